This design comes from an exercise in tuning for a short achievable clock period and few clock cycles per item on the open sky130 flow, not from production work.
Only simulation tests tie the RTL to the original design; equivalence was not proved.
Runs are listed by start time; runs that overlapped did not see each other's results, and the first one shown may already differ from the original design.
The series may have gaps, and a smaller design here may also do less where the tests do not look.
In runs 4, 6 to 12 and 14 the design's own scripts or RTL, not TritonCTS, make the clock network.
No driver is modelled on the clock port, so clock power and skew are understated where the tree is cut down; a real chip needs a root buffer or a tree.
Power figures rest on the tool's default switching activity, not on a simulated workload.

`flow/config.mk`:
```
export PLATFORM = sky130hd
export DESIGN_NAME = fm_frontend_top
export DESIGN_NICKNAME = fm_frontend_top
export VERILOG_FILES = /design/flow/design.v
export SDC_FILE = /design/flow/constraint.sdc
export NUM_CORES = 4
export LEC_CHECK = 0
export CAP_MARGIN = 20
export CORE_MARGIN = 2
export CORE_UTILIZATION = 40
export SLEW_MARGIN = 20
```
`flow/constraint.sdc`:
```
create_clock -name core_clock -period 12.0 [get_ports {clock}]
set_input_delay 2.4000 -clock core_clock [delete_from_list [all_inputs] [get_ports {clock}]]
set_output_delay 2.4000 -clock core_clock [all_outputs]
set_load 0.01 [all_outputs]
```
`flow/design.v`:
```
`default_nettype none
package fm_sample_pkg;
    typedef logic [7:0] byte_t;
    typedef logic signed [32-1:0] sample_t;
    typedef logic signed [2*32-1:0] acc_t;
    typedef struct packed {
        sample_t i;
        sample_t q;
    } iq_t;
    typedef enum logic [1:0] {
        FIR_IDLE,
        FIR_ACCUMULATE,
        FIR_WRITE
    } fir_state_t;
endpackage
`default_nettype wire
`default_nettype none
package fm_coeff_pkg;
    typedef logic signed [32-1:0] coeff_t;
    localparam logic [20*32-1:0] CHANNEL_COEFFS = {
        32'h00000001,
        32'h00000008,
        32'hfffffff3,
        32'h00000009,
        32'h0000000b,
        32'hffffffd3,
        32'h00000045,
        32'hffffffd3,
        32'hffffff31,
        32'h00000257,
        32'h00000257,
        32'hffffff31,
        32'hffffffd3,
        32'h00000045,
        32'hffffffd3,
        32'h0000000b,
        32'h00000009,
        32'hfffffff3,
        32'h00000008,
        32'h00000001
    };
endpackage
`default_nettype wire
`default_nettype none
module sample_fifo #(
    parameter int unsigned WIDTH = 54,
    parameter int unsigned DEPTH = 4
) (
    input  logic             clock,
    input  logic             i_rst_n,
    input  logic             i_wr_en,
    input  logic [WIDTH-1:0] i_din,
    input  logic             i_rd_en,
    output logic [WIDTH-1:0] o_dout,
    output logic             o_empty,
    output logic             o_pop
);
    localparam int unsigned PTR_BITS = (DEPTH > 1) ? $clog2(DEPTH) : 1;
    localparam int unsigned CNT_BITS = $clog2(DEPTH + 1);
    localparam logic [PTR_BITS-1:0] LAST_PTR = PTR_BITS'(DEPTH - 1);
    logic [WIDTH-1:0]    mem [DEPTH];
    logic [PTR_BITS-1:0] wr_ptr;
    logic [PTR_BITS-1:0] rd_ptr;
    logic [CNT_BITS-1:0] count;
    logic                fifo_ne;
    logic                load;
    logic                bypass;
    logic                push;
    logic                pull;
    assign fifo_ne = (count != '0);
    assign load    = i_rd_en || o_empty;
    assign bypass  = load && !fifo_ne && i_wr_en;
    assign push    = i_wr_en && !bypass;
    assign pull    = load && fifo_ne;
    always_ff @(posedge clock) begin
        if (i_wr_en) begin
            mem[wr_ptr] <= i_din;
        end
        if (load) begin
            o_dout <= fifo_ne ? mem[rd_ptr] : i_din;
        end
    end
    always_ff @(posedge clock) begin
        if (!i_rst_n) begin
            wr_ptr  <= '0;
            rd_ptr  <= '0;
            count   <= '0;
            o_empty <= 1'b1;
            o_pop   <= 1'b0;
        end else begin
            o_pop <= i_rd_en && !o_empty;
            if (push) begin
                wr_ptr <= (wr_ptr == LAST_PTR) ? '0 : wr_ptr + 1'b1;
            end
            if (pull) begin
                rd_ptr <= (rd_ptr == LAST_PTR) ? '0 : rd_ptr + 1'b1;
            end
            case ({push, pull})
                2'b10:   count <= count + 1'b1;
                2'b01:   count <= count - 1'b1;
                default: count <= count;
            endcase
            if (load) begin
                o_empty <= !(fifo_ne || i_wr_en);
            end
        end
    end
endmodule
`default_nettype wire
`default_nettype none
module iq_decode (
    input  logic         clock,
    input  logic         i_rst_n,
    input  logic         i_acc,
    input  logic [7:0]   i_byte,
    output logic         o_done,
    output logic [15:0]  o_xi,
    output logic [15:0]  o_xq,
    output logic [303:0] o_hist_i,
    output logic [303:0] o_hist_q
);
    logic [1:0] byte_cnt;
    logic [7:0] i_lo;
    logic [7:0] i_hi;
    logic [7:0] q_lo;
    assign o_done = i_acc && (byte_cnt == 2'd3);
    assign o_xi   = {i_hi, i_lo};
    assign o_xq   = {i_byte, q_lo};
    always_ff @(posedge clock) begin
        if (!i_rst_n) begin
            byte_cnt <= 2'd0;
        end else if (i_acc) begin
            byte_cnt <= byte_cnt + 2'd1;
        end
    end
    always_ff @(posedge clock) begin
        if (i_acc) begin
            case (byte_cnt)
                2'd0:    i_lo <= i_byte;
                2'd1:    i_hi <= i_byte;
                2'd2:    q_lo <= i_byte;
                default: ;
            endcase
        end
    end
    always_ff @(posedge clock) begin
        if (!i_rst_n) begin
            o_hist_i <= '0;
            o_hist_q <= '0;
        end else if (o_done) begin
            o_hist_i <= {o_hist_i[287:0], o_xi};
            o_hist_q <= {o_hist_q[287:0], o_xq};
        end
    end
endmodule
`default_nettype wire
`default_nettype none
module fir_partial (
    input  logic          clock,
    input  logic [303:0]  i_hist,    
    output logic [26:0]   o_ps,
    output logic [26:0]   o_pc
);
    logic [16:0] p1;
    logic [16:0] p2;
    logic [16:0] p3;
    logic [16:0] p4;
    logic [16:0] p5;
    logic [16:0] p6;
    logic [16:0] p7;
    logic [16:0] p8;
    logic [16:0] p9;
    logic [15:0] r18;
    logic s2_639;
    logic s2_640;
    logic s2_641;
    logic s2_642;
    logic s2_643;
    logic s2_644;
    logic s2_645;
    logic s2_646;
    logic s2_647;
    logic s2_648;
    logic s2_649;
    logic s2_650;
    logic s2_651;
    logic s2_652;
    logic s2_653;
    logic s2_654;
    logic s2_655;
    logic s2_656;
    logic s2_657;
    logic s2_658;
    logic s2_659;
    logic s2_660;
    logic s2_661;
    logic s2_662;
    logic s2_663;
    logic s2_664;
    logic s2_665;
    logic s2_666;
    logic s2_667;
    logic s2_668;
    logic s2_669;
    logic s2_670;
    logic s2_671;
    logic s2_672;
    logic s2_673;
    logic s2_674;
    logic s2_675;
    logic s2_676;
    logic s2_677;
    logic s2_678;
    logic s2_679;
    logic s2_680;
    logic s2_681;
    logic s2_682;
    logic s2_683;
    logic s2_684;
    logic s2_685;
    logic s2_686;
    logic s2_687;
    logic s2_688;
    logic s2_689;
    logic s2_690;
    logic s2_691;
    logic s2_692;
    logic s2_693;
    logic s2_694;
    logic s2_695;
    logic s2_696;
    logic s2_697;
    logic s2_698;
    logic s2_699;
    logic s2_700;
    logic s2_701;
    logic s2_702;
    logic s2_703;
    logic s2_704;
    logic s2_705;
    logic s2_706;
    logic s2_707;
    logic s2_708;
    logic s2_709;
    logic s2_710;
    logic s2_711;
    logic s2_712;
    logic s2_713;
    logic s2_714;
    logic s2_715;
    logic s2_716;
    logic s2_717;
    logic s2_718;
    logic s2_719;
    logic s2_720;
    logic s2_721;
    logic s2_722;
    logic s2_723;
    logic s2_724;
    logic s2_725;
    logic s2_726;
    logic s2_727;
    logic s2_728;
    logic s2_729;
    logic s2_730;
    logic s2_731;
    logic s2_732;
    logic s2_733;
    logic s2_734;
    logic s2_735;
    logic s2_736;
    logic s2_737;
    logic s2_738;
    logic s2_739;
    logic s2_740;
    logic s2_741;
    logic s2_742;
    logic s2_743;
    logic s2_744;
    logic s2_745;
    logic s2_746;
    logic s2_747;
    logic s2_748;
    logic s2_749;
    logic s2_750;
    logic s2_751;
    logic s2_752;
    logic s2_753;
    logic s2_754;
    logic s2_755;
    logic s2_756;
    logic s2_757;
    logic s2_758;
    logic s2_759;
    logic s2_760;
    logic s2_761;
    logic s2_762;
    logic s2_763;
    logic s2_764;
    logic s2_765;
    logic s2_766;
    logic s2_767;
    logic s2_768;
    logic s2_769;
    logic s2_770;
    logic s2_771;
    logic s2_772;
    logic s2_773;
    logic s2_774;
    logic s2_775;
    logic s2_776;
    logic s2_777;
    logic s2_778;
    logic s2_779;
    logic s2_780;
    logic s2_781;
    logic s2_782;
    logic s2_783;
    logic s2_784;
    logic s2_785;
    logic s2_786;
    logic s2_787;
    logic s2_788;
    logic s2_789;
    logic s2_790;
    logic s2_791;
    logic s2_792;
    logic s2_793;
    logic s2_794;
    logic s2_795;
    logic s2_796;
    logic s2_797;
    logic s2_798;
    logic s2_799;
    logic s2_800;
    logic s2_801;
    logic s2_802;
    logic s2_803;
    logic s2_804;
    logic s2_805;
    logic s2_806;
    logic s2_807;
    logic s2_808;
    logic s2_809;
    logic s2_810;
    logic s2_811;
    logic s2_812;
    logic s2_813;
    logic s2_814;
    logic s2_815;
    logic s2_816;
    logic s2_817;
    logic s2_818;
    logic s2_819;
    logic s2_820;
    logic s2_821;
    logic s2_822;
    logic s2_823;
    logic s2_824;
    logic s2_825;
    logic s2_826;
    logic s2_827;
    logic s2_828;
    logic s2_829;
    logic s2_830;
    logic s2_831;
    logic s2_832;
    logic s2_833;
    logic s2_834;
    logic s2_835;
    logic s2_836;
    logic s2_837;
    logic s2_838;
    logic s2_839;
    logic s2_840;
    logic s2_841;
    logic s2_842;
    logic s2_843;
    logic s2_844;
    logic s2_845;
    logic s2_846;
    logic s2_847;
    logic s2_848;
    logic s2_849;
    logic s2_850;
    logic s2_851;
    logic s2_852;
    logic s2_853;
    logic w1;
    logic w2;
    logic w3;
    logic w4;
    logic w5;
    logic w6;
    logic w7;
    logic w8;
    logic w9;
    logic w10;
    logic w11;
    logic w12;
    logic w13;
    logic w14;
    logic w15;
    logic w16;
    logic w17;
    logic w18;
    logic w19;
    logic w20;
    logic w21;
    logic w22;
    logic w23;
    logic w24;
    logic w25;
    logic w26;
    logic w27;
    logic w28;
    logic w29;
    logic w30;
    logic w31;
    logic w32;
    logic w33;
    logic w34;
    logic w35;
    logic w36;
    logic w37;
    logic w38;
    logic w39;
    logic w40;
    logic w41;
    logic w42;
    logic w43;
    logic w44;
    logic w45;
    logic w46;
    logic w47;
    logic w48;
    logic w49;
    logic w50;
    logic w51;
    logic w52;
    logic w53;
    logic w54;
    logic w55;
    logic w56;
    logic w57;
    logic w58;
    logic w59;
    logic w60;
    logic w61;
    logic w62;
    logic w63;
    logic w64;
    logic w65;
    logic w66;
    logic w67;
    logic w68;
    logic w69;
    logic w70;
    logic w71;
    logic w72;
    logic w73;
    logic w74;
    logic w75;
    logic w76;
    logic w77;
    logic w78;
    logic w79;
    logic w80;
    logic w81;
    logic w82;
    logic w83;
    logic w84;
    logic w85;
    logic w86;
    logic w87;
    logic w88;
    logic w89;
    logic w90;
    logic w91;
    logic w92;
    logic w93;
    logic w94;
    logic w95;
    logic w96;
    logic w97;
    logic w98;
    logic w99;
    logic w100;
    logic w101;
    logic w102;
    logic w103;
    logic w104;
    logic w105;
    logic w106;
    logic w107;
    logic w108;
    logic w109;
    logic w110;
    logic w111;
    logic w112;
    logic w113;
    logic w114;
    logic w115;
    logic w116;
    logic w117;
    logic w118;
    logic w119;
    logic w120;
    logic w121;
    logic w122;
    logic w123;
    logic w124;
    logic w125;
    logic w126;
    logic w127;
    logic w128;
    logic w129;
    logic w130;
    logic w131;
    logic w132;
    logic w133;
    logic w134;
    logic w135;
    logic w136;
    logic w137;
    logic w138;
    logic w139;
    logic w140;
    logic w141;
    logic w142;
    logic w143;
    logic w144;
    logic w145;
    logic w146;
    logic w147;
    logic w148;
    logic w149;
    logic w150;
    logic w151;
    logic w152;
    logic w153;
    logic w154;
    logic w155;
    logic w156;
    logic w157;
    logic w158;
    logic w159;
    logic w160;
    logic w161;
    logic w162;
    logic w163;
    logic w164;
    logic w165;
    logic w166;
    logic w167;
    logic w168;
    logic w169;
    logic w170;
    logic w171;
    logic w172;
    logic w173;
    logic w174;
    logic w175;
    logic w176;
    logic w177;
    logic w178;
    logic w179;
    logic w180;
    logic w181;
    logic w182;
    logic w183;
    logic w184;
    logic w185;
    logic w186;
    logic w187;
    logic w188;
    logic w189;
    logic w190;
    logic w191;
    logic w192;
    logic w193;
    logic w194;
    logic w195;
    logic w196;
    logic w197;
    logic w198;
    logic w199;
    logic w200;
    logic w201;
    logic w202;
    logic w203;
    logic w204;
    logic w205;
    logic w206;
    logic w207;
    logic w208;
    logic w209;
    logic w210;
    logic w211;
    logic w212;
    logic w213;
    logic w214;
    logic w215;
    logic w216;
    logic w217;
    logic w218;
    logic w219;
    logic w220;
    logic w221;
    logic w222;
    logic w223;
    logic w224;
    logic w225;
    logic w226;
    logic w227;
    logic w228;
    logic w229;
    logic w230;
    logic w231;
    logic w232;
    logic w233;
    logic w234;
    logic w235;
    logic w236;
    logic w237;
    logic w238;
    logic w239;
    logic w240;
    logic w241;
    logic w242;
    logic w243;
    logic w244;
    logic w245;
    logic w246;
    logic w247;
    logic w248;
    logic w249;
    logic w250;
    logic w251;
    logic w252;
    logic w253;
    logic w254;
    logic w255;
    logic w256;
    logic w257;
    logic w258;
    logic w259;
    logic w260;
    logic w261;
    logic w262;
    logic w263;
    logic w264;
    logic w265;
    logic w266;
    logic w267;
    logic w268;
    logic w269;
    logic w270;
    logic w271;
    logic w272;
    logic w273;
    logic w274;
    logic w275;
    logic w276;
    logic w277;
    logic w278;
    logic w279;
    logic w280;
    logic w281;
    logic w282;
    logic w283;
    logic w284;
    logic w285;
    logic w286;
    logic w287;
    logic w288;
    logic w289;
    logic w290;
    logic w291;
    logic w292;
    logic w293;
    logic w294;
    logic w295;
    logic w296;
    logic w297;
    logic w298;
    logic w299;
    logic w300;
    logic w301;
    logic w302;
    logic w303;
    logic w304;
    logic w305;
    logic w306;
    logic w307;
    logic w308;
    logic w309;
    logic w310;
    logic w311;
    logic w312;
    logic w313;
    logic w314;
    logic w315;
    logic w316;
    logic w317;
    logic w318;
    logic w319;
    logic w320;
    logic w321;
    logic w322;
    logic w323;
    logic w324;
    logic w325;
    logic w326;
    logic w327;
    logic w328;
    logic w329;
    logic w330;
    logic w331;
    logic w332;
    logic w333;
    logic w334;
    logic w335;
    logic w336;
    logic w337;
    logic w338;
    logic w339;
    logic w340;
    logic w341;
    logic w342;
    logic w343;
    logic w344;
    logic w345;
    logic w346;
    logic w347;
    logic w348;
    logic w349;
    logic w350;
    logic w351;
    logic w352;
    logic w353;
    logic w354;
    logic w355;
    logic w356;
    logic w357;
    logic w358;
    logic w359;
    logic w360;
    logic w361;
    logic w362;
    logic w363;
    logic w364;
    logic w365;
    logic w366;
    logic w367;
    logic w368;
    logic w369;
    logic w370;
    logic w371;
    logic w372;
    logic w373;
    logic w374;
    logic w375;
    logic w376;
    logic w377;
    logic w378;
    logic w379;
    logic w380;
    logic w381;
    logic w382;
    logic w383;
    logic w384;
    logic w385;
    logic w386;
    logic w387;
    logic w388;
    logic w389;
    logic w390;
    logic w391;
    logic w392;
    logic w393;
    logic w394;
    logic w395;
    logic w396;
    logic w397;
    logic w398;
    logic w399;
    logic w400;
    logic w401;
    logic w402;
    logic w403;
    logic w404;
    logic w405;
    logic w406;
    logic w407;
    logic w408;
    logic w409;
    logic w410;
    logic w411;
    logic w412;
    logic w413;
    logic w414;
    logic w415;
    logic w416;
    logic w417;
    logic w418;
    logic w419;
    logic w420;
    logic w421;
    logic w422;
    logic w423;
    logic w424;
    logic w425;
    logic w426;
    logic w427;
    logic w428;
    logic w429;
    logic w430;
    logic w431;
    logic w432;
    logic w433;
    logic w434;
    logic w435;
    logic w436;
    logic w437;
    logic w438;
    logic w439;
    logic w440;
    logic w441;
    logic w442;
    logic w443;
    logic w444;
    logic w445;
    logic w446;
    logic w447;
    logic w448;
    logic w449;
    logic w450;
    logic w451;
    logic w452;
    logic w453;
    logic w454;
    logic w455;
    logic w456;
    logic w457;
    logic w458;
    logic w459;
    logic w460;
    logic w461;
    logic w462;
    logic w463;
    logic w464;
    logic w465;
    logic w466;
    logic w467;
    logic w468;
    logic w469;
    logic w470;
    logic w471;
    logic w472;
    logic w473;
    logic w474;
    logic w475;
    logic w476;
    logic w477;
    logic w478;
    logic w479;
    logic w480;
    logic w481;
    logic w482;
    logic w483;
    logic w484;
    logic w485;
    logic w486;
    logic w487;
    logic w488;
    logic w489;
    logic w490;
    logic w491;
    logic w492;
    logic w493;
    logic w494;
    logic w495;
    logic w496;
    logic w497;
    logic w498;
    logic w499;
    logic w500;
    logic w501;
    logic w502;
    logic w503;
    logic w504;
    logic w505;
    logic w506;
    logic w507;
    logic w508;
    logic w509;
    logic w510;
    logic w511;
    logic w512;
    logic w513;
    logic w514;
    logic w515;
    logic w516;
    logic w517;
    logic w518;
    logic w519;
    logic w520;
    logic w521;
    logic w522;
    logic w523;
    logic w524;
    logic w525;
    logic w526;
    logic w527;
    logic w528;
    logic w529;
    logic w530;
    logic w531;
    logic w532;
    logic w533;
    logic w534;
    logic w535;
    logic w536;
    logic w537;
    logic w538;
    logic w539;
    logic w540;
    logic w541;
    logic w542;
    logic w543;
    logic w544;
    logic w545;
    logic w546;
    logic w547;
    logic w548;
    logic w549;
    logic w550;
    logic w551;
    logic w552;
    logic w553;
    logic w554;
    logic w555;
    logic w556;
    logic w557;
    logic w558;
    logic w559;
    logic w560;
    logic w561;
    logic w562;
    logic w563;
    logic w564;
    logic w565;
    logic w566;
    logic w567;
    logic w568;
    logic w569;
    logic w570;
    logic w571;
    logic w572;
    logic w573;
    logic w574;
    logic w575;
    logic w576;
    logic w577;
    logic w578;
    logic w579;
    logic w580;
    logic w581;
    logic w582;
    logic w583;
    logic w584;
    logic w585;
    logic w586;
    logic w587;
    logic w588;
    logic w589;
    logic w590;
    logic w591;
    logic w592;
    logic w593;
    logic w594;
    logic w595;
    logic w596;
    logic w597;
    logic w598;
    logic w599;
    logic w600;
    logic w601;
    logic w602;
    logic w603;
    logic w604;
    logic w605;
    logic w606;
    logic w607;
    logic w608;
    logic w609;
    logic w610;
    logic w611;
    logic w612;
    logic w613;
    logic w614;
    logic w615;
    logic w616;
    logic w617;
    logic w618;
    logic w619;
    logic w620;
    logic w621;
    logic w622;
    logic w623;
    logic w624;
    logic w625;
    logic w626;
    logic w627;
    logic w628;
    logic w629;
    logic w630;
    logic w631;
    logic w632;
    logic w633;
    logic w634;
    logic w635;
    logic w636;
    logic w637;
    logic w638;
    logic w854;
    logic w855;
    logic w856;
    logic w857;
    logic w858;
    logic w859;
    logic w860;
    logic w861;
    logic w862;
    logic w863;
    logic w864;
    logic w865;
    logic w866;
    logic w867;
    logic w868;
    logic w869;
    logic w870;
    logic w871;
    logic w872;
    logic w873;
    logic w874;
    logic w875;
    logic w876;
    logic w877;
    logic w878;
    logic w879;
    logic w880;
    logic w881;
    logic w882;
    logic w883;
    logic w884;
    logic w885;
    logic w886;
    logic w887;
    logic w888;
    logic w889;
    logic w890;
    logic w891;
    logic w892;
    logic w893;
    logic w894;
    logic w895;
    logic w896;
    logic w897;
    logic w898;
    logic w899;
    logic w900;
    logic w901;
    logic w902;
    logic w903;
    logic w904;
    logic w905;
    logic w906;
    logic w907;
    logic w908;
    logic w909;
    logic w910;
    logic w911;
    logic w912;
    logic w913;
    logic w914;
    logic w915;
    logic w916;
    logic w917;
    logic w918;
    logic w919;
    logic w920;
    logic w921;
    logic w922;
    logic w923;
    logic w924;
    logic w925;
    logic w926;
    logic w927;
    logic w928;
    logic w929;
    logic w930;
    logic w931;
    logic w932;
    logic w933;
    logic w934;
    logic w935;
    logic w936;
    logic w937;
    logic w938;
    logic w939;
    logic w940;
    logic w941;
    logic w942;
    logic w943;
    logic w944;
    logic w945;
    logic w946;
    logic w947;
    logic w948;
    logic w949;
    logic w950;
    logic w951;
    logic w952;
    logic w953;
    logic w954;
    logic w955;
    logic w956;
    logic w957;
    logic w958;
    logic w959;
    logic w960;
    logic w961;
    logic w962;
    logic w963;
    logic w964;
    logic w965;
    logic w966;
    logic w967;
    logic w968;
    logic w969;
    logic w970;
    logic w971;
    logic w972;
    logic w973;
    logic w974;
    logic w975;
    logic w976;
    logic w977;
    logic w978;
    logic w979;
    logic w980;
    logic w981;
    logic w982;
    logic w983;
    logic w984;
    logic w985;
    logic w986;
    logic w987;
    logic w988;
    logic w989;
    logic w990;
    logic w991;
    logic w992;
    logic w993;
    logic w994;
    logic w995;
    logic w996;
    logic w997;
    logic w998;
    logic w999;
    logic w1000;
    logic w1001;
    logic w1002;
    logic w1003;
    logic w1004;
    logic w1005;
    logic w1006;
    logic w1007;
    logic w1008;
    logic w1009;
    logic w1010;
    logic w1011;
    logic w1012;
    logic w1013;
    logic w1014;
    logic w1015;
    logic w1016;
    logic w1017;
    logic w1018;
    logic w1019;
    logic w1020;
    logic w1021;
    logic w1022;
    logic w1023;
    logic w1024;
    logic w1025;
    logic w1026;
    logic w1027;
    logic w1028;
    logic w1029;
    logic w1030;
    logic w1031;
    logic w1032;
    logic w1033;
    logic w1034;
    logic w1035;
    logic w1036;
    logic w1037;
    logic w1038;
    logic w1039;
    logic w1040;
    logic w1041;
    logic w1042;
    logic w1043;
    logic w1044;
    logic w1045;
    logic w1046;
    logic w1047;
    logic w1048;
    logic w1049;
    logic w1050;
    logic w1051;
    logic w1052;
    logic w1053;
    logic w1054;
    logic w1055;
    logic w1056;
    logic w1057;
    logic w1058;
    logic w1059;
    logic w1060;
    logic w1061;
    logic w1062;
    logic w1063;
    logic w1064;
    logic w1065;
    logic w1066;
    logic w1067;
    logic w1068;
    logic w1069;
    logic w1070;
    logic w1071;
    logic w1072;
    logic w1073;
    logic w1074;
    logic w1075;
    logic w1076;
    logic w1077;
    logic w1078;
    logic w1079;
    logic w1080;
    logic w1081;
    logic w1082;
    logic w1083;
    logic w1084;
    logic w1085;
    logic w1086;
    logic w1087;
    logic w1088;
    logic w1089;
    logic w1090;
    logic w1091;
    logic w1092;
    logic w1093;
    logic w1094;
    logic w1095;
    logic w1096;
    logic w1097;
    logic w1098;
    logic w1099;
    logic w1100;
    logic w1101;
    logic w1102;
    logic w1103;
    logic w1104;
    logic w1105;
    logic w1106;
    logic w1107;
    logic w1108;
    logic w1109;
    logic w1110;
    logic w1111;
    logic w1112;
    logic w1113;
    logic w1114;
    logic w1115;
    logic w1116;
    logic w1117;
    logic w1118;
    logic w1119;
    logic w1120;
    logic w1121;
    logic w1122;
    logic w1123;
    logic w1124;
    logic w1125;
    logic w1126;
    logic w1127;
    logic w1128;
    logic w1129;
    logic w1130;
    logic w1131;
    logic w1132;
    logic w1133;
    logic w1134;
    logic w1135;
    logic w1136;
    logic w1137;
    logic w1138;
    logic w1139;
    logic w1140;
    logic w1141;
    logic w1142;
    logic w1143;
    logic w1144;
    logic w1145;
    logic w1146;
    logic w1147;
    logic w1148;
    logic w1149;
    logic w1150;
    logic w1151;
    logic w1152;
    logic w1153;
    logic w1154;
    logic w1155;
    logic w1156;
    logic w1157;
    logic w1158;
    logic w1159;
    logic w1160;
    logic w1161;
    logic w1162;
    logic w1163;
    logic w1164;
    logic w1165;
    logic w1166;
    logic w1167;
    logic w1168;
    logic w1169;
    logic w1170;
    logic w1171;
    logic w1172;
    logic w1173;
    logic w1174;
    logic w1175;
    logic w1176;
    logic w1177;
    logic w1178;
    logic w1179;
    logic w1180;
    logic w1181;
    logic w1182;
    logic w1183;
    logic w1184;
    logic w1185;
    logic w1186;
    logic w1187;
    logic w1188;
    logic w1189;
    logic w1190;
    logic w1191;
    logic w1192;
    always_ff @(posedge clock) begin
        p1 <= {i_hist[15], i_hist[0 +: 16]} + {i_hist[287], i_hist[272 +: 16]};
        p2 <= {i_hist[31], i_hist[16 +: 16]} + {i_hist[271], i_hist[256 +: 16]};
        p3 <= {i_hist[47], i_hist[32 +: 16]} + {i_hist[255], i_hist[240 +: 16]};
        p4 <= {i_hist[63], i_hist[48 +: 16]} + {i_hist[239], i_hist[224 +: 16]};
        p5 <= {i_hist[79], i_hist[64 +: 16]} + {i_hist[223], i_hist[208 +: 16]};
        p6 <= {i_hist[95], i_hist[80 +: 16]} + {i_hist[207], i_hist[192 +: 16]};
        p7 <= {i_hist[111], i_hist[96 +: 16]} + {i_hist[191], i_hist[176 +: 16]};
        p8 <= {i_hist[127], i_hist[112 +: 16]} + {i_hist[175], i_hist[160 +: 16]};
        p9 <= {i_hist[143], i_hist[128 +: 16]} + {i_hist[159], i_hist[144 +: 16]};
        r18 <= i_hist[288 +: 16];
    end
    assign w1 = ~(p1[4]);
    assign w2 = ~(p1[5] ^ ~p2[8]);
    assign w3 = p1[5] | ~p2[8];
    assign w4 = p2[6] ^ ~p2[4];
    assign w5 = p2[6] & ~p2[4];
    assign w6 = p1[6] ^ ~p2[9] ^ p2[7];
    assign w7 = (p1[6] & ~p2[9]) | (p1[6] & p2[7]) | (~p2[9] & p2[7]);
    assign w8 = ~p2[5] ^ p3[9] ^ p3[6];
    assign w9 = (~p2[5] & p3[9]) | (~p2[5] & p3[6]) | (p3[9] & p3[6]);
    assign w10 = p1[7] ^ ~p2[10] ^ p2[8];
    assign w11 = (p1[7] & ~p2[10]) | (p1[7] & p2[8]) | (~p2[10] & p2[8]);
    assign w12 = ~p2[6] ^ p3[10] ^ p3[7];
    assign w13 = (~p2[6] & p3[10]) | (~p2[6] & p3[7]) | (p3[10] & p3[7]);
    assign w14 = p1[8] ^ ~p2[11] ^ p2[9];
    assign w15 = (p1[8] & ~p2[11]) | (p1[8] & p2[9]) | (~p2[11] & p2[9]);
    assign w16 = ~p2[7] ^ p3[11] ^ p3[8];
    assign w17 = (~p2[7] & p3[11]) | (~p2[7] & p3[8]) | (p3[11] & p3[8]);
    assign w18 = p1[9] ^ ~p2[12] ^ p2[10];
    assign w19 = (p1[9] & ~p2[12]) | (p1[9] & p2[10]) | (~p2[12] & p2[10]);
    assign w20 = ~p2[8] ^ p3[12] ^ p3[9];
    assign w21 = (~p2[8] & p3[12]) | (~p2[8] & p3[9]) | (p3[12] & p3[9]);
    assign w22 = p1[10] ^ ~p2[13] ^ p2[11];
    assign w23 = (p1[10] & ~p2[13]) | (p1[10] & p2[11]) | (~p2[13] & p2[11]);
    assign w24 = ~p2[9] ^ p3[13] ^ p3[10];
    assign w25 = (~p2[9] & p3[13]) | (~p2[9] & p3[10]) | (p3[13] & p3[10]);
    assign w26 = p1[11] ^ ~p2[14] ^ p2[12];
    assign w27 = (p1[11] & ~p2[14]) | (p1[11] & p2[12]) | (~p2[14] & p2[12]);
    assign w28 = ~p2[10] ^ p3[14] ^ p3[11];
    assign w29 = (~p2[10] & p3[14]) | (~p2[10] & p3[11]) | (p3[14] & p3[11]);
    assign w30 = p1[12] ^ ~p2[15] ^ p2[13];
    assign w31 = (p1[12] & ~p2[15]) | (p1[12] & p2[13]) | (~p2[15] & p2[13]);
    assign w32 = ~p2[11] ^ p3[15] ^ p3[12];
    assign w33 = (~p2[11] & p3[15]) | (~p2[11] & p3[12]) | (p3[15] & p3[12]);
    assign w34 = ~(p1[13] ^ p2[16]);
    assign w35 = p1[13] | p2[16];
    assign w36 = p2[14] ^ ~p2[12] ^ ~p3[16];
    assign w37 = (p2[14] & ~p2[12]) | (p2[14] & ~p3[16]) | (~p2[12] & ~p3[16]);
    assign w38 = ~(p1[1] ^ ~p2[4]);
    assign w39 = p1[1] | ~p2[4];
    assign w40 = p2[2] ^ ~p2[0] ^ p3[4];
    assign w41 = (p2[2] & ~p2[0]) | (p2[2] & p3[4]) | (~p2[0] & p3[4]);
    assign w42 = p1[2] ^ ~p2[5] ^ p2[3];
    assign w43 = (p1[2] & ~p2[5]) | (p1[2] & p2[3]) | (~p2[5] & p2[3]);
    assign w44 = ~p2[1] ^ p3[5] ^ p3[2];
    assign w45 = (~p2[1] & p3[5]) | (~p2[1] & p3[2]) | (p3[5] & p3[2]);
    assign w46 = ~p4[5] ^ ~p4[3] ^ p4[1];
    assign w47 = (~p4[5] & ~p4[3]) | (~p4[5] & p4[1]) | (~p4[3] & p4[1]);
    assign w48 = ~(p1[3] ^ ~p2[6]);
    assign w49 = p1[3] | ~p2[6];
    assign w50 = p2[4] ^ ~p2[2] ^ p3[6];
    assign w51 = (p2[4] & ~p2[2]) | (p2[4] & p3[6]) | (~p2[2] & p3[6]);
    assign w52 = p3[3] ^ ~p4[6] ^ ~p4[4];
    assign w53 = (p3[3] & ~p4[6]) | (p3[3] & ~p4[4]) | (~p4[6] & ~p4[4]);
    assign w54 = p4[2] ^ ~p5[6] ^ p5[4];
    assign w55 = (p4[2] & ~p5[6]) | (p4[2] & p5[4]) | (~p5[6] & p5[4]);
    assign w56 = p5[2] ^ ~p5[0] ^ p6[6];
    assign w57 = (p5[2] & ~p5[0]) | (p5[2] & p6[6]) | (~p5[0] & p6[6]);
    assign w58 = p6[4] ^ p6[0] ^ ~p7[6];
    assign w59 = (p6[4] & p6[0]) | (p6[4] & ~p7[6]) | (p6[0] & ~p7[6]);
    assign w60 = w1 ^ ~p2[7] ^ p2[5];
    assign w61 = (w1 & ~p2[7]) | (w1 & p2[5]) | (~p2[7] & p2[5]);
    assign w62 = ~p2[3] ^ p3[7] ^ p3[4];
    assign w63 = (~p2[3] & p3[7]) | (~p2[3] & p3[4]) | (p3[7] & p3[4]);
    assign w64 = ~p4[7] ^ ~p4[5] ^ p4[3];
    assign w65 = (~p4[7] & ~p4[5]) | (~p4[7] & p4[3]) | (~p4[5] & p4[3]);
    assign w66 = ~p5[7] ^ p5[5] ^ p5[3];
    assign w67 = (~p5[7] & p5[5]) | (~p5[7] & p5[3]) | (p5[5] & p5[3]);
    assign w68 = ~p5[1] ^ p6[7] ^ p6[5];
    assign w69 = (~p5[1] & p6[7]) | (~p5[1] & p6[5]) | (p6[7] & p6[5]);
    assign w70 = p6[1] ^ ~p7[7] ^ p7[5];
    assign w71 = (p6[1] & ~p7[7]) | (p6[1] & p7[5]) | (~p7[7] & p7[5]);
    assign w72 = p7[3] ^ ~p7[1] ^ p8[7];
    assign w73 = (p7[3] & ~p7[1]) | (p7[3] & p8[7]) | (~p7[1] & p8[7]);
    assign w74 = ~p8[3] ^ p8[1];
    assign w75 = ~p8[3] & p8[1];
    assign w76 = p1[4] ^ w2 ^ w4;
    assign w77 = (p1[4] & w2) | (p1[4] & w4) | (w2 & w4);
    assign w78 = p3[8] ^ p3[5] ^ ~p4[8];
    assign w79 = (p3[8] & p3[5]) | (p3[8] & ~p4[8]) | (p3[5] & ~p4[8]);
    assign w80 = ~p4[6] ^ p4[4] ^ ~p5[8];
    assign w81 = (~p4[6] & p4[4]) | (~p4[6] & ~p5[8]) | (p4[4] & ~p5[8]);
    assign w82 = p5[6] ^ p5[4] ^ ~p5[2];
    assign w83 = (p5[6] & p5[4]) | (p5[6] & ~p5[2]) | (p5[4] & ~p5[2]);
    assign w84 = p6[8] ^ p6[6] ^ p6[2];
    assign w85 = (p6[8] & p6[6]) | (p6[8] & p6[2]) | (p6[6] & p6[2]);
    assign w86 = ~p7[8] ^ p7[6] ^ p7[4];
    assign w87 = (~p7[8] & p7[6]) | (~p7[8] & p7[4]) | (p7[6] & p7[4]);
    assign w88 = ~p7[2] ^ p8[8] ^ ~p8[4];
    assign w89 = (~p7[2] & p8[8]) | (~p7[2] & ~p8[4]) | (p8[8] & ~p8[4]);
    assign w90 = p8[2] ^ ~p8[0] ^ ~p9[8];
    assign w91 = (p8[2] & ~p8[0]) | (p8[2] & ~p9[8]) | (~p8[0] & ~p9[8]);
    assign w92 = ~p9[5] ^ ~p9[3];
    assign w93 = ~p9[5] & ~p9[3];
    assign w94 = w3 ^ w5 ^ w6;
    assign w95 = (w3 & w5) | (w3 & w6) | (w5 & w6);
    assign w96 = w8 ^ ~p4[9] ^ ~p4[7];
    assign w97 = (w8 & ~p4[9]) | (w8 & ~p4[7]) | (~p4[9] & ~p4[7]);
    assign w98 = p4[5] ^ ~p5[9] ^ p5[7];
    assign w99 = (p4[5] & ~p5[9]) | (p4[5] & p5[7]) | (~p5[9] & p5[7]);
    assign w100 = p5[5] ^ ~p5[3] ^ p6[9];
    assign w101 = (p5[5] & ~p5[3]) | (p5[5] & p6[9]) | (~p5[3] & p6[9]);
    assign w102 = p6[7] ^ p6[3] ^ ~p7[9];
    assign w103 = (p6[7] & p6[3]) | (p6[7] & ~p7[9]) | (p6[3] & ~p7[9]);
    assign w104 = p7[7] ^ p7[5] ^ ~p7[3];
    assign w105 = (p7[7] & p7[5]) | (p7[7] & ~p7[3]) | (p7[5] & ~p7[3]);
    assign w106 = p8[9] ^ ~p8[5] ^ p8[3];
    assign w107 = (p8[9] & ~p8[5]) | (p8[9] & p8[3]) | (~p8[5] & p8[3]);
    assign w108 = ~p8[1] ^ ~p9[9] ^ ~p9[6];
    assign w109 = (~p8[1] & ~p9[9]) | (~p8[1] & ~p9[6]) | (~p9[9] & ~p9[6]);
    assign w110 = ~p9[4] ^ p9[2] ^ p9[0];
    assign w111 = (~p9[4] & p9[2]) | (~p9[4] & p9[0]) | (p9[2] & p9[0]);
    assign w112 = w7 ^ w9 ^ w10;
    assign w113 = (w7 & w9) | (w7 & w10) | (w9 & w10);
    assign w114 = w12 ^ ~p4[10] ^ ~p4[8];
    assign w115 = (w12 & ~p4[10]) | (w12 & ~p4[8]) | (~p4[10] & ~p4[8]);
    assign w116 = p4[6] ^ ~p5[10] ^ p5[8];
    assign w117 = (p4[6] & ~p5[10]) | (p4[6] & p5[8]) | (~p5[10] & p5[8]);
    assign w118 = p5[6] ^ ~p5[4] ^ p6[10];
    assign w119 = (p5[6] & ~p5[4]) | (p5[6] & p6[10]) | (~p5[4] & p6[10]);
    assign w120 = p6[8] ^ p6[4] ^ ~p7[10];
    assign w121 = (p6[8] & p6[4]) | (p6[8] & ~p7[10]) | (p6[4] & ~p7[10]);
    assign w122 = p7[8] ^ p7[6] ^ ~p7[4];
    assign w123 = (p7[8] & p7[6]) | (p7[8] & ~p7[4]) | (p7[6] & ~p7[4]);
    assign w124 = p8[10] ^ ~p8[6] ^ p8[4];
    assign w125 = (p8[10] & ~p8[6]) | (p8[10] & p8[4]) | (~p8[6] & p8[4]);
    assign w126 = ~p8[2] ^ ~p9[10] ^ ~p9[7];
    assign w127 = (~p8[2] & ~p9[10]) | (~p8[2] & ~p9[7]) | (~p9[10] & ~p9[7]);
    assign w128 = ~p9[5] ^ p9[3] ^ p9[1];
    assign w129 = (~p9[5] & p9[3]) | (~p9[5] & p9[1]) | (p9[3] & p9[1]);
    assign w130 = w11 ^ w13 ^ w14;
    assign w131 = (w11 & w13) | (w11 & w14) | (w13 & w14);
    assign w132 = w16 ^ ~p4[11] ^ ~p4[9];
    assign w133 = (w16 & ~p4[11]) | (w16 & ~p4[9]) | (~p4[11] & ~p4[9]);
    assign w134 = p4[7] ^ ~p5[11] ^ p5[9];
    assign w135 = (p4[7] & ~p5[11]) | (p4[7] & p5[9]) | (~p5[11] & p5[9]);
    assign w136 = p5[7] ^ ~p5[5] ^ p6[11];
    assign w137 = (p5[7] & ~p5[5]) | (p5[7] & p6[11]) | (~p5[5] & p6[11]);
    assign w138 = p6[9] ^ p6[5] ^ ~p7[11];
    assign w139 = (p6[9] & p6[5]) | (p6[9] & ~p7[11]) | (p6[5] & ~p7[11]);
    assign w140 = p7[9] ^ p7[7] ^ ~p7[5];
    assign w141 = (p7[9] & p7[7]) | (p7[9] & ~p7[5]) | (p7[7] & ~p7[5]);
    assign w142 = p8[11] ^ ~p8[7] ^ p8[5];
    assign w143 = (p8[11] & ~p8[7]) | (p8[11] & p8[5]) | (~p8[7] & p8[5]);
    assign w144 = ~p8[3] ^ ~p9[11] ^ ~p9[8];
    assign w145 = (~p8[3] & ~p9[11]) | (~p8[3] & ~p9[8]) | (~p9[11] & ~p9[8]);
    assign w146 = ~p9[6] ^ p9[4] ^ p9[2];
    assign w147 = (~p9[6] & p9[4]) | (~p9[6] & p9[2]) | (p9[4] & p9[2]);
    assign w148 = w15 ^ w17 ^ w18;
    assign w149 = (w15 & w17) | (w15 & w18) | (w17 & w18);
    assign w150 = w20 ^ ~p4[12] ^ ~p4[10];
    assign w151 = (w20 & ~p4[12]) | (w20 & ~p4[10]) | (~p4[12] & ~p4[10]);
    assign w152 = p4[8] ^ ~p5[12] ^ p5[10];
    assign w153 = (p4[8] & ~p5[12]) | (p4[8] & p5[10]) | (~p5[12] & p5[10]);
    assign w154 = p5[8] ^ ~p5[6] ^ p6[12];
    assign w155 = (p5[8] & ~p5[6]) | (p5[8] & p6[12]) | (~p5[6] & p6[12]);
    assign w156 = p6[10] ^ p6[6] ^ ~p7[12];
    assign w157 = (p6[10] & p6[6]) | (p6[10] & ~p7[12]) | (p6[6] & ~p7[12]);
    assign w158 = p7[10] ^ p7[8] ^ ~p7[6];
    assign w159 = (p7[10] & p7[8]) | (p7[10] & ~p7[6]) | (p7[8] & ~p7[6]);
    assign w160 = p8[12] ^ ~p8[8] ^ p8[6];
    assign w161 = (p8[12] & ~p8[8]) | (p8[12] & p8[6]) | (~p8[8] & p8[6]);
    assign w162 = ~p8[4] ^ ~p9[12] ^ ~p9[9];
    assign w163 = (~p8[4] & ~p9[12]) | (~p8[4] & ~p9[9]) | (~p9[12] & ~p9[9]);
    assign w164 = ~p9[7] ^ p9[5] ^ p9[3];
    assign w165 = (~p9[7] & p9[5]) | (~p9[7] & p9[3]) | (p9[5] & p9[3]);
    assign w166 = w19 ^ w21 ^ w22;
    assign w167 = (w19 & w21) | (w19 & w22) | (w21 & w22);
    assign w168 = w24 ^ ~p4[13] ^ ~p4[11];
    assign w169 = (w24 & ~p4[13]) | (w24 & ~p4[11]) | (~p4[13] & ~p4[11]);
    assign w170 = p4[9] ^ ~p5[13] ^ p5[11];
    assign w171 = (p4[9] & ~p5[13]) | (p4[9] & p5[11]) | (~p5[13] & p5[11]);
    assign w172 = p5[9] ^ ~p5[7] ^ p6[13];
    assign w173 = (p5[9] & ~p5[7]) | (p5[9] & p6[13]) | (~p5[7] & p6[13]);
    assign w174 = p6[11] ^ p6[7] ^ ~p7[13];
    assign w175 = (p6[11] & p6[7]) | (p6[11] & ~p7[13]) | (p6[7] & ~p7[13]);
    assign w176 = p7[11] ^ p7[9] ^ ~p7[7];
    assign w177 = (p7[11] & p7[9]) | (p7[11] & ~p7[7]) | (p7[9] & ~p7[7]);
    assign w178 = p8[13] ^ ~p8[9] ^ p8[7];
    assign w179 = (p8[13] & ~p8[9]) | (p8[13] & p8[7]) | (~p8[9] & p8[7]);
    assign w180 = ~p8[5] ^ ~p9[13] ^ ~p9[10];
    assign w181 = (~p8[5] & ~p9[13]) | (~p8[5] & ~p9[10]) | (~p9[13] & ~p9[10]);
    assign w182 = ~p9[8] ^ p9[6] ^ p9[4];
    assign w183 = (~p9[8] & p9[6]) | (~p9[8] & p9[4]) | (p9[6] & p9[4]);
    assign w184 = w23 ^ w25 ^ w26;
    assign w185 = (w23 & w25) | (w23 & w26) | (w25 & w26);
    assign w186 = w28 ^ ~p4[14] ^ ~p4[12];
    assign w187 = (w28 & ~p4[14]) | (w28 & ~p4[12]) | (~p4[14] & ~p4[12]);
    assign w188 = p4[10] ^ ~p5[14] ^ p5[12];
    assign w189 = (p4[10] & ~p5[14]) | (p4[10] & p5[12]) | (~p5[14] & p5[12]);
    assign w190 = p5[10] ^ ~p5[8] ^ p6[14];
    assign w191 = (p5[10] & ~p5[8]) | (p5[10] & p6[14]) | (~p5[8] & p6[14]);
    assign w192 = p6[12] ^ p6[8] ^ ~p7[14];
    assign w193 = (p6[12] & p6[8]) | (p6[12] & ~p7[14]) | (p6[8] & ~p7[14]);
    assign w194 = p7[12] ^ p7[10] ^ ~p7[8];
    assign w195 = (p7[12] & p7[10]) | (p7[12] & ~p7[8]) | (p7[10] & ~p7[8]);
    assign w196 = p8[14] ^ ~p8[10] ^ p8[8];
    assign w197 = (p8[14] & ~p8[10]) | (p8[14] & p8[8]) | (~p8[10] & p8[8]);
    assign w198 = ~p8[6] ^ ~p9[14] ^ ~p9[11];
    assign w199 = (~p8[6] & ~p9[14]) | (~p8[6] & ~p9[11]) | (~p9[14] & ~p9[11]);
    assign w200 = ~p9[9] ^ p9[7] ^ p9[5];
    assign w201 = (~p9[9] & p9[7]) | (~p9[9] & p9[5]) | (p9[7] & p9[5]);
    assign w202 = w27 ^ w29 ^ w30;
    assign w203 = (w27 & w29) | (w27 & w30) | (w29 & w30);
    assign w204 = w32 ^ ~p4[15] ^ ~p4[13];
    assign w205 = (w32 & ~p4[15]) | (w32 & ~p4[13]) | (~p4[15] & ~p4[13]);
    assign w206 = p4[11] ^ ~p5[15] ^ p5[13];
    assign w207 = (p4[11] & ~p5[15]) | (p4[11] & p5[13]) | (~p5[15] & p5[13]);
    assign w208 = p5[11] ^ ~p5[9] ^ p6[15];
    assign w209 = (p5[11] & ~p5[9]) | (p5[11] & p6[15]) | (~p5[9] & p6[15]);
    assign w210 = p6[13] ^ p6[9] ^ ~p7[15];
    assign w211 = (p6[13] & p6[9]) | (p6[13] & ~p7[15]) | (p6[9] & ~p7[15]);
    assign w212 = p7[13] ^ p7[11] ^ ~p7[9];
    assign w213 = (p7[13] & p7[11]) | (p7[13] & ~p7[9]) | (p7[11] & ~p7[9]);
    assign w214 = p8[15] ^ ~p8[11] ^ p8[9];
    assign w215 = (p8[15] & ~p8[11]) | (p8[15] & p8[9]) | (~p8[11] & p8[9]);
    assign w216 = ~p8[7] ^ ~p9[15] ^ ~p9[12];
    assign w217 = (~p8[7] & ~p9[15]) | (~p8[7] & ~p9[12]) | (~p9[15] & ~p9[12]);
    assign w218 = ~p9[10] ^ p9[8] ^ p9[6];
    assign w219 = (~p9[10] & p9[8]) | (~p9[10] & p9[6]) | (p9[8] & p9[6]);
    assign w220 = w31 ^ w33 ^ w34;
    assign w221 = (w31 & w33) | (w31 & w34) | (w33 & w34);
    assign w222 = w36 ^ p3[13] ^ p4[16];
    assign w223 = (w36 & p3[13]) | (w36 & p4[16]) | (p3[13] & p4[16]);
    assign w224 = ~p4[14] ^ p4[12] ^ p5[16];
    assign w225 = (~p4[14] & p4[12]) | (~p4[14] & p5[16]) | (p4[12] & p5[16]);
    assign w226 = p5[14] ^ p5[12] ^ ~p5[10];
    assign w227 = (p5[14] & p5[12]) | (p5[14] & ~p5[10]) | (p5[12] & ~p5[10]);
    assign w228 = ~p6[16] ^ p6[14] ^ p6[10];
    assign w229 = (~p6[16] & p6[14]) | (~p6[16] & p6[10]) | (p6[14] & p6[10]);
    assign w230 = p7[16] ^ p7[14] ^ p7[12];
    assign w231 = (p7[16] & p7[14]) | (p7[16] & p7[12]) | (p7[14] & p7[12]);
    assign w232 = ~p7[10] ^ ~p8[16] ^ ~p8[12];
    assign w233 = (~p7[10] & ~p8[16]) | (~p7[10] & ~p8[12]) | (~p8[16] & ~p8[12]);
    assign w234 = p8[10] ^ ~p8[8] ^ p9[16];
    assign w235 = (p8[10] & ~p8[8]) | (p8[10] & p9[16]) | (~p8[8] & p9[16]);
    assign w236 = ~p9[13] ^ ~p9[11] ^ p9[9];
    assign w237 = (~p9[13] & ~p9[11]) | (~p9[13] & p9[9]) | (~p9[11] & p9[9]);
    assign w238 = ~(w35 ^ w37);
    assign w239 = w35 | w37;
    assign w240 = p1[14] ^ p2[15] ^ ~p2[13];
    assign w241 = (p1[14] & p2[15]) | (p1[14] & ~p2[13]) | (p2[15] & ~p2[13]);
    assign w242 = p3[14] ^ ~p4[15] ^ p4[13];
    assign w243 = (p3[14] & ~p4[15]) | (p3[14] & p4[13]) | (~p4[15] & p4[13]);
    assign w244 = p5[15] ^ p5[13] ^ ~p5[11];
    assign w245 = (p5[15] & p5[13]) | (p5[15] & ~p5[11]) | (p5[13] & ~p5[11]);
    assign w246 = p6[15] ^ p6[11] ^ p7[15];
    assign w247 = (p6[15] & p6[11]) | (p6[15] & p7[15]) | (p6[11] & p7[15]);
    assign w248 = p7[13] ^ ~p7[11] ^ ~p8[13];
    assign w249 = (p7[13] & ~p7[11]) | (p7[13] & ~p8[13]) | (~p7[11] & ~p8[13]);
    assign w250 = p8[11] ^ ~p8[9] ^ ~p9[14];
    assign w251 = (p8[11] & ~p8[9]) | (p8[11] & ~p9[14]) | (~p8[9] & ~p9[14]);
    assign w252 = p1[15] ^ ~p2[16] ^ ~p2[14];
    assign w253 = (p1[15] & ~p2[16]) | (p1[15] & ~p2[14]) | (~p2[16] & ~p2[14]);
    assign w254 = p3[15] ^ p4[16] ^ p4[14];
    assign w255 = (p3[15] & p4[16]) | (p3[15] & p4[14]) | (p4[16] & p4[14]);
    assign w256 = ~p5[16] ^ p5[14] ^ ~p5[12];
    assign w257 = (~p5[16] & p5[14]) | (~p5[16] & ~p5[12]) | (p5[14] & ~p5[12]);
    assign w258 = ~p6[16] ^ p6[12] ^ ~p7[16];
    assign w259 = (~p6[16] & p6[12]) | (~p6[16] & ~p7[16]) | (p6[12] & ~p7[16]);
    assign w260 = p7[14] ^ ~p7[12];
    assign w261 = p7[14] & ~p7[12];
    assign w262 = ~(~p1[16] ^ ~p2[15]);
    assign w263 = ~p1[16] | ~p2[15];
    assign w264 = ~p3[16] ^ p4[15];
    assign w265 = ~p3[16] & p4[15];
    assign w266 = ~p2[2] ^ p2[0];
    assign w267 = ~p2[2] & p2[0];
    assign w268 = p1[0] ^ ~p2[3] ^ p2[1];
    assign w269 = (p1[0] & ~p2[3]) | (p1[0] & p2[1]) | (~p2[3] & p2[1]);
    assign w270 = p3[3] ^ p3[0] ^ ~p4[3];
    assign w271 = (p3[3] & p3[0]) | (p3[3] & ~p4[3]) | (p3[0] & ~p4[3]);
    assign w272 = ~p4[1] ^ ~p5[3];
    assign w273 = ~p4[1] & ~p5[3];
    assign w274 = w38 ^ w40 ^ p3[1];
    assign w275 = (w38 & w40) | (w38 & p3[1]) | (w40 & p3[1]);
    assign w276 = ~p4[4] ^ ~p4[2] ^ p4[0];
    assign w277 = (~p4[4] & ~p4[2]) | (~p4[4] & p4[0]) | (~p4[2] & p4[0]);
    assign w278 = ~p5[4] ^ p5[2] ^ p5[0];
    assign w279 = (~p5[4] & p5[2]) | (~p5[4] & p5[0]) | (p5[2] & p5[0]);
    assign w280 = p6[4] ^ p6[2] ^ ~p7[4];
    assign w281 = (p6[4] & p6[2]) | (p6[4] & ~p7[4]) | (p6[2] & ~p7[4]);
    assign w282 = p7[2] ^ p7[0];
    assign w283 = p7[2] & p7[0];
    assign w284 = w39 ^ w41 ^ w42;
    assign w285 = (w39 & w41) | (w39 & w42) | (w41 & w42);
    assign w286 = w44 ^ w46 ^ ~p5[5];
    assign w287 = (w44 & w46) | (w44 & ~p5[5]) | (w46 & ~p5[5]);
    assign w288 = p5[3] ^ p5[1] ^ p6[5];
    assign w289 = (p5[3] & p5[1]) | (p5[3] & p6[5]) | (p5[1] & p6[5]);
    assign w290 = p6[3] ^ ~p7[5] ^ p7[3];
    assign w291 = (p6[3] & ~p7[5]) | (p6[3] & p7[3]) | (~p7[5] & p7[3]);
    assign w292 = p7[1] ^ p8[5] ^ ~p8[1];
    assign w293 = (p7[1] & p8[5]) | (p7[1] & ~p8[1]) | (p8[5] & ~p8[1]);
    assign w294 = ~p9[5] ^ ~p9[2];
    assign w295 = ~p9[5] & ~p9[2];
    assign w296 = w43 ^ w45 ^ w47;
    assign w297 = (w43 & w45) | (w43 & w47) | (w45 & w47);
    assign w298 = w48 ^ w50 ^ w52;
    assign w299 = (w48 & w50) | (w48 & w52) | (w50 & w52);
    assign w300 = w54 ^ w56 ^ w58;
    assign w301 = (w54 & w56) | (w54 & w58) | (w56 & w58);
    assign w302 = p7[4] ^ p7[2] ^ ~p7[0];
    assign w303 = (p7[4] & p7[2]) | (p7[4] & ~p7[0]) | (p7[2] & ~p7[0]);
    assign w304 = p8[6] ^ ~p8[2] ^ p8[0];
    assign w305 = (p8[6] & ~p8[2]) | (p8[6] & p8[0]) | (~p8[2] & p8[0]);
    assign w306 = ~p9[6] ^ ~p9[3] ^ ~p9[1];
    assign w307 = (~p9[6] & ~p9[3]) | (~p9[6] & ~p9[1]) | (~p9[3] & ~p9[1]);
    assign w308 = w49 ^ w51 ^ w53;
    assign w309 = (w49 & w51) | (w49 & w53) | (w51 & w53);
    assign w310 = w55 ^ w57 ^ w59;
    assign w311 = (w55 & w57) | (w55 & w59) | (w57 & w59);
    assign w312 = w60 ^ w62 ^ w64;
    assign w313 = (w60 & w62) | (w60 & w64) | (w62 & w64);
    assign w314 = w66 ^ w68 ^ w70;
    assign w315 = (w66 & w68) | (w66 & w70) | (w68 & w70);
    assign w316 = w72 ^ w74 ^ ~p9[7];
    assign w317 = (w72 & w74) | (w72 & ~p9[7]) | (w74 & ~p9[7]);
    assign w318 = ~p9[4] ^ ~p9[2] ^ p9[0];
    assign w319 = (~p9[4] & ~p9[2]) | (~p9[4] & p9[0]) | (~p9[2] & p9[0]);
    assign w320 = w61 ^ w63 ^ w65;
    assign w321 = (w61 & w63) | (w61 & w65) | (w63 & w65);
    assign w322 = w67 ^ w69 ^ w71;
    assign w323 = (w67 & w69) | (w67 & w71) | (w69 & w71);
    assign w324 = w73 ^ w75 ^ w76;
    assign w325 = (w73 & w75) | (w73 & w76) | (w75 & w76);
    assign w326 = w78 ^ w80 ^ w82;
    assign w327 = (w78 & w80) | (w78 & w82) | (w80 & w82);
    assign w328 = w84 ^ w86 ^ w88;
    assign w329 = (w84 & w86) | (w84 & w88) | (w86 & w88);
    assign w330 = w90 ^ w92 ^ p9[1];
    assign w331 = (w90 & w92) | (w90 & p9[1]) | (w92 & p9[1]);
    assign w332 = w77 ^ w79 ^ w81;
    assign w333 = (w77 & w79) | (w77 & w81) | (w79 & w81);
    assign w334 = w83 ^ w85 ^ w87;
    assign w335 = (w83 & w85) | (w83 & w87) | (w85 & w87);
    assign w336 = w89 ^ w91 ^ w93;
    assign w337 = (w89 & w91) | (w89 & w93) | (w91 & w93);
    assign w338 = w94 ^ w96 ^ w98;
    assign w339 = (w94 & w96) | (w94 & w98) | (w96 & w98);
    assign w340 = w100 ^ w102 ^ w104;
    assign w341 = (w100 & w102) | (w100 & w104) | (w102 & w104);
    assign w342 = w106 ^ w108 ^ w110;
    assign w343 = (w106 & w108) | (w106 & w110) | (w108 & w110);
    assign w344 = w95 ^ w97 ^ w99;
    assign w345 = (w95 & w97) | (w95 & w99) | (w97 & w99);
    assign w346 = w101 ^ w103 ^ w105;
    assign w347 = (w101 & w103) | (w101 & w105) | (w103 & w105);
    assign w348 = w107 ^ w109 ^ w111;
    assign w349 = (w107 & w109) | (w107 & w111) | (w109 & w111);
    assign w350 = w112 ^ w114 ^ w116;
    assign w351 = (w112 & w114) | (w112 & w116) | (w114 & w116);
    assign w352 = w118 ^ w120 ^ w122;
    assign w353 = (w118 & w120) | (w118 & w122) | (w120 & w122);
    assign w354 = w124 ^ w126 ^ w128;
    assign w355 = (w124 & w126) | (w124 & w128) | (w126 & w128);
    assign w356 = w113 ^ w115 ^ w117;
    assign w357 = (w113 & w115) | (w113 & w117) | (w115 & w117);
    assign w358 = w119 ^ w121 ^ w123;
    assign w359 = (w119 & w121) | (w119 & w123) | (w121 & w123);
    assign w360 = w125 ^ w127 ^ w129;
    assign w361 = (w125 & w127) | (w125 & w129) | (w127 & w129);
    assign w362 = w130 ^ w132 ^ w134;
    assign w363 = (w130 & w132) | (w130 & w134) | (w132 & w134);
    assign w364 = w136 ^ w138 ^ w140;
    assign w365 = (w136 & w138) | (w136 & w140) | (w138 & w140);
    assign w366 = w142 ^ w144 ^ w146;
    assign w367 = (w142 & w144) | (w142 & w146) | (w144 & w146);
    assign w368 = w131 ^ w133 ^ w135;
    assign w369 = (w131 & w133) | (w131 & w135) | (w133 & w135);
    assign w370 = w137 ^ w139 ^ w141;
    assign w371 = (w137 & w139) | (w137 & w141) | (w139 & w141);
    assign w372 = w143 ^ w145 ^ w147;
    assign w373 = (w143 & w145) | (w143 & w147) | (w145 & w147);
    assign w374 = w148 ^ w150 ^ w152;
    assign w375 = (w148 & w150) | (w148 & w152) | (w150 & w152);
    assign w376 = w154 ^ w156 ^ w158;
    assign w377 = (w154 & w156) | (w154 & w158) | (w156 & w158);
    assign w378 = w160 ^ w162 ^ w164;
    assign w379 = (w160 & w162) | (w160 & w164) | (w162 & w164);
    assign w380 = w149 ^ w151 ^ w153;
    assign w381 = (w149 & w151) | (w149 & w153) | (w151 & w153);
    assign w382 = w155 ^ w157 ^ w159;
    assign w383 = (w155 & w157) | (w155 & w159) | (w157 & w159);
    assign w384 = w161 ^ w163 ^ w165;
    assign w385 = (w161 & w163) | (w161 & w165) | (w163 & w165);
    assign w386 = w166 ^ w168 ^ w170;
    assign w387 = (w166 & w168) | (w166 & w170) | (w168 & w170);
    assign w388 = w172 ^ w174 ^ w176;
    assign w389 = (w172 & w174) | (w172 & w176) | (w174 & w176);
    assign w390 = w178 ^ w180 ^ w182;
    assign w391 = (w178 & w180) | (w178 & w182) | (w180 & w182);
    assign w392 = w167 ^ w169 ^ w171;
    assign w393 = (w167 & w169) | (w167 & w171) | (w169 & w171);
    assign w394 = w173 ^ w175 ^ w177;
    assign w395 = (w173 & w175) | (w173 & w177) | (w175 & w177);
    assign w396 = w179 ^ w181 ^ w183;
    assign w397 = (w179 & w181) | (w179 & w183) | (w181 & w183);
    assign w398 = w184 ^ w186 ^ w188;
    assign w399 = (w184 & w186) | (w184 & w188) | (w186 & w188);
    assign w400 = w190 ^ w192 ^ w194;
    assign w401 = (w190 & w192) | (w190 & w194) | (w192 & w194);
    assign w402 = w196 ^ w198 ^ w200;
    assign w403 = (w196 & w198) | (w196 & w200) | (w198 & w200);
    assign w404 = w185 ^ w187 ^ w189;
    assign w405 = (w185 & w187) | (w185 & w189) | (w187 & w189);
    assign w406 = w191 ^ w193 ^ w195;
    assign w407 = (w191 & w193) | (w191 & w195) | (w193 & w195);
    assign w408 = w197 ^ w199 ^ w201;
    assign w409 = (w197 & w199) | (w197 & w201) | (w199 & w201);
    assign w410 = w202 ^ w204 ^ w206;
    assign w411 = (w202 & w204) | (w202 & w206) | (w204 & w206);
    assign w412 = w208 ^ w210 ^ w212;
    assign w413 = (w208 & w210) | (w208 & w212) | (w210 & w212);
    assign w414 = w214 ^ w216 ^ w218;
    assign w415 = (w214 & w216) | (w214 & w218) | (w216 & w218);
    assign w416 = w203 ^ w205 ^ w207;
    assign w417 = (w203 & w205) | (w203 & w207) | (w205 & w207);
    assign w418 = w209 ^ w211 ^ w213;
    assign w419 = (w209 & w211) | (w209 & w213) | (w211 & w213);
    assign w420 = w215 ^ w217 ^ w219;
    assign w421 = (w215 & w217) | (w215 & w219) | (w217 & w219);
    assign w422 = w220 ^ w222 ^ w224;
    assign w423 = (w220 & w222) | (w220 & w224) | (w222 & w224);
    assign w424 = w226 ^ w228 ^ w230;
    assign w425 = (w226 & w228) | (w226 & w230) | (w228 & w230);
    assign w426 = w232 ^ w234 ^ w236;
    assign w427 = (w232 & w234) | (w232 & w236) | (w234 & w236);
    assign w428 = w221 ^ w223 ^ w225;
    assign w429 = (w221 & w223) | (w221 & w225) | (w223 & w225);
    assign w430 = w227 ^ w229 ^ w231;
    assign w431 = (w227 & w229) | (w227 & w231) | (w229 & w231);
    assign w432 = w233 ^ w235 ^ w237;
    assign w433 = (w233 & w235) | (w233 & w237) | (w235 & w237);
    assign w434 = w238 ^ w240 ^ w242;
    assign w435 = (w238 & w240) | (w238 & w242) | (w240 & w242);
    assign w436 = w244 ^ w246 ^ w248;
    assign w437 = (w244 & w246) | (w244 & w248) | (w246 & w248);
    assign w438 = w250 ^ ~p9[12] ^ p9[10];
    assign w439 = (w250 & ~p9[12]) | (w250 & p9[10]) | (~p9[12] & p9[10]);
    assign w440 = w239 ^ w241 ^ w243;
    assign w441 = (w239 & w241) | (w239 & w243) | (w241 & w243);
    assign w442 = w245 ^ w247 ^ w249;
    assign w443 = (w245 & w247) | (w245 & w249) | (w247 & w249);
    assign w444 = w251 ^ w252 ^ w254;
    assign w445 = (w251 & w252) | (w251 & w254) | (w252 & w254);
    assign w446 = w256 ^ w258 ^ w260;
    assign w447 = (w256 & w258) | (w256 & w260) | (w258 & w260);
    assign w448 = ~p8[14] ^ p8[12] ^ ~p8[10];
    assign w449 = (~p8[14] & p8[12]) | (~p8[14] & ~p8[10]) | (p8[12] & ~p8[10]);
    assign w450 = ~p9[15] ^ ~p9[13] ^ p9[11];
    assign w451 = (~p9[15] & ~p9[13]) | (~p9[15] & p9[11]) | (~p9[13] & p9[11]);
    assign w452 = w253 ^ w255 ^ w257;
    assign w453 = (w253 & w255) | (w253 & w257) | (w255 & w257);
    assign w454 = w259 ^ w261 ^ w262;
    assign w455 = (w259 & w261) | (w259 & w262) | (w261 & w262);
    assign w456 = w264 ^ p5[15] ^ ~p5[13];
    assign w457 = (w264 & p5[15]) | (w264 & ~p5[13]) | (p5[15] & ~p5[13]);
    assign w458 = p6[13] ^ p7[15] ^ ~p7[13];
    assign w459 = (p6[13] & p7[15]) | (p6[13] & ~p7[13]) | (p7[15] & ~p7[13]);
    assign w460 = ~p8[15] ^ p8[13] ^ ~p8[11];
    assign w461 = (~p8[15] & p8[13]) | (~p8[15] & ~p8[11]) | (p8[13] & ~p8[11]);
    assign w462 = p9[16] ^ ~p9[14] ^ p9[12];
    assign w463 = (p9[16] & ~p9[14]) | (p9[16] & p9[12]) | (~p9[14] & p9[12]);
    assign w464 = ~(w263 ^ w265);
    assign w465 = w263 | w265;
    assign w466 = p2[16] ^ ~p4[16] ^ ~p5[16];
    assign w467 = (p2[16] & ~p4[16]) | (p2[16] & ~p5[16]) | (~p4[16] & ~p5[16]);
    assign w468 = ~p5[14] ^ p6[14] ^ ~p7[16];
    assign w469 = (~p5[14] & p6[14]) | (~p5[14] & ~p7[16]) | (p6[14] & ~p7[16]);
    assign w470 = ~p7[14] ^ p8[16] ^ p8[14];
    assign w471 = (~p7[14] & p8[16]) | (~p7[14] & p8[14]) | (p8[16] & p8[14]);
    assign w472 = ~p8[12] ^ ~p9[15];
    assign w473 = ~p8[12] & ~p9[15];
    assign w474 = ~(~p2[0]);
    assign w475 = ~p2[1] ^ p3[1];
    assign w476 = ~p2[1] & p3[1];
    assign w477 = w266 ^ p3[2] ^ ~p4[2];
    assign w478 = (w266 & p3[2]) | (w266 & ~p4[2]) | (p3[2] & ~p4[2]);
    assign w479 = ~p4[0] ^ ~p5[2] ^ p5[0];
    assign w480 = (~p4[0] & ~p5[2]) | (~p4[0] & p5[0]) | (~p5[2] & p5[0]);
    assign w481 = p6[2] ^ p6[0];
    assign w482 = p6[2] & p6[0];
    assign w483 = w267 ^ w268 ^ w270;
    assign w484 = (w267 & w268) | (w267 & w270) | (w268 & w270);
    assign w485 = w272 ^ p5[1] ^ p6[3];
    assign w486 = (w272 & p5[1]) | (w272 & p6[3]) | (p5[1] & p6[3]);
    assign w487 = p6[1] ^ ~p7[3] ^ p7[1];
    assign w488 = (p6[1] & ~p7[3]) | (p6[1] & p7[1]) | (~p7[3] & p7[1]);
    assign w489 = p8[3] ^ ~p9[3];
    assign w490 = p8[3] & ~p9[3];
    assign w491 = w269 ^ w271 ^ w273;
    assign w492 = (w269 & w271) | (w269 & w273) | (w271 & w273);
    assign w493 = w274 ^ w276 ^ w278;
    assign w494 = (w274 & w276) | (w274 & w278) | (w276 & w278);
    assign w495 = w280 ^ w282 ^ p8[4];
    assign w496 = (w280 & w282) | (w280 & p8[4]) | (w282 & p8[4]);
    assign w497 = ~p8[0] ^ ~p9[4] ^ ~p9[1];
    assign w498 = (~p8[0] & ~p9[4]) | (~p8[0] & ~p9[1]) | (~p9[4] & ~p9[1]);
    assign w499 = w275 ^ w277 ^ w279;
    assign w500 = (w275 & w277) | (w275 & w279) | (w277 & w279);
    assign w501 = w281 ^ w283 ^ w284;
    assign w502 = (w281 & w283) | (w281 & w284) | (w283 & w284);
    assign w503 = w286 ^ w288 ^ w290;
    assign w504 = (w286 & w288) | (w286 & w290) | (w288 & w290);
    assign w505 = w292 ^ w294 ^ ~p9[0];
    assign w506 = (w292 & w294) | (w292 & ~p9[0]) | (w294 & ~p9[0]);
    assign w507 = w285 ^ w287 ^ w289;
    assign w508 = (w285 & w287) | (w285 & w289) | (w287 & w289);
    assign w509 = w291 ^ w293 ^ w295;
    assign w510 = (w291 & w293) | (w291 & w295) | (w293 & w295);
    assign w511 = w296 ^ w298 ^ w300;
    assign w512 = (w296 & w298) | (w296 & w300) | (w298 & w300);
    assign w513 = w302 ^ w304 ^ w306;
    assign w514 = (w302 & w304) | (w302 & w306) | (w304 & w306);
    assign w515 = w297 ^ w299 ^ w301;
    assign w516 = (w297 & w299) | (w297 & w301) | (w299 & w301);
    assign w517 = w303 ^ w305 ^ w307;
    assign w518 = (w303 & w305) | (w303 & w307) | (w305 & w307);
    assign w519 = w308 ^ w310 ^ w312;
    assign w520 = (w308 & w310) | (w308 & w312) | (w310 & w312);
    assign w521 = w314 ^ w316 ^ w318;
    assign w522 = (w314 & w316) | (w314 & w318) | (w316 & w318);
    assign w523 = w309 ^ w311 ^ w313;
    assign w524 = (w309 & w311) | (w309 & w313) | (w311 & w313);
    assign w525 = w315 ^ w317 ^ w319;
    assign w526 = (w315 & w317) | (w315 & w319) | (w317 & w319);
    assign w527 = w320 ^ w322 ^ w324;
    assign w528 = (w320 & w322) | (w320 & w324) | (w322 & w324);
    assign w529 = w326 ^ w328 ^ w330;
    assign w530 = (w326 & w328) | (w326 & w330) | (w328 & w330);
    assign w531 = w321 ^ w323 ^ w325;
    assign w532 = (w321 & w323) | (w321 & w325) | (w323 & w325);
    assign w533 = w327 ^ w329 ^ w331;
    assign w534 = (w327 & w329) | (w327 & w331) | (w329 & w331);
    assign w535 = w332 ^ w334 ^ w336;
    assign w536 = (w332 & w334) | (w332 & w336) | (w334 & w336);
    assign w537 = w338 ^ w340 ^ w342;
    assign w538 = (w338 & w340) | (w338 & w342) | (w340 & w342);
    assign w539 = w333 ^ w335 ^ w337;
    assign w540 = (w333 & w335) | (w333 & w337) | (w335 & w337);
    assign w541 = w339 ^ w341 ^ w343;
    assign w542 = (w339 & w341) | (w339 & w343) | (w341 & w343);
    assign w543 = w344 ^ w346 ^ w348;
    assign w544 = (w344 & w346) | (w344 & w348) | (w346 & w348);
    assign w545 = w350 ^ w352 ^ w354;
    assign w546 = (w350 & w352) | (w350 & w354) | (w352 & w354);
    assign w547 = w345 ^ w347 ^ w349;
    assign w548 = (w345 & w347) | (w345 & w349) | (w347 & w349);
    assign w549 = w351 ^ w353 ^ w355;
    assign w550 = (w351 & w353) | (w351 & w355) | (w353 & w355);
    assign w551 = w356 ^ w358 ^ w360;
    assign w552 = (w356 & w358) | (w356 & w360) | (w358 & w360);
    assign w553 = w362 ^ w364 ^ w366;
    assign w554 = (w362 & w364) | (w362 & w366) | (w364 & w366);
    assign w555 = w357 ^ w359 ^ w361;
    assign w556 = (w357 & w359) | (w357 & w361) | (w359 & w361);
    assign w557 = w363 ^ w365 ^ w367;
    assign w558 = (w363 & w365) | (w363 & w367) | (w365 & w367);
    assign w559 = w368 ^ w370 ^ w372;
    assign w560 = (w368 & w370) | (w368 & w372) | (w370 & w372);
    assign w561 = w374 ^ w376 ^ w378;
    assign w562 = (w374 & w376) | (w374 & w378) | (w376 & w378);
    assign w563 = w369 ^ w371 ^ w373;
    assign w564 = (w369 & w371) | (w369 & w373) | (w371 & w373);
    assign w565 = w375 ^ w377 ^ w379;
    assign w566 = (w375 & w377) | (w375 & w379) | (w377 & w379);
    assign w567 = w380 ^ w382 ^ w384;
    assign w568 = (w380 & w382) | (w380 & w384) | (w382 & w384);
    assign w569 = w386 ^ w388 ^ w390;
    assign w570 = (w386 & w388) | (w386 & w390) | (w388 & w390);
    assign w571 = w381 ^ w383 ^ w385;
    assign w572 = (w381 & w383) | (w381 & w385) | (w383 & w385);
    assign w573 = w387 ^ w389 ^ w391;
    assign w574 = (w387 & w389) | (w387 & w391) | (w389 & w391);
    assign w575 = w392 ^ w394 ^ w396;
    assign w576 = (w392 & w394) | (w392 & w396) | (w394 & w396);
    assign w577 = w398 ^ w400 ^ w402;
    assign w578 = (w398 & w400) | (w398 & w402) | (w400 & w402);
    assign w579 = w393 ^ w395 ^ w397;
    assign w580 = (w393 & w395) | (w393 & w397) | (w395 & w397);
    assign w581 = w399 ^ w401 ^ w403;
    assign w582 = (w399 & w401) | (w399 & w403) | (w401 & w403);
    assign w583 = w404 ^ w406 ^ w408;
    assign w584 = (w404 & w406) | (w404 & w408) | (w406 & w408);
    assign w585 = w410 ^ w412 ^ w414;
    assign w586 = (w410 & w412) | (w410 & w414) | (w412 & w414);
    assign w587 = w405 ^ w407 ^ w409;
    assign w588 = (w405 & w407) | (w405 & w409) | (w407 & w409);
    assign w589 = w411 ^ w413 ^ w415;
    assign w590 = (w411 & w413) | (w411 & w415) | (w413 & w415);
    assign w591 = w416 ^ w418 ^ w420;
    assign w592 = (w416 & w418) | (w416 & w420) | (w418 & w420);
    assign w593 = w422 ^ w424 ^ w426;
    assign w594 = (w422 & w424) | (w422 & w426) | (w424 & w426);
    assign w595 = w417 ^ w419 ^ w421;
    assign w596 = (w417 & w419) | (w417 & w421) | (w419 & w421);
    assign w597 = w423 ^ w425 ^ w427;
    assign w598 = (w423 & w425) | (w423 & w427) | (w425 & w427);
    assign w599 = w428 ^ w430 ^ w432;
    assign w600 = (w428 & w430) | (w428 & w432) | (w430 & w432);
    assign w601 = w434 ^ w436 ^ w438;
    assign w602 = (w434 & w436) | (w434 & w438) | (w436 & w438);
    assign w603 = w429 ^ w431 ^ w433;
    assign w604 = (w429 & w431) | (w429 & w433) | (w431 & w433);
    assign w605 = w435 ^ w437 ^ w439;
    assign w606 = (w435 & w437) | (w435 & w439) | (w437 & w439);
    assign w607 = w440 ^ w442 ^ w444;
    assign w608 = (w440 & w442) | (w440 & w444) | (w442 & w444);
    assign w609 = w446 ^ w448 ^ w450;
    assign w610 = (w446 & w448) | (w446 & w450) | (w448 & w450);
    assign w611 = w441 ^ w443 ^ w445;
    assign w612 = (w441 & w443) | (w441 & w445) | (w443 & w445);
    assign w613 = w447 ^ w449 ^ w451;
    assign w614 = (w447 & w449) | (w447 & w451) | (w449 & w451);
    assign w615 = w452 ^ w454 ^ w456;
    assign w616 = (w452 & w454) | (w452 & w456) | (w454 & w456);
    assign w617 = w458 ^ w460 ^ w462;
    assign w618 = (w458 & w460) | (w458 & w462) | (w460 & w462);
    assign w619 = w453 ^ w455 ^ w457;
    assign w620 = (w453 & w455) | (w453 & w457) | (w455 & w457);
    assign w621 = w459 ^ w461 ^ w463;
    assign w622 = (w459 & w461) | (w459 & w463) | (w461 & w463);
    assign w623 = w464 ^ w466 ^ w468;
    assign w624 = (w464 & w466) | (w464 & w468) | (w466 & w468);
    assign w625 = w470 ^ w472 ^ p9[13];
    assign w626 = (w470 & w472) | (w470 & p9[13]) | (w472 & p9[13]);
    assign w627 = w465 ^ w467 ^ w469;
    assign w628 = (w465 & w467) | (w465 & w469) | (w467 & w469);
    assign w629 = w471 ^ w473 ^ ~p5[15];
    assign w630 = (w471 & w473) | (w471 & ~p5[15]) | (w473 & ~p5[15]);
    assign w631 = p6[15] ^ ~p7[15] ^ p8[15];
    assign w632 = (p6[15] & ~p7[15]) | (p6[15] & p8[15]) | (~p7[15] & p8[15]);
    assign w633 = ~p8[13] ^ p9[16] ^ p9[14];
    assign w634 = (~p8[13] & p9[16]) | (~p8[13] & p9[14]) | (p9[16] & p9[14]);
    assign w635 = ~(p5[16] ^ ~p6[16]);
    assign w636 = p5[16] | ~p6[16];
    assign w637 = p7[16] ^ ~p8[16];
    assign w638 = p7[16] & ~p8[16];
    assign w854 = s2_639 ^ s2_640 ^ s2_641;
    assign w855 = (s2_639 & s2_640) | (s2_639 & s2_641) | (s2_640 & s2_641);
    assign w856 = s2_642 ^ s2_643;
    assign w857 = s2_642 & s2_643;
    assign w858 = s2_648 ^ s2_649 ^ s2_650;
    assign w859 = (s2_648 & s2_649) | (s2_648 & s2_650) | (s2_649 & s2_650);
    assign w860 = s2_651 ^ s2_652 ^ s2_653;
    assign w861 = (s2_651 & s2_652) | (s2_651 & s2_653) | (s2_652 & s2_653);
    assign w862 = s2_654 ^ s2_655;
    assign w863 = s2_654 & s2_655;
    assign w864 = s2_657 ^ s2_658 ^ s2_659;
    assign w865 = (s2_657 & s2_658) | (s2_657 & s2_659) | (s2_658 & s2_659);
    assign w866 = s2_660 ^ s2_661 ^ s2_662;
    assign w867 = (s2_660 & s2_661) | (s2_660 & s2_662) | (s2_661 & s2_662);
    assign w868 = s2_663 ^ s2_664 ^ s2_665;
    assign w869 = (s2_663 & s2_664) | (s2_663 & s2_665) | (s2_664 & s2_665);
    assign w870 = s2_666 ^ s2_667 ^ s2_668;
    assign w871 = (s2_666 & s2_667) | (s2_666 & s2_668) | (s2_667 & s2_668);
    assign w872 = s2_669 ^ s2_670 ^ s2_671;
    assign w873 = (s2_669 & s2_670) | (s2_669 & s2_671) | (s2_670 & s2_671);
    assign w874 = s2_672 ^ s2_673 ^ s2_674;
    assign w875 = (s2_672 & s2_673) | (s2_672 & s2_674) | (s2_673 & s2_674);
    assign w876 = s2_675 ^ s2_676 ^ s2_677;
    assign w877 = (s2_675 & s2_676) | (s2_675 & s2_677) | (s2_676 & s2_677);
    assign w878 = s2_678 ^ s2_679 ^ s2_680;
    assign w879 = (s2_678 & s2_679) | (s2_678 & s2_680) | (s2_679 & s2_680);
    assign w880 = s2_681 ^ s2_682 ^ s2_683;
    assign w881 = (s2_681 & s2_682) | (s2_681 & s2_683) | (s2_682 & s2_683);
    assign w882 = s2_684 ^ s2_685 ^ s2_686;
    assign w883 = (s2_684 & s2_685) | (s2_684 & s2_686) | (s2_685 & s2_686);
    assign w884 = s2_687 ^ s2_688 ^ s2_689;
    assign w885 = (s2_687 & s2_688) | (s2_687 & s2_689) | (s2_688 & s2_689);
    assign w886 = s2_690 ^ s2_691 ^ s2_692;
    assign w887 = (s2_690 & s2_691) | (s2_690 & s2_692) | (s2_691 & s2_692);
    assign w888 = s2_693 ^ s2_694 ^ s2_695;
    assign w889 = (s2_693 & s2_694) | (s2_693 & s2_695) | (s2_694 & s2_695);
    assign w890 = s2_696 ^ s2_697 ^ s2_698;
    assign w891 = (s2_696 & s2_697) | (s2_696 & s2_698) | (s2_697 & s2_698);
    assign w892 = s2_699 ^ s2_700 ^ s2_701;
    assign w893 = (s2_699 & s2_700) | (s2_699 & s2_701) | (s2_700 & s2_701);
    assign w894 = s2_702 ^ s2_703 ^ s2_704;
    assign w895 = (s2_702 & s2_703) | (s2_702 & s2_704) | (s2_703 & s2_704);
    assign w896 = s2_705 ^ s2_706 ^ s2_707;
    assign w897 = (s2_705 & s2_706) | (s2_705 & s2_707) | (s2_706 & s2_707);
    assign w898 = s2_708 ^ s2_709 ^ s2_710;
    assign w899 = (s2_708 & s2_709) | (s2_708 & s2_710) | (s2_709 & s2_710);
    assign w900 = s2_711 ^ s2_712 ^ s2_713;
    assign w901 = (s2_711 & s2_712) | (s2_711 & s2_713) | (s2_712 & s2_713);
    assign w902 = s2_714 ^ s2_715 ^ s2_716;
    assign w903 = (s2_714 & s2_715) | (s2_714 & s2_716) | (s2_715 & s2_716);
    assign w904 = s2_717 ^ s2_718 ^ s2_719;
    assign w905 = (s2_717 & s2_718) | (s2_717 & s2_719) | (s2_718 & s2_719);
    assign w906 = s2_720 ^ s2_721 ^ s2_722;
    assign w907 = (s2_720 & s2_721) | (s2_720 & s2_722) | (s2_721 & s2_722);
    assign w908 = s2_723 ^ s2_724 ^ s2_725;
    assign w909 = (s2_723 & s2_724) | (s2_723 & s2_725) | (s2_724 & s2_725);
    assign w910 = s2_726 ^ s2_727 ^ s2_728;
    assign w911 = (s2_726 & s2_727) | (s2_726 & s2_728) | (s2_727 & s2_728);
    assign w912 = s2_729 ^ s2_730 ^ s2_731;
    assign w913 = (s2_729 & s2_730) | (s2_729 & s2_731) | (s2_730 & s2_731);
    assign w914 = s2_732 ^ s2_733 ^ s2_734;
    assign w915 = (s2_732 & s2_733) | (s2_732 & s2_734) | (s2_733 & s2_734);
    assign w916 = s2_735 ^ s2_736 ^ s2_737;
    assign w917 = (s2_735 & s2_736) | (s2_735 & s2_737) | (s2_736 & s2_737);
    assign w918 = s2_738 ^ s2_739 ^ s2_740;
    assign w919 = (s2_738 & s2_739) | (s2_738 & s2_740) | (s2_739 & s2_740);
    assign w920 = s2_741 ^ s2_742 ^ s2_743;
    assign w921 = (s2_741 & s2_742) | (s2_741 & s2_743) | (s2_742 & s2_743);
    assign w922 = s2_744 ^ s2_745 ^ s2_746;
    assign w923 = (s2_744 & s2_745) | (s2_744 & s2_746) | (s2_745 & s2_746);
    assign w924 = s2_747 ^ s2_748 ^ s2_749;
    assign w925 = (s2_747 & s2_748) | (s2_747 & s2_749) | (s2_748 & s2_749);
    assign w926 = s2_750 ^ s2_751 ^ s2_752;
    assign w927 = (s2_750 & s2_751) | (s2_750 & s2_752) | (s2_751 & s2_752);
    assign w928 = s2_753 ^ s2_754 ^ s2_755;
    assign w929 = (s2_753 & s2_754) | (s2_753 & s2_755) | (s2_754 & s2_755);
    assign w930 = s2_756 ^ s2_757 ^ s2_758;
    assign w931 = (s2_756 & s2_757) | (s2_756 & s2_758) | (s2_757 & s2_758);
    assign w932 = s2_759 ^ s2_760 ^ s2_761;
    assign w933 = (s2_759 & s2_760) | (s2_759 & s2_761) | (s2_760 & s2_761);
    assign w934 = s2_762 ^ s2_763 ^ s2_764;
    assign w935 = (s2_762 & s2_763) | (s2_762 & s2_764) | (s2_763 & s2_764);
    assign w936 = s2_765 ^ s2_766 ^ s2_767;
    assign w937 = (s2_765 & s2_766) | (s2_765 & s2_767) | (s2_766 & s2_767);
    assign w938 = s2_768 ^ s2_769 ^ s2_770;
    assign w939 = (s2_768 & s2_769) | (s2_768 & s2_770) | (s2_769 & s2_770);
    assign w940 = s2_771 ^ s2_772 ^ s2_773;
    assign w941 = (s2_771 & s2_772) | (s2_771 & s2_773) | (s2_772 & s2_773);
    assign w942 = s2_774 ^ s2_775 ^ s2_776;
    assign w943 = (s2_774 & s2_775) | (s2_774 & s2_776) | (s2_775 & s2_776);
    assign w944 = s2_777 ^ s2_778 ^ s2_779;
    assign w945 = (s2_777 & s2_778) | (s2_777 & s2_779) | (s2_778 & s2_779);
    assign w946 = s2_780 ^ s2_781 ^ s2_782;
    assign w947 = (s2_780 & s2_781) | (s2_780 & s2_782) | (s2_781 & s2_782);
    assign w948 = s2_783 ^ s2_784 ^ s2_785;
    assign w949 = (s2_783 & s2_784) | (s2_783 & s2_785) | (s2_784 & s2_785);
    assign w950 = s2_786 ^ s2_787 ^ s2_788;
    assign w951 = (s2_786 & s2_787) | (s2_786 & s2_788) | (s2_787 & s2_788);
    assign w952 = s2_789 ^ s2_790 ^ s2_791;
    assign w953 = (s2_789 & s2_790) | (s2_789 & s2_791) | (s2_790 & s2_791);
    assign w954 = s2_792 ^ s2_793 ^ s2_794;
    assign w955 = (s2_792 & s2_793) | (s2_792 & s2_794) | (s2_793 & s2_794);
    assign w956 = s2_795 ^ s2_796 ^ s2_797;
    assign w957 = (s2_795 & s2_796) | (s2_795 & s2_797) | (s2_796 & s2_797);
    assign w958 = s2_798 ^ s2_799 ^ s2_800;
    assign w959 = (s2_798 & s2_799) | (s2_798 & s2_800) | (s2_799 & s2_800);
    assign w960 = s2_801 ^ s2_802 ^ s2_803;
    assign w961 = (s2_801 & s2_802) | (s2_801 & s2_803) | (s2_802 & s2_803);
    assign w962 = s2_804 ^ s2_805 ^ s2_806;
    assign w963 = (s2_804 & s2_805) | (s2_804 & s2_806) | (s2_805 & s2_806);
    assign w964 = s2_807 ^ s2_808 ^ s2_809;
    assign w965 = (s2_807 & s2_808) | (s2_807 & s2_809) | (s2_808 & s2_809);
    assign w966 = s2_810 ^ s2_811 ^ s2_812;
    assign w967 = (s2_810 & s2_811) | (s2_810 & s2_812) | (s2_811 & s2_812);
    assign w968 = s2_813 ^ s2_814 ^ s2_815;
    assign w969 = (s2_813 & s2_814) | (s2_813 & s2_815) | (s2_814 & s2_815);
    assign w970 = s2_816 ^ s2_817 ^ s2_818;
    assign w971 = (s2_816 & s2_817) | (s2_816 & s2_818) | (s2_817 & s2_818);
    assign w972 = s2_819 ^ s2_820 ^ s2_821;
    assign w973 = (s2_819 & s2_820) | (s2_819 & s2_821) | (s2_820 & s2_821);
    assign w974 = s2_822 ^ s2_823 ^ s2_824;
    assign w975 = (s2_822 & s2_823) | (s2_822 & s2_824) | (s2_823 & s2_824);
    assign w976 = s2_825 ^ s2_826 ^ s2_827;
    assign w977 = (s2_825 & s2_826) | (s2_825 & s2_827) | (s2_826 & s2_827);
    assign w978 = s2_828 ^ s2_829 ^ s2_830;
    assign w979 = (s2_828 & s2_829) | (s2_828 & s2_830) | (s2_829 & s2_830);
    assign w980 = s2_831 ^ s2_832 ^ s2_833;
    assign w981 = (s2_831 & s2_832) | (s2_831 & s2_833) | (s2_832 & s2_833);
    assign w982 = s2_834 ^ s2_835 ^ s2_836;
    assign w983 = (s2_834 & s2_835) | (s2_834 & s2_836) | (s2_835 & s2_836);
    assign w984 = s2_837 ^ s2_838 ^ s2_839;
    assign w985 = (s2_837 & s2_838) | (s2_837 & s2_839) | (s2_838 & s2_839);
    assign w986 = s2_840 ^ s2_841 ^ s2_842;
    assign w987 = (s2_840 & s2_841) | (s2_840 & s2_842) | (s2_841 & s2_842);
    assign w988 = s2_843 ^ s2_844 ^ s2_845;
    assign w989 = (s2_843 & s2_844) | (s2_843 & s2_845) | (s2_844 & s2_845);
    assign w990 = ~(s2_846 ^ s2_847);
    assign w991 = s2_846 | s2_847;
    assign w992 = s2_848 ^ s2_849;
    assign w993 = s2_848 & s2_849;
    assign w994 = w854 ^ w856 ^ s2_644;
    assign w995 = (w854 & w856) | (w854 & s2_644) | (w856 & s2_644);
    assign w996 = w855 ^ w857 ^ w858;
    assign w997 = (w855 & w857) | (w855 & w858) | (w857 & w858);
    assign w998 = w860 ^ w862;
    assign w999 = w860 & w862;
    assign w1000 = w859 ^ w861 ^ w863;
    assign w1001 = (w859 & w861) | (w859 & w863) | (w861 & w863);
    assign w1002 = w864 ^ w866 ^ w868;
    assign w1003 = (w864 & w866) | (w864 & w868) | (w866 & w868);
    assign w1004 = w865 ^ w867 ^ w869;
    assign w1005 = (w865 & w867) | (w865 & w869) | (w867 & w869);
    assign w1006 = w870 ^ w872 ^ w874;
    assign w1007 = (w870 & w872) | (w870 & w874) | (w872 & w874);
    assign w1008 = w871 ^ w873 ^ w875;
    assign w1009 = (w871 & w873) | (w871 & w875) | (w873 & w875);
    assign w1010 = w876 ^ w878 ^ w880;
    assign w1011 = (w876 & w878) | (w876 & w880) | (w878 & w880);
    assign w1012 = w877 ^ w879 ^ w881;
    assign w1013 = (w877 & w879) | (w877 & w881) | (w879 & w881);
    assign w1014 = w882 ^ w884 ^ w886;
    assign w1015 = (w882 & w884) | (w882 & w886) | (w884 & w886);
    assign w1016 = w883 ^ w885 ^ w887;
    assign w1017 = (w883 & w885) | (w883 & w887) | (w885 & w887);
    assign w1018 = w888 ^ w890 ^ w892;
    assign w1019 = (w888 & w890) | (w888 & w892) | (w890 & w892);
    assign w1020 = w889 ^ w891 ^ w893;
    assign w1021 = (w889 & w891) | (w889 & w893) | (w891 & w893);
    assign w1022 = w894 ^ w896 ^ w898;
    assign w1023 = (w894 & w896) | (w894 & w898) | (w896 & w898);
    assign w1024 = w895 ^ w897 ^ w899;
    assign w1025 = (w895 & w897) | (w895 & w899) | (w897 & w899);
    assign w1026 = w900 ^ w902 ^ w904;
    assign w1027 = (w900 & w902) | (w900 & w904) | (w902 & w904);
    assign w1028 = w901 ^ w903 ^ w905;
    assign w1029 = (w901 & w903) | (w901 & w905) | (w903 & w905);
    assign w1030 = w906 ^ w908 ^ w910;
    assign w1031 = (w906 & w908) | (w906 & w910) | (w908 & w910);
    assign w1032 = w907 ^ w909 ^ w911;
    assign w1033 = (w907 & w909) | (w907 & w911) | (w909 & w911);
    assign w1034 = w912 ^ w914 ^ w916;
    assign w1035 = (w912 & w914) | (w912 & w916) | (w914 & w916);
    assign w1036 = w913 ^ w915 ^ w917;
    assign w1037 = (w913 & w915) | (w913 & w917) | (w915 & w917);
    assign w1038 = w918 ^ w920 ^ w922;
    assign w1039 = (w918 & w920) | (w918 & w922) | (w920 & w922);
    assign w1040 = w919 ^ w921 ^ w923;
    assign w1041 = (w919 & w921) | (w919 & w923) | (w921 & w923);
    assign w1042 = w924 ^ w926 ^ w928;
    assign w1043 = (w924 & w926) | (w924 & w928) | (w926 & w928);
    assign w1044 = w925 ^ w927 ^ w929;
    assign w1045 = (w925 & w927) | (w925 & w929) | (w927 & w929);
    assign w1046 = w930 ^ w932 ^ w934;
    assign w1047 = (w930 & w932) | (w930 & w934) | (w932 & w934);
    assign w1048 = w931 ^ w933 ^ w935;
    assign w1049 = (w931 & w933) | (w931 & w935) | (w933 & w935);
    assign w1050 = w936 ^ w938 ^ w940;
    assign w1051 = (w936 & w938) | (w936 & w940) | (w938 & w940);
    assign w1052 = w937 ^ w939 ^ w941;
    assign w1053 = (w937 & w939) | (w937 & w941) | (w939 & w941);
    assign w1054 = w942 ^ w944 ^ w946;
    assign w1055 = (w942 & w944) | (w942 & w946) | (w944 & w946);
    assign w1056 = w943 ^ w945 ^ w947;
    assign w1057 = (w943 & w945) | (w943 & w947) | (w945 & w947);
    assign w1058 = w948 ^ w950 ^ w952;
    assign w1059 = (w948 & w950) | (w948 & w952) | (w950 & w952);
    assign w1060 = w949 ^ w951 ^ w953;
    assign w1061 = (w949 & w951) | (w949 & w953) | (w951 & w953);
    assign w1062 = w954 ^ w956 ^ w958;
    assign w1063 = (w954 & w956) | (w954 & w958) | (w956 & w958);
    assign w1064 = w955 ^ w957 ^ w959;
    assign w1065 = (w955 & w957) | (w955 & w959) | (w957 & w959);
    assign w1066 = w960 ^ w962 ^ w964;
    assign w1067 = (w960 & w962) | (w960 & w964) | (w962 & w964);
    assign w1068 = w961 ^ w963 ^ w965;
    assign w1069 = (w961 & w963) | (w961 & w965) | (w963 & w965);
    assign w1070 = w966 ^ w968 ^ w970;
    assign w1071 = (w966 & w968) | (w966 & w970) | (w968 & w970);
    assign w1072 = w967 ^ w969 ^ w971;
    assign w1073 = (w967 & w969) | (w967 & w971) | (w969 & w971);
    assign w1074 = w972 ^ w974 ^ w976;
    assign w1075 = (w972 & w974) | (w972 & w976) | (w974 & w976);
    assign w1076 = w973 ^ w975 ^ w977;
    assign w1077 = (w973 & w975) | (w973 & w977) | (w975 & w977);
    assign w1078 = w978 ^ w980 ^ w982;
    assign w1079 = (w978 & w980) | (w978 & w982) | (w980 & w982);
    assign w1080 = w979 ^ w981 ^ w983;
    assign w1081 = (w979 & w981) | (w979 & w983) | (w981 & w983);
    assign w1082 = w984 ^ w986 ^ w988;
    assign w1083 = (w984 & w986) | (w984 & w988) | (w986 & w988);
    assign w1084 = w985 ^ w987 ^ w989;
    assign w1085 = (w985 & w987) | (w985 & w989) | (w987 & w989);
    assign w1086 = w990 ^ w992 ^ s2_850;
    assign w1087 = (w990 & w992) | (w990 & s2_850) | (w992 & s2_850);
    assign w1088 = w991 ^ w993 ^ s2_851;
    assign w1089 = (w991 & w993) | (w991 & s2_851) | (w993 & s2_851);
    assign w1090 = w994 ^ s2_645;
    assign w1091 = w994 & s2_645;
    assign w1092 = w995 ^ w996 ^ w998;
    assign w1093 = (w995 & w996) | (w995 & w998) | (w996 & w998);
    assign w1094 = w997 ^ w999 ^ w1000;
    assign w1095 = (w997 & w999) | (w997 & w1000) | (w999 & w1000);
    assign w1096 = w1001 ^ w1003 ^ w1004;
    assign w1097 = (w1001 & w1003) | (w1001 & w1004) | (w1003 & w1004);
    assign w1098 = w1005 ^ w1007 ^ w1008;
    assign w1099 = (w1005 & w1007) | (w1005 & w1008) | (w1007 & w1008);
    assign w1100 = w1009 ^ w1011 ^ w1012;
    assign w1101 = (w1009 & w1011) | (w1009 & w1012) | (w1011 & w1012);
    assign w1102 = w1013 ^ w1015 ^ w1016;
    assign w1103 = (w1013 & w1015) | (w1013 & w1016) | (w1015 & w1016);
    assign w1104 = w1017 ^ w1019 ^ w1020;
    assign w1105 = (w1017 & w1019) | (w1017 & w1020) | (w1019 & w1020);
    assign w1106 = w1021 ^ w1023 ^ w1024;
    assign w1107 = (w1021 & w1023) | (w1021 & w1024) | (w1023 & w1024);
    assign w1108 = w1025 ^ w1027 ^ w1028;
    assign w1109 = (w1025 & w1027) | (w1025 & w1028) | (w1027 & w1028);
    assign w1110 = w1029 ^ w1031 ^ w1032;
    assign w1111 = (w1029 & w1031) | (w1029 & w1032) | (w1031 & w1032);
    assign w1112 = w1033 ^ w1035 ^ w1036;
    assign w1113 = (w1033 & w1035) | (w1033 & w1036) | (w1035 & w1036);
    assign w1114 = w1037 ^ w1039 ^ w1040;
    assign w1115 = (w1037 & w1039) | (w1037 & w1040) | (w1039 & w1040);
    assign w1116 = w1041 ^ w1043 ^ w1044;
    assign w1117 = (w1041 & w1043) | (w1041 & w1044) | (w1043 & w1044);
    assign w1118 = w1045 ^ w1047 ^ w1048;
    assign w1119 = (w1045 & w1047) | (w1045 & w1048) | (w1047 & w1048);
    assign w1120 = w1049 ^ w1051 ^ w1052;
    assign w1121 = (w1049 & w1051) | (w1049 & w1052) | (w1051 & w1052);
    assign w1122 = w1053 ^ w1055 ^ w1056;
    assign w1123 = (w1053 & w1055) | (w1053 & w1056) | (w1055 & w1056);
    assign w1124 = w1057 ^ w1059 ^ w1060;
    assign w1125 = (w1057 & w1059) | (w1057 & w1060) | (w1059 & w1060);
    assign w1126 = w1061 ^ w1063 ^ w1064;
    assign w1127 = (w1061 & w1063) | (w1061 & w1064) | (w1063 & w1064);
    assign w1128 = w1065 ^ w1067 ^ w1068;
    assign w1129 = (w1065 & w1067) | (w1065 & w1068) | (w1067 & w1068);
    assign w1130 = w1069 ^ w1071 ^ w1072;
    assign w1131 = (w1069 & w1071) | (w1069 & w1072) | (w1071 & w1072);
    assign w1132 = w1073 ^ w1075 ^ w1076;
    assign w1133 = (w1073 & w1075) | (w1073 & w1076) | (w1075 & w1076);
    assign w1134 = w1077 ^ w1079 ^ w1080;
    assign w1135 = (w1077 & w1079) | (w1077 & w1080) | (w1079 & w1080);
    assign w1136 = w1081 ^ w1083 ^ w1084;
    assign w1137 = (w1081 & w1083) | (w1081 & w1084) | (w1083 & w1084);
    assign w1138 = w1085 ^ w1087 ^ w1088;
    assign w1139 = (w1085 & w1087) | (w1085 & w1088) | (w1087 & w1088);
    assign w1140 = ~(w1089);
    assign w1141 = w1090 ^ s2_646;
    assign w1142 = w1090 & s2_646;
    assign w1143 = w1091 ^ w1092 ^ s2_656;
    assign w1144 = (w1091 & w1092) | (w1091 & s2_656) | (w1092 & s2_656);
    assign w1145 = w1093 ^ w1094 ^ w1002;
    assign w1146 = (w1093 & w1094) | (w1093 & w1002) | (w1094 & w1002);
    assign w1147 = w1095 ^ w1096 ^ w1006;
    assign w1148 = (w1095 & w1096) | (w1095 & w1006) | (w1096 & w1006);
    assign w1149 = w1097 ^ w1098 ^ w1010;
    assign w1150 = (w1097 & w1098) | (w1097 & w1010) | (w1098 & w1010);
    assign w1151 = w1099 ^ w1100 ^ w1014;
    assign w1152 = (w1099 & w1100) | (w1099 & w1014) | (w1100 & w1014);
    assign w1153 = w1101 ^ w1102 ^ w1018;
    assign w1154 = (w1101 & w1102) | (w1101 & w1018) | (w1102 & w1018);
    assign w1155 = w1103 ^ w1104 ^ w1022;
    assign w1156 = (w1103 & w1104) | (w1103 & w1022) | (w1104 & w1022);
    assign w1157 = w1105 ^ w1106 ^ w1026;
    assign w1158 = (w1105 & w1106) | (w1105 & w1026) | (w1106 & w1026);
    assign w1159 = w1107 ^ w1108 ^ w1030;
    assign w1160 = (w1107 & w1108) | (w1107 & w1030) | (w1108 & w1030);
    assign w1161 = w1109 ^ w1110 ^ w1034;
    assign w1162 = (w1109 & w1110) | (w1109 & w1034) | (w1110 & w1034);
    assign w1163 = w1111 ^ w1112 ^ w1038;
    assign w1164 = (w1111 & w1112) | (w1111 & w1038) | (w1112 & w1038);
    assign w1165 = w1113 ^ w1114 ^ w1042;
    assign w1166 = (w1113 & w1114) | (w1113 & w1042) | (w1114 & w1042);
    assign w1167 = w1115 ^ w1116 ^ w1046;
    assign w1168 = (w1115 & w1116) | (w1115 & w1046) | (w1116 & w1046);
    assign w1169 = w1117 ^ w1118 ^ w1050;
    assign w1170 = (w1117 & w1118) | (w1117 & w1050) | (w1118 & w1050);
    assign w1171 = w1119 ^ w1120 ^ w1054;
    assign w1172 = (w1119 & w1120) | (w1119 & w1054) | (w1120 & w1054);
    assign w1173 = w1121 ^ w1122 ^ w1058;
    assign w1174 = (w1121 & w1122) | (w1121 & w1058) | (w1122 & w1058);
    assign w1175 = w1123 ^ w1124 ^ w1062;
    assign w1176 = (w1123 & w1124) | (w1123 & w1062) | (w1124 & w1062);
    assign w1177 = w1125 ^ w1126 ^ w1066;
    assign w1178 = (w1125 & w1126) | (w1125 & w1066) | (w1126 & w1066);
    assign w1179 = w1127 ^ w1128 ^ w1070;
    assign w1180 = (w1127 & w1128) | (w1127 & w1070) | (w1128 & w1070);
    assign w1181 = w1129 ^ w1130 ^ w1074;
    assign w1182 = (w1129 & w1130) | (w1129 & w1074) | (w1130 & w1074);
    assign w1183 = w1131 ^ w1132 ^ w1078;
    assign w1184 = (w1131 & w1132) | (w1131 & w1078) | (w1132 & w1078);
    assign w1185 = w1133 ^ w1134 ^ w1082;
    assign w1186 = (w1133 & w1134) | (w1133 & w1082) | (w1134 & w1082);
    assign w1187 = w1135 ^ w1136 ^ w1086;
    assign w1188 = (w1135 & w1136) | (w1135 & w1086) | (w1136 & w1086);
    assign w1189 = w1137 ^ w1138 ^ s2_852;
    assign w1190 = (w1137 & w1138) | (w1137 & s2_852) | (w1138 & s2_852);
    assign w1191 = w1139 ^ w1140 ^ s2_853;
    assign w1192 = (w1139 & w1140) | (w1139 & s2_853) | (w1140 & s2_853);
    always_ff @(posedge clock) begin
        s2_639 <= w474;
        s2_640 <= p3[0];
        s2_641 <= ~p4[0];
        s2_642 <= ~p5[0];
        s2_643 <= p6[0];
        s2_644 <= ~p7[0];
        s2_645 <= p8[0];
        s2_646 <= ~p9[0];
        s2_647 <= r18[0];
        s2_648 <= ~p2[0];
        s2_649 <= w475;
        s2_650 <= ~p4[1];
        s2_651 <= ~p5[1];
        s2_652 <= p6[1];
        s2_653 <= ~p7[1];
        s2_654 <= p8[1];
        s2_655 <= ~p9[1];
        s2_656 <= r18[1];
        s2_657 <= w476;
        s2_658 <= w477;
        s2_659 <= w479;
        s2_660 <= w481;
        s2_661 <= ~p7[2];
        s2_662 <= p7[0];
        s2_663 <= p8[2];
        s2_664 <= ~p9[2];
        s2_665 <= r18[2];
        s2_666 <= w478;
        s2_667 <= w480;
        s2_668 <= w482;
        s2_669 <= w483;
        s2_670 <= w485;
        s2_671 <= w487;
        s2_672 <= w489;
        s2_673 <= ~p9[0];
        s2_674 <= r18[3];
        s2_675 <= w484;
        s2_676 <= w486;
        s2_677 <= w488;
        s2_678 <= w490;
        s2_679 <= w491;
        s2_680 <= w493;
        s2_681 <= w495;
        s2_682 <= w497;
        s2_683 <= r18[4];
        s2_684 <= w492;
        s2_685 <= w494;
        s2_686 <= w496;
        s2_687 <= w498;
        s2_688 <= w499;
        s2_689 <= w501;
        s2_690 <= w503;
        s2_691 <= w505;
        s2_692 <= r18[5];
        s2_693 <= w500;
        s2_694 <= w502;
        s2_695 <= w504;
        s2_696 <= w506;
        s2_697 <= w507;
        s2_698 <= w509;
        s2_699 <= w511;
        s2_700 <= w513;
        s2_701 <= r18[6];
        s2_702 <= w508;
        s2_703 <= w510;
        s2_704 <= w512;
        s2_705 <= w514;
        s2_706 <= w515;
        s2_707 <= w517;
        s2_708 <= w519;
        s2_709 <= w521;
        s2_710 <= r18[7];
        s2_711 <= w516;
        s2_712 <= w518;
        s2_713 <= w520;
        s2_714 <= w522;
        s2_715 <= w523;
        s2_716 <= w525;
        s2_717 <= w527;
        s2_718 <= w529;
        s2_719 <= r18[8];
        s2_720 <= w524;
        s2_721 <= w526;
        s2_722 <= w528;
        s2_723 <= w530;
        s2_724 <= w531;
        s2_725 <= w533;
        s2_726 <= w535;
        s2_727 <= w537;
        s2_728 <= r18[9];
        s2_729 <= w532;
        s2_730 <= w534;
        s2_731 <= w536;
        s2_732 <= w538;
        s2_733 <= w539;
        s2_734 <= w541;
        s2_735 <= w543;
        s2_736 <= w545;
        s2_737 <= r18[10];
        s2_738 <= w540;
        s2_739 <= w542;
        s2_740 <= w544;
        s2_741 <= w546;
        s2_742 <= w547;
        s2_743 <= w549;
        s2_744 <= w551;
        s2_745 <= w553;
        s2_746 <= r18[11];
        s2_747 <= w548;
        s2_748 <= w550;
        s2_749 <= w552;
        s2_750 <= w554;
        s2_751 <= w555;
        s2_752 <= w557;
        s2_753 <= w559;
        s2_754 <= w561;
        s2_755 <= r18[12];
        s2_756 <= w556;
        s2_757 <= w558;
        s2_758 <= w560;
        s2_759 <= w562;
        s2_760 <= w563;
        s2_761 <= w565;
        s2_762 <= w567;
        s2_763 <= w569;
        s2_764 <= r18[13];
        s2_765 <= w564;
        s2_766 <= w566;
        s2_767 <= w568;
        s2_768 <= w570;
        s2_769 <= w571;
        s2_770 <= w573;
        s2_771 <= w575;
        s2_772 <= w577;
        s2_773 <= r18[14];
        s2_774 <= w572;
        s2_775 <= w574;
        s2_776 <= w576;
        s2_777 <= w578;
        s2_778 <= w579;
        s2_779 <= w581;
        s2_780 <= w583;
        s2_781 <= w585;
        s2_782 <= ~r18[15];
        s2_783 <= w580;
        s2_784 <= w582;
        s2_785 <= w584;
        s2_786 <= w586;
        s2_787 <= w587;
        s2_788 <= w589;
        s2_789 <= w591;
        s2_790 <= w593;
        s2_791 <= p9[7];
        s2_792 <= w588;
        s2_793 <= w590;
        s2_794 <= w592;
        s2_795 <= w594;
        s2_796 <= w595;
        s2_797 <= w597;
        s2_798 <= w599;
        s2_799 <= w601;
        s2_800 <= p9[8];
        s2_801 <= w596;
        s2_802 <= w598;
        s2_803 <= w600;
        s2_804 <= w602;
        s2_805 <= w603;
        s2_806 <= w605;
        s2_807 <= w607;
        s2_808 <= w609;
        s2_809 <= p9[9];
        s2_810 <= w604;
        s2_811 <= w606;
        s2_812 <= w608;
        s2_813 <= w610;
        s2_814 <= w611;
        s2_815 <= w613;
        s2_816 <= w615;
        s2_817 <= w617;
        s2_818 <= p9[10];
        s2_819 <= w612;
        s2_820 <= w614;
        s2_821 <= w616;
        s2_822 <= w618;
        s2_823 <= w619;
        s2_824 <= w621;
        s2_825 <= w623;
        s2_826 <= w625;
        s2_827 <= p9[11];
        s2_828 <= w620;
        s2_829 <= w622;
        s2_830 <= w624;
        s2_831 <= w626;
        s2_832 <= w627;
        s2_833 <= w629;
        s2_834 <= w631;
        s2_835 <= w633;
        s2_836 <= p9[12];
        s2_837 <= w628;
        s2_838 <= w630;
        s2_839 <= w632;
        s2_840 <= w634;
        s2_841 <= w635;
        s2_842 <= w637;
        s2_843 <= ~p8[14];
        s2_844 <= p9[15];
        s2_845 <= p9[13];
        s2_846 <= w636;
        s2_847 <= w638;
        s2_848 <= ~p8[15];
        s2_849 <= ~p9[16];
        s2_850 <= p9[14];
        s2_851 <= p8[16];
        s2_852 <= p9[15];
        s2_853 <= ~p9[16];
    end
    always_ff @(posedge clock) begin
        o_ps <= {w1192, w1190, w1188, w1186, w1184, w1182, w1180, w1178, w1176, w1174, w1172, w1170, w1168, w1166, w1164, w1162, w1160, w1158, w1156, w1154, w1152, w1150, w1148, w1146, w1144, w1142, w1141};
        o_pc <= {w1089, w1191, w1189, w1187, w1185, w1183, w1181, w1179, w1177, w1175, w1173, w1171, w1169, w1167, w1165, w1163, w1161, w1159, w1157, w1155, w1153, w1151, w1149, w1147, w1145, w1143, s2_647};
    end
endmodule
`default_nettype wire
`default_nettype none
module fm_frontend_top (
    input  logic                 clock,
    input  logic                 i_rst_n,
    input  logic                 i_in_wr_en,
    input  fm_sample_pkg::byte_t i_in_din,
    output logic                 o_in_full,
    input  logic                 i_out_rd_en,
    output fm_sample_pkg::iq_t   o_out_iq,
    output logic                 o_out_empty
);
    localparam int unsigned YW = 27;    
    logic       rst_q;
    logic       acc_q;
    logic [7:0] din_q;
    logic       full_r;
    always_ff @(posedge clock) begin
        rst_q <= i_rst_n;
        acc_q <= i_in_wr_en && !full_r && i_rst_n;
        din_q <= i_in_din;
    end
    assign o_in_full = full_r;
    logic        done;
    logic [15:0] xi_new;
    logic [15:0] xq_new;
    logic [303:0] hist_i;
    logic [303:0] hist_q;
    iq_decode iq_decode_inst (
        .clock   (clock),
        .i_rst_n (rst_q),
        .i_acc   (acc_q),
        .i_byte  (din_q),
        .o_done  (done),
        .o_xi    (xi_new),
        .o_xq    (xq_new),
        .o_hist_i(hist_i),
        .o_hist_q(hist_q)
    );
    logic [YW-1:0] ps_i, pc_i, ps_q, pc_q;
    fir_partial fir_i_inst (.clock(clock), .i_hist(hist_i), .o_ps(ps_i), .o_pc(pc_i));
    fir_partial fir_q_inst (.clock(clock), .i_hist(hist_q), .o_ps(ps_q), .o_pc(pc_q));
    function automatic logic [YW-1:0] final_add(
        input logic [YW-1:0] ps,
        input logic [YW-1:0] pc,
        input logic [15:0]   x
    );
        logic [YW-1:0] ux;
        logic [YW-1:0] s;
        logic [YW-1:0] c;
        ux = {{(YW-16){1'b0}}, ~x[15], x[14:0]};
        s  = ps ^ pc ^ ux;
        c  = {((ps[YW-2:0] & pc[YW-2:0]) | (ps[YW-2:0] & ux[YW-2:0]) |
               (pc[YW-2:0] & ux[YW-2:0])), 1'b0};
        final_add = s + c;
    endfunction
    logic [YW-1:0] yi_r;
    logic [YW-1:0] yq_r;
    logic          yv_r;
    always_ff @(posedge clock) begin
        yi_r <= final_add(ps_i, pc_i, xi_new);
        yq_r <= final_add(ps_q, pc_q, xq_new);
        if (!rst_q) begin
            yv_r <= 1'b0;
        end else begin
            yv_r <= done;
        end
    end
    logic [2*YW-1:0] head;
    logic            head_empty;
    logic            pop_q;
    sample_fifo #(
        .WIDTH(2*YW),
        .DEPTH(4)
    ) out_fifo_inst (
        .clock  (clock),
        .i_rst_n(rst_q),
        .i_wr_en(yv_r),
        .i_din  ({yi_r, yq_r}),
        .i_rd_en(i_out_rd_en),
        .o_dout (head),
        .o_empty(head_empty),
        .o_pop  (pop_q)
    );
    assign o_out_empty = head_empty;
    assign o_out_iq = {{(32-YW){head[2*YW-1]}}, head[2*YW-1:YW],
                       {(32-YW){head[YW-1]}},   head[YW-1:0]};
    localparam int unsigned CAP = 4 + 1;
    localparam int unsigned CW  = $clog2(CAP + 2);
    logic [CW-1:0] commit_cnt;
    logic [CW-1:0] commit_nxt;
    always_comb begin
        commit_nxt = commit_cnt;
        if (!rst_q) begin
            commit_nxt = '0;
        end else begin
            case ({done, pop_q})
                2'b10:   commit_nxt = commit_cnt + 1'b1;
                2'b01:   commit_nxt = commit_cnt - 1'b1;
                default: commit_nxt = commit_cnt;
            endcase
        end
    end
    always_ff @(posedge clock) begin
        commit_cnt <= commit_nxt;
        full_r     <= !i_rst_n || (commit_nxt >= CW'(CAP - 1));
    end
endmodule
`default_nettype wire
```
`flow/run.sh`:
```
#!/bin/bash
# synth_recipe.tcl (not shown) runs the flow's synth.tcl, then flattens the netlist and writes it again
# the make line also repeats each setting of config.mk as NAME=value (left out here)
make -C /OpenROAD-flow-scripts/flow DESIGN_CONFIG=/design/flow/config.mk WORK_HOME=/design/flow/orfs CLKGATE_MAP_FILE= SYNTH_SCRIPT=/design/flow/synth_recipe.tcl finish
```
==> results of run 1 <==
==> critical path: cells and delay by family <==
kind / cells / cell delay (ns)
compound gates: 1 / 0.14
xor+xnor: 1 / 0.16
fa+ha+maj: 2 / 0.59
buf+inv: 4 / 1.27
simple gates: 4 / 0.84
==> cell type report <==
class	count	area share (%)
Clock inverter	85	1.13
Multi-Input combinational cell	4929	43.5
Antenna cell	6	0.0149
Sequential cell	1854	39.8
Inverter	1445	5.40
Tap cell	2992	3.72
Clock buffer	267	5.50
Timing Repair Buffer	102	0.989
==> worst max path at each step <==
stage / from / endpoint / slack [ns]
2_1_floorplan: i_out_rd_en / out_fifo_inst.count[2]$_SDFFE_PN0P_ / 6.90
3_3_place_gp: i_out_rd_en / out_fifo_inst.count[2]$_SDFFE_PN0P_ / 6.38
3_5_place_dp: i_out_rd_en / out_fifo_inst.count[2]$_SDFFE_PN0P_ / 6.44
4_1_cts: i_out_rd_en / out_fifo_inst.count[2]$_SDFFE_PN0P_ / 7.33
5_1_grt: iq_decode_inst.byte_cnt[0]$_SDFFE_PN0P_ / iq_decode_inst.o_hist_q[70]$_SDFFE_PN0P_ / 7.13
6_report: i_out_rd_en / out_fifo_inst.count[2]$_SDFFE_PN0P_ / 7.35
==> power by group through the flow <==
stage / clock [mW] / sequential, mW / combinational [mW]
6_report: 6.22 / 6.58 / 0.927
5_1_grt: 6.59 / 6.59 / 1.00
4_1_cts: 6.34 / 6.58 / 0.939
3_5_place_dp: 0 / 6.72 / 0.934
3_3_place_gp: 0 / 6.71 / 0.943
2_1_floorplan: 0 / 6.72 / 0.502
==> sequential cells by signal (all words and copies together), names as in the netlist, 27 cells and up, named ones only <==
| signal | cells |
|---|---|
| fir_q_inst.o_pc | 27 |
| out_fifo_inst.mem | 216 |
| yq_r | 27 |
| iq_decode_inst.o_hist_q | 304 |
| iq_decode_inst.o_hist_i | 304 |
| yi_r | 27 |
| out_fifo_inst.o_dout | 54 |
| fir_i_inst.o_ps | 27 |
| fir_i_inst.o_pc | 27 |
| fir_q_inst.o_ps | 27 |
==> metal layers <==
| metal | GRT usage [%] | wire length [um] |
|---|---|---|
| met5 | 0 | 0 |
| met3 | 4.00 | 17500 |
| met4 | 4.31 | 4290 |
| met2 | 28.8 | 94500 |
| met1 | 31.0 | 114000 |
==> cell usage in the layout, fill, tap and decap left out, drive strengths merged, types with 25 or more instances in the layout <==
cell type / count
dfxtp: 1560
nand2: 1475
inv: 1454
fa: 970
a21oi: 833
ha: 431
edfxtp: 294
clkbuf: 267
xnor2: 199
nor2: 165
o21ai: 115
a21o: 106
xor2: 88
clkdlybuf4s50: 77
mux4: 54
nand2b: 47
o21a: 46
clkinv: 45
o21bai: 43
nor2b: 36
nor3: 36
a31oi: 35
nand3: 30
buf: 25
==> kinds of logic (layout without fill, tap and decap cells) <==
group | count (synthesis) | count (layout)
fa+ha+maj | 1401 | 1401
flops | 1854 | 1854
simple gates | 1863 | 1863
mux | 61 | 61
other cells | 0 | 6
xor+xnor | 287 | 287
compound gates | 1317 | 1317
buf+inv | 1689 | 1899
==> per-stage QoR <==
step	total power, mW	cell area, um^2	instances	util [%]	hold slack [ns]
after floorplan	7.22	90200	8472	-	0.310
after global placement	7.66	94000	11300	41.9	0.311
after detailed placement	7.65	94000	11300	41.9	0.312
after CTS	13.9	101000	11700	44.9	0.325
after global routing	14.2	101000	11700	44.9	0.327
final	13.7	101000	11700	44.9	0.326
==> qor.yml, run 1 <==
viasPerCell: 4.85
grt_max_degree: 213
cts.sinks: 1854
synth_comb_area_leader: "adder cells"
synth.most_common_cell: "dfxtp_1"
clock_latency_ns: 0.85
slew_viol_final: 0
drive_gt1_share_pct: 5.14
fin_nets: 9936
grt_pass1_wl_um: 350000
maxSlewHeadroom_pct: 24.7
hold_path_end: "fir_i_inst.s2_728$_DFF_P_"
pre_cts_slack_ns: 6.44
setup_viol: 0
multi_input_area_mm2: 0.0438
muxShareOfSynthArea_pct: 1.43
yosysTopAreaCellShare_pct: 34.6
rsz0062_at_grt: "false"
cts_buffer_depth: 3
initial_core_util_pct: 40.2
p_sw_mw: 3.17
p_clk_share_pct: 45.3
hold_class: "reg2reg"
tightest_slew_ns: 1.13
async_reset_ff_share_pct: 0
synth-main-ff-cell: "dfxtp_1"
min_period_ns: 4.65
drcViolationCount: 0
reg2reg_depth: 8
maxCapViolCount: 0
min_path_cells: 0
regArea_mm2: 0.0401
die_w_um: 479
syn_area_mm2: 0.0902
cts_tree: "built"
irDropWorstVdd_mv: 0.138
antenna_found_initial: 11
wl_per_cell_um: 19.7
pwr-share-comb_pct: 6.8
ys_top_cells_by_area: "dfxtp_1 35%, fa_1 22%, edfxtp_1 9.8%"
synth-xor-area-share_pct: 2.79
vias: 56600
clock.fmax_mhz: 215
netlist_top_cells_count: "1560 x dfxtp_1, 1475 x nand2_1, 1443 x inv_1"
coreArea_mm2: 0.224
ys_ff_latch: 1854
final.setup.worst_slack_ns: 7.35
drtAntennaViolNets: 0
status: "finished clean"
cp-end-kind: "flop"
synth_compound_area_share_pct: 8.49
ios: 78
yosys.area_share.simple_pct: 8.31
first_iter_violations: 4831
h-tree-depth: 4
crit_chain: "clkdlybuf4s50_1 -> nor2_1 -> inv_2 -> buf_4 -> nand2_1 -> nand2_1 -> ha_1 -> inv_1 -> fa_1 -> xor2_1 -> or3_1 -> a21oi_1"
clkSlewWorstSetupHoldPaths_ns: 0.06
synth_seq_area_share_pct: 44.4
pwr-share-seq_pct: 47.9
grt_pass1_vias: 57700
synth_cells: 8472
synth_fa_ha_area_share_pct: 27.5
cp.required_ns: 12.75
slowest_stage: "clkdlybuf4s50_1"
grt_overflow_total: 0
ys_warn_count: 4
p_leak_nw: 43.0
hpwl_um: 179000
fill_cells: 20700
p_sw_share_pct: 23.1
die_height_um: 479
synth_edf_count: 294
critPathKind: "in2reg"
setup-tns-final_ns: 0
intPower_mw: 10.5
finalHoldViolCount: 0
num_rows: 174
synth_area_leader_cell: "dfxtp_1"
dr.pass1.iters: 7
powerDensity_mw_per_mm2: 136
grt_util_all_layers_pct: 20.0
worstHoldStart: "fir_i_inst.r18[9]$_DFF_P_"
critPathMaxStageDelay_ns: 0.55
cts_root_buffer: "clkbuf_16"
cts.repair.resized: 0
post_cts_buffers: 0
syn_area_per_cell_um2: 10.6
crit_top_cell: "nand2_1"
drt_wl_total_um: 230000
r2r_end: "iq_decode_inst.o_hist_q[155]$_SDFFE_PN0P_"
die_area_mm2: 0.229
rr_startpoint: "iq_decode_inst.byte_cnt[0]$_SDFFE_PN0P_"
critPathArrivalTime_ns: 5.40
portBuffers: 77
hold_buffers: 0
syn_to_final_growth_pct: 11.6
critPathLaunchType: "input pin"
synthesis.nets: 9885
worst-path-max-fanout: 55
ff2ff_setup_slack_ns: 7.48
cts_buffers: 191
gp_congestion: 0.905
fin_crit_sh_pct: 38.8
worst_clock_skew_ns: 0.0324
yosysUniqueCellTypes: 73
Testbench counts, summed over its fixed seeds: cycles 8,224, items 2,048.
==> run 2: changes to the inputs <==
==> flow/flow/run.sh (new file) <==
#!/bin/bash
# Standard synthesis and layout, with repair_timing asked for extra setup
# slack and the port buffers made plain buffers. Knobs are in knobs.txt.
set -euo pipefail
here="$(cd "$(dirname "${BASH_SOURCE[0]}")" && pwd)"
mapfile -t knobs < <(grep -v '^#' "$here/knobs.txt" | grep -v '^ *$')
bash standard.sh "${knobs[@]}" finish > standard_flow.log 2>&1
==> flow/flow/knobs.txt (new file) <==
SETUP_SLACK_MARGIN=8.8
TNS_END_PERCENT=100
BUFFER_PORTS_ARGS=-buffer_cell sky130_fd_sc_hd__buf_4
==> flow/standard.sh (new file) <==
#!/bin/bash
# synth_recipe.tcl (not shown) runs the flow's synth.tcl, then flattens the netlist and writes it again
# the make line also repeats each setting of config.mk as NAME=value (left out here)
make -C /OpenROAD-flow-scripts/flow DESIGN_CONFIG=/design/flow/config.mk WORK_HOME=/design/flow/orfs CLKGATE_MAP_FILE= SYNTH_SCRIPT=/design/flow/synth_recipe.tcl "${@:-finish}"
removed: flow/run.sh
==> run 2 against run 1 <==
Effect of this change:
- critical path depth is 11 lower
- combinational power is 4.0% higher
- sequential cell count stayed put
- setup slack better by 0.75 ns
- largest power group unchanged
- clock skew is 0.014 ns higher
- power is 0.65% lower
- still clean on timing, DRC and antenna
- clock-buffer cell count is 6 higher
- first-iteration DRC count is 4.7% lower
- utilization is 0.16 points higher
- global-route usage is 0.26 points higher
==> qor.yml, run 2 <==
status: "finished clean"
yosysUniqueCellTypes: 73
grt_pass1_vias: 57600
setup_viol: 0
ys_top_cells_by_area: "dfxtp_1 35%, fa_1 22%, edfxtp_1 9.8%"
powerDensity_mw_per_mm2: 135
synth_area_leader_cell: "dfxtp_1"
ys_warn_count: 4
layout.cells.non_filler: 11700
fin_hold_ws_ns: 0.306
dr.pass1.iters: 6
clock_latency_ns: 0.85
r2r_end: "yq_r[17]$_DFF_P_"
synth-main-ff-cell: "dfxtp_1"
startpoint: "out_fifo_inst.o_dout[53]$_DFFE_PP_"
cp.depth: 1
cp-end-kind: "primary output"
num_rows: 174
gp_congestion: 0.910
fin_area_mm2: 0.101
synth_edf_count: 294
setup-tns-final_ns: 0
critPathLaunchType: "flop"
fin_util_pct: 45.0
vias: 56800
grt_overflow_total: 0
critPathKind: "reg2out"
drive_gt1_share_pct: 6.62
netlist_top_cells_count: "1560 x dfxtp_1, 1475 x nand2_1, 1443 x inv_1"
cp.required_ns: 9.60
slew_viol_final: 0
yosysTopAreaCellShare_pct: 34.6
synthesis.nets: 9885
syn_area_per_cell_um2: 10.6
ff2ff_setup_slack_ns: 8.83
dp.cells: 11300
cts_root_buffer: "clkbuf_16"
ios: 78
grt_max_degree: 218
grt_pass1_wl_um: 353000
synth_cells: 8472
critPathMaxStageDelay_ns: 0.49
drtAntennaViolNets: 0
viasPerCell: 4.85
ys_ff_latch: 1854
final.setup.worst_slack_ns: 8.10
hold_class: "reg2reg"
die_height_um: 479
tightest_slew_ns: 1.16
cts_buffers: 188
clock.fmax_mhz: 256
maxCapViolCount: 0
synth.most_common_cell: "dfxtp_1"
hpwl_um: 181000
drt_wl_total_um: 233000
async_reset_ff_share_pct: 0
rsz0062_at_grt: "true"
worst_clock_skew_ns: 0.0468
rr_startpoint: "iq_decode_inst.q_lo[1]$_DFFE_PP_"
fin_crit_sh_pct: 32.5
syn_to_final_growth_pct: 12.0
pre_cts_slack_ns: 7.51
min_period_ns: 3.90
drcViolationCount: 0
clkSlewWorstSetupHoldPaths_ns: 0.07
die_w_um: 479
fin_nets: 9950
wl_per_cell_um: 19.9
critPathArrivalTime_ns: 1.50
worstHoldStart: "fir_q_inst.r18[6]$_DFF_P_"
coreArea_mm2: 0.224
reg_top3: "iq_decode_inst.o_hist_i: 304 flops, iq_decode_inst.o_hist_q: 304 flops, out_fifo_inst.mem: 216 flops"
cts.sinks: 1854
die_area_mm2: 0.229
portBuffers: 77
worst-path-max-fanout: 6
maxSlewHeadroom_pct: 22.8
finalHoldViolCount: 0
cts_buffer_depth: 3
first_iter_violations: 4606
cts_tree: "built"
reg2reg_depth: 13
crit_chain: "buf_4"
grt_util_all_layers_pct: 20.3
slowest_stage: "edfxtp_1"
syn_area_mm2: 0.0902
crit_path_end: "o_out_iq[61]"
p_leak_nw: 43.2
irDropWorstVdd_mv: 0.132
synth_seq_area_share_pct: 44.4
dpl-instance-area_mm2: 0.0939
final_cell_mix: "1550 x dfxtp_1, 1473 x nand2_1, 1440 x inv_1"
layout.cells.most_common: "dfxtp_1"
h-tree-depth: 4
initial_core_util_pct: 40.2
p_total_mw: 13.6
critPathBufInv: 1
crit_family: "flip-flops"
antenna_found_initial: 7
-- run 2: timing repair --
item | CTS | global route
endpoints found under the hold margin | 0 | 0
setup buffers | 5 | 12
hold buffers | 0 | 0
setup endpoints to repair | 567 | 326
resized for setup | 83 | 61
cloned | 2 | 0
pin swaps | 9 | 22
-- run 2: cell type report --
| class | instances | area, um^2 |
|---|---|---|
| clock buffer | 273 | 5510 |
| timing repair buffer | 117 | 1220 |
| antenna | 3 | 7.51 |
| sequential | 1854 | 40100 |
| multi-input combinational | 4931 | 44100 |
| fill | 20600 | 123000 |
| inverter | 1445 | 5450 |
| clock inverter | 81 | 965 |
| tap | 2992 | 3740 |
-- run 2: cell families after synthesis --
| logic type | after synthesis | synth area share [%] |
|---|---|---|
| AND/OR/NAND/NOR | 1863 | 8.31 |
| adder cells (fa/ha/maj) | 1401 | 27.5 |
| XOR/XNOR | 287 | 2.79 |
| multiplexers | 61 | 1.43 |
| buffers and inverters | 1689 | 7.08 |
| AO/OA/AOI/OAI | 1317 | 8.49 |
| flip-flops | 1854 | 44.4 |
-- run 2: worst min-delay path by stage --
stage / to / slack (ns) / cells past startpoint
after global routing: fir_q_inst.s2_701$_DFF_P_ / 0.32 / 0
after detailed placement: fir_q_inst.s2_656$_DFF_P_ / 0.31 / 0
after CTS: fir_q_inst.s2_701$_DFF_P_ / 0.30 / 0
final: fir_q_inst.s2_701$_DFF_P_ / 0.31 / 0
after global placement: fir_q_inst.s2_656$_DFF_P_ / 0.31 / 0
after floorplan: fir_i_inst.o_pc[0]$_DFF_P_ / 0.31 / 0
-- run 2: layer usage --
metal	track usage (%)	vias up	routed length, um
met5	0	-	0
met4	4.15	0	4060
met3	3.97	257	16900
met2	29.8	1569	97800
met1	31.0	28200	114000
li1	-	26800	-
-- run 2: worst reg2reg max path, cell delays in order (launching register included) --
cell and delay, ns:
edfxtp_1 0.41, fa_1 0.49, ha_4 0.19, inv_2 0.05, fa_2 0.21, nor2b_2 0.05
o31a_1 0.32, o2111ai_2 0.24, buf_4 0.15, nand3b_1 0.10, and2_4 0.17, o211a_1 0.23
o41ai_2 0.33, xnor2_1 0.11
-- run 2: where the power goes --
| group | switching, mW | internal, mW | total (mW) |
|---|---|---|---|
| clock | 2.59 | 3.48 | 6.07 |
| sequential | 0.114 | 6.49 | 6.60 |
| combinational | 0.524 | 0.440 | 0.964 |
==> run 3: changes to the inputs <==
==> flow/flow/knobs.txt (replaced) <==
SETUP_SLACK_MARGIN=8.8
TNS_END_PERCENT=100
BUFFER_PORTS_ARGS=-buffer_cell sky130_fd_sc_hd__buf_4
CORE_UTILIZATION=60
PLACE_DENSITY=0.72
==> run 3 against run 2 <==
Effect of this change:
- still clean on timing, DRC and antenna
- largest power group unchanged
- critical path type unchanged
- sequential cell count unchanged
- sequential power barely moved
- final cell count is 8.3% lower
==> qor.yml, run 3 <==
status: "finished clean"
reg_top3: "iq_decode_inst.o_hist_i: 304 flops, iq_decode_inst.o_hist_q: 304 flops, out_fifo_inst.mem: 216 flops"
cts.sinks: 1854
p_sw_share_pct: 23.4
critPathArrivalTime_ns: 1.48
portBuffers: 77
hold_class: "reg2reg"
initial_core_util_pct: 60.3
maxSlewHeadroom_pct: 30.3
fin_hold_ws_ns: 0.318
final_cell_mix: "1547 x dfxtp_1, 1473 x nand2_1, 1440 x inv_1"
syn_area_mm2: 0.0902
coreArea_mm2: 0.150
cts_buffers: 187
cp.required_ns: 9.60
dr.pass1.iters: 5
grt_overflow_total: 0
yosysTopAreaCellShare_pct: 34.6
critPathKind: "reg2out"
top_layer: "met5"
worst_clock_skew_ns: 0.0347
wl_per_cell_um: 21.3
intPower_mw: 10.4
ys_warn_count: 4
ios: 78
min_path_cells: 0
critPathBufInv: 1
wl_met2_um: 96000
r2r_end: "yq_r[23]$_DFF_P_"
wl_met1_um: 102000
num_rows: 142
crit_chain: "buf_6"
yosysUniqueCellTypes: 73
layout.cells.non_filler: 10700
p_total_mw: 13.5
async_reset_ff_share_pct: 0
p_clk_share_pct: 44.1
p_sw_mw: 3.17
multi_input_area_mm2: 0.0441
rr_startpoint: "iq_decode_inst.q_lo[1]$_DFFE_PP_"
slowest_stage: "edfxtp_1"
syn_to_final_growth_pct: 10.7
drt_wl_total_um: 229000
synth_seq_area_share_pct: 44.4
worstHoldStart: "fir_i_inst.r18[6]$_DFF_P_"
syn_area_per_cell_um2: 10.6
drcViolationCount: 0
layout.cells.most_common: "dfxtp_1"
drtAntennaViolNets: 0
synth.most_common_cell: "dfxtp_1"
reg2reg_depth: 13
synth_edf_count: 294
ff2ff_setup_slack_ns: 8.88
critPathMaxStageDelay_ns: 0.49
fin_util_pct: 66.8
clock_latency_ns: 0.82
synthesis.nets: 9885
synth_area_leader_cell: "dfxtp_1"
ys_top_cells_by_area: "dfxtp_1 35%, fa_1 22%, edfxtp_1 9.8%"
hpwl_um: 172000
ys_ff_latch: 1854
min_period_ns: 3.88
hold_path_end: "fir_i_inst.s2_701$_DFF_P_"
pwr-share-comb_pct: 6.8
p_leak_nw: 43.2
grt_pass1_vias: 58400
worst-path-max-fanout: 1
finalHoldViolCount: 0
maxCapViolCount: 0
die_height_um: 392
gp_congestion: 0.981
cp-end-kind: "primary output"
wl_met3_um: 25300
vias: 58500
grt_pass1_wl_um: 345000
antenna_found_initial: 5
cp.depth: 1
setup-tns-final_ns: 0
crit_family: "flip-flops"
die_w_um: 392
cts_buffer_depth: 3
cts_tree: "built"
pwr-share-seq_pct: 49.0
powerDensity_mw_per_mm2: 135
critPathLaunchType: "flop"
h-tree-depth: 4
fin_crit_sh_pct: 32.4
clkSlewWorstSetupHoldPaths_ns: 0.06
slew_viol_final: 0
rsz0062_at_grt: "true"
synth-main-ff-cell: "dfxtp_1"
viasPerCell: 5.46
die_area_mm2: 0.153
drive_gt1_share_pct: 6.61
netlist_top_cells_count: "1560 x dfxtp_1, 1475 x nand2_1, 1443 x inv_1"
first_iter_violations: 5229
grt_util_all_layers_pct: 29.9
regArea_mm2: 0.0401
fin_nets: 9955
dp.cells: 10300
grt_max_degree: 194
tightest_slew_ns: 1.05
clock.fmax_mhz: 258
fill_cells: 11200
synth_cells: 8472
cts_root_buffer: "clkbuf_16"
setup_viol: 0
irDropWorstVdd_mv: 0.154
[run 3: changes by cell type in the layout (fill, tap and decap cells not counted), moves of 3 or more]
cell       before   now
buf_6          67    61
clkbuf_16     194   188
clkinv_4        1     7
a21oi_2         4     9
buf_4          42    47
o21ai_1         6    11
a21oi_1       827   823
and2_2          7     3
o21ai_0       105   101
and2_4          2     5
clkinv_1        4     7
clkinv_16       4     7
clkinv_2       33    30
dfxtp_1      1550  1547
[run 3: how the worst max path moves through the flow]
stage	startpoint	endpoint	slack [ns]
3_3_place_gp	i_out_rd_en	out_fifo_inst.count[2]$_SDFFE_PN0P_	7.26
3_5_place_dp	i_out_rd_en	out_fifo_inst.count[2]$_SDFFE_PN0P_	7.26
6_report	out_fifo_inst.o_dout[30]$_DFFE_PP_	o_out_iq[35]	8.12
2_1_floorplan	i_out_rd_en	out_fifo_inst.count[2]$_SDFFE_PN0P_	7.49
4_1_cts	out_fifo_inst.o_dout[26]$_DFFE_PP_	o_out_iq[28]	8.06
5_1_grt	out_fifo_inst.o_dout[53]$_DFFE_PP_	o_out_iq[58]	8.05
[run 3: timing repair]
item                                    in CTS  in global routing
cloned                                       4                  1
endpoints found under the setup margin     437                261
gates resized for setup                     91                 65
setup buffers                                8                 12
pin swaps                                    5                 21
hold buffers                                 0                  0
[run 3: cell families after synthesis]
kind of cell / after synthesis / share of synthesized area (%)
flip-flops: 1854 / 44.4
buffers and inverters: 1689 / 7.08
adder cells (fa/ha/maj): 1401 / 27.5
AND/OR/NAND/NOR: 1863 / 8.31
multiplexers: 61 / 1.43
AO/OA/AOI/OAI: 1317 / 8.49
XOR/XNOR: 287 / 2.79
[run 3: worst register-to-register path, stage by stage, from the launching register on]
cell and delay, ns:
edfxtp_1 0.40, fa_1 0.46, ha_2 0.21, inv_2 0.06
fa_2 0.22, nor2b_2 0.05, o31a_1 0.32, o2111ai_2 0.26
nand3_2 0.14, a311oi_2 0.27, buf_4 0.17, nor2_4 0.04
a221oi_1 0.28, o31a_1 0.18
[run 3: power by group through the flow]
stage | logic (mW) | registers [mW] | clock network, mW
2_1_floorplan | 0.510 | 6.72 | 0
3_3_place_gp | 0.816 | 6.75 | 0
3_5_place_dp | 0.827 | 6.75 | 0
4_1_cts | 0.909 | 6.63 | 6.03
5_1_grt | 1.00 | 6.65 | 6.28
6_report | 0.926 | 6.63 | 5.97
[run 3: through the flow]
| step | worst slack (ns) | area, um^2 |
|---|---|---|
| after global routing | 8.05 | 99900 |
| final | 8.12 | 99900 |
| after detailed placement | 7.26 | 92600 |
| after CTS | 8.06 | 99500 |
| after global placement | 7.26 | 92600 |
| after floorplan | 7.49 | 90200 |
[run 3: final cells by class]
class,count,area share [%]
multi-input combinational,4931,44.2
sequential,1854,40.1
inverter,1445,5.45
clock buffer,264,5.32
tap,2016,2.53
timing repair buffer,123,1.36
clock inverter,82,1.05
antenna,5,0.0125
[run 3: per-layer routing]
metal,vias to the layer above,track usage [%]
li1,26800,-
met1,28900,44.9
met2,2400,42.8
met3,363,8.38
met4,2,7.76
met5,-,0
==> run 4: changes to the inputs <==
--- a/flow/design.v
+++ b/flow/design.v
@@ -43,8 +43,8 @@
 `default_nettype wire
 `default_nettype none
 module sample_fifo #(
-    parameter int unsigned WIDTH = 54,
-    parameter int unsigned DEPTH = 4
+    parameter int unsigned WIDTH = 64,
+    parameter int unsigned DEPTH = 2
 ) (
     input  logic             clock,
     input  logic             i_rst_n,
@@ -56,52 +56,44 @@
     output logic             o_pop
 );
     localparam int unsigned PTR_BITS = (DEPTH > 1) ? $clog2(DEPTH) : 1;
-    localparam int unsigned CNT_BITS = $clog2(DEPTH + 1);
-    localparam logic [PTR_BITS-1:0] LAST_PTR = PTR_BITS'(DEPTH - 1);
     logic [WIDTH-1:0]    mem [DEPTH];
     logic [PTR_BITS-1:0] wr_ptr;
     logic [PTR_BITS-1:0] rd_ptr;
-    logic [CNT_BITS-1:0] count;
-    logic                fifo_ne;
-    logic                load;
-    logic                bypass;
-    logic                push;
-    logic                pull;
-    assign fifo_ne = (count != '0);
-    assign load    = i_rd_en || o_empty;
-    assign bypass  = load && !fifo_ne && i_wr_en;
-    assign push    = i_wr_en && !bypass;
-    assign pull    = load && fifo_ne;
+    logic [PTR_BITS-1:0] rd_ptr_inc;
+    logic [DEPTH:0]      occ;         
+    logic                pop;
+    logic [WIDTH-1:0]    stay_val;
+    logic [WIDTH-1:0]    next_val;
+    assign pop        = i_rd_en && !occ[0];
+    assign rd_ptr_inc = rd_ptr + 1'b1;
+    assign stay_val   = (i_wr_en && occ[0]) ? i_din : mem[rd_ptr];
+    assign next_val   = (i_wr_en && occ[1]) ? i_din : mem[rd_ptr_inc];
     always_ff @(posedge clock) begin
         if (i_wr_en) begin
             mem[wr_ptr] <= i_din;
         end
-        if (load) begin
-            o_dout <= fifo_ne ? mem[rd_ptr] : i_din;
-        end
+        o_dout <= pop ? next_val : stay_val;
     end
     always_ff @(posedge clock) begin
         if (!i_rst_n) begin
             wr_ptr  <= '0;
             rd_ptr  <= '0;
-            count   <= '0;
+            occ     <= (DEPTH+1)'(1);
             o_empty <= 1'b1;
             o_pop   <= 1'b0;
         end else begin
-            o_pop <= i_rd_en && !o_empty;
-            if (push) begin
-                wr_ptr <= (wr_ptr == LAST_PTR) ? '0 : wr_ptr + 1'b1;
+            o_pop   <= pop;
+            o_empty <= pop ? (occ[1] && !i_wr_en) : (occ[0] && !i_wr_en);
+            if (i_wr_en) begin
+                wr_ptr <= wr_ptr + 1'b1;
             end
-            if (pull) begin
-                rd_ptr <= (rd_ptr == LAST_PTR) ? '0 : rd_ptr + 1'b1;
+            if (pop) begin
+                rd_ptr <= rd_ptr_inc;
             end
-            case ({push, pull})
-                2'b10:   count <= count + 1'b1;
-                2'b01:   count <= count - 1'b1;
-                default: count <= count;
-            endcase
-            if (load) begin
-                o_empty <= !(fifo_ne || i_wr_en);
+            if (i_wr_en && !pop) begin
+                occ <= {occ[DEPTH-1:0], 1'b0};
+            end else if (pop && !i_wr_en) begin
+                occ <= {1'b0, occ[DEPTH:1]};
             end
         end
     end
@@ -112,7 +104,9 @@
     input  logic         clock,
     input  logic         i_rst_n,
     input  logic         i_acc,
+    input  logic         i_last,
     input  logic [7:0]   i_byte,
+    output logic         o_next_last,
     output logic         o_done,
     output logic [15:0]  o_xi,
     output logic [15:0]  o_xq,
@@ -120,18 +114,17 @@
     output logic [303:0] o_hist_q
 );
     logic [1:0] byte_cnt;
+    logic [1:0] cnt_next;
     logic [7:0] i_lo;
     logic [7:0] i_hi;
     logic [7:0] q_lo;
-    assign o_done = i_acc && (byte_cnt == 2'd3);
-    assign o_xi   = {i_hi, i_lo};
-    assign o_xq   = {i_byte, q_lo};
+    assign cnt_next    = !i_rst_n ? 2'd0 : (byte_cnt + {1'b0, i_acc});
+    assign o_next_last = (cnt_next == 2'd3);
+    assign o_done      = i_last;
+    assign o_xi        = {i_hi, i_lo};
+    assign o_xq        = {i_byte, q_lo};
     always_ff @(posedge clock) begin
-        if (!i_rst_n) begin
-            byte_cnt <= 2'd0;
-        end else if (i_acc) begin
-            byte_cnt <= byte_cnt + 2'd1;
-        end
+        byte_cnt <= cnt_next;
     end
     always_ff @(posedge clock) begin
         if (i_acc) begin
@@ -147,7 +140,7 @@
         if (!i_rst_n) begin
             o_hist_i <= '0;
             o_hist_q <= '0;
-        end else if (o_done) begin
+        end else if (i_last) begin
             o_hist_i <= {o_hist_i[287:0], o_xi};
             o_hist_q <= {o_hist_q[287:0], o_xq};
         end
@@ -158,8 +151,8 @@
 module fir_partial (
     input  logic          clock,
     input  logic [303:0]  i_hist,    
-    output logic [26:0]   o_ps,
-    output logic [26:0]   o_pc
+    output logic [31:0]   o_ps,
+    output logic [31:0]   o_pc
 );
     logic [16:0] p1;
     logic [16:0] p2;
@@ -2570,8 +2563,8 @@
         s2_853 <= ~p9[16];
     end
     always_ff @(posedge clock) begin
-        o_ps <= {w1192, w1190, w1188, w1186, w1184, w1182, w1180, w1178, w1176, w1174, w1172, w1170, w1168, w1166, w1164, w1162, w1160, w1158, w1156, w1154, w1152, w1150, w1148, w1146, w1144, w1142, w1141};
-        o_pc <= {w1089, w1191, w1189, w1187, w1185, w1183, w1181, w1179, w1177, w1175, w1173, w1171, w1169, w1167, w1165, w1163, w1161, w1159, w1157, w1155, w1153, w1151, w1149, w1147, w1145, w1143, s2_647};
+        o_ps <= {1'b1, 1'b1, 1'b1, 1'b1, 1'b1, w1192, w1190, w1188, w1186, w1184, w1182, w1180, w1178, w1176, w1174, w1172, w1170, w1168, w1166, w1164, w1162, w1160, w1158, w1156, w1154, w1152, w1150, w1148, w1146, w1144, w1142, w1141};
+        o_pc <= {1'b0, 1'b0, 1'b0, 1'b0, 1'b0, w1089, w1191, w1189, w1187, w1185, w1183, w1181, w1179, w1177, w1175, w1173, w1171, w1169, w1167, w1165, w1163, w1161, w1159, w1157, w1155, w1153, w1151, w1149, w1147, w1145, w1143, s2_647};
     end
 endmodule
 `default_nettype wire
@@ -2586,15 +2579,18 @@
     output fm_sample_pkg::iq_t   o_out_iq,
     output logic                 o_out_empty
 );
-    localparam int unsigned YW = 27;    
+    localparam int unsigned YW = 32;
     logic       rst_q;
     logic       acc_q;
+    logic       last_q;
     logic [7:0] din_q;
     logic       full_r;
+    logic       next_last;
     always_ff @(posedge clock) begin
-        rst_q <= i_rst_n;
-        acc_q <= i_in_wr_en && !full_r && i_rst_n;
-        din_q <= i_in_din;
+        rst_q  <= i_rst_n;
+        acc_q  <= i_in_wr_en && !full_r && i_rst_n;
+        last_q <= i_in_wr_en && !full_r && i_rst_n && next_last;
+        din_q  <= i_in_din;
     end
     assign o_in_full = full_r;
     logic        done;
@@ -2606,6 +2602,8 @@
         .clock   (clock),
         .i_rst_n (rst_q),
         .i_acc   (acc_q),
+        .i_last  (last_q),
+        .o_next_last(next_last),
         .i_byte  (din_q),
         .o_done  (done),
         .o_xi    (xi_new),
@@ -2647,7 +2645,7 @@
     logic            pop_q;
     sample_fifo #(
         .WIDTH(2*YW),
-        .DEPTH(4)
+        .DEPTH(2)
     ) out_fifo_inst (
         .clock  (clock),
         .i_rst_n(rst_q),
@@ -2659,9 +2657,8 @@
         .o_pop  (pop_q)
     );
     assign o_out_empty = head_empty;
-    assign o_out_iq = {{(32-YW){head[2*YW-1]}}, head[2*YW-1:YW],
-                       {(32-YW){head[YW-1]}},   head[YW-1:0]};
-    localparam int unsigned CAP = 4 + 1;
+    assign o_out_iq = head;
+    localparam int unsigned CAP = 2;
     localparam int unsigned CW  = $clog2(CAP + 2);
     logic [CW-1:0] commit_cnt;
     logic [CW-1:0] commit_nxt;
@@ -2679,7 +2676,7 @@
     end
     always_ff @(posedge clock) begin
         commit_cnt <= commit_nxt;
-        full_r     <= !i_rst_n || (commit_nxt >= CW'(CAP - 1));
+        full_r     <= (commit_nxt >= CW'(CAP));
     end
 endmodule
 `default_nettype wire
==> flow/flow/run.sh (replaced) <==
#!/bin/bash
# Standard synthesis and layout (standard.sh), with:
#  - repair_timing asked for extra setup slack, port buffers made plain
#    buffers, and other ORFS knobs listed in knobs.txt;
#  - after clock tree synthesis, custom_cts.tcl rebuilds the clock tree as
#    port -> 4 mid buffers -> leaf buffers -> flip-flops.
# The whole ORFS output goes to standard_flow.log in the work folder.
set -euo pipefail
here="$(cd "$(dirname "${BASH_SOURCE[0]}")" && pwd)"
mapfile -t knobs < <(grep -v '^#' "$here/knobs.txt" | grep -v '^ *$')
bash standard.sh "${knobs[@]}" "POST_CTS_TCL=$here/custom_cts.tcl" finish > standard_flow.log 2>&1
==> flow/flow/custom_cts.tcl (new file) <==

set ccts_leaf_max 22
if {[info exists ::env(CCTS_LEAF_MAX)]} { set ccts_leaf_max $::env(CCTS_LEAF_MAX) }
set ccts_mids 4
set ccts_buf sky130_fd_sc_hd__clkbuf_16

proc ccts_log {msg} { puts "custom_cts: $msg" }

# Split items (lists {x y payload}) into groups of at most max by median
# bisection along the longer side of their bounding box.
proc ccts_bisect {items max} {
  if {[llength $items] <= $max} { return [list $items] }
  set xs [lmap it $items {lindex $it 0}]
  set ys [lmap it $items {lindex $it 1}]
  set xs [lsort -real $xs]
  set ys [lsort -real $ys]
  set dx [expr {[lindex $xs end] - [lindex $xs 0]}]
  set dy [expr {[lindex $ys end] - [lindex $ys 0]}]
  set k [expr {$dx >= $dy ? 0 : 1}]
  set sorted [lsort -real -index $k $items]
  set h [expr {[llength $sorted] / 2}]
  return [concat [ccts_bisect [lrange $sorted 0 [expr {$h - 1}]] $max] \
                 [ccts_bisect [lrange $sorted $h end] $max]]
}

# Split items into exactly n groups of near-equal size by recursive median
# bisection along the longer side of their bounding box.
proc ccts_split_n {items n} {
  if {$n <= 1} { return [list $items] }
  set xs [lsort -real [lmap it $items {lindex $it 0}]]
  set ys [lsort -real [lmap it $items {lindex $it 1}]]
  set dx [expr {[lindex $xs end] - [lindex $xs 0]}]
  set dy [expr {[lindex $ys end] - [lindex $ys 0]}]
  set k [expr {$dx >= $dy ? 0 : 1}]
  set sorted [lsort -real -index $k $items]
  set n1 [expr {$n / 2}]
  set n2 [expr {$n - $n1}]
  set h [expr {int(round(double([llength $sorted]) * $n1 / $n))}]
  return [concat [ccts_split_n [lrange $sorted 0 [expr {$h - 1}]] $n1] \
                 [ccts_split_n [lrange $sorted $h end] $n2]]
}

proc ccts_centroid {items} {
  set sx 0.0
  set sy 0.0
  foreach it $items {
    set sx [expr {$sx + [lindex $it 0]}]
    set sy [expr {$sy + [lindex $it 1]}]
  }
  set n [llength $items]
  return [list [expr {$sx / $n}] [expr {$sy / $n}]]
}

proc ccts_inst_center {inst} {
  set b [$inst getBBox]
  return [list [expr {($b xMin) + 0.0}] [expr {($b yMin) + 0.0}] \
               [expr {([$b xMin] + [$b xMax]) / 2.0}] [expr {([$b yMin] + [$b yMax]) / 2.0}]]
}

set ccts_block [ord::get_db_block]
set ccts_db [ord::get_db]
set ccts_master [$ccts_db findMaster $ccts_buf]
set ccts_pnet [[$ccts_block findBTerm clock] getNet]

# Walk the existing tree from the clock port.
set ccts_sinks {}
set ccts_tree_insts {}
set ccts_tree_nets {}
set ccts_queue [list $ccts_pnet]
while {[llength $ccts_queue]} {
  set net [lindex $ccts_queue 0]
  set ccts_queue [lrange $ccts_queue 1 end]
  foreach it [$net getITerms] {
    if {[$it isOutputSignal]} { continue }
    set inst [$it getInst]
    set m [$inst getMaster]
    set mname [$m getName]
    if {[$m isSequential]} {
      lappend ccts_sinks $it
      continue
    }
    set drives 0
    foreach oit [$inst getITerms] {
      if {[$oit isOutputSignal] && [$oit getNet] ne "NULL"} { set drives 1 }
    }
    # a cell that drives the tree must be a plain buffer; the others are
    # CTS's dummy loads
    if {$drives && ![string match "*clkbuf*" $mname] && ![string match "*__buf_*" $mname]} {
      error "custom_cts: unexpected cell [$inst getName] ($mname) in the clock tree"
    }
    lappend ccts_tree_insts $inst
    foreach oit [$inst getITerms] {
      if {[$oit isOutputSignal] && [$oit getNet] ne "NULL"} {
        lappend ccts_tree_nets [$oit getNet]
        lappend ccts_queue [$oit getNet]
      }
    }
  }
}
ccts_log "[llength $ccts_sinks] sinks, removing [llength $ccts_tree_insts] tree cells and [llength $ccts_tree_nets] nets"

# Sink positions (the clock pin's cell centre).
set ccts_items {}
foreach it $ccts_sinks {
  set b [[$it getInst] getBBox]
  lappend ccts_items [list [expr {([$b xMin] + [$b xMax]) / 2.0}] \
                           [expr {([$b yMin] + [$b yMax]) / 2.0}] $it]
}

# Take the old tree down.
foreach it $ccts_sinks { $it disconnect }
foreach inst $ccts_tree_insts { odb::dbInst_destroy $inst }
foreach net $ccts_tree_nets { odb::dbNet_destroy $net }

set ccts_site_h 2720
proc ccts_place {inst x y} {
  set m [$inst getMaster]
  set w [$m getWidth]
  set h [$m getHeight]
  set core [[ord::get_db_block] getCoreArea]
  set lx [expr {int($x - $w / 2.0)}]
  set ly [expr {int($y - $h / 2.0)}]
  set lx [expr {max([$core xMin], min($lx, [$core xMax] - $w))}]
  set ly [expr {max([$core yMin], min($ly, [$core yMax] - $h))}]
  $inst setLocation $lx $ly
  $inst setPlacementStatus PLACED
}

# Leaves.
set ccts_nleaves [expr {int(ceil(double([llength $ccts_items]) / $ccts_leaf_max))}]
set ccts_groups [ccts_split_n $ccts_items $ccts_nleaves]
set ccts_leaves {}
set li 0
foreach g $ccts_groups {
  lassign [ccts_centroid $g] cx cy
  set inst [odb::dbInst_create $ccts_block $ccts_master "cclk_leaf_$li"]
  set net [odb::dbNet_create $ccts_block "cclk_leaf_net_$li"]
  $net setSigType CLOCK
  foreach oit [$inst getITerms] {
    if {[$oit isOutputSignal]} { $oit connect $net }
  }
  foreach item $g { [lindex $item 2] connect $net }
  ccts_place $inst $cx $cy
  lappend ccts_leaves [list $cx $cy $inst]
  incr li
}

# Mids.
set ccts_mid_groups [ccts_split_n $ccts_leaves $ccts_mids]
set mi 0
foreach g $ccts_mid_groups {
  lassign [ccts_centroid $g] cx cy
  set inst [odb::dbInst_create $ccts_block $ccts_master "cclk_mid_$mi"]
  set net [odb::dbNet_create $ccts_block "cclk_mid_net_$mi"]
  $net setSigType CLOCK
  foreach oit [$inst getITerms] {
    if {[$oit isOutputSignal]} { $oit connect $net }
    if {[$oit isInputSignal]} { $oit connect $ccts_pnet }
  }
  foreach item $g {
    set leaf [lindex $item 2]
    foreach iit [$leaf getITerms] {
      if {[$iit isInputSignal]} { $iit connect $net }
    }
  }
  ccts_place $inst $cx $cy
  incr mi
}
$ccts_pnet setSigType CLOCK
ccts_log "built [llength $ccts_leaves] leaves and $mi mids"

detailed_placement
check_placement
global_connect
==> flow/flow/knobs.txt (replaced) <==
SETUP_SLACK_MARGIN=8.9
TNS_END_PERCENT=100
BUFFER_PORTS_ARGS=-buffer_cell sky130_fd_sc_hd__buf_4
CORE_UTILIZATION=60
PLACE_DENSITY=0.72
==> run 4 against run 3 <==
Effect of this change:
- setup slack better by 0.38 ns
- first-iteration DRC count down 11%
- via count down 9.2%
- register-to-register slack worse by 0.38 ns
- final area down 6.4%
- global-route usage up 0.52 points
- clock power down 49%
- power down 29%
- final cell count down 10%
- area after synthesis down 3.5%
- combinational power down 59%
- die area down 3.5%
- highest routed layer unchanged
==> qor.yml, run 4 <==
status: "finished clean"
cp-end-kind: "flop"
synth_seq_area_share_pct: 42.8
coreArea_mm2: 0.144
drtAntennaViolNets: 0
drt_wl_total_um: 224000
yosysUniqueCellTypes: 79
powerDensity_mw_per_mm2: 103
netlist_top_cells_count: "1631 x dfxtp_1, 1530 x inv_1, 970 x fa_1"
maxCapViolCount: 0
synthesis.nets: 9089
pwr-share-seq_pct: 64.1
synth_compound_area_share_pct: 6.25
synth_fa_ha_area_share_pct: 28.4
p_sw_mw: 2.10
slew_viol_final: 0
grt_overflow_total: 0
critPathLaunchType: "flop"
syn_to_final_growth_pct: 7.36
cts.sinks: 1783
maxSlewHeadroom_pct: 29.5
wl_per_cell_um: 23.2
rsz0062_at_grt: "true"
setup_viol: 0
yosysTopAreaCellShare_pct: 37.5
dr.pass1.iters: 9
worst-path-max-fanout: 5
irDropWorstVdd_mv: 0.143
clock_latency_ns: 0.59
critPathMaxStageDelay_ns: 0.51
gp_congestion: 0.956
critPathArrivalTime_ns: 3.94
reg_top3: "iq_decode_inst.o_hist_i: 304 flops, iq_decode_inst.o_hist_q: 304 flops, out_fifo_inst.mem: 128 flops"
hpwl_um: 176000
dpl-instance-area_mm2: 0.0897
min_period_ns: 3.50
syn_area_mm2: 0.0871
ys_ff_latch: 1783
hold_path_end: "fir_i_inst.o_pc[0]$_DFF_P_"
syn_area_per_cell_um2: 11.3
synth_edf_count: 152
synth_area_leader_cell: "dfxtp_1"
grt_max_degree: 142
intPower_mw: 7.52
synth-xor-area-share_pct: 2.75
first_iter_violations: 4637
ys_top_cells_by_area: "dfxtp_1 38%, fa_1 22%, mux2i_1 7.0%"
fin_crit_sh_pct: 29.2
viasPerCell: 5.50
initial_core_util_pct: 60.5
ios: 78
synth-main-ff-cell: "dfxtp_1"
min_path_cells: 0
p_clk_share_pct: 31.9
drcViolationCount: 0
ys_warn_count: 4
tightest_slew_ns: 1.06
grt_pass1_vias: 55000
multi_input_area_mm2: 0.0441
finalHoldViolCount: 0
portBuffers: 77
synth_cells: 7680
layout.cells.most_common: "dfxtp_1"
worst_clock_skew_ns: 0.0544
fin_nets: 9157
p_sw_share_pct: 21.9
final_cell_mix: "1559 x dfxtp_1, 1529 x inv_1, 968 x fa_1"
regArea_mm2: 0.0373
hold_class: "reg2reg"
antenna_found_initial: 8
r2r_end: "yi_r[31]$_DFF_P_"
muxShareOfSynthArea_pct: 7.06
clock.fmax_mhz: 286
grt_pass1_wl_um: 336000
critPathKind: "reg2reg"
reg2reg_depth: 11
fin_area_mm2: 0.0935
fill_cells: 10800
crit_chain: "fa_1 -> ha_4 -> fa_2 -> a21o_1 -> nand4_1 -> a31oi_4 -> a221oi_4 -> o221ai_4 -> a31o_4 -> buf_12 -> a2111oi_4"
slowest_stage: "fa_1"
grt_util_all_layers_pct: 30.5
ff2ff_setup_slack_ns: 8.50
clkSlewWorstSetupHoldPaths_ns: 0.09
synth_comb_area_leader: "adder cells"
die_area_mm2: 0.148
num_rows: 139
async_reset_ff_share_pct: 0
vias: 53100
pwr-share-comb_pct: 4.0
synth.most_common_cell: "dfxtp_1"
die_height_um: 385
p_leak_nw: 40.9
worstHoldStart: "fir_i_inst.s2_647$_DFF_P_"
die_w_um: 385
setup-tns-final_ns: 0
cp.required_ns: 12.44
yosys.area_share.simple_pct: 5.39
rr_startpoint: "iq_decode_inst.i_lo[1]$_DFFE_PP_"
drive_gt1_share_pct: 5.28
[run 4: cell types whose count changed in the layout (fill, tap and decap cells not counted), sizes merged, moves of 64 or more]
cell,change
a222oi,+64
inv,+83
clkbuf,-171
mux2i,+607
a21oi,-603
nand2,-1375
edfxtp,-142
nor2,+603
dfxtp,+71
[run 4: metal layers]
layer | part of all wire (%) | GRT usage [%]
met2 | 46 | 49.1
met4 | 3.0 | 8.22
met5 | 0.029 | 0
met3 | 7.2 | 4.74
met1 | 44 | 43.1
[run 4: critical path, delay by kind of cell, from the launching register on]
kind                     cells  cell delay [ns]
buffers and inverters        1             0.14
adder cells (fa/ha/maj)      3             1.09
AND/OR/NAND/NOR              1             0.18
flip-flops                   1             0.41
AO/OA/AOI/OAI                6             1.55
[run 4: metrics by stage]
step / utilization (%) / hold slack, ns / instances / power [mW] / setup WS, ns
3_5_place_dp: 62.3 / 0.312 / 9515 / 6.62 / 7.45
3_3_place_gp: 62.3 / 0.311 / 9515 / 6.61 / 7.50
2_1_floorplan: - / 0.310 / 7680 / 6.50 / 8.49
5_1_grt: 65.0 / 0.329 / 9650 / 9.90 / 8.43
6_report: 65.0 / 0.319 / 9652 / 9.62 / 8.50
[run 4: cell families (layout without fill, tap and decap cells)]
family,after synthesis,after routing
AO/OA/AOI/OAI,799,801
XOR/XNOR,273,273
adder cells (fa/ha/maj),1397,1397
buffers and inverters,1706,1770
flip-flops,1783,1783
multiplexers,614,614
other,0,3
AND/OR/NAND/NOR,1108,1108
[run 4: how the worst max path moves through the flow]
stage                                                start                               end  slack, ns  depth (start not counted)
after global placement                         i_out_rd_en  out_fifo_inst.o_dout[32]$_DFF_P_       7.50                          7
after global routing      iq_decode_inst.i_lo[1]$_DFFE_PP_                  yi_r[31]$_DFF_P_       8.43                         11
final                     iq_decode_inst.i_lo[1]$_DFFE_PP_                  yi_r[31]$_DFF_P_       8.50                         11
after floorplan                                i_out_rd_en  out_fifo_inst.o_dout[13]$_DFF_P_       8.49                          6
after detailed placement                       i_out_rd_en  out_fifo_inst.o_dout[10]$_DFF_P_       7.45                          7
[run 4: cell type report]
| type | count | area share (%) |
|---|---|---|
| timing repair buffer | 149 | 1.82 |
| sequential | 1783 | 39.9 |
| multi-input combinational | 4193 | 47.2 |
| tap | 1903 | 2.55 |
| inverter | 1535 | 6.19 |
| buffer | 86 | 2.30 |
| antenna | 3 | 0.00803 |
[run 4: power by group through the flow]
stage	clock [mW]	combinational [mW]	sequential (mW)
after floorplan	0	0.222	6.27
after global placement	0	0.304	6.30
after detailed placement	0	0.309	6.31
after global routing	3.31	0.408	6.18
final	3.07	0.380	6.17
Testbench counts for the RTL of run 4, summed over its fixed seeds: cycles 8,216, items 2,048.
==> run 5: changes to the inputs <==
==> flow/flow/run.sh (replaced) <==
#!/bin/bash
# Standard synthesis and layout (standard.sh), with:
#  - repair_timing asked for extra setup slack, port buffers made plain
#    buffers, and other ORFS knobs listed in knobs.txt;
# The whole ORFS output goes to standard_flow.log in the work folder.
set -euo pipefail
here="$(cd "$(dirname "${BASH_SOURCE[0]}")" && pwd)"
mapfile -t knobs < <(grep -v '^#' "$here/knobs.txt" | grep -v '^ *$')
bash standard.sh "${knobs[@]}" finish > standard_flow.log 2>&1
removed: flow/flow/custom_cts.tcl
==> run 5 against run 4 <==
Effect of this change:
- global-route usage rose by 0.52 points
- utilization rose by 2.9 points
- critical endpoint is now o_in_full
- sequential power about the same
- critical path type is now reg2out
- setup slack worse by 0.26 ns
- highest routed layer unchanged
- synthesized cell count did not move
- via count grew 1.4%
- sequential cell count is the same
- final area up 4.5%
- wire length grew 0.39%
==> qor.yml, run 5 <==
gp_congestion: 0.956
setup_viol: 0
syn_area_per_cell_um2: 11.3
setup-tns-final_ns: 0
p_sw_share_pct: 21.9
synth.most_common_cell: "dfxtp_1"
hold_class: "reg2reg"
grt_max_degree: 142
ff2ff_setup_slack_ns: 8.59
cts_buffer_depth: 3
met2_usage_pct: 48.8
dr.pass1.iters: 11
ys_top_cells_by_area: "dfxtp_1 38%, fa_1 22%, mux2i_1 7.0%"
min_path_cells: 0
p_leak_nw: 42.9
use_met3_pct: 5.89
syn_area_mm2: 0.0871
grt_pass1_vias: 55700
crit_chain: "buf_6"
rsz0062_at_grt: "true"
ios: 78
cp-end-kind: "primary output"
cts_buffers: 178
die_height_um: 385
pwr-share-comb_pct: 2.9
slew_viol_final: 0
critPathKind: "reg2out"
layout.cells.most_common: "dfxtp_1"
clock_latency_ns: 0.84
worstHoldStart: "fir_q_inst.r18[1]$_DFF_P_"
portBuffers: 77
wl_per_cell_um: 22.8
status: "finished clean"
fin_crit_sh_pct: 31.3
die_w_um: 385
viasPerCell: 5.45
drive_gt1_share_pct: 7.57
syn_to_final_growth_pct: 12.2
multi_input_area_mm2: 0.0441
yosysUniqueCellTypes: 79
critPathMaxStageDelay_ns: 0.40
grt_pass1_wl_um: 340000
min_period_ns: 3.76
slowest_stage: "dfxtp_4"
pwr-share-seq_pct: 48.3
critPathLaunchType: "flop"
yosysTopAreaCellShare_pct: 37.5
netlist_top_cells_count: "1631 x dfxtp_1, 1530 x inv_1, 970 x fa_1"
final_cell_mix: "1559 x dfxtp_1, 1530 x inv_1, 966 x fa_1"
cp.required_ns: 9.60
hold_path_end: "fir_q_inst.s2_656$_DFF_P_"
drtAntennaViolNets: 0
vias: 53900
irDropWorstVdd_mv: 0.130
crit_family: "flip-flops"
powerDensity_mw_per_mm2: 131
p_sw_mw: 2.80
antenna_found_initial: 7
tightest_slew_ns: 1.14
maxCapViolCount: 0
critPathBufInv: 1
ys_warn_count: 4
ys_ff_latch: 1783
initial_core_util_pct: 60.5
cts_tree: "built"
synth_cells: 7680
reg_top3: "iq_decode_inst.o_hist_i: 304 flops, iq_decode_inst.o_hist_q: 304 flops, out_fifo_inst.mem: 128 flops"
grtUsageMet1_pct: 43.5
fill_cells: 10400
clkSlewWorstSetupHoldPaths_ns: 0.07
critPathArrivalTime_ns: 1.36
coreArea_mm2: 0.144
fin_nets: 9234
dpl-instance-area_mm2: 0.0897
clock.fmax_mhz: 266
cts.sinks: 1783
maxSlewHeadroom_pct: 24.1
grt_util_all_layers_pct: 31.0
drcViolationCount: 0
die_area_mm2: 0.148
r2r_end: "yi_r[27]$_DFF_P_"
grt_most_used_layer: "met2"
worst-path-max-fanout: 2
intPower_mw: 10.0
synth-main-ff-cell: "dfxtp_1"
hpwl_um: 176000
grt_overflow_total: 0
h-tree-depth: 4
drt_wl_total_um: 225000
finalHoldViolCount: 0
fin_area_mm2: 0.0976
rr_startpoint: "iq_decode_inst.i_lo[1]$_DFFE_PP_"
cts_root_buffer: "clkbuf_16"
p_clk_share_pct: 48.8
synth_area_leader_cell: "dfxtp_1"
reg2reg_depth: 11
regArea_mm2: 0.0373
worst_clock_skew_ns: 0.0520
hold_buffers: 0
async_reset_ff_share_pct: 0
synth_edf_count: 152
first_iter_violations: 4451
num_rows: 139
synthesis.nets: 9089
synth_seq_area_share_pct: 42.8
-- run 5: cell types whose count changed in the layout (fill, tap and decap cells not counted), sizes merged --
cell      previous run  this run
clkinvlp             0        10
inv               1534      1542
clkinv               1        46
bufinv               0        35
o22ai                8         7
clkbuf              94       236
diode                3         4
buf                141       135
-- run 5: metrics by stage --
stage	hold slack [ns]	setup slack [ns]	util [%]	std cells	power, mW
floorplan	0.310	8.49	-	7680	6.50
global placement	0.311	7.50	62.3	9515	6.61
detailed placement	0.312	7.45	62.3	9515	6.62
CTS	0.317	8.18	67.6	9869	12.8
global route	0.329	8.20	67.9	9883	13.1
finish	0.323	8.24	67.9	9886	12.8
-- run 5: area by class of cell --
cell class,count,area share (%)
flip-flops and latches,1783,38.2
inverters,1535,5.91
multi-input cells,4192,45.2
well taps,1903,2.44
diodes,4,0.0103
clock inverters,98,1.74
repair buffers,135,1.39
clock buffers,236,5.13
-- run 5: kinds of logic after synthesis --
group / after synthesis / synth area share (%)
AOI/OAI and AO/OA: 799 / 6.25
xor gates and xnor gates: 273 / 2.75
adders and majority gates: 1397 / 28.4
buffers and inverters: 1706 / 7.36
DFF: 1783 / 42.8
muxes: 614 / 7.06
and+or+nand+nor: 1108 / 5.39
-- run 5: power by group through the flow --
stage	registers, mW	logic (mW)	clock network, mW
final	6.18	0.375	6.25
after global placement	6.30	0.304	0
after floorplan	6.27	0.222	0
after CTS	6.18	0.344	6.31
after global routing	6.18	0.404	6.56
after detailed placement	6.31	0.309	0
-- run 5: worst max-delay path by stage --
| stage | slack [ns] | end | cells after the start | startpoint |
|---|---|---|---|---|
| final | 8.24 | o_in_full | 1 | full_r$_DFF_P_ |
| after detailed placement | 7.45 | out_fifo_inst.o_dout[10]$_DFF_P_ | 7 | i_out_rd_en |
| after floorplan | 8.49 | out_fifo_inst.o_dout[13]$_DFF_P_ | 6 | i_out_rd_en |
| after global routing | 8.20 | o_in_full | 1 | full_r$_DFF_P_ |
| after CTS | 8.18 | o_in_full | 1 | full_r$_DFF_P_ |
| after global placement | 7.50 | out_fifo_inst.o_dout[32]$_DFF_P_ | 7 | i_out_rd_en |
-- run 5: timing repair --
item                       4_1_cts  5_1_grt
gates resized for setup        192       64
setup endpoints to repair      415      302
cloned                           1        0
setup buffers                   19       13
pin swaps                       18       22
-- run 5: routing by layer --
| metal | wire (um) | up-vias |
|---|---|---|
| met5 | 27 | - |
| met4 | 7320 | 4 |
| met3 | 17900 | 419 |
| met2 | 102000 | 1850 |
| met1 | 97600 | 26900 |
| li1 | - | 24700 |
==> run 6: changes to the inputs <==
--- a/flow/design.v
+++ b/flow/design.v
@@ -2614,7 +2614,7 @@
     logic [YW-1:0] ps_i, pc_i, ps_q, pc_q;
     fir_partial fir_i_inst (.clock(clock), .i_hist(hist_i), .o_ps(ps_i), .o_pc(pc_i));
     fir_partial fir_q_inst (.clock(clock), .i_hist(hist_q), .o_ps(ps_q), .o_pc(pc_q));
-    function automatic logic [YW-1:0] final_add(
+    function automatic logic [2*YW-1:0] final_csa(
         input logic [YW-1:0] ps,
         input logic [YW-1:0] pc,
         input logic [15:0]   x
@@ -2626,20 +2626,24 @@
         s  = ps ^ pc ^ ux;
         c  = {((ps[YW-2:0] & pc[YW-2:0]) | (ps[YW-2:0] & ux[YW-2:0]) |
                (pc[YW-2:0] & ux[YW-2:0])), 1'b0};
-        final_add = s + c;
+        final_csa = {s, c};
     endfunction
-    logic [YW-1:0] yi_r;
-    logic [YW-1:0] yq_r;
+    logic [YW-1:0] yis_r, yic_r;
+    logic [YW-1:0] yqs_r, yqc_r;
+    logic [YW-1:0] yi;
+    logic [YW-1:0] yq;
     logic          yv_r;
     always_ff @(posedge clock) begin
-        yi_r <= final_add(ps_i, pc_i, xi_new);
-        yq_r <= final_add(ps_q, pc_q, xq_new);
+        {yis_r, yic_r} <= final_csa(ps_i, pc_i, xi_new);
+        {yqs_r, yqc_r} <= final_csa(ps_q, pc_q, xq_new);
         if (!rst_q) begin
             yv_r <= 1'b0;
         end else begin
             yv_r <= done;
         end
     end
+    assign yi = yis_r + yic_r;
+    assign yq = yqs_r + yqc_r;
     logic [2*YW-1:0] head;
     logic            head_empty;
     logic            pop_q;
@@ -2650,7 +2654,7 @@
         .clock  (clock),
         .i_rst_n(rst_q),
         .i_wr_en(yv_r),
-        .i_din  ({yi_r, yq_r}),
+        .i_din  ({yi, yq}),
         .i_rd_en(i_out_rd_en),
         .o_dout (head),
         .o_empty(head_empty),
==> flow/flow/run.sh (replaced) <==
#!/bin/bash
# Standard synthesis and layout (standard.sh), with:
#  - repair_timing asked for extra setup slack, port buffers made plain
#    buffers, and other ORFS knobs listed in knobs.txt;
#  - after clock tree synthesis, custom_cts.tcl rebuilds the clock tree as
#    port -> 4 mid buffers -> leaf buffers -> flip-flops.
# The whole ORFS output goes to standard_flow.log in the work folder.
set -euo pipefail
here="$(cd "$(dirname "${BASH_SOURCE[0]}")" && pwd)"
mapfile -t knobs < <(grep -v '^#' "$here/knobs.txt" | grep -v '^ *$')
bash standard.sh "${knobs[@]}" "POST_CTS_TCL=$here/custom_cts.tcl" finish > standard_flow.log 2>&1
==> flow/flow/custom_cts.tcl (new file) <==

set ccts_leaf_max 22
if {[info exists ::env(CCTS_LEAF_MAX)]} { set ccts_leaf_max $::env(CCTS_LEAF_MAX) }
set ccts_mids 4
set ccts_buf sky130_fd_sc_hd__clkbuf_16
set ccts_leaf_buf sky130_fd_sc_hd__clkbuf_16
if {[info exists ::env(CCTS_LEAF_BUF)]} { set ccts_leaf_buf $::env(CCTS_LEAF_BUF) }

proc ccts_log {msg} { puts "custom_cts: $msg" }

# Split items (lists {x y payload}) into groups of at most max by median
# bisection along the longer side of their bounding box.
proc ccts_bisect {items max} {
  if {[llength $items] <= $max} { return [list $items] }
  set xs [lmap it $items {lindex $it 0}]
  set ys [lmap it $items {lindex $it 1}]
  set xs [lsort -real $xs]
  set ys [lsort -real $ys]
  set dx [expr {[lindex $xs end] - [lindex $xs 0]}]
  set dy [expr {[lindex $ys end] - [lindex $ys 0]}]
  set k [expr {$dx >= $dy ? 0 : 1}]
  set sorted [lsort -real -index $k $items]
  set h [expr {[llength $sorted] / 2}]
  return [concat [ccts_bisect [lrange $sorted 0 [expr {$h - 1}]] $max] \
                 [ccts_bisect [lrange $sorted $h end] $max]]
}

# Split items into exactly n groups of near-equal size by recursive median
# bisection along the longer side of their bounding box.
proc ccts_split_n {items n} {
  if {$n <= 1} { return [list $items] }
  set xs [lsort -real [lmap it $items {lindex $it 0}]]
  set ys [lsort -real [lmap it $items {lindex $it 1}]]
  set dx [expr {[lindex $xs end] - [lindex $xs 0]}]
  set dy [expr {[lindex $ys end] - [lindex $ys 0]}]
  set k [expr {$dx >= $dy ? 0 : 1}]
  set sorted [lsort -real -index $k $items]
  set n1 [expr {$n / 2}]
  set n2 [expr {$n - $n1}]
  set h [expr {int(round(double([llength $sorted]) * $n1 / $n))}]
  return [concat [ccts_split_n [lrange $sorted 0 [expr {$h - 1}]] $n1] \
                 [ccts_split_n [lrange $sorted $h end] $n2]]
}

proc ccts_centroid {items} {
  set sx 0.0
  set sy 0.0
  foreach it $items {
    set sx [expr {$sx + [lindex $it 0]}]
    set sy [expr {$sy + [lindex $it 1]}]
  }
  set n [llength $items]
  return [list [expr {$sx / $n}] [expr {$sy / $n}]]
}

proc ccts_inst_center {inst} {
  set b [$inst getBBox]
  return [list [expr {($b xMin) + 0.0}] [expr {($b yMin) + 0.0}] \
               [expr {([$b xMin] + [$b xMax]) / 2.0}] [expr {([$b yMin] + [$b yMax]) / 2.0}]]
}

set ccts_block [ord::get_db_block]
set ccts_db [ord::get_db]
set ccts_master [$ccts_db findMaster $ccts_buf]
set ccts_leaf_master [$ccts_db findMaster $ccts_leaf_buf]
set ccts_pnet [[$ccts_block findBTerm clock] getNet]

# Walk the existing tree from the clock port.
set ccts_sinks {}
set ccts_tree_insts {}
set ccts_tree_nets {}
set ccts_queue [list $ccts_pnet]
while {[llength $ccts_queue]} {
  set net [lindex $ccts_queue 0]
  set ccts_queue [lrange $ccts_queue 1 end]
  foreach it [$net getITerms] {
    if {[$it isOutputSignal]} { continue }
    set inst [$it getInst]
    set m [$inst getMaster]
    set mname [$m getName]
    if {[$m isSequential]} {
      lappend ccts_sinks $it
      continue
    }
    set drives 0
    foreach oit [$inst getITerms] {
      if {[$oit isOutputSignal] && [$oit getNet] ne "NULL"} { set drives 1 }
    }
    # a cell that drives the tree must be a plain buffer; the others are
    # CTS's dummy loads
    if {$drives && ![string match "*clkbuf*" $mname] && ![string match "*__buf_*" $mname]} {
      error "custom_cts: unexpected cell [$inst getName] ($mname) in the clock tree"
    }
    lappend ccts_tree_insts $inst
    foreach oit [$inst getITerms] {
      if {[$oit isOutputSignal] && [$oit getNet] ne "NULL"} {
        lappend ccts_tree_nets [$oit getNet]
        lappend ccts_queue [$oit getNet]
      }
    }
  }
}
ccts_log "[llength $ccts_sinks] sinks, removing [llength $ccts_tree_insts] tree cells and [llength $ccts_tree_nets] nets"

# Sink positions (the clock pin's cell centre).
set ccts_items {}
foreach it $ccts_sinks {
  set b [[$it getInst] getBBox]
  lappend ccts_items [list [expr {([$b xMin] + [$b xMax]) / 2.0}] \
                           [expr {([$b yMin] + [$b yMax]) / 2.0}] $it]
}

# Take the old tree down.
foreach it $ccts_sinks { $it disconnect }
foreach inst $ccts_tree_insts { odb::dbInst_destroy $inst }
foreach net $ccts_tree_nets { odb::dbNet_destroy $net }

set ccts_site_h 2720
proc ccts_place {inst x y} {
  set m [$inst getMaster]
  set w [$m getWidth]
  set h [$m getHeight]
  set core [[ord::get_db_block] getCoreArea]
  set lx [expr {int($x - $w / 2.0)}]
  set ly [expr {int($y - $h / 2.0)}]
  set lx [expr {max([$core xMin], min($lx, [$core xMax] - $w))}]
  set ly [expr {max([$core yMin], min($ly, [$core yMax] - $h))}]
  $inst setLocation $lx $ly
  $inst setPlacementStatus PLACED
}

# Leaves.
set ccts_nleaves [expr {int(ceil(double([llength $ccts_items]) / $ccts_leaf_max))}]
set ccts_groups [ccts_split_n $ccts_items $ccts_nleaves]
set ccts_leaves {}
set li 0
foreach g $ccts_groups {
  lassign [ccts_centroid $g] cx cy
  set inst [odb::dbInst_create $ccts_block $ccts_leaf_master "cclk_leaf_$li"]
  set net [odb::dbNet_create $ccts_block "cclk_leaf_net_$li"]
  $net setSigType CLOCK
  foreach oit [$inst getITerms] {
    if {[$oit isOutputSignal]} { $oit connect $net }
  }
  foreach item $g { [lindex $item 2] connect $net }
  ccts_place $inst $cx $cy
  lappend ccts_leaves [list $cx $cy $inst]
  incr li
}

# Mids.
set ccts_mid_groups [ccts_split_n $ccts_leaves $ccts_mids]
set mi 0
foreach g $ccts_mid_groups {
  lassign [ccts_centroid $g] cx cy
  set inst [odb::dbInst_create $ccts_block $ccts_master "cclk_mid_$mi"]
  set net [odb::dbNet_create $ccts_block "cclk_mid_net_$mi"]
  $net setSigType CLOCK
  foreach oit [$inst getITerms] {
    if {[$oit isOutputSignal]} { $oit connect $net }
    if {[$oit isInputSignal]} { $oit connect $ccts_pnet }
  }
  foreach item $g {
    set leaf [lindex $item 2]
    foreach iit [$leaf getITerms] {
      if {[$iit isInputSignal]} { $iit connect $net }
    }
  }
  ccts_place $inst $cx $cy
  incr mi
}
$ccts_pnet setSigType CLOCK
ccts_log "built [llength $ccts_leaves] leaves and $mi mids"

detailed_placement
check_placement
global_connect
==> run 6 against run 5 <==
Effect of this change:
- critical path type unchanged
- combinational power grew 12%
- final cell count grew 2.8%
- critical path depth is the same
- worst hold slack improved by 0.0020 ns
- synthesized cell count up 5.2%
- register-to-register slack better by 0.40 ns
- first-iteration DRC count is 8.5% lower
- sequential power up 0.8%
- setup slack improved by 0.29 ns
- final area is essentially flat
==> qor.yml, run 6 <==
status: "finished clean"
dpl-instance-area_mm2: 0.0941
p_clk_share_pct: 32.1
fin_crit_sh_pct: 28.9
finalHoldViolCount: 0
critPathLaunchType: "flop"
powerDensity_mw_per_mm2: 100
clock_latency_ns: 0.59
drcViolationCount: 0
p_sw_mw: 2.14
clock.fmax_mhz: 288
dr.pass1.iters: 5
drtAntennaViolNets: 0
min_period_ns: 3.47
maxCapViolCount: 0
syn_area_mm2: 0.0913
synth-main-ff-cell: "dfxtp_1"
coreArea_mm2: 0.152
synth_seq_area_share_pct: 41.7
first_iter_violations: 4074
slew_viol_final: 0
p_sw_share_pct: 21.8
ios: 78
reg_top3: "iq_decode_inst.o_hist_i: 304 flops, iq_decode_inst.o_hist_q: 304 flops, out_fifo_inst.mem: 128 flops"
die_w_um: 394
vias: 55100
ys_top_cells_by_area: "dfxtp_1 37%, fa_1 21%, mux2i_1 7.6%"
slowest_stage: "dfxtp_4"
fin_area_mm2: 0.0977
yosysUniqueCellTypes: 73
fin_util_pct: 64.5
grt_overflow_total: 0
ff2ff_setup_slack_ns: 8.99
grt_pass1_wl_um: 336000
drt_wl_total_um: 221000
ys_warn_count: 4
die_height_um: 394
layout.cells.non_filler: 10200
drive_gt1_share_pct: 5.45
final_cell_mix: "1605 x dfxtp_1, 1471 x inv_1, 967 x fa_1"
cp-end-kind: "primary output"
tightest_slew_ns: 1.11
clkSlewWorstSetupHoldPaths_ns: 0.09
cts.sinks: 1827
irDropWorstVdd_mv: 0.146
viasPerCell: 5.42
yosysTopAreaCellShare_pct: 36.7
fin_nets: 9538
maxSlewHeadroom_pct: 26.3
setup-tns-final_ns: 0
die_area_mm2: 0.155
setup_viol: 0
hpwl_um: 173000
synth.most_common_cell: "dfxtp_1"
critPathMaxStageDelay_ns: 0.40
ys_ff_latch: 1827
synthesis.nets: 9490
portBuffers: 77
rsz0062_at_grt: "true"
worst_clock_skew_ns: 0.0381
initial_core_util_pct: 60.3
num_rows: 143
syn_to_final_growth_pct: 6.96
critPathArrivalTime_ns: 1.07
async_reset_ff_share_pct: 0
synth_cells: 8083
gp_congestion: 0.928
p_leak_nw: 40.9
syn_area_per_cell_um2: 11.3
crit_family: "flip-flops"
intPower_mw: 7.65
fin_hold_ws_ns: 0.325
netlist_top_cells_count: "1675 x dfxtp_1, 1472 x inv_1, 968 x fa_1"
antenna_found_initial: 3
grt_util_all_layers_pct: 28.4
critPathKind: "reg2out"
pwr-share-comb_pct: 4.3
pwr-share-seq_pct: 63.6
synth_edf_count: 152
grt_max_degree: 269
wl_per_cell_um: 21.8
synth_area_leader_cell: "dfxtp_1"
fill_cells: 11600
critPathBufInv: 1
crit_chain: "buf_6"
hold_class: "reg2reg"
worst-path-max-fanout: 1
cp.required_ns: 9.60
layout.cells.most_common: "dfxtp_1"
grt_pass1_vias: 56400
dp.cells: 10000
==> run 6: cell types whose count changed after synthesis, sizes merged, moves of 23 or more <==
| cell | delta |
|---|---|
| a21oi | +23 |
| inv | -63 |
| dfxtp | +44 |
| nor2 | -547 |
| a21o | -48 |
| a222oi | -58 |
| nand3 | +52 |
| nor2b | +614 |
| mux2i | +78 |
| nand2 | +84 |
| o21ai | +45 |
| o211ai | +30 |
==> run 6: routing by layer <==
layer  vias to the layer above  part of all wire, %  GRT usage, %
met1                     27700                   46          42.8
li1                      25700                    -             -
met3                       243                  7.5          4.94
met4                         4                  2.2          5.59
met5                         -                0.015             0
met2                      1483                   44          43.3
==> run 6: area by class of cell <==
| cell class | instances | area [um^2] | share of cell area, % |
|---|---|---|---|
| timing repair inverter | 2 | 27.5 | 0.0282 |
| antenna | 3 | 7.51 | 0.00768 |
| inverter | 1472 | 5550 | 5.68 |
| multi-input combinational | 4589 | 47500 | 48.7 |
| sequential | 1827 | 38200 | 39.1 |
| buffer | 88 | 2200 | 2.25 |
| tap | 2030 | 2540 | 2.60 |
| timing repair buffer | 151 | 1620 | 1.66 |
==> run 6: final timing paths <==
path | cells after the start | startpoint | end
min reg2reg | 0 | fir_i_inst.r18[13]$_DFF_P_ | fir_i_inst.s2_764$_DFF_P_
min | 0 | fir_i_inst.r18[13]$_DFF_P_ | fir_i_inst.s2_764$_DFF_P_
max reg2reg | 10 | iq_decode_inst.o_hist_i[64]$_SDFFE_PN0P_ | fir_i_inst.p5[14]$_DFF_P_
max | 1 | out_fifo_inst.o_dout[32]$_DFF_P_ | o_out_iq[32]
==> run 6: kinds of logic (layout without fill, tap and decap cells) <==
| group | after synthesis | count (layout) | synth area share, % |
|---|---|---|---|
| flops | 1827 | 1827 | 41.7 |
| compound gates | 852 | 852 | 6.04 |
| buf+inv | 1667 | 1713 | 6.86 |
| simple gates | 1388 | 1388 | 8.22 |
| other cells | 0 | 3 | 0 |
| fa+ha+maj | 1395 | 1395 | 27.1 |
| mux | 697 | 697 | 7.65 |
| xor+xnor | 257 | 257 | 2.46 |
==> run 6: through the flow <==
stage | worst slack, ns | power (mW)
floorplan | 8.35 | 6.62
finish | 8.53 | 9.79
global placement | 7.31 | 6.75
detailed placement | 7.32 | 6.76
global route | 8.51 | 10.1
==> run 6: power by group through the flow <==
stage               Combinational (mW)  Sequential, mW  Clock (mW)
floorplan                        0.269            6.36           0
global placement                 0.378            6.37           0
detailed placement               0.387            6.37           0
global route                     0.449            6.23        3.41
finish                           0.420            6.23        3.14
Testbench counts for the RTL of run 6, summed over its fixed seeds: cycles 8,216, items 2,048.
==> run 7: changes to the inputs <==
--- a/flow/design.v
+++ b/flow/design.v
@@ -67,12 +67,12 @@
     assign pop        = i_rd_en && !occ[0];
     assign rd_ptr_inc = rd_ptr + 1'b1;
     assign stay_val   = (i_wr_en && occ[0]) ? i_din : mem[rd_ptr];
-    assign next_val   = (i_wr_en && occ[1]) ? i_din : mem[rd_ptr_inc];
+    assign next_val   = (i_wr_en && (occ[0] || occ[1])) ? i_din : mem[rd_ptr_inc];
     always_ff @(posedge clock) begin
         if (i_wr_en) begin
             mem[wr_ptr] <= i_din;
         end
-        o_dout <= pop ? next_val : stay_val;
+        o_dout <= i_rd_en ? next_val : stay_val;
     end
     always_ff @(posedge clock) begin
         if (!i_rst_n) begin
@@ -90,11 +90,8 @@
             if (pop) begin
                 rd_ptr <= rd_ptr_inc;
             end
-            if (i_wr_en && !pop) begin
-                occ <= {occ[DEPTH-1:0], 1'b0};
-            end else if (pop && !i_wr_en) begin
-                occ <= {1'b0, occ[DEPTH:1]};
-            end
+            occ <= pop ? (i_wr_en ? occ : {1'b0, occ[DEPTH:1]})
+                       : (i_wr_en ? {occ[DEPTH-1:0], 1'b0} : occ);
         end
     end
 endmodule
==> run 7 against run 6 <==
Effect of this change:
- die area decreased by 2.1%
- still clean
- combinational power increased by 1%
- sequential share of layout area increased by 0.91 points
- critical path type unchanged
- highest routed layer unchanged
- largest power group unchanged
- maximum frequency increased by 0.50%
- register-to-register slack about the same
==> qor.yml, run 7 <==
die_height_um: 390
hold_class: "reg2reg"
rsz0062_at_grt: "true"
ys_warn_count: 4
worst-path-max-fanout: 2
drcViolationCount: 0
setup-tns-final_ns: 0
use_met3_pct: 9.24
dr.pass1.iters: 5
grt_util_all_layers_pct: 28.5
grt_overflow_total: 0
r2r_end: "iq_decode_inst.o_hist_q[170]$_SDFFE_PN0P_"
finalHoldViolCount: 0
met2_usage_pct: 41.9
antenna_found_initial: 4
cts.sinks: 1827
maxCapViolCount: 0
clkSlewWorstSetupHoldPaths_ns: 0.09
reg2reg_depth: 4
wl_per_cell_um: 21.8
ff2ff_setup_slack_ns: 8.99
rr_startpoint: "last_q$_DFF_P_"
critPathArrivalTime_ns: 1.06
netlist_top_cells_count: "1675 x dfxtp_1, 1425 x inv_1, 968 x fa_1"
status: "finished clean"
ios: 78
irDropWorstVdd_mv: 0.121
worst_clock_skew_ns: 0.0371
ys_top_cells_by_area: "dfxtp_1 37%, fa_1 22%, mux2i_1 7.8%"
hpwl_um: 171000
synth.most_common_cell: "dfxtp_1"
min_period_ns: 3.46
synthesis.nets: 9375
p_total_mw: 9.79
tightest_slew_ns: 1.03
crit_chain: "buf_6"
synth_area_leader_cell: "dfxtp_1"
vias: 54100
powerDensity_mw_per_mm2: 103
p_leak_nw: 41.3
final_cell_mix: "1601 x dfxtp_1, 1424 x inv_1, 967 x fa_1"
critPathLaunchType: "flop"
gp_congestion: 0.951
synth_edf_count: 152
coreArea_mm2: 0.148
min_path_cells: 0
clock.fmax_mhz: 289
grt_most_used_layer: "met2"
grt_max_degree: 204
slew_viol_final: 0
hold_path_end: "fir_i_inst.o_pc[0]$_DFF_P_"
portBuffers: 77
drt_wl_total_um: 216000
grtUsageMet1_pct: 41.6
grt_pass1_wl_um: 327000
first_iter_violations: 4162
critPathKind: "reg2out"
layout.cells.most_common: "dfxtp_1"
setup_viol: 0
syn_area_per_cell_um2: 11.2
fin_nets: 9389
cp.required_ns: 9.60
synth_seq_area_share_pct: 42.6
ys_ff_latch: 1827
grt_pass1_vias: 55000
synth_cells: 7969
maxSlewHeadroom_pct: 31.2
viasPerCell: 5.46
reg_top3: "iq_decode_inst.o_hist_i: 304 flops, iq_decode_inst.o_hist_q: 304 flops, out_fifo_inst.mem: 128 flops"
crit_family: "flip-flops"
initial_core_util_pct: 60.5
yosysTopAreaCellShare_pct: 37.5
cp-end-kind: "primary output"
drtAntennaViolNets: 0
die_w_um: 390
fin_crit_sh_pct: 28.8
drive_gt1_share_pct: 5.21
async_reset_ff_share_pct: 0
worstHoldStart: "fir_i_inst.s2_647$_DFF_P_"
die_area_mm2: 0.152
slowest_stage: "dfxtp_4"
num_rows: 141
syn_to_final_growth_pct: 6.73
clock_latency_ns: 0.59
syn_area_mm2: 0.0894
critPathMaxStageDelay_ns: 0.38
critPathBufInv: 1
synth-main-ff-cell: "dfxtp_1"
yosysUniqueCellTypes: 78
## run 7: worst max-delay path by stage
stage	to	start	cells after the start	slack, ns
floorplan	out_fifo_inst.o_dout[30]$_DFF_P_	i_out_rd_en	4	8.69
global placement	out_fifo_inst.o_dout[55]$_DFF_P_	i_out_rd_en	5	7.74
detailed placement	out_fifo_inst.o_dout[55]$_DFF_P_	i_out_rd_en	5	7.68
global route	o_in_full	full_r$_DFF_P_	1	8.51
finish	o_in_full	full_r$_DFF_P_	1	8.54
## run 7: final cells by class
cell class / instances / area (um^2)
Buffer: 88 / 2200
Antenna cell: 1 / 2.50
Fill cell: 11300 / 52400
Inverter: 1426 / 5360
Multi-Input combinational cell: 4523 / 46000
Sequential cell: 1827 / 38200
Timing Repair Buffer: 117 / 1250
Tap cell: 1930 / 2410
## run 7: kinds of logic after synthesis
group                    share of synthesized area, %
AO/OA/AOI/OAI                                    6.07
XOR/XNOR                                         2.53
adder cells (fa/ha/maj)                          27.6
buffers and inverters                            6.80
flip-flops                                       42.6
multiplexers                                     7.86
AND/OR/NAND/NOR                                  6.52
## run 7: power by group
| part | total, mW | leakage (nW) | switching, mW | internal, mW |
|---|---|---|---|---|
| Sequential | 6.23 | 14.9 | 0.0279 | 6.21 |
| Clock | 3.13 | 1.08 | 1.84 | 1.29 |
| Combinational | 0.424 | 25.3 | 0.271 | 0.153 |
| Total | 9.79 | 41.3 | 2.14 | 7.65 |
## run 7: through the flow
| stage | utilization [%] | cells | instance area (um^2) | hold slack, ns | setup WS [ns] |
|---|---|---|---|---|---|
| 2_1_floorplan | - | 7969 | 89600 | 0.310 | 8.69 |
| 3_3_place_gp | 62.2 | 9806 | 92000 | 0.312 | 7.74 |
| 3_5_place_dp | 62.2 | 9806 | 92000 | 0.312 | 7.68 |
| 5_1_grt | 64.6 | 9911 | 95400 | 0.336 | 8.51 |
| 6_report | 64.6 | 9912 | 95500 | 0.323 | 8.54 |
## run 7: worst reg2reg max path: cells and delay by family, from the launching register on
kind / cells / cell delay (ns)
and+or+nand+nor: 1 / 0.05
muxes: 1 / 0.42
DFF: 1 / 0.79
buffers and inverters: 2 / 1.62
## run 7: per-layer routing
metal	share of wire (%)	wire length, um
met1	45	98000
met2	42	91600
met3	10	21600
met4	2.2	4730
met5	0.013	27
Testbench counts for the RTL of run 7, summed over its fixed seeds: cycles 8,216, items 2,048.
==> run 8: changes to the inputs <==
==> flow/flow/knobs.txt (replaced) <==
SETUP_SLACK_MARGIN=9.2
TNS_END_PERCENT=100
BUFFER_PORTS_ARGS=-buffer_cell sky130_fd_sc_hd__buf_4
CORE_UTILIZATION=75
PLACE_DENSITY=0.85
==> run 8 against run 7 <==
Effect of this change:
- die area shrank 20%
- setup slack gained 0.0053 ns
- wire length grew 17%
- sequential share of layout area shrank 0.83 points
- via count grew 11%
- sequential power is essentially flat
- combinational power grew 21%
- utilization grew 18 points
- power grew 1.1%
- critical path depth is the same
==> qor.yml, run 8 <==
layout.cells.non_filler: 9678
cp.depth: 1
num_rows: 126
r2r_end: "out_fifo_inst.o_dout[63]$_DFF_P_"
synth_seq_area_share_pct: 42.6
reg2reg_depth: 12
critPathBufInv: 1
layout.cells.most_common: "dfxtp_1"
rsz0062_at_grt: "true"
slew_viol_final: 0
grt_pass1_wl_um: 372000
setup-tns-final_ns: 0
drtAntennaViolNets: 0
setup_viol: 0
worst_clock_skew_ns: 0.0431
critPathKind: "reg2out"
synth.most_common_cell: "dfxtp_1"
powerDensity_mw_per_mm2: 101
critPathMaxStageDelay_ns: 0.38
dpl-instance-area_mm2: 0.0915
fin_crit_sh_pct: 28.8
final_cell_mix: "1527 x dfxtp_1, 1413 x inv_1, 931 x fa_1"
vias: 60300
portBuffers: 77
die_height_um: 349
irDropWorstVdd_mv: 0.159
yosysUniqueCellTypes: 78
final.setup.worst_slack_ns: 8.55
intPower_mw: 7.69
rr_startpoint: "yic_r[1]$_DFF_P_"
synth-main-ff-cell: "dfxtp_1"
hold_class: "reg2reg"
pwr-share-seq_pct: 63.0
p_leak_nw: 42.4
min_period_ns: 3.45
fin_area_mm2: 0.0978
synth_area_leader_cell: "dfxtp_1"
grt_util_all_layers_pct: 40.8
gp_congestion: 0.947
hpwl_um: 170000
syn_area_mm2: 0.0894
maxCapViolCount: 0
fin_hold_ws_ns: 0.331
synth_edf_count: 152
syn_to_final_growth_pct: 9.37
p_clk_share_pct: 31.8
cp.required_ns: 9.60
pwr-share-comb_pct: 5.2
cts.sinks: 1827
synthesis.nets: 9375
clock_latency_ns: 0.59
first_iter_violations: 6877
wl_per_cell_um: 26.0
tightest_slew_ns: 1.03
coreArea_mm2: 0.118
ios: 78
initial_core_util_pct: 75.6
maxSlewHeadroom_pct: 31.4
fin_util_pct: 82.7
cp-end-kind: "primary output"
syn_area_per_cell_um2: 11.2
critPathArrivalTime_ns: 1.05
clkSlewWorstSetupHoldPaths_ns: 0.09
finalHoldViolCount: 0
slowest_stage: "dfxtp_2"
p_sw_mw: 2.21
ys_top_cells_by_area: "dfxtp_1 37%, fa_1 22%, mux2i_1 7.8%"
synth_cells: 7969
dp.cells: 9411
min_path_cells: 0
worst-path-max-fanout: 1
viasPerCell: 6.23
ys_ff_latch: 1827
yosysTopAreaCellShare_pct: 37.5
fill_cells: 5883
ys_warn_count: 4
die_area_mm2: 0.122
crit_path_end: "o_out_iq[63]"
clock.fmax_mhz: 290
multi_input_area_mm2: 0.0473
drive_gt1_share_pct: 10.3
pre_cts_slack_ns: 7.10
regArea_mm2: 0.0383
antenna_found_initial: 12
grt_overflow_total: 0
startpoint: "out_fifo_inst.o_dout[63]$_DFF_P_"
drt_wl_total_um: 252000
ff2ff_setup_slack_ns: 9.04
drcViolationCount: 0
grt_pass1_vias: 62900
crit_family: "flip-flops"
status: "finished clean"
async_reset_ff_share_pct: 0
p_sw_share_pct: 22.3
grt_max_degree: 199
dr.pass1.iters: 8
p_total_mw: 9.90
reg_top3: "iq_decode_inst.o_hist_i: 304 flops, iq_decode_inst.o_hist_q: 304 flops, out_fifo_inst.mem: 128 flops"
die_w_um: 349
fin_nets: 9546
critPathLaunchType: "flop"
netlist_top_cells_count: "1675 x dfxtp_1, 1425 x inv_1, 968 x fa_1"
crit_chain: "buf_6"
## run 8: changes by cell type in the layout (fill, tap and decap cells not counted), moves of 30 or more
cell     before   now
a21oi_1     240   207
buf_4        36   174
dfxtp_1    1601  1527
dfxtp_2      71   131
fa_1        967   931
fa_2          1    37
ha_1        425   395
## run 8: power groups by stage
stage / clock [mW] / combinational, mW / sequential, mW
after floorplan: 0 / 0.254 / 6.36
after global routing: 3.33 / 0.533 / 6.24
after global placement: 0 / 0.363 / 6.37
final: 3.15 / 0.511 / 6.24
after detailed placement: 0 / 0.378 / 6.37
## run 8: layer usage
layer,vias up,part of all wire [%],GRT usage (%)
li1,25600,-,-
met5,-,0.025,0
met3,966,12,12.3
met4,10,5.4,17.2
met1,30000,37,52.7
met2,3646,46,64.5
## run 8: layout make-up
| class | instances | share of cell area (%) |
|---|---|---|
| multi-input cells | 4523 | 48.4 |
| flip-flops and latches | 1827 | 39.2 |
| inverters | 1426 | 5.49 |
| repair buffers | 274 | 2.73 |
| plain buffers | 88 | 2.25 |
| well taps | 1536 | 1.96 |
| diodes | 4 | 0.0102 |
## run 8: how the worst min path moves through the flow
stage / from / end / slack [ns]
detailed placement: fir_q_inst.r18[1]$_DFF_P_ / fir_q_inst.s2_656$_DFF_P_ / 0.31
global route: fir_q_inst.r18[10]$_DFF_P_ / fir_q_inst.s2_737$_DFF_P_ / 0.34
floorplan: fir_i_inst.s2_647$_DFF_P_ / fir_i_inst.o_pc[0]$_DFF_P_ / 0.31
finish: fir_q_inst.r18[13]$_DFF_P_ / fir_q_inst.s2_764$_DFF_P_ / 0.33
global placement: fir_q_inst.r18[1]$_DFF_P_ / fir_q_inst.s2_656$_DFF_P_ / 0.31
## run 8: logic make-up (layout without fill, tap and decap cells)
family | after synthesis | count (layout) | synth area share [%]
flops | 1827 | 1827 | 42.6
xor+xnor | 258 | 258 | 2.53
mux | 702 | 702 | 7.86
fa+ha+maj | 1394 | 1394 | 27.6
simple gates | 1351 | 1351 | 6.52
buf+inv | 1619 | 1788 | 6.80
compound gates | 818 | 818 | 6.07
other cells | 0 | 4 | 0
## run 8: worst reg2reg max path, delay by kind of cell (launching register included)
kind | cells | cell delay [ns]
adders and majority gates | 2 | 0.57
AOI/OAI and AO/OA | 8 | 1.69
buffers and inverters | 1 | 0.18
DFF | 1 | 0.34
and+or+nand+nor | 1 | 0.09
==> run 9: changes to the inputs <==
--- a/flow/flow/run.sh
+++ b/flow/flow/run.sh
@@ -3,7 +3,7 @@
 #  - repair_timing asked for extra setup slack, port buffers made plain
 #    buffers, and other ORFS knobs listed in knobs.txt;
 #  - after clock tree synthesis, custom_cts.tcl rebuilds the clock tree as
-#    port -> 4 mid buffers -> leaf buffers -> flip-flops.
+#    port -> 4 mid inverters -> leaf inverting buffers -> flip-flops.
 # The whole ORFS output goes to standard_flow.log in the work folder.
 set -euo pipefail
 here="$(cd "$(dirname "${BASH_SOURCE[0]}")" && pwd)"
--- a/flow/flow/custom_cts.tcl
+++ b/flow/flow/custom_cts.tcl
@@ -2,8 +2,9 @@
 set ccts_leaf_max 22
 if {[info exists ::env(CCTS_LEAF_MAX)]} { set ccts_leaf_max $::env(CCTS_LEAF_MAX) }
 set ccts_mids 4
-set ccts_buf sky130_fd_sc_hd__clkbuf_16
-set ccts_leaf_buf sky130_fd_sc_hd__clkbuf_16
+set ccts_buf sky130_fd_sc_hd__inv_16
+if {[info exists ::env(CCTS_MID_BUF)]} { set ccts_buf $::env(CCTS_MID_BUF) }
+set ccts_leaf_buf sky130_fd_sc_hd__bufinv_16
 if {[info exists ::env(CCTS_LEAF_BUF)]} { set ccts_leaf_buf $::env(CCTS_LEAF_BUF) }
 
 proc ccts_log {msg} { puts "custom_cts: $msg" }
==> flow/flow/knobs.txt (replaced) <==
SETUP_SLACK_MARGIN=9.2
TNS_END_PERCENT=100
BUFFER_PORTS_ARGS=-buffer_cell sky130_fd_sc_hd__buf_4
CORE_UTILIZATION=60
PLACE_DENSITY=0.72
==> run 9 against run 8 <==
Effect of this change:
- still clean on timing, DRC and antenna
- sequential share of layout area decreased by 0.14 points
- worst hold slack got worse by 0.0042 ns
- final cell count increased by 3.5%
- setup slack improved by 0.21 ns
- register-to-register slack improved by 0.08 ns
- sequential cell count unchanged
- sequential power about the same
- utilization decreased by 16 points
==> qor.yml, run 9 <==
status: "finished clean"
p_sw_share_pct: 20.4
antenna_found_initial: 6
synth_area_leader_cell: "dfxtp_1"
drtAntennaViolNets: 0
min_period_ns: 3.24
crit_chain: "buf_6"
layout.cells.most_common: "dfxtp_1"
wl_met1_um: 104000
rr_startpoint: "yis_r[1]$_DFF_P_"
intPower_mw: 8.36
gp_congestion: 0.928
hold_class: "reg2reg"
synth-main-ff-cell: "dfxtp_1"
pre_cts_slack_ns: 7.04
pwr-share-seq_pct: 59.3
wl_met3_um: 19600
yosysUniqueCellTypes: 78
synth_edf_count: 152
die_w_um: 390
grt_util_all_layers_pct: 29.4
final_cell_mix: "1539 x dfxtp_1, 1415 x inv_1, 947 x fa_1"
coreArea_mm2: 0.148
syn_area_per_cell_um2: 11.2
grt_max_degree: 130
fin_util_pct: 66.4
ys_warn_count: 4
p_leak_nw: 42.2
maxSlewHeadroom_pct: 27.9
maxCapViolCount: 0
worst-path-max-fanout: 1
crit_family: "flip-flops"
drt_wl_total_um: 224000
die_area_mm2: 0.152
yosysTopAreaCellShare_pct: 37.5
synthesis.nets: 9375
synth_cells: 7969
drive_gt1_share_pct: 9.23
tightest_slew_ns: 1.08
vias: 55300
grt_pass1_wl_um: 337000
clock.fmax_mhz: 309
grt_overflow_total: 0
netlist_top_cells_count: "1675 x dfxtp_1, 1425 x inv_1, 968 x fa_1"
setup_viol: 0
wl_per_cell_um: 22.4
p_clk_share_pct: 36.0
powerDensity_mw_per_mm2: 107
hpwl_um: 173000
cp.required_ns: 9.60
final.setup.worst_slack_ns: 8.76
startpoint: "out_fifo_inst.o_dout[34]$_DFF_P_"
ys_ff_latch: 1827
async_reset_ff_share_pct: 0
worst_clock_skew_ns: 0.0250
cp-end-kind: "primary output"
critPathBufInv: 1
antenna_cells: 0
synth.most_common_cell: "dfxtp_1"
top_layer: "met5"
synth_seq_area_share_pct: 42.6
p_total_mw: 10.5
p_sw_mw: 2.15
fin_crit_sh_pct: 27.0
critPathArrivalTime_ns: 0.84
critPathMaxStageDelay_ns: 0.37
finalHoldViolCount: 0
clkSlewWorstSetupHoldPaths_ns: 0.08
cts.sinks: 1827
syn_area_mm2: 0.0894
clock_latency_ns: 0.37
wl_met2_um: 96700
irDropWorstVdd_mv: 0.113
viasPerCell: 5.53
initial_core_util_pct: 60.5
drcViolationCount: 0
first_iter_violations: 4425
grt_pass1_vias: 55800
critPathKind: "reg2out"
slew_viol_final: 0
num_rows: 141
reg_top3: "iq_decode_inst.o_hist_i: 304 flops, iq_decode_inst.o_hist_q: 304 flops, out_fifo_inst.mem: 128 flops"
syn_to_final_growth_pct: 9.71
setup-tns-final_ns: 0
dr.pass1.iters: 6
slowest_stage: "dfxtp_2"
critPathLaunchType: "flop"
ys_top_cells_by_area: "dfxtp_1 37%, fa_1 22%, mux2i_1 7.8%"
portBuffers: 77
pwr-share-comb_pct: 4.7
fin_nets: 9492
worstHoldStart: "fir_i_inst.r18[0]$_DFF_P_"
die_height_um: 390
rsz0062_at_grt: "true"
ios: 78
## run 9: layout make-up
type                    count  area (um^2)
fillers                 11000        49700
multi-input cells        4523        47200
flip-flops and latches   1827        38300
inverters                1514         7970
well taps                1930         2410
repair buffers            220         2220
## run 9: through the flow
stage | hold slack (ns) | cells | cell area (um^2)
floorplan | 0.310 | 7969 | 89600
global placement | 0.310 | 9805 | 92000
detailed placement | 0.312 | 9805 | 92000
global route | 0.336 | 10000 | 98100
finish | 0.327 | 10000 | 98100
## run 9: kinds of logic (layout without fill, tap and decap cells)
logic type	count (synthesis)	count (layout)	share of synthesized area, %
xor+xnor	258	258	2.53
flops	1827	1827	42.6
fa+ha+maj	1394	1394	27.6
compound gates	818	818	6.07
buf+inv	1619	1734	6.80
mux	702	702	7.86
simple gates	1351	1351	6.52
## run 9: power by group through the flow
stage	Clock [mW]	Sequential, mW	Combinational, mW
floorplan	0	6.36	0.254
global placement	0	6.37	0.374
detailed placement	0	6.37	0.384
global route	4.06	6.24	0.526
finish	3.78	6.23	0.491
## run 9: per-layer routing
metal	up-vias	track usage [%]
met3	235	6.46
met5	-	0
li1	25500	-
met4	2	4.89
met1	27900	44.7
met2	1669	43.7
## run 9: worst paths after layout
check / end / slack, ns / cells after the start
worst max-delay path: o_out_iq[34] / 8.76 / 1
worst min-delay path: fir_i_inst.s2_647$_DFF_P_ / 0.33 / 0
worst max register to register: out_fifo_inst.o_dout[39]$_DFF_P_ / 9.12 / 19
worst min register to register: fir_i_inst.s2_647$_DFF_P_ / 0.33 / 0
==> run 10: changes to the inputs <==
--- a/flow/design.v
+++ b/flow/design.v
@@ -2639,8 +2639,20 @@
             yv_r <= done;
         end
     end
-    assign yi = yis_r + yic_r;
-    assign yq = yqs_r + yqc_r;
+    logic [YW-1:0] yi_r;
+    logic [YW-1:0] yq_r;
+    logic          yv2_r;
+    always_ff @(posedge clock) begin
+        yi_r <= yis_r + yic_r;
+        yq_r <= yqs_r + yqc_r;
+        if (!rst_q) begin
+            yv2_r <= 1'b0;
+        end else begin
+            yv2_r <= yv_r;
+        end
+    end
+    assign yi = yi_r;
+    assign yq = yq_r;
     logic [2*YW-1:0] head;
     logic            head_empty;
     logic            pop_q;
@@ -2650,7 +2662,7 @@
     ) out_fifo_inst (
         .clock  (clock),
         .i_rst_n(rst_q),
-        .i_wr_en(yv_r),
+        .i_wr_en(yv2_r),
         .i_din  ({yi, yq}),
         .i_rd_en(i_out_rd_en),
         .o_dout (head),
==> run 10 against run 9 <==
Effect of this change:
- worst hold slack gained 0.0032 ns
- die area rose by 3.5%
- synthesized cell count is 1.4% higher
- combinational power fell by 21%
- final area up 1.9%
- critical path depth did not move
- first-iteration DRC count down 11%
- maximum frequency is 1.3% lower
==> qor.yml, run 10 <==
synth_seq_area_share_pct: 42.6
cp-end-kind: "primary output"
syn_to_final_growth_pct: 8.02
layout.cells.most_common: "dfxtp_1"
ys_ff_latch: 1892
yosysUniqueCellTypes: 70
final.setup.worst_slack_ns: 8.72
critPathLaunchType: "flop"
powerDensity_mw_per_mm2: 109
setup_viol: 0
syn_area_mm2: 0.0926
synth_area_leader_cell: "dfxtp_1"
vias: 55100
hpwl_um: 176000
slowest_stage: "dfxtp_4"
synth.most_common_cell: "dfxtp_1"
async_reset_ff_share_pct: 0
clock_latency_ns: 0.39
rsz0062_at_grt: "true"
yosysTopAreaCellShare_pct: 37.6
wl_per_cell_um: 22.5
worst-path-max-fanout: 2
cp.required_ns: 9.60
die_w_um: 397
viasPerCell: 5.42
clock.fmax_mhz: 305
pre_cts_slack_ns: 7.68
maxCapViolCount: 0
portBuffers: 77
drt_wl_total_um: 229000
setup-tns-final_ns: 0
reg_top3: "iq_decode_inst.o_hist_i: 304 flops, iq_decode_inst.o_hist_q: 304 flops, out_fifo_inst.mem: 128 flops"
dr.pass1.iters: 6
cts.sinks: 1892
p_leak_nw: 42.1
irDropWorstVdd_mv: 0.146
ios: 78
netlist_top_cells_count: "1740 x dfxtp_1, 1469 x inv_1, 968 x fa_1"
regArea_mm2: 0.0395
synth-main-ff-cell: "dfxtp_1"
finalHoldViolCount: 0
hold_class: "reg2reg"
dpl-instance-area_mm2: 0.0952
drtAntennaViolNets: 0
critPathArrivalTime_ns: 0.88
first_iter_violations: 3925
grt_pass1_vias: 57300
multi_input_area_mm2: 0.0479
maxSlewHeadroom_pct: 32.3
grt_pass1_wl_um: 346000
syn_area_per_cell_um2: 11.5
gp_congestion: 0.935
grt_overflow_total: 0
clkSlewWorstSetupHoldPaths_ns: 0.09
ys_warn_count: 4
drive_gt1_share_pct: 6.16
num_rows: 144
drcViolationCount: 0
critPathKind: "reg2out"
final_cell_mix: "1644 x dfxtp_1, 1466 x inv_1, 952 x fa_1"
tightest_slew_ns: 1.01
grt_util_all_layers_pct: 29.1
antenna_found_initial: 6
die_height_um: 397
initial_core_util_pct: 60.2
p_total_mw: 10.9
fin_crit_sh_pct: 27.4
fill_cells: 11700
critPathMaxStageDelay_ns: 0.41
min_period_ns: 3.28
critPathBufInv: 1
fin_hold_ws_ns: 0.330
crit_chain: "buf_6"
synth_cells: 8080
fin_area_mm2: 0.100
die_area_mm2: 0.157
slew_viol_final: 0
fin_nets: 9529
synth_edf_count: 152
coreArea_mm2: 0.154
grt_max_degree: 150
ys_top_cells_by_area: "dfxtp_1 38%, fa_1 21%, mux2i_1 8.0%"
synthesis.nets: 9486
status: "finished clean"
worst_clock_skew_ns: 0.0406
crit_family: "flip-flops"
-- run 10: changes by cell type after synthesis, moves of 26 or more --
cell      change
nor2_1      -692
nor2b_1     +606
o21ai_0     +151
dfxtp_1      +65
nor3_1       -61
nand2_1      +48
nand3_1      -47
a21o_1       +45
inv_1        +44
mux2i_1      +41
o21ai_1      -38
o21bai_1     +34
o211ai_1     +31
xor2_1       +26
-- run 10: final timing paths --
kind	depth (start not counted)	from	end	slack, ns
setup / recovery	1	full_r$_DFF_P_	o_in_full	8.72
setup reg to reg	8	fir_i_inst.s2_650$_DFF_P_	fir_i_inst.o_pc[1]$_DFF_P_	9.14
hold / removal	0	fir_i_inst.r18[14]$_DFF_P_	fir_i_inst.s2_773$_DFF_P_	0.33
hold reg to reg	0	fir_i_inst.r18[14]$_DFF_P_	fir_i_inst.s2_773$_DFF_P_	0.33
-- run 10: report_power, final --
part / internal [mW] / total, mW / switching (mW)
sequential: 6.48 / 6.57 / 0.0914
clock: 2.01 / 3.89 / 1.89
combinational: 0.184 / 0.390 / 0.206
-- run 10: metal layers --
layer | vias up | wire (um) | share of wire (%) | global-route usage, %
met1 | 27900 | 103000 | 45 | 41.4
met3 | 287 | 12300 | 5.4 | 3.24
met2 | 1371 | 107000 | 47 | 47.9
li1 | 25600 | - | - | -
met4 | 2 | 6450 | 2.8 | 6.99
met5 | - | 7 | 0.0031 | 0
-- run 10: layout make-up --
class                           count  area share (%)
Multi-Input combinational cell   4517            47.9
Sequential cell                  1892            39.5
Timing Repair Buffer              153            1.83
Antenna cell                        2         0.00501
Inverter                         1559            8.19
Tap cell                         2044            2.56
-- run 10: logic make-up after synthesis --
kind of cell	after synthesis	share of synthesized area, %
xor+xnor	284	2.69
compound gates	940	6.42
mux	741	8.02
buf+inv	1671	6.78
flops	1892	42.6
fa+ha+maj	1394	26.7
simple gates	1158	6.84
-- run 10: worst register-to-register path, delay by kind of cell (launching register included) --
kind       cells  cell delay, ns
buf+inv        4            0.25
fa+ha+maj      4            2.18
flops          1            0.32
-- run 10: through the flow --
step,std cells,util [%]
after global routing,10200,65.1
after global placement,10000,61.9
after detailed placement,10000,62.0
after floorplan,8080,-
final,10200,65.1
Testbench counts for the RTL of run 10, summed over its fixed seeds: cycles 8,224, items 2,048.
==> run 11: changes to the inputs <==
--- a/flow/design.v
+++ b/flow/design.v
@@ -2583,10 +2583,11 @@
     logic [7:0] din_q;
     logic       full_r;
     logic       next_last;
+    logic       full_int;
     always_ff @(posedge clock) begin
         rst_q  <= i_rst_n;
-        acc_q  <= i_in_wr_en && !full_r && i_rst_n;
-        last_q <= i_in_wr_en && !full_r && i_rst_n && next_last;
+        acc_q  <= i_in_wr_en && !full_int && i_rst_n;
+        last_q <= i_in_wr_en && !full_int && i_rst_n && next_last;
         din_q  <= i_in_din;
     end
     assign o_in_full = full_r;
@@ -2691,5 +2692,6 @@
         commit_cnt <= commit_nxt;
         full_r     <= (commit_nxt >= CW'(CAP));
     end
+    assign full_int = (commit_cnt >= CW'(CAP));
 endmodule
 `default_nettype wire
==> run 11 against run 10 <==
Effect of this change:
- still clean on timing, DRC and antenna
- first-iteration DRC count is 18% lower
- utilization hardly changed
- register-to-register slack better by 0.05 ns
- clock skew is 0.0079 ns lower
- combinational power is 6.9% lower
- setup slack better by 0.043 ns
- sequential share of layout area hardly changed
- sequential power hardly changed
- power is 0.39% lower
- die area is 0.28% higher
- critical endpoint is now o_out_iq[44]
- largest power group unchanged
==> qor.yml, run 11 <==
num_rows: 144
slew_viol_final: 0
cp-end-kind: "primary output"
synth_edf_count: 152
ys_ff_latch: 1892
p_total_mw: 10.8
hold_class: "reg2reg"
reg_top3: "iq_decode_inst.o_hist_i: 304 flops, iq_decode_inst.o_hist_q: 304 flops, out_fifo_inst.mem: 128 flops"
tightest_slew_ns: 1.06
drcViolationCount: 0
critPathArrivalTime_ns: 0.84
initial_core_util_pct: 60.3
p_leak_nw: 41.8
rsz0062_at_grt: "true"
viasPerCell: 5.35
ios: 78
ys_top_cells_by_area: "dfxtp_1 38%, fa_1 21%, mux2i_1 7.9%"
status: "finished clean"
syn_area_mm2: 0.0928
syn_area_per_cell_um2: 11.4
fin_hold_ws_ns: 0.323
gp_congestion: 0.927
drtAntennaViolNets: 0
antenna_found_initial: 3
grt_pass1_vias: 57800
synthesis.nets: 9515
min_period_ns: 3.24
synth_cells: 8109
critPathLaunchType: "flop"
vias: 54500
layout.cells.most_common: "dfxtp_1"
first_iter_violations: 3218
drt_wl_total_um: 227000
worst-path-max-fanout: 1
crit_chain: "buf_6"
clkSlewWorstSetupHoldPaths_ns: 0.09
clock.fmax_mhz: 309
irDropWorstVdd_mv: 0.141
critPathBufInv: 1
die_w_um: 397
slowest_stage: "dfxtp_2"
async_reset_ff_share_pct: 0
ys_warn_count: 4
crit_family: "flip-flops"
fill_cells: 11800
yosysTopAreaCellShare_pct: 37.5
grt_max_degree: 135
yosysUniqueCellTypes: 68
synth.most_common_cell: "dfxtp_1"
cts.sinks: 1892
critPathMaxStageDelay_ns: 0.37
synth-main-ff-cell: "dfxtp_1"
finalHoldViolCount: 0
final_cell_mix: "1646 x dfxtp_1, 1466 x inv_1, 958 x fa_1"
die_area_mm2: 0.158
fin_nets: 9564
maxCapViolCount: 0
synth_area_leader_cell: "dfxtp_1"
maxSlewHeadroom_pct: 29.3
fin_crit_sh_pct: 27.0
worst_clock_skew_ns: 0.0327
powerDensity_mw_per_mm2: 108
dr.pass1.iters: 6
setup-tns-final_ns: 0
grt_util_all_layers_pct: 28.7
cp.required_ns: 9.60
die_height_um: 397
synth_seq_area_share_pct: 42.4
coreArea_mm2: 0.154
wl_per_cell_um: 22.2
critPathKind: "reg2out"
drive_gt1_share_pct: 5.92
grt_pass1_wl_um: 342000
netlist_top_cells_count: "1740 x dfxtp_1, 1470 x inv_1, 968 x fa_1"
portBuffers: 77
grt_overflow_total: 0
syn_to_final_growth_pct: 7.83
setup_viol: 0
clock_latency_ns: 0.37
hpwl_um: 175000
## run 11: cell count changes in the layout (fill, tap and decap cells not counted), sizes merged, moves of 13 or more
cell | previous run | this run
o31ai | 8 | 34
nor2 | 125 | 194
o21ai | 240 | 213
a211oi | 27 | 10
a21oi | 253 | 211
buf | 144 | 161
nor3 | 33 | 46
nand2 | 221 | 192
## run 11: per-stage QoR
step,util (%),instances,area [um^2],setup slack [ns]
floorplan,-,8109,92900,8.88
global placement,62.0,10000,95400,7.98
detailed placement,62.0,10000,95400,7.92
global route,65.1,10200,100000,8.74
finish,65.1,10200,100000,8.76
## run 11: worst paths after layout
path / slack [ns] / cells after the start / to / start
hold reg to reg: 0.32 / 0 / fir_i_inst.s2_701$_DFF_P_ / fir_i_inst.r18[6]$_DFF_P_
hold / removal: 0.32 / 0 / fir_i_inst.s2_701$_DFF_P_ / fir_i_inst.r18[6]$_DFF_P_
setup reg to reg: 9.19 / 10 / fir_q_inst.p7[14]$_DFF_P_ / iq_decode_inst.o_hist_q[96]$_SDFFE_PN0P_
setup / recovery: 8.76 / 1 / o_out_iq[44] / out_fifo_inst.o_dout[44]$_DFF_P_
## run 11: logic make-up after synthesis
kind of cell / synth area share, %
AO/OA/AOI/OAI: 6.45
XOR/XNOR: 2.75
adder cells (fa/ha/maj): 26.6
buffers and inverters: 6.79
flip-flops: 42.4
multiplexers: 7.97
AND/OR/NAND/NOR: 6.98
## run 11: where the power goes
part / total [mW] / internal (mW) / switching [mW]
clock: 3.88 / 2.01 / 1.87
sequential: 6.58 / 6.48 / 0.0944
combinational: 0.363 / 0.171 / 0.193
## run 11: routing by layer
metal | GRT usage (%) | vias up | wire length, um | part of all wire [%]
met5 | 0 | - | 0 | 0
met2 | 52.9 | 1078 | 118000 | 52
met4 | 11.7 | 0 | 11100 | 4.9
met3 | 2.47 | 405 | 7030 | 3.1
met1 | 34.4 | 27300 | 90400 | 40
li1 | - | 25700 | - | -
## run 11: final cells by class
type,count,area [um^2],share of cell area [%]
flip-flops and latches,1892,39500,39.5
multi-input cells,4537,47900,47.9
diodes,2,5.00,0.00500
inverters,1560,8190,8.19
repair buffers,167,1880,1.88
well taps,2044,2560,2.55
Testbench counts for the RTL of run 11, summed over its fixed seeds: cycles 8,224, items 2,048.
==> run 12: changes to the inputs <==
--- a/flow/design.v
+++ b/flow/design.v
@@ -2612,6 +2612,7 @@
     logic [YW-1:0] ps_i, pc_i, ps_q, pc_q;
     fir_partial fir_i_inst (.clock(clock), .i_hist(hist_i), .o_ps(ps_i), .o_pc(pc_i));
     fir_partial fir_q_inst (.clock(clock), .i_hist(hist_q), .o_ps(ps_q), .o_pc(pc_q));
+    localparam int unsigned HW = YW / 2;
     function automatic logic [2*YW-1:0] final_csa(
         input logic [YW-1:0] ps,
         input logic [YW-1:0] pc,
@@ -2626,34 +2627,30 @@
                (pc[YW-2:0] & ux[YW-2:0])), 1'b0};
         final_csa = {s, c};
     endfunction
-    logic [YW-1:0] yis_r, yic_r;
-    logic [YW-1:0] yqs_r, yqc_r;
+    logic [YW-1:0] s_i, c_i, s_q, c_q;
+    logic [HW:0]   lo_i_r, lo_q_r;       
+    logic [HW-1:0] hi0_i_r, hi1_i_r;     
+    logic [HW-1:0] hi0_q_r, hi1_q_r;
     logic [YW-1:0] yi;
     logic [YW-1:0] yq;
     logic          yv_r;
+    assign {s_i, c_i} = final_csa(ps_i, pc_i, xi_new);
+    assign {s_q, c_q} = final_csa(ps_q, pc_q, xq_new);
     always_ff @(posedge clock) begin
-        {yis_r, yic_r} <= final_csa(ps_i, pc_i, xi_new);
-        {yqs_r, yqc_r} <= final_csa(ps_q, pc_q, xq_new);
+        lo_i_r  <= {1'b0, s_i[HW-1:0]} + {1'b0, c_i[HW-1:0]};
+        hi0_i_r <= s_i[YW-1:HW] + c_i[YW-1:HW];
+        hi1_i_r <= s_i[YW-1:HW] + c_i[YW-1:HW] + 1'b1;
+        lo_q_r  <= {1'b0, s_q[HW-1:0]} + {1'b0, c_q[HW-1:0]};
+        hi0_q_r <= s_q[YW-1:HW] + c_q[YW-1:HW];
+        hi1_q_r <= s_q[YW-1:HW] + c_q[YW-1:HW] + 1'b1;
         if (!rst_q) begin
             yv_r <= 1'b0;
         end else begin
             yv_r <= done;
         end
     end
-    logic [YW-1:0] yi_r;
-    logic [YW-1:0] yq_r;
-    logic          yv2_r;
-    always_ff @(posedge clock) begin
-        yi_r <= yis_r + yic_r;
-        yq_r <= yqs_r + yqc_r;
-        if (!rst_q) begin
-            yv2_r <= 1'b0;
-        end else begin
-            yv2_r <= yv_r;
-        end
-    end
-    assign yi = yi_r;
-    assign yq = yq_r;
+    assign yi = {lo_i_r[HW] ? hi1_i_r : hi0_i_r, lo_i_r[HW-1:0]};
+    assign yq = {lo_q_r[HW] ? hi1_q_r : hi0_q_r, lo_q_r[HW-1:0]};
     logic [2*YW-1:0] head;
     logic            head_empty;
     logic            pop_q;
@@ -2663,7 +2660,7 @@
     ) out_fifo_inst (
         .clock  (clock),
         .i_rst_n(rst_q),
-        .i_wr_en(yv2_r),
+        .i_wr_en(yv_r),
         .i_din  ({yi, yq}),
         .i_rd_en(i_out_rd_en),
         .o_dout (head),
==> run 12 against run 11 <==
Effect of this change:
- clock power is 3% lower
- synthesized cell count is 1.5% lower
- sequential cell count is 75 lower
- combinational power is 62% higher
- still clean
- critical path type unchanged
- first-iteration DRC count is 4.8% higher
==> qor.yml, run 12 <==
clkSlewWorstSetupHoldPaths_ns: 0.09
critPathMaxStageDelay_ns: 0.41
tightest_slew_ns: 1.15
drt_wl_total_um: 220000
powerDensity_mw_per_mm2: 109
die_w_um: 391
fin_crit_sh_pct: 27.4
ys_warn_count: 4
slew_viol_final: 0
fin_area_mm2: 0.0974
dpl-instance-area_mm2: 0.0926
fin_hold_ws_ns: 0.322
syn_to_final_growth_pct: 8.24
final.setup.worst_slack_ns: 8.71
final_cell_mix: "1563 x dfxtp_1, 1362 x inv_1, 963 x fa_1"
cp-end-kind: "primary output"
maxSlewHeadroom_pct: 23.5
synth.most_common_cell: "dfxtp_1"
synth_cells: 7986
min_period_ns: 3.29
p_leak_nw: 40.9
yosysUniqueCellTypes: 96
p_sw_mw: 2.20
layout.cells.most_common: "dfxtp_1"
reg_top3: "iq_decode_inst.o_hist_i: 304 flops, iq_decode_inst.o_hist_q: 304 flops, out_fifo_inst.mem: 128 flops"
worst-path-max-fanout: 1
drcViolationCount: 0
grt_overflow_total: 0
synth_area_leader_cell: "dfxtp_1"
grt_max_degree: 209
die_height_um: 391
cp.required_ns: 9.60
irDropWorstVdd_mv: 0.188
pre_cts_slack_ns: 7.57
maxCapViolCount: 0
portBuffers: 77
intPower_mw: 8.46
drive_gt1_share_pct: 7.44
gp_congestion: 0.978
synthesis.nets: 9398
slowest_stage: "dfxtp_4"
syn_area_per_cell_um2: 11.3
ios: 78
cts.sinks: 1817
p_sw_share_pct: 20.7
wl_per_cell_um: 21.9
worst_clock_skew_ns: 0.0325
viasPerCell: 5.41
ys_ff_latch: 1817
fill_cells: 11300
setup_viol: 0
clock_latency_ns: 0.37
fin_nets: 9482
synth-main-ff-cell: "dfxtp_1"
critPathBufInv: 1
grt_pass1_wl_um: 337000
p_clk_share_pct: 35.1
setup-tns-final_ns: 0
p_total_mw: 10.7
crit_family: "flip-flops"
critPathLaunchType: "flop"
status: "finished clean"
first_iter_violations: 3373
critPathKind: "reg2out"
dr.pass1.iters: 5
coreArea_mm2: 0.149
num_rows: 142
synth_edf_count: 152
hpwl_um: 171000
clock.fmax_mhz: 304
async_reset_ff_share_pct: 0
grt_util_all_layers_pct: 29.1
ys_top_cells_by_area: "dfxtp_1 37%, fa_1 22%, mux2i_1 8.2%"
synth_seq_area_share_pct: 42.1
netlist_top_cells_count: "1665 x dfxtp_1, 1373 x inv_1, 972 x fa_1"
crit_chain: "buf_6"
hold_class: "reg2reg"
grt_pass1_vias: 57600
finalHoldViolCount: 0
vias: 54600
initial_core_util_pct: 60.2
drtAntennaViolNets: 0
pwr-share-comb_pct: 5.5
rsz0062_at_grt: "true"
antenna_found_initial: 1
yosysTopAreaCellShare_pct: 37.0
die_area_mm2: 0.153
antenna_cells: 0
ff2ff_setup_slack_ns: 8.85
pwr-share-seq_pct: 59.3
critPathArrivalTime_ns: 0.89
syn_area_mm2: 0.0900
[run 12: path summary, 6_finish.rpt]
| kind | startpoint | to | depth (start not counted) |
|---|---|---|---|
| worst min register to register | fir_i_inst.r18[7]$_DFF_P_ | fir_i_inst.s2_710$_DFF_P_ | 0 |
| worst min-delay path | fir_i_inst.r18[7]$_DFF_P_ | fir_i_inst.s2_710$_DFF_P_ | 0 |
| worst max-delay path | out_fifo_inst.o_dout[11]$_DFF_P_ | o_out_iq[11] | 1 |
| worst max register to register | iq_decode_inst.i_hi[7]$_DFFE_PP_ | hi1_i_r[13]$_DFF_P_ | 12 |
[run 12: stage by stage]
stage,std cells,util (%)
global placement,9904,62.0
floorplan,7986,-
global route,10100,65.2
finish,10100,65.2
detailed placement,9904,62.0
[run 12: routing by layer]
metal / GRT usage, % / wire length (um)
met3: 2.66 / 7540
met4: 15.3 / 14200
met1: 34.8 / 86500
met5: 0 / 13
met2: 52.0 / 112000
[run 12: layout make-up]
type / instances / area, um^2 / area share [%]
Multi-Input combinational cell: 4593 / 47000 / 48.3
Sequential cell: 1817 / 38100 / 39.1
Inverter: 1462 / 7750 / 7.96
Tap cell: 2016 / 2520 / 2.59
Timing Repair Buffer: 196 / 2070 / 2.12
[run 12: power by group through the flow]
| stage | logic (mW) | clock network, mW | registers (mW) |
|---|---|---|---|
| after global placement | 0.449 | 0 | 6.46 |
| final | 0.589 | 3.75 | 6.33 |
| after detailed placement | 0.462 | 0 | 6.47 |
| after global routing | 0.638 | 4.03 | 6.34 |
| after floorplan | 0.346 | 0 | 6.43 |
[run 12: cell families (layout without fill, tap and decap cells)]
group / count (synthesis) / count (layout) / synth area share, %
compound gates: 890 / 890 / 6.33
xor+xnor: 290 / 290 / 2.86
fa+ha+maj: 1400 / 1400 / 27.6
buf+inv: 1576 / 1658 / 6.58
flops: 1817 / 1817 / 42.1
mux: 772 / 772 / 8.63
simple gates: 1241 / 1241 / 5.91
[run 12: worst register-to-register path, stage by stage, from the launching register on]
cell and delay, ns:
edfxtp_1 0.49, fa_2 0.26, inv_2 0.04, ha_4 0.16
fa_2 0.38, a211oi_4 0.33, o21ai_2 0.13, a221oi_2 0.37
xnor2_2 0.19, nand2_2 0.12, nor4_4 0.29, nor3_2 0.09
a31o_1 0.20
Testbench counts for the RTL of run 12, summed over its fixed seeds: cycles 8,216, items 2,048.
==> run 13: changes to the inputs <==
--- a/flow/design.v
+++ b/flow/design.v
@@ -2612,7 +2612,6 @@
     logic [YW-1:0] ps_i, pc_i, ps_q, pc_q;
     fir_partial fir_i_inst (.clock(clock), .i_hist(hist_i), .o_ps(ps_i), .o_pc(pc_i));
     fir_partial fir_q_inst (.clock(clock), .i_hist(hist_q), .o_ps(ps_q), .o_pc(pc_q));
-    localparam int unsigned HW = YW / 2;
     function automatic logic [2*YW-1:0] final_csa(
         input logic [YW-1:0] ps,
         input logic [YW-1:0] pc,
@@ -2627,30 +2626,34 @@
                (pc[YW-2:0] & ux[YW-2:0])), 1'b0};
         final_csa = {s, c};
     endfunction
-    logic [YW-1:0] s_i, c_i, s_q, c_q;
-    logic [HW:0]   lo_i_r, lo_q_r;       
-    logic [HW-1:0] hi0_i_r, hi1_i_r;     
-    logic [HW-1:0] hi0_q_r, hi1_q_r;
+    logic [YW-1:0] yis_r, yic_r;
+    logic [YW-1:0] yqs_r, yqc_r;
     logic [YW-1:0] yi;
     logic [YW-1:0] yq;
     logic          yv_r;
-    assign {s_i, c_i} = final_csa(ps_i, pc_i, xi_new);
-    assign {s_q, c_q} = final_csa(ps_q, pc_q, xq_new);
     always_ff @(posedge clock) begin
-        lo_i_r  <= {1'b0, s_i[HW-1:0]} + {1'b0, c_i[HW-1:0]};
-        hi0_i_r <= s_i[YW-1:HW] + c_i[YW-1:HW];
-        hi1_i_r <= s_i[YW-1:HW] + c_i[YW-1:HW] + 1'b1;
-        lo_q_r  <= {1'b0, s_q[HW-1:0]} + {1'b0, c_q[HW-1:0]};
-        hi0_q_r <= s_q[YW-1:HW] + c_q[YW-1:HW];
-        hi1_q_r <= s_q[YW-1:HW] + c_q[YW-1:HW] + 1'b1;
+        {yis_r, yic_r} <= final_csa(ps_i, pc_i, xi_new);
+        {yqs_r, yqc_r} <= final_csa(ps_q, pc_q, xq_new);
         if (!rst_q) begin
             yv_r <= 1'b0;
         end else begin
             yv_r <= done;
         end
     end
-    assign yi = {lo_i_r[HW] ? hi1_i_r : hi0_i_r, lo_i_r[HW-1:0]};
-    assign yq = {lo_q_r[HW] ? hi1_q_r : hi0_q_r, lo_q_r[HW-1:0]};
+    logic [YW-1:0] yi_r;
+    logic [YW-1:0] yq_r;
+    logic          yv2_r;
+    always_ff @(posedge clock) begin
+        yi_r <= yis_r + yic_r;
+        yq_r <= yqs_r + yqc_r;
+        if (!rst_q) begin
+            yv2_r <= 1'b0;
+        end else begin
+            yv2_r <= yv_r;
+        end
+    end
+    assign yi = yi_r;
+    assign yq = yq_r;
     logic [2*YW-1:0] head;
     logic            head_empty;
     logic            pop_q;
@@ -2660,7 +2663,7 @@
     ) out_fifo_inst (
         .clock  (clock),
         .i_rst_n(rst_q),
-        .i_wr_en(yv_r),
+        .i_wr_en(yv2_r),
         .i_din  ({yi, yq}),
         .i_rd_en(i_out_rd_en),
         .o_dout (head),
--- a/flow/flow/run.sh
+++ b/flow/flow/run.sh
@@ -3,7 +3,9 @@
 #  - repair_timing asked for extra setup slack, port buffers made plain
 #    buffers, and other ORFS knobs listed in knobs.txt;
 #  - after clock tree synthesis, custom_cts.tcl rebuilds the clock tree as
-#    port -> 4 mid inverters -> leaf inverting buffers -> flip-flops.
+#    port -> 4 mid inverters -> leaf inverting buffers -> flip-flops,
+#    after place_out_regs.tcl has put each output register and port buffer
+#    next to its pin.
 # The whole ORFS output goes to standard_flow.log in the work folder.
 set -euo pipefail
 here="$(cd "$(dirname "${BASH_SOURCE[0]}")" && pwd)"
--- a/flow/flow/custom_cts.tcl
+++ b/flow/flow/custom_cts.tcl
@@ -59,6 +59,8 @@
   return [list [expr {($b xMin) + 0.0}] [expr {($b yMin) + 0.0}] \
                [expr {([$b xMin] + [$b xMax]) / 2.0}] [expr {([$b yMin] + [$b yMax]) / 2.0}]]
 }
+
+source [file join [file dirname [info script]] place_out_regs.tcl]
 
 set ccts_block [ord::get_db_block]
 set ccts_db [ord::get_db]
==> flow/flow/place_out_regs.tcl (new file) <==
# Sourced by custom_cts.tcl before it builds the clock tree: put each output
# port's buffer at its pin, and the flip-flop that drives only that buffer
# right beside it (one cell further towards the core centre), so that the
# register-to-output paths have short wires. custom_cts.tcl then legalises
# the placement.

proc por_log {msg} { puts "place_out_regs: $msg" }

set por_block [ord::get_db_block]
set por_core [$por_block getCoreArea]
set por_moved 0

proc por_clamp {v lo hi} { return [expr {max($lo, min($v, $hi))}] }

# Place inst with its centre as close to (x, y) as the core allows.
proc por_put {inst x y} {
  global por_core
  set m [$inst getMaster]
  set w [$m getWidth]
  set h [$m getHeight]
  set lx [por_clamp [expr {int($x - $w / 2)}] [$por_core xMin] [expr {[$por_core xMax] - $w}]]
  set ly [por_clamp [expr {int($y - $h / 2)}] [$por_core yMin] [expr {[$por_core yMax] - $h}]]
  $inst setLocation $lx $ly
  $inst setPlacementStatus PLACED
}

foreach bterm [$por_block getBTerms] {
  if {[$bterm getIoType] ne "OUTPUT"} { continue }
  set net [$bterm getNet]
  if {$net eq "NULL"} { continue }
  set iterms [$net getITerms]
  if {[llength $iterms] != 1} { continue }
  set buf [[lindex $iterms 0] getInst]
  set pb [$bterm getBBox]
  por_put $buf [expr {([$pb xMin] + [$pb xMax]) / 2}] [expr {([$pb yMin] + [$pb yMax]) / 2}]
  set bb [$buf getBBox]
  set bx [expr {([$bb xMin] + [$bb xMax]) / 2}]
  set by [expr {([$bb yMin] + [$bb yMax]) / 2}]
  # the buffer's driver, if it is a flip-flop that drives nothing else
  set drv ""
  foreach it [$buf getITerms] {
    if {[$it isInputSignal] && [$it getNet] ne "NULL"} {
      set loads 0
      foreach it2 [[$it getNet] getITerms] {
        if {[$it2 isOutputSignal]} { set drv [$it2 getInst] } else { incr loads }
      }
      if {$loads != 1} { set drv "" }
    }
  }
  if {$drv ne "" && [[$drv getMaster] isSequential]} {
    set cx [expr {([$por_core xMin] + [$por_core xMax]) / 2}]
    set cy [expr {([$por_core yMin] + [$por_core yMax]) / 2}]
    set dx [expr {$cx - $bx}]
    set dy [expr {$cy - $by}]
    set ox [expr {abs($dx) > abs($dy) ? ($dx > 0 ? 8000 : -8000) : 0}]
    set oy [expr {abs($dx) > abs($dy) ? 0 : ($dy > 0 ? 2720 : -2720)}]
    por_put $drv [expr {$bx + $ox}] [expr {$by + $oy}]
    incr por_moved
  }
}
por_log "moved $por_moved output flip-flops next to their port buffers"
==> run 13 against run 12 <==
Effect of this change:
- the run now fails in clock tree synthesis (4_1_cts)
- area after synthesis increased by 3.2%
- synthesized cell count increased by 1.5%
==> qor.yml, run 13 <==
portBuffers: 77
ys_ff_latch: 1892
hpwl_um: 175000
die_w_um: 397
synth_cells: 8109
num_rows: 144
lastStage: "clock tree synthesis (4_1_cts)"
async_reset_ff_share_pct: 0
synth_area_leader_cell: "dfxtp_1"
pre_cts_slack_ns: 7.92
synth_edf_count: 152
syn_area_mm2: 0.0928
netlist_top_cells_count: "1740 x dfxtp_1, 1470 x inv_1, 968 x fa_1"
cts.sinks: 1892
synth_fa_ha_area_share_pct: 26.6
synth_comb_area_leader: "adder cells"
synth-xor-area-share_pct: 2.75
ys_top_cells_by_area: "dfxtp_1 38%, fa_1 21%, mux2i_1 7.9%"
synth_seq_area_share_pct: 42.4
yosysUniqueCellTypes: 68
initial_core_util_pct: 60.3
yosys.area_share.simple_pct: 6.98
gp_congestion: 0.927
syn_area_per_cell_um2: 11.4
synthesis.nets: 9515
error_line: "Error: cts.tcl, 90 can't read \"por_core\": no such variable"
synth-main-ff-cell: "dfxtp_1"
synth_compound_area_share_pct: 6.45
muxShareOfSynthArea_pct: 7.97
synth.most_common_cell: "dfxtp_1"
yosysTopAreaCellShare_pct: 37.5
status: "stopped before the end"
ys_warn_count: 4
ios: 78
die_height_um: 397
-- run 13: changes by cell type after synthesis, moves of 34 or more --
cell / change
a21o_1: +34
dfxtp_1: +75
inv_1: +97
nor2_1: -576
nor2b_1: +595
o21ai_0: -41
-- run 13: how the worst min path moves through the flow --
stage | from | end | cells past startpoint
floorplan | fir_i_inst.s2_647$_DFF_P_ | fir_i_inst.o_pc[0]$_DFF_P_ | 0
global placement | fir_i_inst.r18[10]$_DFF_P_ | fir_i_inst.s2_737$_DFF_P_ | 0
detailed placement | fir_i_inst.r18[11]$_DFF_P_ | fir_i_inst.s2_746$_DFF_P_ | 0
-- run 13: power by group through the flow --
stage               registers (mW)  clock network [mW]  logic, mW
floorplan                     6.68                   0      0.233
global placement              6.71                   0      0.321
detailed placement            6.72                   0      0.323
-- run 13: cell families after synthesis --
family,after synthesis
buf+inv,1680
compound gates,912
mux,739
xor+xnor,291
simple gates,1201
flops,1892
fa+ha+maj,1394
-- run 13: metrics by stage --
stage	instances	area (um^2)
floorplan	8109	92900
detailed placement	10000	95400
global placement	10000	95400
Testbench counts for the RTL of run 13, summed over its fixed seeds: cycles 8,224, items 2,048.
==> run 14: changes to the inputs <==
--- a/flow/flow/place_out_regs.tcl
+++ b/flow/flow/place_out_regs.tcl
@@ -7,19 +7,18 @@
 proc por_log {msg} { puts "place_out_regs: $msg" }
 
 set por_block [ord::get_db_block]
-set por_core [$por_block getCoreArea]
+set ::por_core [$por_block getCoreArea]
 set por_moved 0
 
 proc por_clamp {v lo hi} { return [expr {max($lo, min($v, $hi))}] }
 
 # Place inst with its centre as close to (x, y) as the core allows.
 proc por_put {inst x y} {
-  global por_core
   set m [$inst getMaster]
   set w [$m getWidth]
   set h [$m getHeight]
-  set lx [por_clamp [expr {int($x - $w / 2)}] [$por_core xMin] [expr {[$por_core xMax] - $w}]]
-  set ly [por_clamp [expr {int($y - $h / 2)}] [$por_core yMin] [expr {[$por_core yMax] - $h}]]
+  set lx [por_clamp [expr {int($x - $w / 2)}] [$::por_core xMin] [expr {[$::por_core xMax] - $w}]]
+  set ly [por_clamp [expr {int($y - $h / 2)}] [$::por_core yMin] [expr {[$::por_core yMax] - $h}]]
   $inst setLocation $lx $ly
   $inst setPlacementStatus PLACED
 }
@@ -48,8 +47,8 @@
     }
   }
   if {$drv ne "" && [[$drv getMaster] isSequential]} {
-    set cx [expr {([$por_core xMin] + [$por_core xMax]) / 2}]
-    set cy [expr {([$por_core yMin] + [$por_core yMax]) / 2}]
+    set cx [expr {([$::por_core xMin] + [$::por_core xMax]) / 2}]
+    set cy [expr {([$::por_core yMin] + [$::por_core yMax]) / 2}]
     set dx [expr {$cx - $bx}]
     set dy [expr {$cy - $by}]
     set ox [expr {abs($dx) > abs($dy) ? ($dx > 0 ? 8000 : -8000) : 0}]
==> run 14 against run 13 <==
Effect of this change:
- now clean on timing, DRC and antenna
- synthesized cell count stayed put
- area after synthesis stayed put
==> qor.yml, run 14 <==
status: "finished clean"
critPathKind: "reg2out"
slowest_stage: "dfxtp_2"
drtAntennaViolNets: 0
final.setup.worst_slack_ns: 8.78
slew_viol_final: 0
worst_clock_skew_ns: 0.0394
die_height_um: 397
powerDensity_mw_per_mm2: 108
ios: 78
antenna_found_initial: 3
yosysUniqueCellTypes: 68
syn_area_per_cell_um2: 11.4
min_period_ns: 3.22
pre_cts_slack_ns: 7.92
hpwl_um: 175000
critPathMaxStageDelay_ns: 0.36
worst-path-max-fanout: 1
ys_ff_latch: 1892
grt_max_degree: 135
irDropWorstVdd_mv: 0.141
ys_warn_count: 4
critPathArrivalTime_ns: 0.82
synth-main-ff-cell: "dfxtp_1"
yosysTopAreaCellShare_pct: 37.5
synth_area_leader_cell: "dfxtp_1"
grt_util_all_layers_pct: 29.0
synth_edf_count: 152
setup-tns-final_ns: 0
synth_seq_area_share_pct: 42.4
synth_cells: 8109
cts.sinks: 1892
final_cell_mix: "1645 x dfxtp_1, 1467 x inv_1, 958 x fa_1"
critPathBufInv: 1
drcViolationCount: 0
p_leak_nw: 41.9
synth.most_common_cell: "dfxtp_1"
dr.pass1.iters: 6
vias: 54900
async_reset_ff_share_pct: 0
gp_congestion: 0.927
setup_viol: 0
crit_family: "flip-flops"
portBuffers: 77
die_area_mm2: 0.158
ys_top_cells_by_area: "dfxtp_1 38%, fa_1 21%, mux2i_1 7.9%"
synthesis.nets: 9515
layout.cells.non_filler: 10200
die_w_um: 397
viasPerCell: 5.38
clkSlewWorstSetupHoldPaths_ns: 0.09
coreArea_mm2: 0.154
clock.fmax_mhz: 311
hold_class: "reg2reg"
syn_to_final_growth_pct: 8.08
tightest_slew_ns: 1.05
wl_per_cell_um: 22.5
maxCapViolCount: 0
dp.cells: 10000
min_path_cells: 0
grt_overflow_total: 0
netlist_top_cells_count: "1740 x dfxtp_1, 1470 x inv_1, 968 x fa_1"
grt_pass1_vias: 58200
crit_chain: "buf_6"
reg2reg_depth: 10
fin_crit_sh_pct: 26.8
first_iter_violations: 3536
drive_gt1_share_pct: 6.26
finalHoldViolCount: 0
maxSlewHeadroom_pct: 30.1
critPathLaunchType: "flop"
initial_core_util_pct: 60.3
ff2ff_setup_slack_ns: 9.19
cp.depth: 1
syn_area_mm2: 0.0928
num_rows: 144
clock_latency_ns: 0.38
grt_pass1_wl_um: 346000
reg_top3: "iq_decode_inst.o_hist_i: 304 flops, iq_decode_inst.o_hist_q: 304 flops, out_fifo_inst.mem: 128 flops"
cp-end-kind: "primary output"
layout.cells.most_common: "dfxtp_1"
rsz0062_at_grt: "true"
fin_nets: 9571
cp.required_ns: 9.60
drt_wl_total_um: 230000
p_total_mw: 10.8
## run 14: stage by stage
stage / util (%) / hold WS, ns / instance area, um^2
after floorplan: - / 0.310 / 92900
after global placement: 62.0 / 0.311 / 95400
after detailed placement: 62.0 / 0.312 / 95400
after global routing: 65.2 / 0.324 / 100000
final: 65.2 / 0.319 / 100000
## run 14: logic make-up (layout without fill, tap and decap cells)
logic type                 count (synthesis)  in the layout  share of synthesized area [%]
buffers and inverters                   1680           1734                           6.79
adders and majority gates               1394           1394                           26.6
DFF                                     1892           1892                           42.4
AOI/OAI and AO/OA                        912            912                           6.45
xor gates and xnor gates                 291            291                           2.75
other                                      0              1                              0
and+or+nand+nor                         1201           1201                           6.98
muxes                                    739            739                           7.97
## run 14: final timing paths
check,from,endpoint
max,out_fifo_inst.o_dout[27]$_DFF_P_,o_out_iq[27]
min,fir_i_inst.r18[4]$_DFF_P_,fir_i_inst.s2_683$_DFF_P_
max reg2reg,iq_decode_inst.o_hist_q[96]$_SDFFE_PN0P_,fir_q_inst.p7[14]$_DFF_P_
min reg2reg,fir_i_inst.r18[4]$_DFF_P_,fir_i_inst.s2_683$_DFF_P_
## run 14: final cells by class
class	count	area (um^2)
antenna	1	2.50
fill	11700	53500
inverter	1560	8190
multi-input combinational	4537	48000
sequential	1892	39500
tap	2044	2560
timing repair buffer	174	1990
## run 14: layer usage
| layer | wire [um] | GRT usage (%) | up-vias |
|---|---|---|---|
| met3 | 7440 | 2.60 | 430 |
| met1 | 91100 | 34.6 | 27500 |
| met5 | 0 | 0 | - |
| met2 | 120000 | 53.6 | 1194 |
| li1 | - | - | 25700 |
| met4 | 11600 | 11.9 | 0 |
## run 14: power by group
group / leakage (nW) / total (mW) / internal, mW / switching (mW)
Combinational: 25.2 / 0.377 / 0.175 / 0.202
Clock: 1.25 / 3.89 / 2.01 / 1.88
Sequential: 15.5 / 6.58 / 6.48 / 0.0961

re-timing with driven ports:
The flow's constraints put no driver on any port. The routed layouts listed below were extracted and timed again, unchanged, in two steps.
Step 1 (the two cells are an assumption about what drives the block):
set clk [get_ports {clock}]
set_driving_cell -lib_cell sky130_fd_sc_hd__clkbuf_16 $clk
set_driving_cell -lib_cell sky130_fd_sc_hd__buf_2 [delete_from_list [all_inputs] $clk]
Step 2 also shifts input and output timing later by t, the mid clock arrival at the registers, as if the neighbouring blocks saw the same clock.
Slacks: no drivers / after step 1 / after step 2; pairs: no drivers / after step 1.
| run | shift t [ns] | setup WS [ns] | cell pins on the clock port's net |
|---|---|---|---|
| run 1 | 0.909 | 7.349 / 7.408 / 6.498 | 1 |
| run 2 | 0.912 | 8.099 / 8.013 / 8.012 | 1 |
| run 3 | 0.885 | 8.117 / 8.040 / 7.934 | 1 |
| run 4 | 0.732 | 8.502 / 8.356 / 7.757 | 4 |
| run 5 | 0.896 | 8.240 / 8.165 / 7.810 | 1 |
| run 6 | 0.744 | 8.527 / 8.352 / 8.074 | 4 |
| run 7 | 0.743 | 8.544 / 8.369 / 8.305 | 4 |
| run 8 | 0.740 | 8.550 / 8.380 / 8.107 | 4 |
| run 9 | 0.635 | 8.760 / 8.477 / 8.190 | 4 |
| run 10 | 0.645 | 8.716 / 8.437 / 8.542 | 4 |
| run 11 | 0.642 | 8.760 / 8.473 / 8.553 | 4 |
| run 12 | 0.635 | 8.711 / 8.428 / 8.481 | 4 |
| run 14 | 0.643 | 8.782 / 8.497 / 8.451 | 4 |
After both steps setup and hold are still met in every run listed. For run 1, which loses most, drivers alone change the setup slack by +0.059 ns; drivers and shift together by -0.851 ns.
